Source: an optimization exercise on an open RTL-to-GDS flow (aim: small area, a short achievable clock period and few clock cycles per item). Production flows keep margins and buffers that such runs may drop.
RTL that was checked went through simulation tests only; none was proved equivalent to the original.
The runs stand in the order in which they began. Some may have run side by side, so a run need not build on the results above it, and the first need not be the original design.
The series may have gaps, and a smaller design here may also do less where the tests do not look.
Function not checked in runs 2 to 4: the RTL went through the layout flow alone.
No activity file was given, so power comes from the tool's default toggle rates.

==> flow/design.v <==
package dsdmnist_pkg;
    localparam int unsigned ACC_W  = 25;
    localparam int unsigned K_W    = 33;
    localparam int unsigned FRAC   = 32;
    localparam int unsigned OUT_W  = 8;
    localparam int unsigned NCH    = 16;
    localparam int unsigned CH_W   = $clog2(NCH);
    localparam int unsigned PROD_W = ACC_W + K_W;
    localparam int unsigned RND_W  = PROD_W + 1;
    localparam int unsigned R_W    = RND_W - FRAC;
    localparam logic signed [K_W-1:0] K1 = 33'sh0_00A3_E3B6;
    localparam logic signed [K_W-1:0] K2 = 33'sh0_0230_FB0F;
    localparam logic signed [RND_W-1:0] RND_HALF = RND_W'(64'd1 << (FRAC - 1));
    localparam logic signed [R_W-1:0] S_HI = R_W'(2 ** (OUT_W - 1) - 1);
    localparam logic signed [R_W-1:0] S_LO = R_W'(-(2 ** (OUT_W - 1)));
    localparam logic signed [R_W-1:0] U_HI = R_W'(2 ** OUT_W - 1);
    localparam logic signed [R_W-1:0] U_LO = '0;
    typedef struct packed {
        logic             sat;
        logic [OUT_W-1:0] res;
    } rc_t;
    function automatic rc_t round_clip(input logic signed [PROD_W-1:0] prod,
                                       input logic                     signed_out);
        logic signed [RND_W-1:0] sum;
        logic signed [R_W-1:0]   r;
        logic signed [R_W-1:0]   hi;
        logic signed [R_W-1:0]   lo;
        rc_t                     rc;
        sum    = $signed({prod[PROD_W-1], prod}) + RND_HALF;
        r      = R_W'(sum >>> FRAC);
        hi     = signed_out ? S_HI : U_HI;
        lo     = signed_out ? S_LO : U_LO;
        rc.sat = 1'b0;
        rc.res = OUT_W'(r);
        if (r > hi) begin
            rc.sat = 1'b1;
            rc.res = OUT_W'(hi);
        end else if (r < lo) begin
            rc.sat = 1'b1;
            rc.res = OUT_W'(lo);
        end
        round_clip = rc;
    endfunction
endpackage
module dsdmnist_ktable #(
    parameter  int unsigned K_W  = dsdmnist_pkg::K_W,
    parameter  int unsigned NCH  = dsdmnist_pkg::NCH,
    localparam int unsigned CH_W = $clog2(NCH)
) (
    input  logic            clk_i,
    input  logic            rst_ni,
    input  logic            wr_i,
    input  logic [CH_W-1:0] waddr_i,
    input  logic [K_W-1:0]  wdata_i,
    input  logic [CH_W-1:0] raddr_i,
    output logic [K_W-1:0]  rd_data_c
);
    logic [K_W-1:0] tbl_q [NCH];
    always_ff @(posedge clk_i or negedge rst_ni) begin
        if (!rst_ni) begin
            for (int unsigned i = 0; i < NCH; i++) begin
                tbl_q[i] <= '0;
            end
        end else if (wr_i) begin
            tbl_q[waddr_i] <= wdata_i;
        end
    end
    always_comb begin
        rd_data_c = tbl_q[raddr_i];
    end
endmodule
module dsdmnist_requant #(
    parameter  int unsigned ACC_W = dsdmnist_pkg::ACC_W,
    parameter  int unsigned K_W   = dsdmnist_pkg::K_W,
    parameter  int unsigned FRAC  = dsdmnist_pkg::FRAC,
    parameter  int unsigned OUT_W = dsdmnist_pkg::OUT_W,
    parameter  int unsigned NCH   = dsdmnist_pkg::NCH,
    localparam int unsigned CH_W  = $clog2(NCH)
) (
    input  logic                    i_CLK,
    input  logic                    i_RST_n,
    input  logic                    i_K_WR,
    input  logic [CH_W-1:0]         i_K_ADDR,
    input  logic [K_W-1:0]          i_K_DATA,
    input  logic                    i_RELU_EN,
    input  logic                    i_SIGNED_OUT,
    input  logic                    i_VALID,
    output logic                    o_READY,
    input  logic signed [ACC_W-1:0] i_ACC,
    input  logic [CH_W-1:0]         i_CH,
    output logic                    o_VALID,
    input  logic                    i_READY,
    output logic [OUT_W-1:0]        o_RESULT,
    output logic                    o_SAT
);
    localparam int unsigned PROD_W = ACC_W + K_W;
    logic adv_c;
    logic [K_W-1:0]          k_rd_c;
    logic signed [ACC_W-1:0] s1_acc_d;
    logic                    s1_valid_q;
    logic signed [ACC_W-1:0] s1_acc_q;
    logic signed [K_W-1:0]   s1_k_q;
    logic                    s1_signed_q;
    logic signed [PROD_W-1:0] s2_prod_d;
    logic                     s2_valid_q;
    logic signed [PROD_W-1:0] s2_prod_q;
    logic                     s2_signed_q;
    dsdmnist_pkg::rc_t rc_c;
    logic                    out_valid_q;
    logic [OUT_W-1:0]        result_q;
    logic                    sat_q;
    always_comb begin
        adv_c   = ~out_valid_q | i_READY;
        o_READY = adv_c;
    end
    dsdmnist_ktable #(
        .K_W (K_W),
        .NCH (NCH)
    ) u_ktable (
        .clk_i     (i_CLK),
        .rst_ni    (i_RST_n),
        .wr_i      (i_K_WR),
        .waddr_i   (i_K_ADDR),
        .wdata_i   (i_K_DATA),
        .raddr_i   (i_CH),
        .rd_data_c (k_rd_c)
    );
    always_comb begin
        s1_acc_d = i_ACC;
        if (i_RELU_EN && i_ACC[ACC_W-1]) begin
            s1_acc_d = '0;
        end
    end
    always_ff @(posedge i_CLK or negedge i_RST_n) begin
        if (!i_RST_n) begin
            s1_valid_q  <= 1'b0;
            s1_acc_q    <= '0;
            s1_k_q      <= '0;
            s1_signed_q <= 1'b0;
        end else if (adv_c) begin
            s1_valid_q <= i_VALID;
            if (i_VALID) begin
                s1_acc_q    <= s1_acc_d;
                s1_k_q      <= $signed(k_rd_c);
                s1_signed_q <= i_SIGNED_OUT;
            end
        end
    end
    always_comb begin
        s2_prod_d = PROD_W'(s1_acc_q) * PROD_W'(s1_k_q);
    end
    always_ff @(posedge i_CLK or negedge i_RST_n) begin
        if (!i_RST_n) begin
            s2_valid_q  <= 1'b0;
            s2_prod_q   <= '0;
            s2_signed_q <= 1'b0;
        end else if (adv_c) begin
            s2_valid_q <= s1_valid_q;
            if (s1_valid_q) begin
                s2_prod_q   <= s2_prod_d;
                s2_signed_q <= s1_signed_q;
            end
        end
    end
    always_comb begin
        rc_c = dsdmnist_pkg::round_clip(s2_prod_q, s2_signed_q);
    end
    always_ff @(posedge i_CLK or negedge i_RST_n) begin
        if (!i_RST_n) begin
            out_valid_q <= 1'b0;
            result_q    <= '0;
            sat_q       <= 1'b0;
        end else if (adv_c) begin
            out_valid_q <= s2_valid_q;
            if (s2_valid_q) begin
                result_q <= rc_c.res;
                sat_q    <= rc_c.sat;
            end else begin
                result_q <= '0;
                sat_q    <= 1'b0;
            end
        end
    end
    always_comb begin
        o_VALID  = out_valid_q;
        o_RESULT = result_q;
        o_SAT    = sat_q;
    end
endmodule
==> flow/run.sh <==
#!/bin/bash
# synth_recipe.tcl (not shown) runs the flow's synth.tcl, then flattens the netlist and writes it again
# the make line also repeats each setting of config.mk as NAME=value (left out here)
make -C /OpenROAD-flow-scripts/flow DESIGN_CONFIG=/design/flow/config.mk WORK_HOME=/design/flow/orfs CLKGATE_MAP_FILE= SYNTH_SCRIPT=/design/flow/synth_recipe.tcl finish
==> flow/config.mk <==
export PLATFORM = sky130hd
export DESIGN_NAME = dsdmnist_requant
export DESIGN_NICKNAME = dsdmnist_requant
export VERILOG_FILES = /design/flow/design.v
export SDC_FILE = /design/flow/constraint.sdc
export NUM_CORES = 4
export LEC_CHECK = 0
export CAP_MARGIN = 20
export CORE_MARGIN = 2
export CORE_UTILIZATION = 40
export SLEW_MARGIN = 20
==> flow/constraint.sdc <==
create_clock -name core_clock -period 10.0 [get_ports {i_CLK}]
set_input_delay 2.0000 -clock core_clock [delete_from_list [all_inputs] [get_ports {i_CLK}]]
set_output_delay 2.0000 -clock core_clock [all_outputs]
set_load 0.01 [all_outputs]
==> impl_metrics.json, run 1 <==
{
  "status": "timing/DRC/antenna clean",
  "routed_via_density": 5.46,
  "ant_nets": 0,
  "finalHoldViolations": 0,
  "r2r_start": "s1_acc_q[1]$_DFFE_PN0P_",
  "synthesis.area_mm2": 0.0555,
  "slew_violations": 0,
  "cpMostUsedCell": "fa_1",
  "yosysSeqAreaShare": 0.283,
  "insertion_delay_ns": 0.68,
  "placement.io_buffers": 83,
  "worst_pin_slew_ns": 1.21,
  "cp_num_cells": 24,
  "vias": 38000,
  "cts_buffer_depth": 3,
  "cp.required_ns": 10.57,
  "cts_setup_buffers": 0,
  "initial_utilization": 0.404,
  "coreArea_mm2": 0.137,
  "drt_pass1_iterations": 6,
  "syn-num-nets": 6268,
  "grt_setup_unrepaired": "no",
  "die_h_um": 376,
  "wl_um": 158000,
  "fillCellCount": 13000,
  "place_hpwl_um": 106000,
  "cts_root_buf": "clkbuf_16",
  "max_stage_delay_ns": 0.90,
  "synthCells": 5178,
  "worstPathArrival_ns": 9.03,
  "critPathTopFamily": "adder cells",
  "reg2reg_depth": 24,
  "cts_resized": 0,
  "crit_end": "s2_prod_q[57]$_DFFE_PN0P_",
  "rows": 136,
  "relSlewSlack": 0.195,
  "io_pins": 84,
  "start_kind": "flop",
  "hp-class": "reg -> reg",
  "finClkSkew_ns": 0.0502,
  "cts_buffers": 73,
  "period_share": 0.845,
  "final_layout_size_suffix_gt1_frac": 0.156,
  "crit_chain": "buf_4 > and2_1 > fa_1 > fa_1 > inv_1 > fa_1 > fa_1 > inv_1 > fa_1 > fa_1 > inv_1 > fa_1 > inv_1 > ha_1 > a21o_1 > a211oi_2 > nor2_1 > o41a_1 > o311ai_2 > a21oi_2 > o21ai_2 > a31oi_1 > or4_1 > nand3_1",
  "fin_nets": 6208,
  "critical_path_class": "reg -> reg",
  "area_growth_pct": 9.69,
  "grt-ovfl-total": 0,
  "setup_tns_ns": 0,
  "synth_async_sr_flop_share": 1.00,
  "reg2reg_slack_ns": 1.55,
  "drt-initial-drc-count": 2859,
  "cts_num_sinks": 627,
  "ctsHtreeMaxLevel": 3,
  "avgRoutedWirePerCell_um": 22.6,
  "cp_slowest_cell": "dfrtp_1",
  "cp_max_fo": 23,
  "yosysWarnings": 3,
  "synth_edf_count": 0,
  "grt_pass1_vias": 41200,
  "grt_first_pass_wirelength_um": 249000,
  "setup_violations": 0,
  "gr-usage-all-layers": 0.231,
  "drc": 0,
  "die-area_mm2": 0.142,
  "place.gp.congestion": 0.896,
  "synth.distinct_cells": 69,
  "ctsHoldBuffers": 0,
  "syn_area_per_cell_um2": 10.7,
  "max_freq_mhz": 118,
  "ys_ff_latch": 627,
  "synthFlopType": "dfrtp_1",
  "drv_cap": 0,
  "grt_start_max_net_pins": 158,
  "end_kind": "flop",
  "r2r_end": "s2_prod_q[57]$_DFFE_PN0P_",
  "die_w_um": 376,
  "fin_crit_ns": 8.45,
  "antenna_found_initial": 12,
  "clk_pin_slew_ns": 0.06,
  "cts_tree": "built",
  "startpoint": "s1_acc_q[1]$_DFFE_PN0P_",
  "crit_buf_inv": 5
}
[final cells by class]
class                           instances  area, µm²  share of cell area
Multi-Input combinational cell       3408      35700               0.587
Sequential cell                       627      15700               0.258
Inverter                              823       3090              0.0508
Tap cell                             1794       2240              0.0369
Clock buffer                          107       2170              0.0357
Timing Repair Buffer                  185       1630              0.0267
Clock inverter                         23        319             0.00524
Antenna cell                            4       10.0            0.000164
[registers in the layout, indices dropped and copies added, names as in the netlist]
name,count
s2_prod_q,27
result_q,8
out_valid_q,1
u_ktable.tbl_q,528
s1_signed_q,1
s2_signed_q,1
s2_valid_q,1
s1_acc_q,25
s1_k_q,33
sat_q,1
s1_valid_q,1
[layer usage]
layer | part of all wire | vias to the layer above | track usage
li1 | - | 16300 | -
met4 | 0.028 | 16 | 0.0654
met5 | 0.00059 | - | 0
met2 | 0.46 | 1190 | 0.364
met3 | 0.072 | 250 | 0.0455
met1 | 0.44 | 20300 | 0.323
[worst min-delay path: cells and delay by family (launching register included)]
kind / cells / cell delay, ns
flops: 1 / 0.34
simple gates: 2 / 0.10
[kinds of logic (layout without fill, tap and decap cells)]
| family | count (synthesis) | count (layout) | share of synthesized area |
|---|---|---|---|
| buf+inv | 1143 | 1138 | 0.0776 |
| compound gates | 565 | 565 | 0.0686 |
| mux | 531 | 531 | 0.108 |
| other cells | 0 | 4 | 0 |
| xor+xnor | 61 | 61 | 0.00963 |
| flops | 627 | 627 | 0.283 |
| fa+ha+maj | 1017 | 1017 | 0.343 |
| simple gates | 1234 | 1234 | 0.111 |
[cell usage in the layout (no fill, tap or decap), types with 100 or more instances in the layout]
master,synthesis,routed
buf_4,1,100
o21ai_0,110,110
a22oi_1,183,183
ha_1,176,176
nand2_1,555,552
dfrtp_1,627,621
fa_1,841,841
inv_1,821,821
and2_1,406,406
mux2_2,529,529
[synth_stat cells, types with 5 or more instances]
master    count  area, µm²
nand2_1     555       2080
a31oi_1       5       31.3
xor2_1       17        149
a211oi_1      9       67.6
inv_1       821       3080
and3_1       10       62.6
o22ai_1      34        213
a21boi_0      5       37.5
o21bai_1      6       45.0
nand2b_1     18        113
o211ai_1      7       52.6
dfrtp_1     627      15700
clkbuf_1    306       1150
o21a_1        5       37.5
o21ai_0     110        551
a21oi_1      91        455
or3_1         7       43.8
fa_1        841      16800
ha_1        176       2200
nor2_1       70        263
mux2_2      529       5960
xnor2_1      44        385
nand3_1      49        245
nor2b_1       9       56.3
and2_1      406       2540
and4_1        7       61.3
a22o_1       24        210
nor4_1        5       31.3
nand4_1      65        407
nor3_1       14       70.1
buf_1        10       37.5
a221oi_1     26        228
a22oi_1     183       1370
a21o_1       32        240
[how the worst min path moves through the flow]
stage,from,end,cells past startpoint
global route,result_q[1]$_DFFE_PN0N_,result_q[1]$_DFFE_PN0N_,2
floorplan,s1_signed_q$_DFFE_PN0P_,s2_signed_q$_DFFE_PN0P_,2
CTS,sat_q$_DFFE_PN0N_,sat_q$_DFFE_PN0N_,2
finish,sat_q$_DFFE_PN0N_,sat_q$_DFFE_PN0N_,2
global placement,sat_q$_DFFE_PN0N_,sat_q$_DFFE_PN0N_,2
detailed placement,sat_q$_DFFE_PN0N_,sat_q$_DFFE_PN0N_,2
[stage by stage]
step	hold slack, ns	utilization	setup slack, ns	instances	instance area, µm²
floorplan	0.444	-	2.91	5178	55500
global placement	0.458	0.424	1.65	6837	58400
detailed placement	0.462	0.424	1.62	6837	58400
CTS	0.478	0.443	1.51	6967	60800
global route	0.503	0.443	1.11	6968	60900
finish	0.476	0.443	1.55	6971	60900
Testbench counts, summed over its fixed seeds: cycles 4,120, items 4,096.
Power of run 1 is left out: the tool's default activity adds up to more than one toggle a clock period on the data nets, which glitch-free logic cannot reach.
==> run 2: changes to the inputs <==
==> flow/design.v (replaced) <==
package dsdmnist_pkg;
    localparam int unsigned ACC_W  = 25;
    localparam int unsigned K_W    = 33;
    localparam int unsigned FRAC   = 32;
    localparam int unsigned OUT_W  = 8;
    localparam int unsigned NCH    = 16;
    localparam int unsigned CH_W   = $clog2(NCH);
    localparam int unsigned PROD_W = ACC_W + K_W;
endpackage
module dsdmnist_ktable #(
    parameter  int unsigned K_W  = dsdmnist_pkg::K_W,
    parameter  int unsigned NCH  = dsdmnist_pkg::NCH,
    localparam int unsigned CH_W = $clog2(NCH)
) (
    input  logic            clk_i,
    input  logic            rst_ni,
    input  logic            wr_i,
    input  logic [CH_W-1:0] waddr_i,
    input  logic [K_W-1:0]  wdata_i,
    input  logic [CH_W-1:0] raddr_i,
    output logic [K_W-1:0]  rd_data_c,
    output logic            rd_vld_c
);
    logic [K_W-1:0] tbl_q [NCH];
    logic [NCH-1:0] vld_q;
    always_ff @(posedge clk_i or negedge rst_ni) begin
        if (!rst_ni) begin
            vld_q <= '0;
        end else if (wr_i) begin
            vld_q[waddr_i] <= 1'b1;
        end
    end
    always_ff @(posedge clk_i) begin
        if (wr_i) begin
            tbl_q[waddr_i] <= wdata_i;
        end
    end
    always_comb begin
        rd_data_c = tbl_q[raddr_i];
        rd_vld_c  = vld_q[raddr_i];
    end
endmodule
module dsdmnist_requant #(
    parameter  int unsigned ACC_W = dsdmnist_pkg::ACC_W,
    parameter  int unsigned K_W   = dsdmnist_pkg::K_W,
    parameter  int unsigned FRAC  = dsdmnist_pkg::FRAC,
    parameter  int unsigned OUT_W = dsdmnist_pkg::OUT_W,
    parameter  int unsigned NCH   = dsdmnist_pkg::NCH,
    localparam int unsigned CH_W  = $clog2(NCH)
) (
    input  logic                    i_CLK,
    input  logic                    i_RST_n,
    input  logic                    i_K_WR,
    input  logic [CH_W-1:0]         i_K_ADDR,
    input  logic [K_W-1:0]          i_K_DATA,
    input  logic                    i_RELU_EN,
    input  logic                    i_SIGNED_OUT,
    input  logic                    i_VALID,
    output logic                    o_READY,
    input  logic signed [ACC_W-1:0] i_ACC,
    input  logic [CH_W-1:0]         i_CH,
    output logic                    o_VALID,
    input  logic                    i_READY,
    output logic [OUT_W-1:0]        o_RESULT,
    output logic                    o_SAT
);
    localparam int unsigned PW = 58;
    localparam int unsigned ND = 13;
    localparam int unsigned RW = 34;
    localparam int unsigned NF = 5;    
    logic                    v0_q, wr0_q, rdy_q;
    logic [ACC_W-1:0]        acc0_q;
    logic [CH_W-1:0]         ch0_q, wa0_q;
    logic                    relu0_q, sgn0_q;
    logic [K_W-1:0]          wd0_q;
    logic                    acc_c;
    assign acc_c   = i_VALID & rdy_q;
    assign o_READY = rdy_q;
    always_ff @(posedge i_CLK or negedge i_RST_n) begin
        if (!i_RST_n) begin
            v0_q  <= 1'b0;
            wr0_q <= 1'b0;
        end else begin
            v0_q  <= acc_c;
            wr0_q <= i_K_WR;
        end
    end
    always_ff @(posedge i_CLK) begin
        acc0_q  <= i_ACC;
        ch0_q   <= i_CH;
        relu0_q <= i_RELU_EN;
        sgn0_q  <= i_SIGNED_OUT;
        wa0_q   <= i_K_ADDR;
        wd0_q   <= i_K_DATA;
    end
    logic [K_W-1:0] k_c;
    logic           kv_c;
    dsdmnist_ktable #(.K_W(K_W), .NCH(NCH)) u_ktable (
        .clk_i     (i_CLK),
        .rst_ni    (i_RST_n),
        .wr_i      (wr0_q),
        .waddr_i   (wa0_q),
        .wdata_i   (wd0_q),
        .raddr_i   (ch0_q),
        .rd_data_c (k_c),
        .rd_vld_c  (kv_c)
    );
    logic             v1_q, sgn1_q;
    logic [K_W-1:0]   k1_q;
    logic [ACC_W-1:0] x1_q;
    logic             zero_c;
    assign zero_c = (relu0_q & acc0_q[ACC_W-1]) | ~kv_c;
    always_ff @(posedge i_CLK or negedge i_RST_n) begin
        if (!i_RST_n) v1_q <= 1'b0;
        else          v1_q <= v0_q;
    end
    always_ff @(posedge i_CLK) begin
        sgn1_q <= sgn0_q;
        k1_q   <= k_c;
        x1_q   <= zero_c ? '0 : acc0_q;
    end
    logic [ACC_W+1:0] xe_c;
    logic [ND-1:0]    b_one, b_two, b_neg;
    logic [RW:0]      ke_c;
    assign xe_c = {x1_q[ACC_W-1], x1_q, 1'b0};
    assign ke_c = {k1_q[K_W-1], k1_q, 1'b0};
    always_comb begin
        for (int i = 0; i < ND; i++) begin
            b_one[i] = xe_c[2*i+1] ^ xe_c[2*i];
            b_two[i] = (xe_c[2*i+2] & ~xe_c[2*i+1] & ~xe_c[2*i]) | (~xe_c[2*i+2] & xe_c[2*i+1] & xe_c[2*i]);
            b_neg[i] = xe_c[2*i+2];
        end
    end
    logic [RW-1:0] pp0;
    logic [RW-1:0] pp1;
    logic [RW-1:0] pp2;
    logic [RW-1:0] pp3;
    logic [RW-1:0] pp4;
    logic [RW-1:0] pp5;
    logic [RW-1:0] pp6;
    logic [RW-1:0] pp7;
    logic [RW-1:0] pp8;
    logic [RW-1:0] pp9;
    logic [RW-1:0] pp10;
    logic [RW-1:0] pp11;
    logic [RW-1:0] pp12;
    always_comb begin
        for (int j = 0; j < RW; j++) pp0[j] = ((b_one[0] & ke_c[j+1]) | (b_two[0] & ke_c[j])) ^ b_neg[0];
        for (int j = 0; j < RW; j++) pp1[j] = ((b_one[1] & ke_c[j+1]) | (b_two[1] & ke_c[j])) ^ b_neg[1];
        for (int j = 0; j < RW; j++) pp2[j] = ((b_one[2] & ke_c[j+1]) | (b_two[2] & ke_c[j])) ^ b_neg[2];
        for (int j = 0; j < RW; j++) pp3[j] = ((b_one[3] & ke_c[j+1]) | (b_two[3] & ke_c[j])) ^ b_neg[3];
        for (int j = 0; j < RW; j++) pp4[j] = ((b_one[4] & ke_c[j+1]) | (b_two[4] & ke_c[j])) ^ b_neg[4];
        for (int j = 0; j < RW; j++) pp5[j] = ((b_one[5] & ke_c[j+1]) | (b_two[5] & ke_c[j])) ^ b_neg[5];
        for (int j = 0; j < RW; j++) pp6[j] = ((b_one[6] & ke_c[j+1]) | (b_two[6] & ke_c[j])) ^ b_neg[6];
        for (int j = 0; j < RW; j++) pp7[j] = ((b_one[7] & ke_c[j+1]) | (b_two[7] & ke_c[j])) ^ b_neg[7];
        for (int j = 0; j < RW; j++) pp8[j] = ((b_one[8] & ke_c[j+1]) | (b_two[8] & ke_c[j])) ^ b_neg[8];
        for (int j = 0; j < RW; j++) pp9[j] = ((b_one[9] & ke_c[j+1]) | (b_two[9] & ke_c[j])) ^ b_neg[9];
        for (int j = 0; j < RW; j++) pp10[j] = ((b_one[10] & ke_c[j+1]) | (b_two[10] & ke_c[j])) ^ b_neg[10];
        for (int j = 0; j < RW; j++) pp11[j] = ((b_one[11] & ke_c[j+1]) | (b_two[11] & ke_c[j])) ^ b_neg[11];
        for (int j = 0; j < RW; j++) pp12[j] = ((b_one[12] & ke_c[j+1]) | (b_two[12] & ke_c[j])) ^ b_neg[12];
    end
    logic hs0;
    logic hc0;
    logic hs1;
    logic hc1;
    logic hs2;
    logic hc2;
    logic hs3;
    logic hc3;
    logic hs4;
    logic hc4;
    logic hs5;
    logic hc5;
    logic hs6;
    logic hc6;
    logic fs0;
    logic fc0;
    logic hs7;
    logic hc7;
    logic fs1;
    logic fc1;
    logic hs8;
    logic hc8;
    logic hs9;
    logic hc9;
    logic hs10;
    logic hc10;
    logic fs2;
    logic fc2;
    logic hs11;
    logic hc11;
    logic fs3;
    logic fc3;
    logic hs12;
    logic hc12;
    logic fs4;
    logic fc4;
    logic fs5;
    logic fc5;
    logic hs13;
    logic hc13;
    logic fs6;
    logic fc6;
    logic fs7;
    logic fc7;
    logic hs14;
    logic hc14;
    logic fs8;
    logic fc8;
    logic fs9;
    logic fc9;
    logic fs10;
    logic fc10;
    logic hs15;
    logic hc15;
    logic fs11;
    logic fc11;
    logic fs12;
    logic fc12;
    logic fs13;
    logic fc13;
    logic hs16;
    logic hc16;
    logic fs14;
    logic fc14;
    logic fs15;
    logic fc15;
    logic fs16;
    logic fc16;
    logic fs17;
    logic fc17;
    logic fs18;
    logic fc18;
    logic fs19;
    logic fc19;
    logic fs20;
    logic fc20;
    logic fs21;
    logic fc21;
    logic fs22;
    logic fc22;
    logic fs23;
    logic fc23;
    logic fs24;
    logic fc24;
    logic fs25;
    logic fc25;
    logic fs26;
    logic fc26;
    logic fs27;
    logic fc27;
    logic fs28;
    logic fc28;
    logic fs29;
    logic fc29;
    logic fs30;
    logic fc30;
    logic fs31;
    logic fc31;
    logic fs32;
    logic fc32;
    logic fs33;
    logic fc33;
    logic fs34;
    logic fc34;
    logic fs35;
    logic fc35;
    logic fs36;
    logic fc36;
    logic fs37;
    logic fc37;
    logic fs38;
    logic fc38;
    logic fs39;
    logic fc39;
    logic fs40;
    logic fc40;
    logic fs41;
    logic fc41;
    logic fs42;
    logic fc42;
    logic fs43;
    logic fc43;
    logic fs44;
    logic fc44;
    logic fs45;
    logic fc45;
    logic fs46;
    logic fc46;
    logic fs47;
    logic fc47;
    logic fs48;
    logic fc48;
    logic fs49;
    logic fc49;
    logic fs50;
    logic fc50;
    logic fs51;
    logic fc51;
    logic fs52;
    logic fc52;
    logic fs53;
    logic fc53;
    logic fs54;
    logic fc54;
    logic fs55;
    logic fc55;
    logic fs56;
    logic fc56;
    logic fs57;
    logic fc57;
    logic fs58;
    logic fc58;
    logic fs59;
    logic fc59;
    logic fs60;
    logic fc60;
    logic fs61;
    logic fc61;
    logic fs62;
    logic fc62;
    logic fs63;
    logic fc63;
    logic fs64;
    logic fc64;
    logic hs17;
    logic hc17;
    logic fs65;
    logic fc65;
    logic fs66;
    logic fc66;
    logic fs67;
    logic fc67;
    logic fs68;
    logic fc68;
    logic fs69;
    logic fc69;
    logic hs18;
    logic hc18;
    logic fs70;
    logic fc70;
    logic fs71;
    logic fc71;
    logic fs72;
    logic fc72;
    logic hs19;
    logic hc19;
    logic fs73;
    logic fc73;
    logic hs20;
    logic hc20;
    logic hs21;
    logic hc21;
    logic hs22;
    logic hc22;
    logic fs74;
    logic fc74;
    logic hs23;
    logic hc23;
    logic fs75;
    logic fc75;
    logic hs24;
    logic hc24;
    logic fs76;
    logic fc76;
    logic fs77;
    logic fc77;
    logic hs25;
    logic hc25;
    logic fs78;
    logic fc78;
    logic fs79;
    logic fc79;
    logic hs26;
    logic hc26;
    logic fs80;
    logic fc80;
    logic fs81;
    logic fc81;
    logic fs82;
    logic fc82;
    logic fs83;
    logic fc83;
    logic fs84;
    logic fc84;
    logic fs85;
    logic fc85;
    logic fs86;
    logic fc86;
    logic fs87;
    logic fc87;
    logic fs88;
    logic fc88;
    logic fs89;
    logic fc89;
    logic fs90;
    logic fc90;
    logic fs91;
    logic fc91;
    logic fs92;
    logic fc92;
    logic fs93;
    logic fc93;
    logic fs94;
    logic fc94;
    logic fs95;
    logic fc95;
    logic fs96;
    logic fc96;
    logic fs97;
    logic fc97;
    logic fs98;
    logic fc98;
    logic fs99;
    logic fc99;
    logic fs100;
    logic fc100;
    logic fs101;
    logic fc101;
    logic fs102;
    logic fc102;
    logic fs103;
    logic fc103;
    logic fs104;
    logic fc104;
    logic fs105;
    logic fc105;
    logic fs106;
    logic fc106;
    logic fs107;
    logic fc107;
    logic fs108;
    logic fc108;
    logic fs109;
    logic fc109;
    logic fs110;
    logic fc110;
    logic fs111;
    logic fc111;
    logic fs112;
    logic fc112;
    logic fs113;
    logic fc113;
    logic fs114;
    logic fc114;
    logic fs115;
    logic fc115;
    logic fs116;
    logic fc116;
    logic fs117;
    logic fc117;
    logic fs118;
    logic fc118;
    logic fs119;
    logic fc119;
    logic fs120;
    logic fc120;
    logic fs121;
    logic fc121;
    logic fs122;
    logic fc122;
    logic fs123;
    logic fc123;
    logic fs124;
    logic fc124;
    logic fs125;
    logic fc125;
    logic fs126;
    logic fc126;
    logic fs127;
    logic fc127;
    logic fs128;
    logic fc128;
    logic fs129;
    logic fc129;
    logic fs130;
    logic fc130;
    logic fs131;
    logic fc131;
    logic fs132;
    logic fc132;
    logic fs133;
    logic fc133;
    logic fs134;
    logic fc134;
    logic fs135;
    logic fc135;
    logic fs136;
    logic fc136;
    logic fs137;
    logic fc137;
    logic fs138;
    logic fc138;
    logic fs139;
    logic fc139;
    logic fs140;
    logic fc140;
    logic fs141;
    logic fc141;
    logic fs142;
    logic fc142;
    logic fs143;
    logic fc143;
    logic fs144;
    logic fc144;
    logic fs145;
    logic fc145;
    logic fs146;
    logic fc146;
    logic fs147;
    logic fc147;
    logic fs148;
    logic fc148;
    logic fs149;
    logic fc149;
    logic fs150;
    logic fc150;
    logic fs151;
    logic fc151;
    logic fs152;
    logic fc152;
    logic fs153;
    logic fc153;
    logic fs154;
    logic fc154;
    logic fs155;
    logic fc155;
    logic fs156;
    logic fc156;
    logic fs157;
    logic fc157;
    logic fs158;
    logic fc158;
    logic fs159;
    logic fc159;
    logic fs160;
    logic fc160;
    logic fs161;
    logic fc161;
    logic fs162;
    logic fc162;
    logic fs163;
    logic fc163;
    logic fs164;
    logic fc164;
    logic fs165;
    logic fc165;
    logic hs27;
    logic hc27;
    logic fs166;
    logic fc166;
    logic fs167;
    logic fc167;
    logic fs168;
    logic fc168;
    logic hs28;
    logic hc28;
    logic fs169;
    logic fc169;
    logic hs29;
    logic hc29;
    logic hs30;
    logic hc30;
    logic hs31;
    logic hc31;
    logic fs170;
    logic fc170;
    logic hs32;
    logic hc32;
    logic fs171;
    logic fc171;
    logic hs33;
    logic hc33;
    logic fs172;
    logic fc172;
    logic fs173;
    logic fc173;
    logic fs174;
    logic fc174;
    logic fs175;
    logic fc175;
    logic fs176;
    logic fc176;
    logic fs177;
    logic fc177;
    logic fs178;
    logic fc178;
    logic fs179;
    logic fc179;
    logic fs180;
    logic fc180;
    logic fs181;
    logic fc181;
    logic fs182;
    logic fc182;
    logic fs183;
    logic fc183;
    logic fs184;
    logic fc184;
    logic fs185;
    logic fc185;
    logic fs186;
    logic fc186;
    logic fs187;
    logic fc187;
    logic fs188;
    logic fc188;
    logic fs189;
    logic fc189;
    logic fs190;
    logic fc190;
    logic fs191;
    logic fc191;
    logic fs192;
    logic fc192;
    logic fs193;
    logic fc193;
    logic fs194;
    logic fc194;
    logic fs195;
    logic fc195;
    logic fs196;
    logic fc196;
    logic fs197;
    logic fc197;
    logic fs198;
    logic fc198;
    logic fs199;
    logic fc199;
    logic fs200;
    logic fc200;
    logic fs201;
    logic fc201;
    logic fs202;
    logic fc202;
    logic fs203;
    logic fc203;
    logic fs204;
    logic fc204;
    logic fs205;
    logic fc205;
    logic fs206;
    logic fc206;
    logic fs207;
    logic fc207;
    logic fs208;
    logic fc208;
    logic fs209;
    logic fc209;
    logic fs210;
    logic fc210;
    logic fs211;
    logic fc211;
    logic fs212;
    logic fc212;
    logic fs213;
    logic fc213;
    logic fs214;
    logic fc214;
    logic fs215;
    logic fc215;
    logic fs216;
    logic fc216;
    logic fs217;
    logic fc217;
    logic fs218;
    logic fc218;
    logic fs219;
    logic fc219;
    logic fs220;
    logic fc220;
    logic fs221;
    logic fc221;
    logic fs222;
    logic fc222;
    logic fs223;
    logic fc223;
    logic fs224;
    logic fc224;
    logic fs225;
    logic fc225;
    logic fs226;
    logic fc226;
    logic fs227;
    logic fc227;
    logic fs228;
    logic fc228;
    logic fs229;
    logic fc229;
    logic fs230;
    logic fc230;
    logic fs231;
    logic fc231;
    logic fs232;
    logic fc232;
    logic fs233;
    logic fc233;
    logic fs234;
    logic fc234;
    logic fs235;
    logic fc235;
    logic fs236;
    logic fc236;
    logic fs237;
    logic fc237;
    logic fs238;
    logic fc238;
    logic fs239;
    logic fc239;
    logic fs240;
    logic fc240;
    logic fs241;
    logic fc241;
    logic fs242;
    logic fc242;
    logic fs243;
    logic fc243;
    logic fs244;
    logic fc244;
    logic fs245;
    logic fc245;
    logic fs246;
    logic fc246;
    logic fs247;
    logic fc247;
    logic fs248;
    logic fc248;
    logic fs249;
    logic fc249;
    logic fs250;
    logic fc250;
    logic fs251;
    logic fc251;
    logic fs252;
    logic fc252;
    logic hs34;
    logic hc34;
    logic fs253;
    logic fc253;
    logic hs35;
    logic hc35;
    logic hs36;
    logic hc36;
    logic hs37;
    logic hc37;
    logic fs254;
    logic fc254;
    logic fs255;
    logic fc255;
    logic fs256;
    logic fc256;
    logic fs257;
    logic fc257;
    logic fs258;
    logic fc258;
    logic fs259;
    logic fc259;
    logic fs260;
    logic fc260;
    logic fs261;
    logic fc261;
    logic fs262;
    logic fc262;
    logic fs263;
    logic fc263;
    logic fs264;
    logic fc264;
    logic fs265;
    logic fc265;
    logic fs266;
    logic fc266;
    logic fs267;
    logic fc267;
    logic fs268;
    logic fc268;
    logic fs269;
    logic fc269;
    logic fs270;
    logic fc270;
    logic fs271;
    logic fc271;
    logic fs272;
    logic fc272;
    logic fs273;
    logic fc273;
    logic fs274;
    logic fc274;
    logic fs275;
    logic fc275;
    logic fs276;
    logic fc276;
    logic fs277;
    logic fc277;
    logic fs278;
    logic fc278;
    logic fs279;
    logic fc279;
    logic fs280;
    logic fc280;
    logic fs281;
    logic fc281;
    logic fs282;
    logic fc282;
    logic fs283;
    logic fc283;
    logic fs284;
    logic fc284;
    logic fs285;
    logic fc285;
    logic fs286;
    logic fc286;
    logic fs287;
    logic fc287;
    logic fs288;
    logic fc288;
    logic fs289;
    logic fc289;
    logic fs290;
    logic fc290;
    logic fs291;
    logic fc291;
    logic fs292;
    logic fc292;
    logic fs293;
    logic fc293;
    logic fs294;
    logic fc294;
    logic fs295;
    logic fc295;
    logic fs296;
    logic fc296;
    logic fs297;
    logic fc297;
    logic fs298;
    logic fc298;
    logic fs299;
    logic fc299;
    logic fs300;
    logic fc300;
    logic fs301;
    logic fc301;
    logic hs38;
    logic hc38;
    logic hs39;
    logic hc39;
    logic hs40;
    logic hc40;
    logic fs302;
    logic fc302;
    logic fs303;
    logic fc303;
    logic fs304;
    logic fc304;
    logic fs305;
    logic fc305;
    logic fs306;
    logic fc306;
    logic fs307;
    logic fc307;
    logic fs308;
    logic fc308;
    logic fs309;
    logic fc309;
    logic fs310;
    logic fc310;
    logic fs311;
    logic fc311;
    logic fs312;
    logic fc312;
    logic fs313;
    logic fc313;
    logic fs314;
    logic fc314;
    logic fs315;
    logic fc315;
    logic fs316;
    logic fc316;
    logic fs317;
    logic fc317;
    logic fs318;
    logic fc318;
    logic fs319;
    logic fc319;
    logic fs320;
    logic fc320;
    logic fs321;
    logic fc321;
    logic fs322;
    logic fc322;
    logic fs323;
    logic fc323;
    logic fs324;
    logic fc324;
    logic fs325;
    logic fc325;
    logic fs326;
    logic fc326;
    logic fs327;
    logic fc327;
    logic fs328;
    logic fc328;
    logic fs329;
    logic fc329;
    logic fs330;
    logic fc330;
    logic fs331;
    logic fc331;
    logic fs332;
    logic fc332;
    logic fs333;
    logic fc333;
    logic fs334;
    logic fc334;
    logic fs335;
    logic fc335;
    logic fs336;
    logic fc336;
    logic fs337;
    logic fc337;
    logic fs338;
    logic fc338;
    logic fs339;
    logic fc339;
    logic fs340;
    logic fc340;
    logic fs341;
    logic fc341;
    logic fs342;
    logic fc342;
    logic fs343;
    logic fc343;
    logic fs344;
    logic fc344;
    logic fs345;
    logic fc345;
    logic fs346;
    logic fc346;
    logic fs347;
    logic fc347;
    logic fs348;
    logic fc348;
    logic fs349;
    logic fc349;
    logic fs350;
    logic fc350;
    logic fs351;
    logic fc351;
    logic fs352;
    logic fc352;
    logic fs353;
    logic fc353;
    logic hs41;
    logic hc41;
    assign {hc0, hs0} = {1'b0, b_neg[12]} + {1'b0, pp0[24]};
    assign {hc1, hs1} = {1'b0, pp0[25]} + {1'b0, pp1[23]};
    assign {hc2, hs2} = {1'b0, pp0[26]} + {1'b0, pp1[24]};
    assign {hc3, hs3} = {1'b0, pp0[27]} + {1'b0, pp1[25]};
    assign {hc4, hs4} = {1'b0, pp0[28]} + {1'b0, pp1[26]};
    assign {hc5, hs5} = {1'b0, pp0[29]} + {1'b0, pp1[27]};
    assign {hc6, hs6} = {1'b0, pp0[30]} + {1'b0, pp1[28]};
    assign {fc0, fs0} = {1'b0, 1'b1} + {1'b0, pp0[31]} + {1'b0, pp1[29]};
    assign {hc7, hs7} = {1'b0, pp0[32]} + {1'b0, pp1[30]};
    assign {fc1, fs1} = {1'b0, 1'b1} + {1'b0, ~pp0[33]} + {1'b0, pp1[31]};
    assign {hc8, hs8} = {1'b0, 1'b1} + {1'b0, pp1[32]};
    assign {hc9, hs9} = {1'b0, b_neg[8]} + {1'b0, pp0[16]};
    assign {hc10, hs10} = {1'b0, pp0[17]} + {1'b0, pp1[15]};
    assign {fc2, fs2} = {1'b0, b_neg[9]} + {1'b0, pp0[18]} + {1'b0, pp1[16]};
    assign {hc11, hs11} = {1'b0, pp2[14]} + {1'b0, pp3[12]};
    assign {fc3, fs3} = {1'b0, pp0[19]} + {1'b0, pp1[17]} + {1'b0, pp2[15]};
    assign {hc12, hs12} = {1'b0, pp3[13]} + {1'b0, pp4[11]};
    assign {fc4, fs4} = {1'b0, b_neg[10]} + {1'b0, pp0[20]} + {1'b0, pp1[18]};
    assign {fc5, fs5} = {1'b0, pp2[16]} + {1'b0, pp3[14]} + {1'b0, pp4[12]};
    assign {hc13, hs13} = {1'b0, pp5[10]} + {1'b0, pp6[8]};
    assign {fc6, fs6} = {1'b0, pp0[21]} + {1'b0, pp1[19]} + {1'b0, pp2[17]};
    assign {fc7, fs7} = {1'b0, pp3[15]} + {1'b0, pp4[13]} + {1'b0, pp5[11]};
    assign {hc14, hs14} = {1'b0, pp6[9]} + {1'b0, pp7[7]};
    assign {fc8, fs8} = {1'b0, b_neg[11]} + {1'b0, pp0[22]} + {1'b0, pp1[20]};
    assign {fc9, fs9} = {1'b0, pp2[18]} + {1'b0, pp3[16]} + {1'b0, pp4[14]};
    assign {fc10, fs10} = {1'b0, pp5[12]} + {1'b0, pp6[10]} + {1'b0, pp7[8]};
    assign {hc15, hs15} = {1'b0, pp8[6]} + {1'b0, pp9[4]};
    assign {fc11, fs11} = {1'b0, pp0[23]} + {1'b0, pp1[21]} + {1'b0, pp2[19]};
    assign {fc12, fs12} = {1'b0, pp3[17]} + {1'b0, pp4[15]} + {1'b0, pp5[13]};
    assign {fc13, fs13} = {1'b0, pp6[11]} + {1'b0, pp7[9]} + {1'b0, pp8[7]};
    assign {hc16, hs16} = {1'b0, pp9[5]} + {1'b0, pp10[3]};
    assign {fc14, fs14} = {1'b0, pp1[22]} + {1'b0, pp2[20]} + {1'b0, pp3[18]};
    assign {fc15, fs15} = {1'b0, pp4[16]} + {1'b0, pp5[14]} + {1'b0, pp6[12]};
    assign {fc16, fs16} = {1'b0, pp7[10]} + {1'b0, pp8[8]} + {1'b0, pp9[6]};
    assign {fc17, fs17} = {1'b0, pp10[4]} + {1'b0, pp11[2]} + {1'b0, pp12[0]};
    assign {fc18, fs18} = {1'b0, pp2[21]} + {1'b0, pp3[19]} + {1'b0, pp4[17]};
    assign {fc19, fs19} = {1'b0, pp5[15]} + {1'b0, pp6[13]} + {1'b0, pp7[11]};
    assign {fc20, fs20} = {1'b0, pp8[9]} + {1'b0, pp9[7]} + {1'b0, pp10[5]};
    assign {fc21, fs21} = {1'b0, pp11[3]} + {1'b0, pp12[1]} + {1'b0, hc0};
    assign {fc22, fs22} = {1'b0, pp2[22]} + {1'b0, pp3[20]} + {1'b0, pp4[18]};
    assign {fc23, fs23} = {1'b0, pp5[16]} + {1'b0, pp6[14]} + {1'b0, pp7[12]};
    assign {fc24, fs24} = {1'b0, pp8[10]} + {1'b0, pp9[8]} + {1'b0, pp10[6]};
    assign {fc25, fs25} = {1'b0, pp11[4]} + {1'b0, pp12[2]} + {1'b0, hc1};
    assign {fc26, fs26} = {1'b0, pp2[23]} + {1'b0, pp3[21]} + {1'b0, pp4[19]};
    assign {fc27, fs27} = {1'b0, pp5[17]} + {1'b0, pp6[15]} + {1'b0, pp7[13]};
    assign {fc28, fs28} = {1'b0, pp8[11]} + {1'b0, pp9[9]} + {1'b0, pp10[7]};
    assign {fc29, fs29} = {1'b0, pp11[5]} + {1'b0, pp12[3]} + {1'b0, hc2};
    assign {fc30, fs30} = {1'b0, pp2[24]} + {1'b0, pp3[22]} + {1'b0, pp4[20]};
    assign {fc31, fs31} = {1'b0, pp5[18]} + {1'b0, pp6[16]} + {1'b0, pp7[14]};
    assign {fc32, fs32} = {1'b0, pp8[12]} + {1'b0, pp9[10]} + {1'b0, pp10[8]};
    assign {fc33, fs33} = {1'b0, pp11[6]} + {1'b0, pp12[4]} + {1'b0, hc3};
    assign {fc34, fs34} = {1'b0, pp2[25]} + {1'b0, pp3[23]} + {1'b0, pp4[21]};
    assign {fc35, fs35} = {1'b0, pp5[19]} + {1'b0, pp6[17]} + {1'b0, pp7[15]};
    assign {fc36, fs36} = {1'b0, pp8[13]} + {1'b0, pp9[11]} + {1'b0, pp10[9]};
    assign {fc37, fs37} = {1'b0, pp11[7]} + {1'b0, pp12[5]} + {1'b0, hc4};
    assign {fc38, fs38} = {1'b0, pp2[26]} + {1'b0, pp3[24]} + {1'b0, pp4[22]};
    assign {fc39, fs39} = {1'b0, pp5[20]} + {1'b0, pp6[18]} + {1'b0, pp7[16]};
    assign {fc40, fs40} = {1'b0, pp8[14]} + {1'b0, pp9[12]} + {1'b0, pp10[10]};
    assign {fc41, fs41} = {1'b0, pp11[8]} + {1'b0, pp12[6]} + {1'b0, hc5};
    assign {fc42, fs42} = {1'b0, pp2[27]} + {1'b0, pp3[25]} + {1'b0, pp4[23]};
    assign {fc43, fs43} = {1'b0, pp5[21]} + {1'b0, pp6[19]} + {1'b0, pp7[17]};
    assign {fc44, fs44} = {1'b0, pp8[15]} + {1'b0, pp9[13]} + {1'b0, pp10[11]};
    assign {fc45, fs45} = {1'b0, pp11[9]} + {1'b0, pp12[7]} + {1'b0, hc6};
    assign {fc46, fs46} = {1'b0, pp2[28]} + {1'b0, pp3[26]} + {1'b0, pp4[24]};
    assign {fc47, fs47} = {1'b0, pp5[22]} + {1'b0, pp6[20]} + {1'b0, pp7[18]};
    assign {fc48, fs48} = {1'b0, pp8[16]} + {1'b0, pp9[14]} + {1'b0, pp10[12]};
    assign {fc49, fs49} = {1'b0, pp11[10]} + {1'b0, pp12[8]} + {1'b0, hs7};
    assign {fc50, fs50} = {1'b0, pp2[29]} + {1'b0, pp3[27]} + {1'b0, pp4[25]};
    assign {fc51, fs51} = {1'b0, pp5[23]} + {1'b0, pp6[21]} + {1'b0, pp7[19]};
    assign {fc52, fs52} = {1'b0, pp8[17]} + {1'b0, pp9[15]} + {1'b0, pp10[13]};
    assign {fc53, fs53} = {1'b0, pp11[11]} + {1'b0, pp12[9]} + {1'b0, hc7};
    assign {fc54, fs54} = {1'b0, pp2[30]} + {1'b0, pp3[28]} + {1'b0, pp4[26]};
    assign {fc55, fs55} = {1'b0, pp5[24]} + {1'b0, pp6[22]} + {1'b0, pp7[20]};
    assign {fc56, fs56} = {1'b0, pp8[18]} + {1'b0, pp9[16]} + {1'b0, pp10[14]};
    assign {fc57, fs57} = {1'b0, pp11[12]} + {1'b0, pp12[10]} + {1'b0, hs8};
    assign {fc58, fs58} = {1'b0, ~pp1[33]} + {1'b0, pp2[31]} + {1'b0, pp3[29]};
    assign {fc59, fs59} = {1'b0, pp4[27]} + {1'b0, pp5[25]} + {1'b0, pp6[23]};
    assign {fc60, fs60} = {1'b0, pp7[21]} + {1'b0, pp8[19]} + {1'b0, pp9[17]};
    assign {fc61, fs61} = {1'b0, pp10[15]} + {1'b0, pp11[13]} + {1'b0, pp12[11]};
    assign {fc62, fs62} = {1'b0, 1'b1} + {1'b0, pp2[32]} + {1'b0, pp3[30]};
    assign {fc63, fs63} = {1'b0, pp4[28]} + {1'b0, pp5[26]} + {1'b0, pp6[24]};
    assign {fc64, fs64} = {1'b0, pp7[22]} + {1'b0, pp8[20]} + {1'b0, pp9[18]};
    assign {hc17, hs17} = {1'b0, pp10[16]} + {1'b0, pp11[14]};
    assign {fc65, fs65} = {1'b0, ~pp2[33]} + {1'b0, pp3[31]} + {1'b0, pp4[29]};
    assign {fc66, fs66} = {1'b0, pp5[27]} + {1'b0, pp6[25]} + {1'b0, pp7[23]};
    assign {fc67, fs67} = {1'b0, pp8[21]} + {1'b0, pp9[19]} + {1'b0, pp10[17]};
    assign {fc68, fs68} = {1'b0, 1'b1} + {1'b0, pp3[32]} + {1'b0, pp4[30]};
    assign {fc69, fs69} = {1'b0, pp5[28]} + {1'b0, pp6[26]} + {1'b0, pp7[24]};
    assign {hc18, hs18} = {1'b0, pp8[22]} + {1'b0, pp9[20]};
    assign {fc70, fs70} = {1'b0, ~pp3[33]} + {1'b0, pp4[31]} + {1'b0, pp5[29]};
    assign {fc71, fs71} = {1'b0, pp6[27]} + {1'b0, pp7[25]} + {1'b0, pp8[23]};
    assign {fc72, fs72} = {1'b0, 1'b1} + {1'b0, pp4[32]} + {1'b0, pp5[30]};
    assign {hc19, hs19} = {1'b0, pp6[28]} + {1'b0, pp7[26]};
    assign {fc73, fs73} = {1'b0, ~pp4[33]} + {1'b0, pp5[31]} + {1'b0, pp6[29]};
    assign {hc20, hs20} = {1'b0, 1'b1} + {1'b0, pp5[32]};
    assign {hc21, hs21} = {1'b0, b_neg[5]} + {1'b0, pp0[10]};
    assign {hc22, hs22} = {1'b0, pp0[11]} + {1'b0, pp1[9]};
    assign {fc74, fs74} = {1'b0, b_neg[6]} + {1'b0, pp0[12]} + {1'b0, pp1[10]};
    assign {hc23, hs23} = {1'b0, pp2[8]} + {1'b0, pp3[6]};
    assign {fc75, fs75} = {1'b0, pp0[13]} + {1'b0, pp1[11]} + {1'b0, pp2[9]};
    assign {hc24, hs24} = {1'b0, pp3[7]} + {1'b0, pp4[5]};
    assign {fc76, fs76} = {1'b0, b_neg[7]} + {1'b0, pp0[14]} + {1'b0, pp1[12]};
    assign {fc77, fs77} = {1'b0, pp2[10]} + {1'b0, pp3[8]} + {1'b0, pp4[6]};
    assign {hc25, hs25} = {1'b0, pp5[4]} + {1'b0, pp6[2]};
    assign {fc78, fs78} = {1'b0, pp0[15]} + {1'b0, pp1[13]} + {1'b0, pp2[11]};
    assign {fc79, fs79} = {1'b0, pp3[9]} + {1'b0, pp4[7]} + {1'b0, pp5[5]};
    assign {hc26, hs26} = {1'b0, pp6[3]} + {1'b0, pp7[1]};
    assign {fc80, fs80} = {1'b0, pp1[14]} + {1'b0, pp2[12]} + {1'b0, pp3[10]};
    assign {fc81, fs81} = {1'b0, pp4[8]} + {1'b0, pp5[6]} + {1'b0, pp6[4]};
    assign {fc82, fs82} = {1'b0, pp7[2]} + {1'b0, pp8[0]} + {1'b0, hs9};
    assign {fc83, fs83} = {1'b0, pp2[13]} + {1'b0, pp3[11]} + {1'b0, pp4[9]};
    assign {fc84, fs84} = {1'b0, pp5[7]} + {1'b0, pp6[5]} + {1'b0, pp7[3]};
    assign {fc85, fs85} = {1'b0, pp8[1]} + {1'b0, hc9} + {1'b0, hs10};
    assign {fc86, fs86} = {1'b0, pp4[10]} + {1'b0, pp5[8]} + {1'b0, pp6[6]};
    assign {fc87, fs87} = {1'b0, pp7[4]} + {1'b0, pp8[2]} + {1'b0, pp9[0]};
    assign {fc88, fs88} = {1'b0, hc10} + {1'b0, hs11} + {1'b0, fs2};
    assign {fc89, fs89} = {1'b0, pp5[9]} + {1'b0, pp6[7]} + {1'b0, pp7[5]};
    assign {fc90, fs90} = {1'b0, pp8[3]} + {1'b0, pp9[1]} + {1'b0, hc11};
    assign {fc91, fs91} = {1'b0, hs12} + {1'b0, fc2} + {1'b0, fs3};
    assign {fc92, fs92} = {1'b0, pp7[6]} + {1'b0, pp8[4]} + {1'b0, pp9[2]};
    assign {fc93, fs93} = {1'b0, pp10[0]} + {1'b0, hc12} + {1'b0, hs13};
    assign {fc94, fs94} = {1'b0, fc3} + {1'b0, fs4} + {1'b0, fs5};
    assign {fc95, fs95} = {1'b0, pp8[5]} + {1'b0, pp9[3]} + {1'b0, pp10[1]};
    assign {fc96, fs96} = {1'b0, hc13} + {1'b0, hs14} + {1'b0, fc4};
    assign {fc97, fs97} = {1'b0, fc5} + {1'b0, fs6} + {1'b0, fs7};
    assign {fc98, fs98} = {1'b0, pp10[2]} + {1'b0, pp11[0]} + {1'b0, hc14};
    assign {fc99, fs99} = {1'b0, hs15} + {1'b0, fc6} + {1'b0, fc7};
    assign {fc100, fs100} = {1'b0, fs8} + {1'b0, fs9} + {1'b0, fs10};
    assign {fc101, fs101} = {1'b0, pp11[1]} + {1'b0, hc15} + {1'b0, hs16};
    assign {fc102, fs102} = {1'b0, fc8} + {1'b0, fc9} + {1'b0, fc10};
    assign {fc103, fs103} = {1'b0, fs11} + {1'b0, fs12} + {1'b0, fs13};
    assign {fc104, fs104} = {1'b0, hc16} + {1'b0, hs0} + {1'b0, fc11};
    assign {fc105, fs105} = {1'b0, fc12} + {1'b0, fc13} + {1'b0, fs14};
    assign {fc106, fs106} = {1'b0, fs15} + {1'b0, fs16} + {1'b0, fs17};
    assign {fc107, fs107} = {1'b0, hs1} + {1'b0, fc14} + {1'b0, fc15};
    assign {fc108, fs108} = {1'b0, fc16} + {1'b0, fc17} + {1'b0, fs18};
    assign {fc109, fs109} = {1'b0, fs19} + {1'b0, fs20} + {1'b0, fs21};
    assign {fc110, fs110} = {1'b0, hs2} + {1'b0, fc18} + {1'b0, fc19};
    assign {fc111, fs111} = {1'b0, fc20} + {1'b0, fs22} + {1'b0, fs23};
    assign {fc112, fs112} = {1'b0, fs24} + {1'b0, fc21} + {1'b0, fs25};
    assign {fc113, fs113} = {1'b0, hs3} + {1'b0, fc22} + {1'b0, fc23};
    assign {fc114, fs114} = {1'b0, fc24} + {1'b0, fs26} + {1'b0, fs27};
    assign {fc115, fs115} = {1'b0, fs28} + {1'b0, fc25} + {1'b0, fs29};
    assign {fc116, fs116} = {1'b0, hs4} + {1'b0, fc26} + {1'b0, fc27};
    assign {fc117, fs117} = {1'b0, fc28} + {1'b0, fs30} + {1'b0, fs31};
    assign {fc118, fs118} = {1'b0, fs32} + {1'b0, fc29} + {1'b0, fs33};
    assign {fc119, fs119} = {1'b0, hs5} + {1'b0, fc30} + {1'b0, fc31};
    assign {fc120, fs120} = {1'b0, fc32} + {1'b0, fs34} + {1'b0, fs35};
    assign {fc121, fs121} = {1'b0, fs36} + {1'b0, fc33} + {1'b0, fs37};
    assign {fc122, fs122} = {1'b0, hs6} + {1'b0, fc34} + {1'b0, fc35};
    assign {fc123, fs123} = {1'b0, fc36} + {1'b0, fs38} + {1'b0, fs39};
    assign {fc124, fs124} = {1'b0, fs40} + {1'b0, fc37} + {1'b0, fs41};
    assign {fc125, fs125} = {1'b0, fc38} + {1'b0, fc39} + {1'b0, fc40};
    assign {fc126, fs126} = {1'b0, fs42} + {1'b0, fs43} + {1'b0, fs44};
    assign {fc127, fs127} = {1'b0, fs0} + {1'b0, fc41} + {1'b0, fs45};
    assign {fc128, fs128} = {1'b0, fc42} + {1'b0, fc43} + {1'b0, fc44};
    assign {fc129, fs129} = {1'b0, fc0} + {1'b0, fs46} + {1'b0, fs47};
    assign {fc130, fs130} = {1'b0, fs48} + {1'b0, fc45} + {1'b0, fs49};
    assign {fc131, fs131} = {1'b0, fc46} + {1'b0, fc47} + {1'b0, fc48};
    assign {fc132, fs132} = {1'b0, fs50} + {1'b0, fs51} + {1'b0, fs52};
    assign {fc133, fs133} = {1'b0, fs1} + {1'b0, fc49} + {1'b0, fs53};
    assign {fc134, fs134} = {1'b0, fc50} + {1'b0, fc51} + {1'b0, fc52};
    assign {fc135, fs135} = {1'b0, fc1} + {1'b0, fs54} + {1'b0, fs55};
    assign {fc136, fs136} = {1'b0, fs56} + {1'b0, fc53} + {1'b0, fs57};
    assign {fc137, fs137} = {1'b0, hc8} + {1'b0, fc54} + {1'b0, fc55};
    assign {fc138, fs138} = {1'b0, fc56} + {1'b0, fs58} + {1'b0, fs59};
    assign {fc139, fs139} = {1'b0, fs60} + {1'b0, fs61} + {1'b0, fc57};
    assign {fc140, fs140} = {1'b0, pp12[12]} + {1'b0, hs17} + {1'b0, fc58};
    assign {fc141, fs141} = {1'b0, fc59} + {1'b0, fc60} + {1'b0, fc61};
    assign {fc142, fs142} = {1'b0, fs62} + {1'b0, fs63} + {1'b0, fs64};
    assign {fc143, fs143} = {1'b0, pp11[15]} + {1'b0, pp12[13]} + {1'b0, hc17};
    assign {fc144, fs144} = {1'b0, fc62} + {1'b0, fc63} + {1'b0, fc64};
    assign {fc145, fs145} = {1'b0, fs65} + {1'b0, fs66} + {1'b0, fs67};
    assign {fc146, fs146} = {1'b0, pp10[18]} + {1'b0, pp11[16]} + {1'b0, pp12[14]};
    assign {fc147, fs147} = {1'b0, hs18} + {1'b0, fc65} + {1'b0, fc66};
    assign {fc148, fs148} = {1'b0, fc67} + {1'b0, fs68} + {1'b0, fs69};
    assign {fc149, fs149} = {1'b0, pp9[21]} + {1'b0, pp10[19]} + {1'b0, pp11[17]};
    assign {fc150, fs150} = {1'b0, pp12[15]} + {1'b0, hc18} + {1'b0, fc68};
    assign {fc151, fs151} = {1'b0, fc69} + {1'b0, fs70} + {1'b0, fs71};
    assign {fc152, fs152} = {1'b0, pp8[24]} + {1'b0, pp9[22]} + {1'b0, pp10[20]};
    assign {fc153, fs153} = {1'b0, pp11[18]} + {1'b0, pp12[16]} + {1'b0, hs19};
    assign {fc154, fs154} = {1'b0, fc70} + {1'b0, fc71} + {1'b0, fs72};
    assign {fc155, fs155} = {1'b0, pp7[27]} + {1'b0, pp8[25]} + {1'b0, pp9[23]};
    assign {fc156, fs156} = {1'b0, pp10[21]} + {1'b0, pp11[19]} + {1'b0, pp12[17]};
    assign {fc157, fs157} = {1'b0, hc19} + {1'b0, fc72} + {1'b0, fs73};
    assign {fc158, fs158} = {1'b0, pp6[30]} + {1'b0, pp7[28]} + {1'b0, pp8[26]};
    assign {fc159, fs159} = {1'b0, pp9[24]} + {1'b0, pp10[22]} + {1'b0, pp11[20]};
    assign {fc160, fs160} = {1'b0, pp12[18]} + {1'b0, hs20} + {1'b0, fc73};
    assign {fc161, fs161} = {1'b0, ~pp5[33]} + {1'b0, pp6[31]} + {1'b0, pp7[29]};
    assign {fc162, fs162} = {1'b0, pp8[27]} + {1'b0, pp9[25]} + {1'b0, pp10[23]};
    assign {fc163, fs163} = {1'b0, pp11[21]} + {1'b0, pp12[19]} + {1'b0, hc20};
    assign {fc164, fs164} = {1'b0, 1'b1} + {1'b0, pp6[32]} + {1'b0, pp7[30]};
    assign {fc165, fs165} = {1'b0, pp8[28]} + {1'b0, pp9[26]} + {1'b0, pp10[24]};
    assign {hc27, hs27} = {1'b0, pp11[22]} + {1'b0, pp12[20]};
    assign {fc166, fs166} = {1'b0, ~pp6[33]} + {1'b0, pp7[31]} + {1'b0, pp8[29]};
    assign {fc167, fs167} = {1'b0, pp9[27]} + {1'b0, pp10[25]} + {1'b0, pp11[23]};
    assign {fc168, fs168} = {1'b0, 1'b1} + {1'b0, pp7[32]} + {1'b0, pp8[30]};
    assign {hc28, hs28} = {1'b0, pp9[28]} + {1'b0, pp10[26]};
    assign {fc169, fs169} = {1'b0, ~pp7[33]} + {1'b0, pp8[31]} + {1'b0, pp9[29]};
    assign {hc29, hs29} = {1'b0, 1'b1} + {1'b0, pp8[32]};
    assign {hc30, hs30} = {1'b0, b_neg[3]} + {1'b0, pp0[6]};
    assign {hc31, hs31} = {1'b0, pp0[7]} + {1'b0, pp1[5]};
    assign {fc170, fs170} = {1'b0, b_neg[4]} + {1'b0, pp0[8]} + {1'b0, pp1[6]};
    assign {hc32, hs32} = {1'b0, pp2[4]} + {1'b0, pp3[2]};
    assign {fc171, fs171} = {1'b0, pp0[9]} + {1'b0, pp1[7]} + {1'b0, pp2[5]};
    assign {hc33, hs33} = {1'b0, pp3[3]} + {1'b0, pp4[1]};
    assign {fc172, fs172} = {1'b0, pp1[8]} + {1'b0, pp2[6]} + {1'b0, pp3[4]};
    assign {fc173, fs173} = {1'b0, pp4[2]} + {1'b0, pp5[0]} + {1'b0, hs21};
    assign {fc174, fs174} = {1'b0, pp2[7]} + {1'b0, pp3[5]} + {1'b0, pp4[3]};
    assign {fc175, fs175} = {1'b0, pp5[1]} + {1'b0, hc21} + {1'b0, hs22};
    assign {fc176, fs176} = {1'b0, pp4[4]} + {1'b0, pp5[2]} + {1'b0, pp6[0]};
    assign {fc177, fs177} = {1'b0, hc22} + {1'b0, hs23} + {1'b0, fs74};
    assign {fc178, fs178} = {1'b0, pp5[3]} + {1'b0, pp6[1]} + {1'b0, hc23};
    assign {fc179, fs179} = {1'b0, hs24} + {1'b0, fc74} + {1'b0, fs75};
    assign {fc180, fs180} = {1'b0, pp7[0]} + {1'b0, hc24} + {1'b0, hs25};
    assign {fc181, fs181} = {1'b0, fc75} + {1'b0, fs76} + {1'b0, fs77};
    assign {fc182, fs182} = {1'b0, hc25} + {1'b0, hs26} + {1'b0, fc76};
    assign {fc183, fs183} = {1'b0, fc77} + {1'b0, fs78} + {1'b0, fs79};
    assign {fc184, fs184} = {1'b0, hc26} + {1'b0, fc78} + {1'b0, fc79};
    assign {fc185, fs185} = {1'b0, fs80} + {1'b0, fs81} + {1'b0, fs82};
    assign {fc186, fs186} = {1'b0, fc80} + {1'b0, fc81} + {1'b0, fs83};
    assign {fc187, fs187} = {1'b0, fs84} + {1'b0, fc82} + {1'b0, fs85};
    assign {fc188, fs188} = {1'b0, fc83} + {1'b0, fc84} + {1'b0, fs86};
    assign {fc189, fs189} = {1'b0, fs87} + {1'b0, fc85} + {1'b0, fs88};
    assign {fc190, fs190} = {1'b0, fc86} + {1'b0, fc87} + {1'b0, fs89};
    assign {fc191, fs191} = {1'b0, fs90} + {1'b0, fc88} + {1'b0, fs91};
    assign {fc192, fs192} = {1'b0, fc89} + {1'b0, fs92} + {1'b0, fc90};
    assign {fc193, fs193} = {1'b0, fs93} + {1'b0, fc91} + {1'b0, fs94};
    assign {fc194, fs194} = {1'b0, fc92} + {1'b0, fs95} + {1'b0, fc93};
    assign {fc195, fs195} = {1'b0, fc94} + {1'b0, fs96} + {1'b0, fs97};
    assign {fc196, fs196} = {1'b0, fc95} + {1'b0, fs98} + {1'b0, fc96};
    assign {fc197, fs197} = {1'b0, fc97} + {1'b0, fs99} + {1'b0, fs100};
    assign {fc198, fs198} = {1'b0, fc98} + {1'b0, fc99} + {1'b0, fs101};
    assign {fc199, fs199} = {1'b0, fc100} + {1'b0, fs102} + {1'b0, fs103};
    assign {fc200, fs200} = {1'b0, fc101} + {1'b0, fc102} + {1'b0, fc103};
    assign {fc201, fs201} = {1'b0, fs104} + {1'b0, fs105} + {1'b0, fs106};
    assign {fc202, fs202} = {1'b0, fc104} + {1'b0, fc105} + {1'b0, fc106};
    assign {fc203, fs203} = {1'b0, fs107} + {1'b0, fs108} + {1'b0, fs109};
    assign {fc204, fs204} = {1'b0, fc107} + {1'b0, fc108} + {1'b0, fs110};
    assign {fc205, fs205} = {1'b0, fs111} + {1'b0, fc109} + {1'b0, fs112};
    assign {fc206, fs206} = {1'b0, fc110} + {1'b0, fc111} + {1'b0, fs113};
    assign {fc207, fs207} = {1'b0, fs114} + {1'b0, fc112} + {1'b0, fs115};
    assign {fc208, fs208} = {1'b0, fc113} + {1'b0, fc114} + {1'b0, fs116};
    assign {fc209, fs209} = {1'b0, fs117} + {1'b0, fc115} + {1'b0, fs118};
    assign {fc210, fs210} = {1'b0, fc116} + {1'b0, fc117} + {1'b0, fs119};
    assign {fc211, fs211} = {1'b0, fs120} + {1'b0, fc118} + {1'b0, fs121};
    assign {fc212, fs212} = {1'b0, fc119} + {1'b0, fc120} + {1'b0, fs122};
    assign {fc213, fs213} = {1'b0, fs123} + {1'b0, fc121} + {1'b0, fs124};
    assign {fc214, fs214} = {1'b0, fc122} + {1'b0, fc123} + {1'b0, fs125};
    assign {fc215, fs215} = {1'b0, fs126} + {1'b0, fc124} + {1'b0, fs127};
    assign {fc216, fs216} = {1'b0, fc125} + {1'b0, fc126} + {1'b0, fs128};
    assign {fc217, fs217} = {1'b0, fs129} + {1'b0, fc127} + {1'b0, fs130};
    assign {fc218, fs218} = {1'b0, fc128} + {1'b0, fc129} + {1'b0, fs131};
    assign {fc219, fs219} = {1'b0, fs132} + {1'b0, fs133} + {1'b0, fc130};
    assign {fc220, fs220} = {1'b0, fc131} + {1'b0, fc132} + {1'b0, fs134};
    assign {fc221, fs221} = {1'b0, fs135} + {1'b0, fc133} + {1'b0, fs136};
    assign {fc222, fs222} = {1'b0, fc134} + {1'b0, fc135} + {1'b0, fs137};
    assign {fc223, fs223} = {1'b0, fs138} + {1'b0, fs139} + {1'b0, fc136};
    assign {fc224, fs224} = {1'b0, fc137} + {1'b0, fc138} + {1'b0, fs140};
    assign {fc225, fs225} = {1'b0, fs141} + {1'b0, fs142} + {1'b0, fc139};
    assign {fc226, fs226} = {1'b0, fs143} + {1'b0, fc140} + {1'b0, fc141};
    assign {fc227, fs227} = {1'b0, fc142} + {1'b0, fs144} + {1'b0, fs145};
    assign {fc228, fs228} = {1'b0, fs146} + {1'b0, fc143} + {1'b0, fc144};
    assign {fc229, fs229} = {1'b0, fc145} + {1'b0, fs147} + {1'b0, fs148};
    assign {fc230, fs230} = {1'b0, fc146} + {1'b0, fs149} + {1'b0, fc147};
    assign {fc231, fs231} = {1'b0, fc148} + {1'b0, fs150} + {1'b0, fs151};
    assign {fc232, fs232} = {1'b0, fc149} + {1'b0, fs152} + {1'b0, fc150};
    assign {fc233, fs233} = {1'b0, fs153} + {1'b0, fc151} + {1'b0, fs154};
    assign {fc234, fs234} = {1'b0, fc152} + {1'b0, fs155} + {1'b0, fs156};
    assign {fc235, fs235} = {1'b0, fc153} + {1'b0, fc154} + {1'b0, fs157};
    assign {fc236, fs236} = {1'b0, fc155} + {1'b0, fc156} + {1'b0, fs158};
    assign {fc237, fs237} = {1'b0, fs159} + {1'b0, fc157} + {1'b0, fs160};
    assign {fc238, fs238} = {1'b0, fc158} + {1'b0, fc159} + {1'b0, fs161};
    assign {fc239, fs239} = {1'b0, fs162} + {1'b0, fs163} + {1'b0, fc160};
    assign {fc240, fs240} = {1'b0, hs27} + {1'b0, fc161} + {1'b0, fc162};
    assign {fc241, fs241} = {1'b0, fs164} + {1'b0, fs165} + {1'b0, fc163};
    assign {fc242, fs242} = {1'b0, pp12[21]} + {1'b0, hc27} + {1'b0, fc164};
    assign {fc243, fs243} = {1'b0, fc165} + {1'b0, fs166} + {1'b0, fs167};
    assign {fc244, fs244} = {1'b0, pp11[24]} + {1'b0, pp12[22]} + {1'b0, hs28};
    assign {fc245, fs245} = {1'b0, fc166} + {1'b0, fc167} + {1'b0, fs168};
    assign {fc246, fs246} = {1'b0, pp10[27]} + {1'b0, pp11[25]} + {1'b0, pp12[23]};
    assign {fc247, fs247} = {1'b0, hc28} + {1'b0, fc168} + {1'b0, fs169};
    assign {fc248, fs248} = {1'b0, pp9[30]} + {1'b0, pp10[28]} + {1'b0, pp11[26]};
    assign {fc249, fs249} = {1'b0, pp12[24]} + {1'b0, hs29} + {1'b0, fc169};
    assign {fc250, fs250} = {1'b0, ~pp8[33]} + {1'b0, pp9[31]} + {1'b0, pp10[29]};
    assign {fc251, fs251} = {1'b0, pp11[27]} + {1'b0, pp12[25]} + {1'b0, hc29};
    assign {fc252, fs252} = {1'b0, 1'b1} + {1'b0, pp9[32]} + {1'b0, pp10[30]};
    assign {hc34, hs34} = {1'b0, pp11[28]} + {1'b0, pp12[26]};
    assign {fc253, fs253} = {1'b0, ~pp9[33]} + {1'b0, pp10[31]} + {1'b0, pp11[29]};
    assign {hc35, hs35} = {1'b0, 1'b1} + {1'b0, pp10[32]};
    assign {hc36, hs36} = {1'b0, b_neg[2]} + {1'b0, pp0[4]};
    assign {hc37, hs37} = {1'b0, pp0[5]} + {1'b0, pp1[3]};
    assign {fc254, fs254} = {1'b0, pp1[4]} + {1'b0, pp2[2]} + {1'b0, pp3[0]};
    assign {fc255, fs255} = {1'b0, pp2[3]} + {1'b0, pp3[1]} + {1'b0, hc30};
    assign {fc256, fs256} = {1'b0, pp4[0]} + {1'b0, hc31} + {1'b0, hs32};
    assign {fc257, fs257} = {1'b0, hc32} + {1'b0, hs33} + {1'b0, fc170};
    assign {fc258, fs258} = {1'b0, hc33} + {1'b0, fc171} + {1'b0, fs172};
    assign {fc259, fs259} = {1'b0, fc172} + {1'b0, fs174} + {1'b0, fc173};
    assign {fc260, fs260} = {1'b0, fc174} + {1'b0, fs176} + {1'b0, fc175};
    assign {fc261, fs261} = {1'b0, fc176} + {1'b0, fs178} + {1'b0, fc177};
    assign {fc262, fs262} = {1'b0, fc178} + {1'b0, fs180} + {1'b0, fc179};
    assign {fc263, fs263} = {1'b0, fc180} + {1'b0, fc181} + {1'b0, fs182};
    assign {fc264, fs264} = {1'b0, fc182} + {1'b0, fc183} + {1'b0, fs184};
    assign {fc265, fs265} = {1'b0, fc184} + {1'b0, fs186} + {1'b0, fc185};
    assign {fc266, fs266} = {1'b0, fc186} + {1'b0, fs188} + {1'b0, fc187};
    assign {fc267, fs267} = {1'b0, fc188} + {1'b0, fs190} + {1'b0, fc189};
    assign {fc268, fs268} = {1'b0, fc190} + {1'b0, fs192} + {1'b0, fc191};
    assign {fc269, fs269} = {1'b0, fc192} + {1'b0, fs194} + {1'b0, fc193};
    assign {fc270, fs270} = {1'b0, fc194} + {1'b0, fs196} + {1'b0, fc195};
    assign {fc271, fs271} = {1'b0, fc196} + {1'b0, fs198} + {1'b0, fc197};
    assign {fc272, fs272} = {1'b0, fc198} + {1'b0, fc199} + {1'b0, fs200};
    assign {fc273, fs273} = {1'b0, fc200} + {1'b0, fc201} + {1'b0, fs202};
    assign {fc274, fs274} = {1'b0, fc202} + {1'b0, fs204} + {1'b0, fc203};
    assign {fc275, fs275} = {1'b0, fc204} + {1'b0, fs206} + {1'b0, fc205};
    assign {fc276, fs276} = {1'b0, fc206} + {1'b0, fs208} + {1'b0, fc207};
    assign {fc277, fs277} = {1'b0, fc208} + {1'b0, fs210} + {1'b0, fc209};
    assign {fc278, fs278} = {1'b0, fc210} + {1'b0, fs212} + {1'b0, fc211};
    assign {fc279, fs279} = {1'b0, fc212} + {1'b0, fs214} + {1'b0, fc213};
    assign {fc280, fs280} = {1'b0, fc214} + {1'b0, fs216} + {1'b0, fc215};
    assign {fc281, fs281} = {1'b0, fc216} + {1'b0, fs218} + {1'b0, fc217};
    assign {fc282, fs282} = {1'b0, fc218} + {1'b0, fs220} + {1'b0, fc219};
    assign {fc283, fs283} = {1'b0, fc220} + {1'b0, fs222} + {1'b0, fc221};
    assign {fc284, fs284} = {1'b0, fc222} + {1'b0, fs224} + {1'b0, fc223};
    assign {fc285, fs285} = {1'b0, fc224} + {1'b0, fs226} + {1'b0, fc225};
    assign {fc286, fs286} = {1'b0, fc226} + {1'b0, fs228} + {1'b0, fc227};
    assign {fc287, fs287} = {1'b0, fc228} + {1'b0, fs230} + {1'b0, fc229};
    assign {fc288, fs288} = {1'b0, fc230} + {1'b0, fs232} + {1'b0, fc231};
    assign {fc289, fs289} = {1'b0, fs234} + {1'b0, fc232} + {1'b0, fc233};
    assign {fc290, fs290} = {1'b0, fc234} + {1'b0, fs236} + {1'b0, fc235};
    assign {fc291, fs291} = {1'b0, fc236} + {1'b0, fs238} + {1'b0, fc237};
    assign {fc292, fs292} = {1'b0, fc238} + {1'b0, fs240} + {1'b0, fs241};
    assign {fc293, fs293} = {1'b0, fc240} + {1'b0, fs242} + {1'b0, fc241};
    assign {fc294, fs294} = {1'b0, fc242} + {1'b0, fs244} + {1'b0, fc243};
    assign {fc295, fs295} = {1'b0, fs246} + {1'b0, fc244} + {1'b0, fc245};
    assign {fc296, fs296} = {1'b0, fc246} + {1'b0, fs248} + {1'b0, fc247};
    assign {fc297, fs297} = {1'b0, fc248} + {1'b0, fs250} + {1'b0, fs251};
    assign {fc298, fs298} = {1'b0, hs34} + {1'b0, fc250} + {1'b0, fs252};
    assign {fc299, fs299} = {1'b0, pp12[27]} + {1'b0, hc34} + {1'b0, fc252};
    assign {fc300, fs300} = {1'b0, pp11[30]} + {1'b0, pp12[28]} + {1'b0, hs35};
    assign {fc301, fs301} = {1'b0, ~pp10[33]} + {1'b0, pp11[31]} + {1'b0, pp12[29]};
    assign {hc38, hs38} = {1'b0, 1'b1} + {1'b0, pp11[32]};
    assign {hc39, hs39} = {1'b0, b_neg[1]} + {1'b0, pp0[2]};
    assign {hc40, hs40} = {1'b0, pp0[3]} + {1'b0, pp1[1]};
    assign {fc302, fs302} = {1'b0, pp1[2]} + {1'b0, pp2[0]} + {1'b0, hs36};
    assign {fc303, fs303} = {1'b0, pp2[1]} + {1'b0, hc36} + {1'b0, hs37};
    assign {fc304, fs304} = {1'b0, hc37} + {1'b0, hs30} + {1'b0, fs254};
    assign {fc305, fs305} = {1'b0, hs31} + {1'b0, fc254} + {1'b0, fs255};
    assign {fc306, fs306} = {1'b0, fs170} + {1'b0, fc255} + {1'b0, fs256};
    assign {fc307, fs307} = {1'b0, fs171} + {1'b0, fc256} + {1'b0, fs257};
    assign {fc308, fs308} = {1'b0, fc257} + {1'b0, fs173} + {1'b0, fs258};
    assign {fc309, fs309} = {1'b0, fs175} + {1'b0, fc258} + {1'b0, fs259};
    assign {fc310, fs310} = {1'b0, fs177} + {1'b0, fc259} + {1'b0, fs260};
    assign {fc311, fs311} = {1'b0, fs179} + {1'b0, fc260} + {1'b0, fs261};
    assign {fc312, fs312} = {1'b0, fs181} + {1'b0, fc261} + {1'b0, fs262};
    assign {fc313, fs313} = {1'b0, fs183} + {1'b0, fc262} + {1'b0, fs263};
    assign {fc314, fs314} = {1'b0, fc263} + {1'b0, fs185} + {1'b0, fs264};
    assign {fc315, fs315} = {1'b0, fc264} + {1'b0, fs187} + {1'b0, fs265};
    assign {fc316, fs316} = {1'b0, fs189} + {1'b0, fc265} + {1'b0, fs266};
    assign {fc317, fs317} = {1'b0, fs191} + {1'b0, fc266} + {1'b0, fs267};
    assign {fc318, fs318} = {1'b0, fs193} + {1'b0, fc267} + {1'b0, fs268};
    assign {fc319, fs319} = {1'b0, fs195} + {1'b0, fc268} + {1'b0, fs269};
    assign {fc320, fs320} = {1'b0, fs197} + {1'b0, fc269} + {1'b0, fs270};
    assign {fc321, fs321} = {1'b0, fs199} + {1'b0, fc270} + {1'b0, fs271};
    assign {fc322, fs322} = {1'b0, fs201} + {1'b0, fc271} + {1'b0, fs272};
    assign {fc323, fs323} = {1'b0, fs203} + {1'b0, fc272} + {1'b0, fs273};
    assign {fc324, fs324} = {1'b0, fs205} + {1'b0, fc273} + {1'b0, fs274};
    assign {fc325, fs325} = {1'b0, fs207} + {1'b0, fc274} + {1'b0, fs275};
    assign {fc326, fs326} = {1'b0, fs209} + {1'b0, fc275} + {1'b0, fs276};
    assign {fc327, fs327} = {1'b0, fs211} + {1'b0, fc276} + {1'b0, fs277};
    assign {fc328, fs328} = {1'b0, fs213} + {1'b0, fc277} + {1'b0, fs278};
    assign {fc329, fs329} = {1'b0, fs215} + {1'b0, fc278} + {1'b0, fs279};
    assign {fc330, fs330} = {1'b0, fs217} + {1'b0, fc279} + {1'b0, fs280};
    assign {fc331, fs331} = {1'b0, fs219} + {1'b0, fc280} + {1'b0, fs281};
    assign {fc332, fs332} = {1'b0, fs221} + {1'b0, fc281} + {1'b0, fs282};
    assign {fc333, fs333} = {1'b0, fs223} + {1'b0, fc282} + {1'b0, fs283};
    assign {fc334, fs334} = {1'b0, fs225} + {1'b0, fc283} + {1'b0, fs284};
    assign {fc335, fs335} = {1'b0, fs227} + {1'b0, fc284} + {1'b0, fs285};
    assign {fc336, fs336} = {1'b0, fs229} + {1'b0, fc285} + {1'b0, fs286};
    assign {fc337, fs337} = {1'b0, fs231} + {1'b0, fc286} + {1'b0, fs287};
    assign {fc338, fs338} = {1'b0, fs233} + {1'b0, fc287} + {1'b0, fs288};
    assign {fc339, fs339} = {1'b0, fs235} + {1'b0, fc288} + {1'b0, fs289};
    assign {fc340, fs340} = {1'b0, fs237} + {1'b0, fc289} + {1'b0, fs290};
    assign {fc341, fs341} = {1'b0, fs239} + {1'b0, fc290} + {1'b0, fs291};
    assign {fc342, fs342} = {1'b0, fc239} + {1'b0, fs292} + {1'b0, fc291};
    assign {fc343, fs343} = {1'b0, fs243} + {1'b0, fc292} + {1'b0, fs293};
    assign {fc344, fs344} = {1'b0, fs245} + {1'b0, fc293} + {1'b0, fs294};
    assign {fc345, fs345} = {1'b0, fs247} + {1'b0, fc294} + {1'b0, fs295};
    assign {fc346, fs346} = {1'b0, fs249} + {1'b0, fc295} + {1'b0, fs296};
    assign {fc347, fs347} = {1'b0, fc249} + {1'b0, fs297} + {1'b0, fc296};
    assign {fc348, fs348} = {1'b0, fc251} + {1'b0, fs298} + {1'b0, fc297};
    assign {fc349, fs349} = {1'b0, fs253} + {1'b0, fc298} + {1'b0, fs299};
    assign {fc350, fs350} = {1'b0, fc253} + {1'b0, fc299} + {1'b0, fs300};
    assign {fc351, fs351} = {1'b0, hc35} + {1'b0, fs301} + {1'b0, fc300};
    assign {fc352, fs352} = {1'b0, pp12[30]} + {1'b0, hs38} + {1'b0, fc301};
    assign {fc353, fs353} = {1'b0, ~pp11[33]} + {1'b0, pp12[31]} + {1'b0, hc38};
    assign {hc41, hs41} = {1'b0, 1'b1} + {1'b0, pp12[32]};
    logic [PW-1:0] ra_c, rb_c;
    assign ra_c = {hc41, fc353, fc352, fc351, fc350, fc349, fc348, fc347, fc346, fc345, fc344, fc343, fc342, fc341, fc340, fc339, fc338, fc337, fc336, fc335, fc334, fc333, fc332, fc331, fc330, fc329, fc328, fc327, fc326, fc325, fc324, fc323, fc322, fc321, fc320, fc319, fc318, fc317, fc316, fc315, fc314, fc313, fc312, fc311, fc310, fc309, fc308, fc307, fc306, fc305, fc304, fc303, fc302, hc40, hc39, hs39, pp0[1], b_neg[0]};
    assign rb_c = {~pp12[33], hs41, fs353, fs352, fs351, fs350, fs349, fs348, fs347, fs346, fs345, fs344, fs343, fs342, fs341, fs340, fs339, fs338, fs337, fs336, fs335, fs334, fs333, fs332, fs331, fs330, fs329, fs328, fs327, fs326, fs325, fs324, fs323, fs322, fs321, fs320, fs319, fs318, fs317, fs316, fs315, fs314, fs313, fs312, fs311, fs310, fs309, fs308, fs307, fs306, fs305, fs304, fs303, fs302, hs40, pp1[0], 1'b0, pp0[0]};
    logic          v2_q, sgn2_q;
    logic [PW-1:0] ra2_q, rb2_q;
    always_ff @(posedge i_CLK or negedge i_RST_n) begin
        if (!i_RST_n) v2_q <= 1'b0;
        else          v2_q <= v1_q;
    end
    always_ff @(posedge i_CLK) begin
        sgn2_q <= sgn1_q;
        ra2_q  <= ra_c;
        rb2_q  <= rb_c;
    end
    logic [PW-1:0]    s_c;
    logic             ok_c, sat_c;
    logic [OUT_W-1:0] res_c;
    assign s_c = ra2_q + rb2_q;
    always_comb begin
        if (sgn2_q) begin
            ok_c = (s_c[PW-1:39] == '0) | (s_c[PW-1:39] == '1);
            res_c = s_c[PW-1] ? 8'h80 : 8'h7f;
        end else begin
            ok_c = (s_c[PW-1:40] == '0);
            res_c = s_c[PW-1] ? 8'h00 : 8'hff;
        end
        sat_c = ~ok_c;
        if (ok_c) res_c = s_c[39:32];
    end
    localparam int unsigned FD = NF - 1;
    logic [OUT_W:0]         fifo_q [FD];
    logic [$clog2(FD)-1:0]  rp_q, wp_q;
    logic [$clog2(NF+1)-1:0] fc_q;    
    logic [$clog2(NF+1)-1:0] cnt_q;   
    logic                   ov_q;
    logic [OUT_W-1:0]       ores_q;
    logic                   osat_q;
    logic                   pop_c, load_c, fempty_c, fwr_c, frd_c;
    logic [$clog2(NF+1)-1:0] cnt_n;
    assign pop_c    = ov_q & i_READY;
    assign load_c   = ~ov_q | i_READY;
    assign fempty_c = (fc_q == 0);
    assign frd_c    = load_c & ~fempty_c;
    assign fwr_c    = v2_q & ~(load_c & fempty_c);
    assign cnt_n    = cnt_q + acc_c - pop_c;
    always_ff @(posedge i_CLK or negedge i_RST_n) begin
        if (!i_RST_n) begin
            ov_q  <= 1'b0;
            rp_q  <= '0;
            wp_q  <= '0;
            fc_q  <= '0;
            cnt_q <= '0;
            rdy_q <= 1'b0;
        end else begin
            if (load_c) ov_q <= ~fempty_c | v2_q;
            if (frd_c) rp_q <= (rp_q == FD - 1) ? '0 : rp_q + 1'b1;
            if (fwr_c) wp_q <= (wp_q == FD - 1) ? '0 : wp_q + 1'b1;
            fc_q  <= fc_q + fwr_c - frd_c;
            cnt_q <= cnt_n;
            rdy_q <= (cnt_n < NF);
        end
    end
    always_ff @(posedge i_CLK) begin
        if (fwr_c) fifo_q[wp_q] <= {sat_c, res_c};
        if (load_c) begin
            if (~fempty_c) {osat_q, ores_q} <= fifo_q[rp_q];
            else           {osat_q, ores_q} <= {sat_c, res_c};
        end
    end
    assign o_VALID  = ov_q;
    assign o_RESULT = ores_q;
    assign o_SAT    = osat_q;
endmodule
--- a/flow/config.mk
+++ b/flow/config.mk
@@ -6,4 +6,5 @@
 export NUM_CORES = 4
 export LEC_CHECK = 0
+export ABC_AREA = 1
 export CAP_MARGIN = 20
 export CORE_MARGIN = 2
==> impl_metrics.json, run 2 <==
{
  "synth_edf_count": 573,
  "biggestRegsByFlops": "u_ktable.tbl_q: 528 flops, ra2_q: 58 flops, rb2_q: 56 flops",
  "start_kind": "flop",
  "place.gp.congestion": 0.958,
  "worst_pin_slew_ns": 1.25,
  "cts_root_buf": "clkbuf_16",
  "layout_commonest_cell": "nand2_1",
  "cts_buffer_depth": 3,
  "pwr-share-seq": 0.256,
  "powerDensity_mw_per_mm2": 327,
  "relSlewSlack": 0.164,
  "drv_cap": 0,
  "ant_nets": 0,
  "wl_um": 153000,
  "die_h_um": 356,
  "end_kind": "flop",
  "max_stage_delay_ns": 0.89,
  "combinationalPowerShare": 0.553,
  "period_share": 0.549,
  "cpMostUsedCell": "fa_1",
  "finalWorstSetupSlack_ns": 4.51,
  "placement.io_buffers": 83,
  "setup_violations": 0,
  "grt_setup_unrepaired": "no",
  "vias": 36800,
  "final_layout_size_suffix_gt1_frac": 0.0679,
  "rows": 129,
  "setup_tns_ns": 0,
  "area_growth_pct": 11.7,
  "die-area_mm2": 0.127,
  "coreArea_mm2": 0.123,
  "synth.distinct_cells": 43,
  "synth.most_common_cell": "nand2_1",
  "grt_pass1_vias": 36800,
  "yosysSeqAreaShare": 0.461,
  "pwr-share-clk": 0.191,
  "instances_no_fill": 6605,
  "hp-class": "reg -> reg",
  "syn-num-nets": 5464,
  "grt_first_pass_wirelength_um": 230000,
  "gr-usage-all-layers": 0.241,
  "crit_buf_inv": 4,
  "largest_reg_flops": 528,
  "die_w_um": 356,
  "clk_pin_slew_ns": 0.06,
  "critical_path_class": "reg -> reg",
  "p_int_w": 0.0103,
  "cp_max_fo": 28,
  "grt-ovfl-total": 0,
  "grt_start_max_net_pins": 217,
  "drt_pass1_iterations": 6,
  "finClkSkew_ns": 0.0384,
  "synth_common_cells": "670 x nand2_1, 573 x edfxtp_1, 556 x inv_1",
  "post-place-ws_ns": 4.63,
  "fin_crit_ns": 5.49,
  "place_hpwl_um": 95900,
  "final_util": 0.449,
  "yosysWarnings": 2,
  "crit_chain": "inv_2 > buf_4 > o21ai_2 > buf_4 > o22ai_1 > xor2_1 > fa_1 > fa_1 > fa_1 > fa_1 > fa_1 > inv_1",
  "synth_top_area_frac": 0.347,
  "fillCellCount": 11700,
  "insertion_delay_ns": 0.70,
  "power_switching_share": 0.432,
  "place_inst": 6422,
  "final_cell_mix": "663 x nand2_1, 573 x edfxtp_1, 549 x inv_1",
  "synthFlopType": "edfxtp_1",
  "finalHoldViolations": 0,
  "drt-initial-drc-count": 3628,
  "io_pins": 84,
  "fin_nets": 5420,
  "antenna_found_initial": 5,
  "ir_drop_uv": 261,
  "status": "timing/DRC/antenna clean",
  "use_met2": 0.388,
  "cp.required_ns": 10.58,
  "cts_num_sinks": 847,
  "avgRoutedWirePerCell_um": 23.2,
  "max_freq_mhz": 182,
  "grt.met1_usage": 0.308,
  "syn_area_per_cell_um2": 10.1,
  "synth_async_sr_flop_share": 0.0378,
  "reg2reg_slack_ns": 4.51,
  "worstPathArrival_ns": 6.07,
  "initial_utilization": 0.402,
  "cts_resized": 0,
  "cp_slowest_cell": "o21ai_2",
  "power_leakage_nw": 21.7,
  "routed_via_density": 5.57,
  "critPathTopFamily": "adder cells",
  "drc": 0,
  "synthesis.area_mm2": 0.0496,
  "top_usage_layer": "met2",
  "top_register": "u_ktable.tbl_q",
  "cts_buffers": 94,
  "yosys.area.top_type": "edfxtp_1",
  "ctsHoldBuffers": 0,
  "cts_setup_buffers": 0,
  "groute.layer.met3.usage": 0.0555,
  "synthTopCellsByArea": "edfxtp_1 35%, fa_1 14%, dfxtp_1 9.8%, xor2_1 7.0%, o22ai_1 5.4%",
  "p_switching_w": 0.00783,
  "ctsHtreeMaxLevel": 3,
  "ys_ff_latch": 847,
  "slew_violations": 0,
  "cts_tree": "built",
  "synthCells": 4928
}
==> run 2: cell type report <==
cell class	count	area, µm²	share of cell area
multi-input combinational	3187	23600	0.426
clock buffer	126	2630	0.0475
antenna	2	5.00	0.0000904
tap	1637	2050	0.0370
inverter	587	2210	0.0399
timing repair buffer	167	1550	0.0279
clock inverter	52	502	0.00906
sequential	847	22900	0.413
==> run 2: worst paths after layout <==
| kind | depth (start not counted) | endpoint | startpoint |
|---|---|---|---|
| worst max-delay path | 12 | rb2_q[24]$_DFF_P_ | x1_q[13]$_SDFF_PP0_ |
| worst min-delay path | 0 | sgn2_q$_DFF_P_ | sgn1_q$_DFF_P_ |
| worst max register to register | 12 | rb2_q[24]$_DFF_P_ | x1_q[13]$_SDFF_PP0_ |
| worst min register to register | 0 | sgn2_q$_DFF_P_ | sgn1_q$_DFF_P_ |
| max in group asynchronous | 1 | cnt_q[2]$_DFF_PN0_ | i_RST_n |
| min in group asynchronous | 1 | wr0_q$_DFF_PN0_ | i_RST_n |
==> run 2: power by group through the flow <==
stage	registers, W	clock network [W]	logic [W]
2_1_floorplan	0.00459	0	0.00701
3_3_place_gp	0.00470	0	0.00986
3_5_place_dp	0.00471	0	0.00996
4_1_cts	0.00464	0.00354	0.00997
5_1_grt	0.00467	0.00368	0.0114
6_report	0.00464	0.00346	0.0100
==> run 2: logic make-up after synthesis <==
family	share of synthesized area
AOI/OAI and AO/OA	0.124
buffers and inverters	0.0678
xor gates and xnor gates	0.0719
DFF	0.461
adders and majority gates	0.170
and+or+nand+nor	0.106
==> run 2: per-stage QoR <==
step	area (µm²)	power, W	hold WS, ns
floorplan	49600	0.0116	0.310
global route	55400	0.0197	0.341
detailed placement	52200	0.0147	0.316
CTS	55300	0.0181	0.332
finish	55400	0.0181	0.329
global placement	52100	0.0146	0.319
==> run 2: metal layers <==
| metal | part of all wire | vias up |
|---|---|---|
| met2 | 0.46 | 1866 |
| li1 | - | 16500 |
| met5 | 0.00013 | - |
| met1 | 0.40 | 17900 |
| met3 | 0.090 | 485 |
| met4 | 0.051 | 2 |
==> run 3: too many edits to list; what changed since run 2 <==
flow/design.v: 1422 -> 1754 lines; modules unchanged: 1
  dsdmnist_requant: edited, 1380 -> 1712 lines, shown in part
==> module dsdmnist_requant, changes in run 3, first 57 of 2921 lines <==
@@ -23,33 +23,11 @@
     output logic                    o_SAT
 );
-    localparam int unsigned PW = 58;
-    localparam int unsigned ND = 13;
-    localparam int unsigned RW = 34;
-    localparam int unsigned NF = 5;    
-    logic                    v0_q, wr0_q, rdy_q;
-    logic [ACC_W-1:0]        acc0_q;
-    logic [CH_W-1:0]         ch0_q, wa0_q;
-    logic                    relu0_q, sgn0_q;
-    logic [K_W-1:0]          wd0_q;
-    logic                    acc_c;
+    localparam int unsigned PW = 58;    
+    localparam int unsigned ND = 13;    
+    localparam int unsigned RW = 34;    
+    localparam int unsigned NF = 5;     
+    logic rdy_q, acc_c;
     assign acc_c   = i_VALID & rdy_q;
     assign o_READY = rdy_q;
-    always_ff @(posedge i_CLK or negedge i_RST_n) begin
-        if (!i_RST_n) begin
-            v0_q  <= 1'b0;
-            wr0_q <= 1'b0;
-        end else begin
-            v0_q  <= acc_c;
-            wr0_q <= i_K_WR;
-        end
-    end
-    always_ff @(posedge i_CLK) begin
-        acc0_q  <= i_ACC;
-        ch0_q   <= i_CH;
-        relu0_q <= i_RELU_EN;
-        sgn0_q  <= i_SIGNED_OUT;
-        wa0_q   <= i_K_ADDR;
-        wd0_q   <= i_K_DATA;
-    end
     logic [K_W-1:0] k_c;
     logic           kv_c;
@@ -57,37 +35,39 @@
         .clk_i     (i_CLK),
         .rst_ni    (i_RST_n),
-        .wr_i      (wr0_q),
-        .waddr_i   (wa0_q),
-        .wdata_i   (wd0_q),
-        .raddr_i   (ch0_q),
+        .wr_i      (i_K_WR),
+        .waddr_i   (i_K_ADDR),
+        .wdata_i   (i_K_DATA),
+        .raddr_i   (i_CH),
         .rd_data_c (k_c),
         .rd_vld_c  (kv_c)
     );
-    logic             v1_q, sgn1_q;
-    logic [K_W-1:0]   k1_q;
-    logic [ACC_W-1:0] x1_q;
-    logic             zero_c;
--- a/flow/config.mk
+++ b/flow/config.mk
@@ -6,5 +6,4 @@
 export NUM_CORES = 4
 export LEC_CHECK = 0
-export ABC_AREA = 1
 export CAP_MARGIN = 20
 export CORE_MARGIN = 2
==> impl_metrics.json, run 3 <==
{
  "status": "timing/DRC/antenna clean",
  "yosysSeqAreaShare": 0.482,
  "synth_top_area_frac": 0.354,
  "relSlewSlack": 0.236,
  "top_register": "u_ktable.tbl_q",
  "final_cell_mix": "573 x edfxtp_1, 415 x inv_1, 385 x a22oi_1",
  "placement.io_buffers": 83,
  "ctsHoldBuffers": 0,
  "drc": 0,
  "cts_num_sinks": 877,
  "synthesis.area_mm2": 0.0487,
  "synthTopCellsByArea": "edfxtp_1 35%, fa_1 14%, dfxtp_1 11%, mux4_2 8.3%, a22oi_1 5.9%",
  "yosys.area.top_type": "edfxtp_1",
  "reg2reg_depth": 14,
  "finalWorstSetupSlack_ns": 5.40,
  "ctsHtreeMaxLevel": 3,
  "crit_chain": "buf_8 > buf_4 > buf_4 > mux4_2 > mux4_2",
  "max_freq_mhz": 217,
  "drt-initial-drc-count": 2776,
  "cts_resized": 0,
  "grt_pass1_vias": 30500,
  "place.gp.congestion": 0.836,
  "met3_length_um": 11300,
  "synth_common_cells": "573 x edfxtp_1, 415 x inv_1, 385 x a22oi_1",
  "die_h_um": 353,
  "antenna_found_initial": 4,
  "clk_pin_slew_ns": 0.06,
  "hp-class": "reg -> reg",
  "initial_utilization": 0.405,
  "ant_nets": 0,
  "worst_pin_slew_ns": 1.15,
  "cts_setup_buffers": 0,
  "drt_pass1_iterations": 8,
  "avgRoutedWirePerCell_um": 24.8,
  "area_growth_pct": 11.8,
  "cts_buffer_depth": 3,
  "cts_buffers": 94,
  "fin_crit_ns": 4.60,
  "met1Wirelength_um": 53700,
  "layout_commonest_cell": "edfxtp_1",
  "insertion_delay_ns": 0.71,
  "setup_violations": 0,
  "setup_tns_ns": 0,
  "wl_um": 131000,
  "cts_tree": "built",
  "end_kind": "flop",
  "synthFlopType": "edfxtp_1",
  "drv_cap": 0,
  "crit_end": "k1_q[26]$_DFF_P_",
  "syn_area_per_cell_um2": 13.4,
  "max_stage_delay_ns": 0.78,
  "die_w_um": 353,
  "coreArea_mm2": 0.120,
  "r2r_start": "c38_0$_DFF_P_",
  "dr_wl_met2_um": 61600,
  "synthCells": 3634,
  "cp.required_ns": 10.57,
  "routed_via_density": 5.54,
  "synth_edf_count": 573,
  "synth.distinct_cells": 69,
  "instances_no_fill": 5278,
  "grt_setup_unrepaired": "no",
  "reg2reg_slack_ns": 5.69,
  "place_hpwl_um": 77200,
  "startpoint": "i_CH[0]",
  "cp_slowest_cell": "buf_4",
  "finClkSkew_ns": 0.0462,
  "biggestRegsByFlops": "u_ktable.tbl_q: 528 flops, fifo_q: 36 flops, k1_q: 33 flops",
  "synth.most_common_cell": "edfxtp_1",
  "worstPathArrival_ns": 5.18,
  "vias": 29300,
  "final_layout_size_suffix_gt1_frac": 0.133,
  "synth_async_sr_flop_share": 0.0353,
  "slew_violations": 0,
  "grt_start_max_net_pins": 77,
  "cts_root_buf": "clkbuf_16",
  "place_inst": 5100,
  "finalHoldViolations": 0,
  "top_layer": "met5",
  "fin_nets": 4119,
  "syn-num-nets": 4169,
  "post-place-ws_ns": 4.50,
  "yosysWarnings": 2,
  "die-area_mm2": 0.124,
  "r2r_end": "s3_q[51]$_DFF_P_",
  "start_kind": "input pin",
  "largest_reg_flops": 528,
  "gr-usage-all-layers": 0.209,
  "grt-ovfl-total": 0,
  "critical_path_class": "in -> reg",
  "ys_ff_latch": 877,
  "io_pins": 84,
  "cp_max_fo": 57,
  "rows": 127,
  "period_share": 0.460,
  "grt_first_pass_wirelength_um": 197000
}
run 3: cell types whose count changed in the layout (fill, tap and decap cells not counted), moves of 94 or more:
cell,previous run,this run
o221ai_1,94,0
mux4_2,0,179
xor2_1,397,197
inv_1,549,415
o22ai_1,430,0
o21ai_0,351,39
nor2_1,443,77
a22oi_1,0,385
xnor2_1,10,289
nand2_1,663,109
run 3: worst min path at each step:
stage | depth (start not counted) | slack (ns) | start | end
6_report | 0 | 0.33 | sgn2_q$_DFF_P_ | sgn3_q$_DFF_P_
5_1_grt | 0 | 0.34 | sgn2_q$_DFF_P_ | sgn3_q$_DFF_P_
4_1_cts | 0 | 0.34 | sgn2_q$_DFF_P_ | sgn3_q$_DFF_P_
3_5_place_dp | 0 | 0.32 | sgn1_q$_DFF_P_ | sgn2_q$_DFF_P_
3_3_place_gp | 0 | 0.32 | sgn1_q$_DFF_P_ | sgn2_q$_DFF_P_
2_1_floorplan | 0 | 0.31 | sgn1_q$_DFF_P_ | sgn2_q$_DFF_P_
run 3: kinds of logic after synthesis:
logic type,synth area share
fa+ha+maj,0.172
mux,0.0856
xor+xnor,0.0875
simple gates,0.0268
buf+inv,0.0566
flops,0.482
compound gates,0.0893
run 3: layer usage:
layer | global-route usage | vias up
met4 | 0.0654 | 8
li1 | - | 12600
met5 | 0 | -
met3 | 0.0481 | 302
met1 | 0.278 | 15000
met2 | 0.339 | 1346
run 3: cell type report:
type	instances	area (µm²)
Tap cell	1612	2020
Multi-Input combinational cell	2027	22600
Fill cell	10700	65900
Clock buffer	121	2560
Inverter	418	1570
Sequential cell	877	23500
Timing Repair Buffer	166	1450
Antenna cell	1	2.50
Clock inverter	56	738
run 3: per-stage QoR:
step / util / instance area, µm² / hold slack [ns]
2_1_floorplan: - / 48700 / 0.310
3_3_place_gp: 0.425 / 51100 / 0.321
3_5_place_dp: 0.425 / 51100 / 0.322
4_1_cts: 0.452 / 54400 / 0.341
5_1_grt: 0.452 / 54400 / 0.343
6_report: 0.452 / 54400 / 0.331
run 3: critical path, delay by kind of cell:
family                 cells  cell delay [ns]
buffers and inverters      3             2.04
muxes                      2             1.05
Power of run 3 is not shown: the default activity estimate is doubtful for this run.
==> run 4: changes to the inputs <==
--- a/flow/design.v
+++ b/flow/design.v
@@ -68,5 +68,5 @@
     localparam int unsigned ND = 13;    
     localparam int unsigned RW = 34;    
-    localparam int unsigned NF = 5;     
+    localparam int unsigned NF = 4;     
     logic rdy_q, acc_c;
     assign acc_c   = i_VALID & rdy_q;
@@ -1686,26 +1686,16 @@
     assign rb_c = {c57_0, 1'b1, c55_0, hs37, fs356, hs36, fs355, fs354, fs353, fs352, fs351, fs350, fs349, fs348, fs347, fs346, fs345, fs344, fs343, fs342, fs341, fs340, fs339, fs338, fs337, fs336, fs335, fs334, fs333, fs332, fs331, fs330, fs329, fs328, fs327, fs326, fs325, fs324, fs323, fs322, fs321, fs320, fs319, fs318, fs317, hs35, hs34, hs33, hs32, hs31, hs30, hs29, c5_2, 1'b0, 1'b0, 1'b0, 1'b0, c0_1};
     assign s_c  = ra_c + rb_c;
-    logic              v3_q, sgn3_q;
-    logic [PW-1:32]    s3_q;
-    always_ff @(posedge i_CLK or negedge i_RST_n) begin
-        if (!i_RST_n) v3_q <= 1'b0;
-        else          v3_q <= v2_q;
-    end
-    always_ff @(posedge i_CLK) begin
-        sgn3_q <= sgn2_q;
-        s3_q   <= s_c[PW-1:32];
-    end
     logic             ok_c, sat_c;
     logic [OUT_W-1:0] res_c;
     always_comb begin
-        if (sgn3_q) begin
-            ok_c  = (s3_q[PW-1:39] == '0) | (s3_q[PW-1:39] == '1);
-            res_c = s3_q[PW-1] ? 8'h80 : 8'h7f;
+        if (sgn2_q) begin
+            ok_c  = (s_c[PW-1:39] == '0) | (s_c[PW-1:39] == '1);
+            res_c = s_c[PW-1] ? 8'h80 : 8'h7f;
         end else begin
-            ok_c  = (s3_q[PW-1:40] == '0);
-            res_c = s3_q[PW-1] ? 8'h00 : 8'hff;
+            ok_c  = (s_c[PW-1:40] == '0);
+            res_c = s_c[PW-1] ? 8'h00 : 8'hff;
         end
         sat_c = ~ok_c;
-        if (ok_c) res_c = s3_q[39:32];
+        if (ok_c) res_c = s_c[39:32];
     end
     localparam int unsigned FD = NF - 1;
@@ -1723,5 +1713,5 @@
     assign fempty_c = (fc_q == 0);
     assign frd_c    = load_c & ~fempty_c;
-    assign fwr_c    = v3_q & ~(load_c & fempty_c);
+    assign fwr_c    = v2_q & ~(load_c & fempty_c);
     assign cnt_n    = cnt_q + CB'(acc_c) - CB'(pop_c);
     always_ff @(posedge i_CLK or negedge i_RST_n) begin
@@ -1734,5 +1724,5 @@
             rdy_q <= 1'b0;
         end else begin
-            if (load_c) ov_q <= ~fempty_c | v3_q;
+            if (load_c) ov_q <= ~fempty_c | v2_q;
             if (frd_c) rp_q <= (rp_q == PB'(FD - 1)) ? '0 : rp_q + 1'b1;
             if (fwr_c) wp_q <= (wp_q == PB'(FD - 1)) ? '0 : wp_q + 1'b1;
==> impl_metrics.json, run 4 <==
{
  "finalHoldViolations": 0,
  "grt_first_pass_wirelength_um": 204000,
  "synth_async_sr_flop_share": 0.0357,
  "drv_cap": 0,
  "yosysSeqAreaShare": 0.467,
  "fillCellCount": 10800,
  "worstPathArrival_ns": 6.33,
  "max_freq_mhz": 171,
  "cts_tree": "built",
  "cts_num_sinks": 840,
  "place_hpwl_um": 80500,
  "routed_via_density": 5.66,
  "placement.io_buffers": 83,
  "drt_pass1_iterations": 7,
  "cts_root_buf": "clkbuf_16",
  "relSlewSlack": 0.228,
  "synth.most_common_cell": "edfxtp_1",
  "synthTopCellsByArea": "edfxtp_1 35%, fa_1 14%, dfxtp_1 10%, mux4_2 7.9%, a22oi_1 6.0%",
  "coreArea_mm2": 0.120,
  "ctsHtreeMaxLevel": 3,
  "multi_input_area_mm2": 0.0232,
  "syn-num-nets": 4248,
  "ys_ff_latch": 840,
  "worst_pin_slew_ns": 1.16,
  "synth_common_cells": "564 x edfxtp_1, 399 x inv_1, 384 x a22oi_1",
  "drc": 0,
  "synth_top_area_frac": 0.350,
  "yosysWarnings": 2,
  "final_layout_size_suffix_gt1_frac": 0.125,
  "die_h_um": 352,
  "setup_violations": 0,
  "ctsHoldBuffers": 0,
  "place.gp.congestion": 0.876,
  "vias": 30300,
  "end_kind": "flop",
  "synth.distinct_cells": 86,
  "fin_crit_ns": 5.84,
  "syn_area_per_cell_um2": 13.0,
  "yosys.area.top_type": "edfxtp_1",
  "ant_nets": 0,
  "hp-class": "reg -> reg",
  "rows": 127,
  "cts_buffers": 89,
  "cp.required_ns": 10.49,
  "top_register": "u_ktable.tbl_q",
  "finalWorstSetupSlack_ns": 4.16,
  "grt_pass1_vias": 31600,
  "antenna_found_initial": 15,
  "synthFlopType": "edfxtp_1",
  "final_cell_mix": "564 x edfxtp_1, 399 x inv_1, 384 x a22oi_1",
  "layout_commonest_cell": "edfxtp_1",
  "register_area_mm2": 0.0226,
  "io_pins": 84,
  "cp_max_fo": 16,
  "grt_start_max_net_pins": 78,
  "synthesis.area_mm2": 0.0484,
  "finClkSkew_ns": 0.0591,
  "cts_resized": 0,
  "post-place-ws_ns": 4.20,
  "wl_um": 136000,
  "die_w_um": 352,
  "initial_utilization": 0.404,
  "area_growth_pct": 11.3,
  "largest_reg_flops": 528,
  "status": "timing/DRC/antenna clean",
  "synthCells": 3718,
  "cts_setup_buffers": 0,
  "drt-initial-drc-count": 3551,
  "grt_setup_unrepaired": "no",
  "gr-usage-all-layers": 0.218,
  "clk_pin_slew_ns": 0.06,
  "slew_violations": 0,
  "setup_tns_ns": 0,
  "grt-ovfl-total": 0,
  "cts_buffer_depth": 3,
  "insertion_delay_ns": 0.71,
  "biggestRegsByFlops": "u_ktable.tbl_q: 528 flops, k1_q: 33 flops, fifo_q: 27 flops",
  "critical_path_class": "reg -> reg",
  "die-area_mm2": 0.124,
  "start_kind": "flop",
  "synth_edf_count": 564,
  "period_share": 0.584,
  "fin_nets": 4189,
  "avgRoutedWirePerCell_um": 25.4
}
[run 4: cell types whose count changed after synthesis, sizes merged, moves of 10 or more]
cell	previous run	this run
a21o	35	22
a21oi	64	76
buf	49	59
dfxtp	273	246
inv	416	400
mux2i	1	19
nand2	110	128
nor2	89	113
nor3	10	25
o21ai	44	61
[run 4: layer usage]
metal | part of all wire | global-route usage
met5 | 0.0010 | 0
met4 | 0.037 | 0.0773
met3 | 0.10 | 0.0570
met2 | 0.46 | 0.342
met1 | 0.40 | 0.293
[run 4: cells by family (layout without fill, tap and decap cells)]
logic type	count (synthesis)	in the layout	synth area share
DFF	840	840	0.467
and+or+nand+nor	395	395	0.0392
buffers and inverters	720	736	0.0569
other	0	5	0
adders and majority gates	457	457	0.172
xor gates and xnor gates	476	476	0.0861
AOI/OAI and AO/OA	637	637	0.0949
muxes	193	193	0.0839
[run 4: area by class of cell]
type	count	area share
multi-input combinational	2158	0.430
tap	1612	0.0374
timing repair buffer	168	0.0271
sequential	840	0.420
clock inverter	51	0.0122
antenna	5	0.000232
clock buffer	115	0.0449
inverter	402	0.0280
[run 4: critical path, stage by stage (launching register included)]
cell      delay (ns)
dfxtp_1         0.31
inv_1           0.05
fa_1            0.43
fa_1            0.50
fa_1            0.55
inv_1           0.05
ha_1            0.44
and3_1          0.27
nand2_1         0.10
or2_2           0.30
a211oi_1        0.39
nor4_1          0.10
o41ai_1         0.34
xor2_1          0.33
nand2_1         0.14
nor4_4          0.34
or2_1           0.65
mux2i_1         0.35
[run 4: worst paths after layout]
check / slack, ns / cells past startpoint / start / to
worst max-delay path: 4.16 / 17 / c38_0$_DFF_P_ / fifo_q[1][1]$_DFFE_PP_
worst min-delay path: 0.34 / 0 / sgn1_q$_DFF_P_ / sgn2_q$_DFF_P_
worst max register to register: 4.16 / 17 / c38_0$_DFF_P_ / fifo_q[1][1]$_DFFE_PP_
worst min register to register: 0.34 / 0 / sgn1_q$_DFF_P_ / sgn2_q$_DFF_P_
max in group asynchronous: 8.01 / 1 / i_RST_n / u_ktable.vld_q[6]$_DFFE_PN0P_
min in group asynchronous: 1.42 / 1 / i_RST_n / u_ktable.vld_q[10]$_DFFE_PN0P_
[run 4: per-stage QoR]
step	hold slack, ns	utilization	area [µm²]	std cells
6_report	0.339	0.449	53900	5351
3_3_place_gp	0.323	0.424	50800	5180
2_1_floorplan	0.310	-	48400	3718
5_1_grt	0.360	0.449	53900	5347
4_1_cts	0.348	0.449	53900	5346
3_5_place_dp	0.326	0.424	50800	5180
Power of run 4 is not shown: the default activity estimate is doubtful for this run.
==> run 5: changes to the inputs <==
--- a/flow/design.v
+++ b/flow/design.v
@@ -19,6 +19,5 @@
     input  logic [K_W-1:0]  wdata_i,
     input  logic [CH_W-1:0] raddr_i,
-    output logic [K_W-1:0]  rd_data_c,
-    output logic            rd_vld_c
+    output logic [K_W-1:0]  rd_data_c
 );
     logic [K_W-1:0] tbl_q [NCH];
@@ -36,7 +35,13 @@
         end
     end
+    logic [NCH-1:0] sel_c;
     always_comb begin
-        rd_data_c = tbl_q[raddr_i];
-        rd_vld_c  = vld_q[raddr_i];
+        for (int i = 0; i < NCH; i++) begin
+            sel_c[i] = (raddr_i == CH_W'(i)) & vld_q[i];
+        end
+        rd_data_c = '0;
+        for (int i = 0; i < NCH; i++) begin
+            rd_data_c = rd_data_c | (tbl_q[i] & {K_W{sel_c[i]}});
+        end
     end
 endmodule
@@ -68,10 +73,9 @@
     localparam int unsigned ND = 13;    
     localparam int unsigned RW = 34;    
-    localparam int unsigned NF = 4;     
+    localparam int unsigned NF = 5;     
     logic rdy_q, acc_c;
     assign acc_c   = i_VALID & rdy_q;
     assign o_READY = rdy_q;
     logic [K_W-1:0] k_c;
-    logic           kv_c;
     dsdmnist_ktable #(.K_W(K_W), .NCH(NCH)) u_ktable (
         .clk_i     (i_CLK),
@@ -81,12 +85,9 @@
         .wdata_i   (i_K_DATA),
         .raddr_i   (i_CH),
-        .rd_data_c (k_c),
-        .rd_vld_c  (kv_c)
+        .rd_data_c (k_c)
     );
-    logic [ACC_W-1:0] x_c;
-    assign x_c = ((i_RELU_EN & i_ACC[ACC_W-1]) | ~kv_c) ? '0 : i_ACC;
     logic [ACC_W+1:0] xe_c;
     logic [ND-1:0]    e_one, e_two, e_neg;
-    assign xe_c = {x_c[ACC_W-1], x_c, 1'b0};
+    assign xe_c = {i_ACC[ACC_W-1], i_ACC, 1'b0};
     always_comb begin
         for (int i = 0; i < ND; i++) begin
@@ -96,5 +97,5 @@
         end
     end
-    logic           v1_q, sgn1_q;
+    logic           v1_q, sgn1_q, z1_q;
     logic [K_W-1:0] k1_q;
     logic [ND-1:0]  b_one, b_two, b_neg;
@@ -105,4 +106,5 @@
     always_ff @(posedge i_CLK) begin
         sgn1_q <= i_SIGNED_OUT;
+        z1_q   <= i_RELU_EN & i_ACC[ACC_W-1];
         k1_q   <= k_c;
         b_one  <= e_one;
@@ -986,5 +988,116 @@
     assign fs281 = ~pp11[33] ^ pp12[31] ^ fc221;
     assign fc281 = (~pp11[33] & pp12[31]) | (~pp11[33] & fc221) | (pp12[31] & fc221);
-    logic v2_q, sgn2_q;
+    logic fs282, fc282;
+    assign fs282 = fc1 ^ fs2 ^ fc222;
+    assign fc282 = (fc1 & fs2) | (fc1 & fc222) | (fs2 & fc222);
+    logic fs283, fc283;
+    assign fs283 = fc140 ^ fs141 ^ fs227;
+    assign fc283 = (fc140 & fs141) | (fc140 & fs227) | (fs141 & fs227);
+    logic fs284, fc284;
+    assign fs284 = fs142 ^ fc227 ^ fs228;
+    assign fc284 = (fs142 & fc227) | (fs142 & fs228) | (fc227 & fs228);
+    logic fs285, fc285;
+    assign fs285 = fs144 ^ fc228 ^ fs229;
+    assign fc285 = (fs144 & fc228) | (fs144 & fs229) | (fc228 & fs229);
+    logic fs286, fc286;
+    assign fs286 = fs146 ^ fc229 ^ fs230;
+    assign fc286 = (fs146 & fc229) | (fs146 & fs230) | (fc229 & fs230);
+    logic fs287, fc287;
+    assign fs287 = fs148 ^ fc230 ^ fs231;
+    assign fc287 = (fs148 & fc230) | (fs148 & fs231) | (fc230 & fs231);
+    logic fs288, fc288;
+    assign fs288 = fc231 ^ fs232 ^ fs233;
+    assign fc288 = (fc231 & fs232) | (fc231 & fs233) | (fs232 & fs233);
+    logic fs289, fc289;
+    assign fs289 = fs151 ^ fs152 ^ fc232;
+    assign fc289 = (fs151 & fs152) | (fs151 & fc232) | (fs152 & fc232);
+    logic fs290, fc290;
+    assign fs290 = fs153 ^ fs154 ^ fc234;
+    assign fc290 = (fs153 & fs154) | (fs153 & fc234) | (fs154 & fc234);
+    logic fs291, fc291;
+    assign fs291 = fs156 ^ fs157 ^ fc235;
+    assign fc291 = (fs156 & fs157) | (fs156 & fc235) | (fs157 & fc235);
+    logic fs292, fc292;
+    assign fs292 = fs159 ^ fc236 ^ fs237;
+    assign fc292 = (fs159 & fc236) | (fs159 & fs237) | (fc236 & fs237);
+    logic fs293, fc293;
+    assign fs293 = fc237 ^ fc238 ^ fs239;
+    assign fc293 = (fc237 & fc238) | (fc237 & fs239) | (fc238 & fs239);
+    logic fs294, fc294;
+    assign fs294 = fc239 ^ fs241 ^ fc240;
+    assign fc294 = (fc239 & fs241) | (fc239 & fc240) | (fs241 & fc240);
+    logic fs295, fc295;
+    assign fs295 = fc241 ^ fs243 ^ fc242;
+    assign fc295 = (fc241 & fs243) | (fc241 & fc242) | (fs243 & fc242);
+    logic fs296, fc296;
+    assign fs296 = fc243 ^ fs245 ^ fc244;
+    assign fc296 = (fc243 & fs245) | (fc243 & fc244) | (fs245 & fc244);
+    logic fs297, fc297;
+    assign fs297 = fc245 ^ fs247 ^ fc246;
+    assign fc297 = (fc245 & fs247) | (fc245 & fc246) | (fs247 & fc246);
+    logic fs298, fc298;
+    assign fs298 = fc247 ^ fs249 ^ fc248;
+    assign fc298 = (fc247 & fs249) | (fc247 & fc248) | (fs249 & fc248);
+    logic fs299, fc299;
+    assign fs299 = fc249 ^ fs251 ^ fc250;
+    assign fc299 = (fc249 & fs251) | (fc249 & fc250) | (fs251 & fc250);
+    logic fs300, fc300;
+    assign fs300 = fc251 ^ fs253 ^ fc252;
+    assign fc300 = (fc251 & fs253) | (fc251 & fc252) | (fs253 & fc252);
+    logic fs301, fc301;
+    assign fs301 = fc253 ^ fs255 ^ fc254;
+    assign fc301 = (fc253 & fs255) | (fc253 & fc254) | (fs255 & fc254);
+    logic fs302, fc302;
+    assign fs302 = fc255 ^ fs257 ^ fc256;
+    assign fc302 = (fc255 & fs257) | (fc255 & fc256) | (fs257 & fc256);
+    logic fs303, fc303;
+    assign fs303 = fc257 ^ fs259 ^ fc258;
+    assign fc303 = (fc257 & fs259) | (fc257 & fc258) | (fs259 & fc258);
+    logic fs304, fc304;
+    assign fs304 = fs193 ^ fc259 ^ fs261;
+    assign fc304 = (fs193 & fc259) | (fs193 & fs261) | (fc259 & fs261);
+    logic fs305, fc305;
+    assign fs305 = fc261 ^ fc262 ^ fs263;
+    assign fc305 = (fc261 & fc262) | (fc261 & fs263) | (fc262 & fs263);
+    logic fs306, fc306;
+    assign fs306 = fs197 ^ fs198 ^ fc263;
+    assign fc306 = (fs197 & fs198) | (fs197 & fc263) | (fs198 & fc263);
+    logic fs307, fc307;
+    assign fs307 = fs200 ^ fc265 ^ fs266;
+    assign fc307 = (fs200 & fc265) | (fs200 & fs266) | (fc265 & fs266);
+    logic fs308, fc308;
+    assign fs308 = fs201 ^ fs202 ^ fc266;
+    assign fc308 = (fs201 & fs202) | (fs201 & fc266) | (fs202 & fc266);
+    logic fs309, fc309;
+    assign fs309 = fs203 ^ fs204 ^ fc268;
+    assign fc309 = (fs203 & fs204) | (fs203 & fc268) | (fs204 & fc268);
+    logic fs310, fc310;
+    assign fs310 = fs206 ^ fc269 ^ fs270;
+    assign fc310 = (fs206 & fc269) | (fs206 & fs270) | (fc269 & fs270);
+    logic fs311, fc311;
+    assign fs311 = fs208 ^ fc270 ^ fs271;
+    assign fc311 = (fs208 & fc270) | (fs208 & fs271) | (fc270 & fs271);
+    logic fs312, fc312;
+    assign fs312 = fs209 ^ fs210 ^ fc271;
+    assign fc312 = (fs209 & fs210) | (fs209 & fc271) | (fs210 & fc271);
+    logic fs313, fc313;
+    assign fs313 = fs212 ^ fc272 ^ fs273;
+    assign fc313 = (fs212 & fc272) | (fs212 & fs273) | (fc272 & fs273);
+    logic fs314, fc314;
+    assign fs314 = fc212 ^ fs213 ^ fc273;
+    assign fc314 = (fc212 & fs213) | (fc212 & fc273) | (fs213 & fc273);
+    logic fs315, fc315;
+    assign fs315 = fs214 ^ fc274 ^ fs275;
+    assign fc315 = (fs214 & fc274) | (fs214 & fs275) | (fc274 & fs275);
+    logic fs316, fc316;
+    assign fs316 = fs217 ^ fs278 ^ fc277;
+    assign fc316 = (fs217 & fs278) | (fs217 & fc277) | (fs278 & fc277);
+    logic fs317, fc317;
+    assign fs317 = fc218 ^ fs219 ^ fc279;
+    assign fc317 = (fc218 & fs219) | (fc218 & fc279) | (fs219 & fc279);
+    logic fs318, fc318;
+    assign fs318 = fc130 ^ fs131 ^ fc280;
+    assign fc318 = (fc130 & fs131) | (fc130 & fc280) | (fs131 & fc280);
+    logic v2_q, sgn2_q, z2_q;
     logic c0_0;
     logic c0_1;
@@ -994,8 +1107,7 @@
     logic c4_0;
     logic c5_0;
-    logic c5_1;
-    logic c5_2;
     logic c6_0;
     logic c6_1;
+    logic c6_2;
     logic c7_0;
     logic c7_1;
@@ -1012,148 +1124,112 @@
     logic c13_0;
     logic c13_1;
-    logic c13_2;
-    logic c13_3;
     logic c14_0;
     logic c14_1;
-    logic c14_2;
     logic c15_0;
     logic c15_1;
-    logic c15_2;
     logic c16_0;
     logic c16_1;
-    logic c16_2;
     logic c17_0;
     logic c17_1;
-    logic c17_2;
     logic c18_0;
     logic c18_1;
-    logic c18_2;
     logic c19_0;
     logic c19_1;
     logic c19_2;
     logic c19_3;
-    logic c19_4;
     logic c20_0;
     logic c20_1;
     logic c20_2;
-    logic c20_3;
     logic c21_0;
     logic c21_1;
     logic c21_2;
-    logic c21_3;
     logic c22_0;
     logic c22_1;
     logic c22_2;
-    logic c22_3;
     logic c23_0;
     logic c23_1;
     logic c23_2;
-    logic c23_3;
     logic c24_0;
     logic c24_1;
     logic c24_2;
-    logic c24_3;
     logic c25_0;
     logic c25_1;
     logic c25_2;
-    logic c25_3;
     logic c26_0;
     logic c26_1;
     logic c26_2;
-    logic c26_3;
     logic c27_0;
     logic c27_1;
     logic c27_2;
-    logic c27_3;
     logic c28_0;
     logic c28_1;
     logic c28_2;
-    logic c28_3;
     logic c29_0;
     logic c29_1;
     logic c29_2;
-    logic c29_3;
     logic c30_0;
     logic c30_1;
     logic c30_2;
-    logic c30_3;
     logic c31_0;
     logic c31_1;
     logic c31_2;
-    logic c31_3;
     logic c32_0;
     logic c32_1;
     logic c32_2;
-    logic c32_3;
     logic c33_0;
     logic c33_1;
     logic c33_2;
-    logic c33_3;
     logic c34_0;
     logic c34_1;
     logic c34_2;
     logic c34_3;
-    logic c34_4;
     logic c35_0;
     logic c35_1;
     logic c35_2;
-    logic c35_3;
     logic c36_0;
     logic c36_1;
     logic c36_2;
     logic c36_3;
-    logic c36_4;
     logic c37_0;
     logic c37_1;
     logic c37_2;
-    logic c37_3;
     logic c38_0;
     logic c38_1;
     logic c38_2;
     logic c38_3;
-    logic c38_4;
     logic c39_0;
     logic c39_1;
     logic c39_2;
-    logic c39_3;
     logic c40_0;
     logic c40_1;
-    logic c40_2;
     logic c41_0;
     logic c41_1;
-    logic c41_2;
     logic c42_0;
     logic c42_1;
     logic c42_2;
-    logic c42_3;
     logic c43_0;
     logic c43_1;
-    logic c43_2;
     logic c44_0;
     logic c44_1;
     logic c44_2;
-    logic c44_3;
     logic c45_0;
     logic c45_1;
-    logic c45_2;
     logic c46_0;
     logic c46_1;
+    logic c46_2;
     logic c47_0;
     logic c47_1;
     logic c48_0;
-    logic c48_1;
-    logic c48_2;
     logic c49_0;
     logic c49_1;
+    logic c49_2;
     logic c50_0;
-    logic c50_1;
-    logic c50_2;
     logic c51_0;
     logic c51_1;
+    logic c51_2;
     logic c52_0;
     logic c53_0;
-    logic c53_1;
-    logic c53_2;
     logic c54_0;
+    logic c54_1;
     logic c55_0;
     logic c56_0;
@@ -1166,4 +1242,5 @@
     always_ff @(posedge i_CLK) begin
         sgn2_q <= sgn1_q;
+        z2_q   <= z1_q;
         c0_0 <= b_neg[0];
         c0_1 <= pp0[0];
@@ -1172,15 +1249,14 @@
         c3_0 <= fs132;
         c4_0 <= fs222;
-        c5_0 <= fc222;
-        c5_1 <= fc1;
-        c5_2 <= fs2;
-        c6_0 <= fs3;
-        c6_1 <= fs133;
+        c5_0 <= fs282;
+        c6_0 <= fc282;
+        c6_1 <= fs3;
+        c6_2 <= fs133;
         c7_0 <= fc133;
         c7_1 <= fs134;
         c8_0 <= fc134;
         c8_1 <= fs135;
-        c9_0 <= fs223;
-        c9_1 <= fs136;
+        c9_0 <= fs136;
+        c9_1 <= fs223;
         c10_0 <= fc223;
         c10_1 <= fs224;
@@ -1189,428 +1265,284 @@
         c12_0 <= fc225;
         c12_1 <= fs226;
-        c13_0 <= fc226;
-        c13_1 <= fs227;
-        c13_2 <= fc140;
-        c13_3 <= fs141;
-        c14_0 <= fc227;
-        c14_1 <= fs228;
-        c14_2 <= fs142;
-        c15_0 <= fc228;
-        c15_1 <= fs229;
-        c15_2 <= fs144;
-        c16_0 <= fc229;
-        c16_1 <= fs230;
-        c16_2 <= fs146;
-        c17_0 <= fc230;
-        c17_1 <= fs231;
-        c17_2 <= fs148;
-        c18_0 <= fc231;
-        c18_1 <= fs232;
-        c18_2 <= fs233;
-        c19_0 <= fc232;
-        c19_1 <= fc233;
+        c13_0 <= fs283;
+        c13_1 <= fc226;
+        c14_0 <= fc283;
+        c14_1 <= fs284;
+        c15_0 <= fc284;
+        c15_1 <= fs285;
+        c16_0 <= fc285;
+        c16_1 <= fs286;
+        c17_0 <= fc286;
+        c17_1 <= fs287;
+        c18_0 <= fc287;
+        c18_1 <= fs288;
+        c19_0 <= fc288;
+        c19_1 <= fs289;
         c19_2 <= fs234;
-        c19_3 <= fs151;
-        c19_4 <= fs152;
-        c20_0 <= fc234;
-        c20_1 <= fs235;
-        c20_2 <= fs153;
-        c20_3 <= fs154;
-        c21_0 <= fc235;
-        c21_1 <= fs236;
-        c21_2 <= fs156;
-        c21_3 <= fs157;
-        c22_0 <= fc236;
-        c22_1 <= fs237;
+        c19_3 <= fc233;
+        c20_0 <= fc289;
+        c20_1 <= fs290;
+        c20_2 <= fs235;
+        c21_0 <= fc290;
+        c21_1 <= fs291;
+        c21_2 <= fs236;
+        c22_0 <= fc291;
+        c22_1 <= fs292;
         c22_2 <= fs238;
-        c22_3 <= fs159;
-        c23_0 <= fc237;
-        c23_1 <= fc238;
-        c23_2 <= fs239;
-        c23_3 <= fs240;
-        c24_0 <= fc239;
-        c24_1 <= fc240;
-        c24_2 <= fs241;
-        c24_3 <= fs242;
-        c25_0 <= fc241;
-        c25_1 <= fc242;
-        c25_2 <= fs243;
-        c25_3 <= fs244;
-        c26_0 <= fc243;
-        c26_1 <= fc244;
-        c26_2 <= fs245;
-        c26_3 <= fs246;
-        c27_0 <= fc245;
-        c27_1 <= fc246;
-        c27_2 <= fs247;
-        c27_3 <= fs248;
-        c28_0 <= fc247;
-        c28_1 <= fc248;
-        c28_2 <= fs249;
-        c28_3 <= fs250;
-        c29_0 <= fc249;
-        c29_1 <= fc250;
-        c29_2 <= fs251;
-        c29_3 <= fs252;
-        c30_0 <= fc251;
-        c30_1 <= fc252;
-        c30_2 <= fs253;
-        c30_3 <= fs254;
-        c31_0 <= fc253;
-        c31_1 <= fc254;
-        c31_2 <= fs255;
-        c31_3 <= fs256;
-        c32_0 <= fc255;
-        c32_1 <= fc256;
-        c32_2 <= fs257;
-        c32_3 <= fs258;
-        c33_0 <= fc257;
-        c33_1 <= fc258;
-        c33_2 <= fs259;
-        c33_3 <= fs260;
-        c34_0 <= fc259;
-        c34_1 <= fc260;
-        c34_2 <= fs261;
-        c34_3 <= fs262;
-        c34_4 <= fs193;
-        c35_0 <= fc261;
-        c35_1 <= fc262;
-        c35_2 <= fs263;
-        c35_3 <= fs264;
-        c36_0 <= fc263;
-        c36_1 <= fc264;
+        c23_0 <= fc292;
+        c23_1 <= fs293;
+        c23_2 <= fs240;
+        c24_0 <= fc293;
+        c24_1 <= fs294;
+        c24_2 <= fs242;
+        c25_0 <= fc294;
+        c25_1 <= fs295;
+        c25_2 <= fs244;
+        c26_0 <= fc295;
+        c26_1 <= fs296;
+        c26_2 <= fs246;
+        c27_0 <= fc296;
+        c27_1 <= fs297;
+        c27_2 <= fs248;
+        c28_0 <= fc297;
+        c28_1 <= fs298;
+        c28_2 <= fs250;
+        c29_0 <= fc298;
+        c29_1 <= fs299;
+        c29_2 <= fs252;
+        c30_0 <= fc299;
+        c30_1 <= fs300;
+        c30_2 <= fs254;
+        c31_0 <= fc300;
+        c31_1 <= fs301;
+        c31_2 <= fs256;
+        c32_0 <= fc301;
+        c32_1 <= fs302;
+        c32_2 <= fs258;
+        c33_0 <= fc302;
+        c33_1 <= fs303;
+        c33_2 <= fs260;
+        c34_0 <= fc303;
+        c34_1 <= fs304;
+        c34_2 <= fs262;
+        c34_3 <= fc260;
+        c35_0 <= fc304;
+        c35_1 <= fs305;
+        c35_2 <= fs264;
+        c36_0 <= fc305;
+        c36_1 <= fs306;
         c36_2 <= fs265;
-        c36_3 <= fs197;
-        c36_4 <= fs198;
-        c37_0 <= fc265;
-        c37_1 <= fs266;
+        c36_3 <= fc264;
+        c37_0 <= fc306;
+        c37_1 <= fs307;
         c37_2 <= fs267;
-        c37_3 <= fs200;
-        c38_0 <= fc266;
-        c38_1 <= fc267;
-        c38_2 <= fs268;
-        c38_3 <= fs201;
-        c38_4 <= fs202;
-        c39_0 <= fc268;
-        c39_1 <= fs269;
-        c39_2 <= fs203;
-        c39_3 <= fs204;
-        c40_0 <= fc269;
-        c40_1 <= fs270;
-        c40_2 <= fs206;
-        c41_0 <= fc270;
-        c41_1 <= fs271;
-        c41_2 <= fs208;
-        c42_0 <= fc271;
-        c42_1 <= fs272;
-        c42_2 <= fs209;
-        c42_3 <= fs210;
-        c43_0 <= fc272;
-        c43_1 <= fs273;
-        c43_2 <= fs212;
-        c44_0 <= fc273;
-        c44_1 <= fs274;
-        c44_2 <= fc212;
-        c44_3 <= fs213;
-        c45_0 <= fc274;
-        c45_1 <= fs275;
-        c45_2 <= fs214;
-        c46_0 <= fc275;
-        c46_1 <= fs276;
+        c38_0 <= fc307;
+        c38_1 <= fs308;
+        c38_2 <= fc267;
+        c38_3 <= fs268;
+        c39_0 <= fc308;
+        c39_1 <= fs309;
+        c39_2 <= fs269;
+        c40_0 <= fc309;
+        c40_1 <= fs310;
+        c41_0 <= fc310;
+        c41_1 <= fs311;
+        c42_0 <= fc311;
+        c42_1 <= fs312;
+        c42_2 <= fs272;
+        c43_0 <= fc312;
+        c43_1 <= fs313;
+        c44_0 <= fc313;
+        c44_1 <= fs314;
+        c44_2 <= fs274;
+        c45_0 <= fc314;
+        c45_1 <= fs315;
+        c46_0 <= fc315;
+        c46_1 <= fc275;
+        c46_2 <= fs276;
         c47_0 <= fc276;
         c47_1 <= fs277;
-        c48_0 <= fc277;
-        c48_1 <= fs278;
-        c48_2 <= fs217;
-        c49_0 <= fc278;
-        c49_1 <= fs279;
-        c50_0 <= fc279;
-        c50_1 <= fc218;
-        c50_2 <= fs219;
-        c51_0 <= fc219;
-        c51_1 <= fs220;
+        c48_0 <= fs316;
+        c49_0 <= fc316;
+        c49_1 <= fc278;
+        c49_2 <= fs279;
+        c50_0 <= fs317;
+        c51_0 <= fc317;
+        c51_1 <= fc219;
+        c51_2 <= fs220;
         c52_0 <= fs280;
-        c53_0 <= fc280;
-        c53_1 <= fc130;
-        c53_2 <= fs131;
-        c54_0 <= fs221;
+        c53_0 <= fs318;
+        c54_0 <= fc318;
+        c54_1 <= fs221;
         c55_0 <= fs281;
-        c56_0 <= fc281;
-        c56_1 <= pp12[32];
+        c56_0 <= pp12[32];
+        c56_1 <= fc281;
         c57_0 <= ~pp12[33];
     end
-    logic fs282, fc282;
-    assign fs282 = c31_0 ^ c31_1 ^ c31_2;
-    assign fc282 = (c31_0 & c31_1) | (c31_0 & c31_2) | (c31_1 & c31_2);
-    logic fs283, fc283;
-    assign fs283 = c33_0 ^ c33_1 ^ c33_2;
-    assign fc283 = (c33_0 & c33_1) | (c33_0 & c33_2) | (c33_1 & c33_2);
-    logic fs284, fc284;
-    assign fs284 = c34_0 ^ c34_1 ^ c34_2;
-    assign fc284 = (c34_0 & c34_1) | (c34_0 & c34_2) | (c34_1 & c34_2);
-    logic fs285, fc285;
-    assign fs285 = c35_0 ^ c35_1 ^ c35_2;
-    assign fc285 = (c35_0 & c35_1) | (c35_0 & c35_2) | (c35_1 & c35_2);
-    logic fs286, fc286;
-    assign fs286 = c36_0 ^ c36_1 ^ c36_2;
-    assign fc286 = (c36_0 & c36_1) | (c36_0 & c36_2) | (c36_1 & c36_2);
-    logic fs287, fc287;
-    assign fs287 = c37_0 ^ c37_1 ^ c37_2;
-    assign fc287 = (c37_0 & c37_1) | (c37_0 & c37_2) | (c37_1 & c37_2);
-    logic fs288, fc288;
-    assign fs288 = c38_0 ^ c38_1 ^ c38_2;
-    assign fc288 = (c38_0 & c38_1) | (c38_0 & c38_2) | (c38_1 & c38_2);
-    logic fs289, fc289;
-    assign fs289 = c39_0 ^ c39_1 ^ c39_2;
-    assign fc289 = (c39_0 & c39_1) | (c39_0 & c39_2) | (c39_1 & c39_2);
-    logic fs290, fc290;
-    assign fs290 = c19_2 ^ c19_3 ^ c19_4;
-    assign fc290 = (c19_2 & c19_3) | (c19_2 & c19_4) | (c19_3 & c19_4);
-    logic fs291, fc291;
-    assign fs291 = c20_2 ^ c20_3 ^ hc0;
-    assign fc291 = (c20_2 & c20_3) | (c20_2 & hc0) | (c20_3 & hc0);
-    logic fs292, fc292;
-    assign fs292 = c21_2 ^ c21_3 ^ hc1;
-    assign fc292 = (c21_2 & c21_3) | (c21_2 & hc1) | (c21_3 & hc1);
-    logic fs293, fc293;
-    assign fs293 = c22_2 ^ c22_3 ^ hc2;
-    assign fc293 = (c22_2 & c22_3) | (c22_2 & hc2) | (c22_3 & hc2);
-    logic fs294, fc294;
-    assign fs294 = c23_2 ^ c23_3 ^ hc3;
-    assign fc294 = (c23_2 & c23_3) | (c23_2 & hc3) | (c23_3 & hc3);
-    logic fs295, fc295;
-    assign fs295 = c24_2 ^ c24_3 ^ hc4;
-    assign fc295 = (c24_2 & c24_3) | (c24_2 & hc4) | (c24_3 & hc4);
-    logic fs296, fc296;
-    assign fs296 = c25_2 ^ c25_3 ^ hc5;
-    assign fc296 = (c25_2 & c25_3) | (c25_2 & hc5) | (c25_3 & hc5);
-    logic fs297, fc297;
-    assign fs297 = c26_2 ^ c26_3 ^ hc6;
-    assign fc297 = (c26_2 & c26_3) | (c26_2 & hc6) | (c26_3 & hc6);
-    logic fs298, fc298;
-    assign fs298 = c27_2 ^ c27_3 ^ hc7;
-    assign fc298 = (c27_2 & c27_3) | (c27_2 & hc7) | (c27_3 & hc7);
-    logic fs299, fc299;
-    assign fs299 = c28_2 ^ c28_3 ^ hc8;
-    assign fc299 = (c28_2 & c28_3) | (c28_2 & hc8) | (c28_3 & hc8);
-    logic fs300, fc300;
-    assign fs300 = c29_2 ^ c29_3 ^ hc9;
-    assign fc300 = (c29_2 & c29_3) | (c29_2 & hc9) | (c29_3 & hc9);
-    logic fs301, fc301;
-    assign fs301 = c30_2 ^ c30_3 ^ hc10;
-    assign fc301 = (c30_2 & c30_3) | (c30_2 & hc10) | (c30_3 & hc10);
-    logic fs302, fc302;
-    assign fs302 = c31_3 ^ 1'b1 ^ hc11;
-    assign fc302 = (c31_3 & 1'b1) | (c31_3 & hc11) | (1'b1 & hc11);
-    logic fs303, fc303;
-    assign fs303 = c32_2 ^ c32_3 ^ hs12;
-    assign fc303 = (c32_2 & c32_3) | (c32_2 & hs12) | (c32_3 & hs12);
-    logic fs304, fc304;
-    assign fs304 = c33_3 ^ 1'b1 ^ hc12;
-    assign fc304 = (c33_3 & 1'b1) | (c33_3 & hc12) | (1'b1 & hc12);
-    logic fs305, fc305;
-    assign fs305 = 1'b1 ^ hs13 ^ fc283;
-    assign fc305 = (1'b1 & hs13) | (1'b1 & fc283) | (hs13 & fc283);
-    logic fs306, fc306;
-    assign fs306 = c35_3 ^ hc13 ^ fc284;
-    assign fc306 = (c35_3 & hc13) | (c35_3 & fc284) | (hc13 & fc284);
-    logic fs307, fc307;
-    assign fs307 = 1'b1 ^ hs14 ^ fc285;
-    assign fc307 = (1'b1 & hs14) | (1'b1 & fc285) | (hs14 & fc285);
-    logic fs308, fc308;
-    assign fs308 = c37_3 ^ hc14 ^ fc286;
-    assign fc308 = (c37_3 & hc14) | (c37_3 & fc286) | (hc14 & fc286);
-    logic fs309, fc309;
-    assign fs309 = 1'b1 ^ hs15 ^ fc287;
-    assign fc309 = (1'b1 & hs15) | (1'b1 & fc287) | (hs15 & fc287);
-    logic fs310, fc310;
-    assign fs310 = c39_3 ^ hc15 ^ fc288;
-    assign fc310 = (c39_3 & hc15) | (c39_3 & fc288) | (hc15 & fc288);
-    logic fs311, fc311;
-    assign fs311 = c40_2 ^ 1'b1 ^ hs16;
-    assign fc311 = (c40_2 & 1'b1) | (c40_2 & hs16) | (1'b1 & hs16);
-    logic fs312, fc312;
-    assign fs312 = c41_0 ^ c41_1 ^ c41_2;
-    assign fc312 = (c41_0 & c41_1) | (c41_0 & c41_2) | (c41_1 & c41_2);
-    logic fs313, fc313;
-    assign fs313 = c42_2 ^ c42_3 ^ 1'b1;
-    assign fc313 = (c42_2 & c42_3) | (c42_2 & 1'b1) | (c42_3 & 1'b1);
-    logic fs314, fc314;
-    assign fs314 = c43_0 ^ c43_1 ^ c43_2;
-    assign fc314 = (c43_0 & c43_1) | (c43_0 & c43_2) | (c43_1 & c43_2);
-    logic fs315, fc315;
-    assign fs315 = c44_2 ^ c44_3 ^ 1'b1;
-    assign fc315 = (c44_2 & c44_3) | (c44_2 & 1'b1) | (c44_3 & 1'b1);
-    logic fs316, fc316;
-    assign fs316 = c45_0 ^ c45_1 ^ c45_2;
-    assign fc316 = (c45_0 & c45_1) | (c45_0 & c45_2) | (c45_1 & c45_2);
-    logic fs317, fc317;
-    assign fs317 = c13_2 ^ c13_3 ^ hs19;
-    assign fc317 = (c13_2 & c13_3) | (c13_2 & hs19) | (c13_3 & hs19);
-    logic fs318, fc318;
-    assign fs318 = c14_2 ^ hc19 ^ hs20;
-    assign fc318 = (c14_2 & hc19) | (c14_2 & hs20) | (hc19 & hs20);
     logic fs319, fc319;
-    assign fs319 = c15_2 ^ hc20 ^ hs21;
-    assign fc319 = (c15_2 & hc20) | (c15_2 & hs21) | (hc20 & hs21);
+    assign fs319 = c31_0 ^ c31_1 ^ c31_2;
+    assign fc319 = (c31_0 & c31_1) | (c31_0 & c31_2) | (c31_1 & c31_2);
     logic fs320, fc320;
-    assign fs320 = c16_2 ^ hc21 ^ hs22;
-    assign fc320 = (c16_2 & hc21) | (c16_2 & hs22) | (hc21 & hs22);
+    assign fs320 = c33_0 ^ c33_1 ^ c33_2;
+    assign fc320 = (c33_0 & c33_1) | (c33_0 & c33_2) | (c33_1 & c33_2);
     logic fs321, fc321;
-    assign fs321 = c17_2 ^ hc22 ^ hs23;
-    assign fc321 = (c17_2 & hc22) | (c17_2 & hs23) | (hc22 & hs23);
+    assign fs321 = c34_2 ^ c34_3 ^ 1'b1;
+    assign fc321 = (c34_2 & c34_3) | (c34_2 & 1'b1) | (c34_3 & 1'b1);
     logic fs322, fc322;
-    assign fs322 = c18_2 ^ hc23 ^ hs24;
-    assign fc322 = (c18_2 & hc23) | (c18_2 & hs24) | (hc23 & hs24);
+    assign fs322 = c35_0 ^ c35_1 ^ c35_2;
+    assign fc322 = (c35_0 & c35_1) | (c35_0 & c35_2) | (c35_1 & c35_2);
     logic fs323, fc323;
-    assign fs323 = hc24 ^ hs0 ^ fs290;
-    assign fc323 = (hc24 & hs0) | (hc24 & fs290) | (hs0 & fs290);
+    assign fs323 = c36_2 ^ c36_3 ^ 1'b1;
+    assign fc323 = (c36_2 & c36_3) | (c36_2 & 1'b1) | (c36_3 & 1'b1);
     logic fs324, fc324;
-    assign fs324 = hs1 ^ fc290 ^ fs291;
-    assign fc324 = (hs1 & fc290) | (hs1 & fs291) | (fc290 & fs291);
+    assign fs324 = c37_0 ^ c37_1 ^ c37_2;
+    assign fc324 = (c37_0 & c37_1) | (c37_0 & c37_2) | (c37_1 & c37_2);
     logic fs325, fc325;
-    assign fs325 = hs2 ^ fc291 ^ fs292;
-    assign fc325 = (hs2 & fc291) | (hs2 & fs292) | (fc291 & fs292);
+    assign fs325 = c38_2 ^ c38_3 ^ 1'b1;
+    assign fc325 = (c38_2 & c38_3) | (c38_2 & 1'b1) | (c38_3 & 1'b1);
     logic fs326, fc326;
-    assign fs326 = hs3 ^ fc292 ^ fs293;
-    assign fc326 = (hs3 & fc292) | (hs3 & fs293) | (fc292 & fs293);
+    assign fs326 = c39_0 ^ c39_1 ^ c39_2;
+    assign fc326 = (c39_0 & c39_1) | (c39_0 & c39_2) | (c39_1 & c39_2);
     logic fs327, fc327;
-    assign fs327 = hs4 ^ fc293 ^ fs294;
-    assign fc327 = (hs4 & fc293) | (hs4 & fs294) | (fc293 & fs294);
+    assign fs327 = c19_2 ^ c19_3 ^ hs3;
+    assign fc327 = (c19_2 & c19_3) | (c19_2 & hs3) | (c19_3 & hs3);
     logic fs328, fc328;
-    assign fs328 = hs5 ^ fc294 ^ fs295;
-    assign fc328 = (hs5 & fc294) | (hs5 & fs295) | (fc294 & fs295);
+    assign fs328 = c20_2 ^ hc3 ^ hs4;
+    assign fc328 = (c20_2 & hc3) | (c20_2 & hs4) | (hc3 & hs4);
     logic fs329, fc329;
-    assign fs329 = hs6 ^ fc295 ^ fs296;
-    assign fc329 = (hs6 & fc295) | (hs6 & fs296) | (fc295 & fs296);
+    assign fs329 = c21_2 ^ hc4 ^ hs5;
+    assign fc329 = (c21_2 & hc4) | (c21_2 & hs5) | (hc4 & hs5);
     logic fs330, fc330;
-    assign fs330 = hs7 ^ fc296 ^ fs297;
-    assign fc330 = (hs7 & fc296) | (hs7 & fs297) | (fc296 & fs297);
+    assign fs330 = c22_2 ^ hc5 ^ hs6;
+    assign fc330 = (c22_2 & hc5) | (c22_2 & hs6) | (hc5 & hs6);
     logic fs331, fc331;
-    assign fs331 = hs8 ^ fc297 ^ fs298;
-    assign fc331 = (hs8 & fc297) | (hs8 & fs298) | (fc297 & fs298);
+    assign fs331 = c23_2 ^ hc6 ^ hs7;
+    assign fc331 = (c23_2 & hc6) | (c23_2 & hs7) | (hc6 & hs7);
     logic fs332, fc332;
-    assign fs332 = hs9 ^ fc298 ^ fs299;
-    assign fc332 = (hs9 & fc298) | (hs9 & fs299) | (fc298 & fs299);
+    assign fs332 = c24_2 ^ hc7 ^ hs8;
+    assign fc332 = (c24_2 & hc7) | (c24_2 & hs8) | (hc7 & hs8);
     logic fs333, fc333;
-    assign fs333 = hs10 ^ fc299 ^ fs300;
-    assign fc333 = (hs10 & fc299) | (hs10 & fs300) | (fc299 & fs300);
+    assign fs333 = c25_2 ^ hc8 ^ hs9;
+    assign fc333 = (c25_2 & hc8) | (c25_2 & hs9) | (hc8 & hs9);
     logic fs334, fc334;
-    assign fs334 = hs11 ^ fc300 ^ fs301;
-    assign fc334 = (hs11 & fc300) | (hs11 & fs301) | (fc300 & fs301);
+    assign fs334 = c26_2 ^ hc9 ^ hs10;
+    assign fc334 = (c26_2 & hc9) | (c26_2 & hs10) | (hc9 & hs10);
     logic fs335, fc335;
-    assign fs335 = fs282 ^ fc301 ^ fs302;
-    assign fc335 = (fs282 & fc301) | (fs282 & fs302) | (fc301 & fs302);
+    assign fs335 = c27_2 ^ hc10 ^ hs11;
+    assign fc335 = (c27_2 & hc10) | (c27_2 & hs11) | (hc10 & hs11);
     logic fs336, fc336;
-    assign fs336 = fc282 ^ fc302 ^ fs303;
-    assign fc336 = (fc282 & fc302) | (fc282 & fs303) | (fc302 & fs303);
+    assign fs336 = c28_2 ^ hc11 ^ hs12;
+    assign fc336 = (c28_2 & hc11) | (c28_2 & hs12) | (hc11 & hs12);
     logic fs337, fc337;
-    assign fs337 = fs283 ^ fc303 ^ fs304;
-    assign fc337 = (fs283 & fc303) | (fs283 & fs304) | (fc303 & fs304);
+    assign fs337 = c29_2 ^ hc12 ^ hs13;
+    assign fc337 = (c29_2 & hc12) | (c29_2 & hs13) | (hc12 & hs13);
     logic fs338, fc338;
-    assign fs338 = fs284 ^ fc304 ^ fs305;
-    assign fc338 = (fs284 & fc304) | (fs284 & fs305) | (fc304 & fs305);
+    assign fs338 = c30_2 ^ hc13 ^ hs14;
+    assign fc338 = (c30_2 & hc13) | (c30_2 & hs14) | (hc13 & hs14);
     logic fs339, fc339;
-    assign fs339 = fs285 ^ fc305 ^ fs306;
-    assign fc339 = (fs285 & fc305) | (fs285 & fs306) | (fc305 & fs306);
+    assign fs339 = 1'b1 ^ hc14 ^ fs319;
+    assign fc339 = (1'b1 & hc14) | (1'b1 & fs319) | (hc14 & fs319);
     logic fs340, fc340;
-    assign fs340 = fs286 ^ fc306 ^ fs307;
-    assign fc340 = (fs286 & fc306) | (fs286 & fs307) | (fc306 & fs307);
+    assign fs340 = c32_2 ^ hs15 ^ fc319;
+    assign fc340 = (c32_2 & hs15) | (c32_2 & fc319) | (hs15 & fc319);
     logic fs341, fc341;
-    assign fs341 = fs287 ^ fc307 ^ fs308;
-    assign fc341 = (fs287 & fc307) | (fs287 & fs308) | (fc307 & fs308);
+    assign fs341 = 1'b1 ^ hc15 ^ fs320;
+    assign fc341 = (1'b1 & hc15) | (1'b1 & fs320) | (hc15 & fs320);
     logic fs342, fc342;
-    assign fs342 = fs288 ^ fc308 ^ fs309;
-    assign fc342 = (fs288 & fc308) | (fs288 & fs309) | (fc308 & fs309);
+    assign fs342 = hs0 ^ fc320 ^ fs321;
+    assign fc342 = (hs0 & fc320) | (hs0 & fs321) | (fc320 & fs321);
     logic fs343, fc343;
-    assign fs343 = fs289 ^ fc309 ^ fs310;
-    assign fc343 = (fs289 & fc309) | (fs289 & fs310) | (fc309 & fs310);
+    assign fs343 = hc0 ^ fc321 ^ fs322;
+    assign fc343 = (hc0 & fc321) | (hc0 & fs322) | (fc321 & fs322);
     logic fs344, fc344;
-    assign fs344 = fc289 ^ fs311 ^ fc310;
-    assign fc344 = (fc289 & fs311) | (fc289 & fc310) | (fs311 & fc310);
+    assign fs344 = hs1 ^ fc322 ^ fs323;
+    assign fc344 = (hs1 & fc322) | (hs1 & fs323) | (fc322 & fs323);
     logic fs345, fc345;
-    assign fs345 = hc16 ^ fs312 ^ fc311;
-    assign fc345 = (hc16 & fs312) | (hc16 & fc311) | (fs312 & fc311);
+    assign fs345 = hc1 ^ fc323 ^ fs324;
+    assign fc345 = (hc1 & fc323) | (hc1 & fs324) | (fc323 & fs324);
     logic fs346, fc346;
-    assign fs346 = hs17 ^ fc312 ^ fs313;
-    assign fc346 = (hs17 & fc312) | (hs17 & fs313) | (fc312 & fs313);
+    assign fs346 = hs2 ^ fc324 ^ fs325;
+    assign fc346 = (hs2 & fc324) | (hs2 & fs325) | (fc324 & fs325);
     logic fs347, fc347;
-    assign fs347 = hc17 ^ fc313 ^ fs314;
-    assign fc347 = (hc17 & fc313) | (hc17 & fs314) | (fc313 & fs314);
+    assign fs347 = hc2 ^ fc325 ^ fs326;
+    assign fc347 = (hc2 & fc325) | (hc2 & fs326) | (fc325 & fs326);
     logic fs348, fc348;
-    assign fs348 = hs18 ^ fc314 ^ fs315;
-    assign fc348 = (hs18 & fc314) | (hs18 & fs315) | (fc314 & fs315);
+    assign fs348 = 1'b1 ^ hs16 ^ fc326;
+    assign fc348 = (1'b1 & hs16) | (1'b1 & fc326) | (hs16 & fc326);
     logic fs349, fc349;
-    assign fs349 = hc18 ^ fc315 ^ fs316;
-    assign fc349 = (hc18 & fc315) | (hc18 & fs316) | (fc315 & fs316);
+    assign fs349 = c41_0 ^ c41_1 ^ hc16;
+    assign fc349 = (c41_0 & c41_1) | (c41_0 & hc16) | (c41_1 & hc16);
     logic fs350, fc350;
-    assign fs350 = 1'b1 ^ hs25 ^ fc316;
-    assign fc350 = (1'b1 & hs25) | (1'b1 & fc316) | (hs25 & fc316);
+    assign fs350 = c42_2 ^ 1'b1 ^ hs17;
+    assign fc350 = (c42_2 & 1'b1) | (c42_2 & hs17) | (1'b1 & hs17);
     logic fs351, fc351;
-    assign fs351 = c47_0 ^ c47_1 ^ hc25;
-    assign fc351 = (c47_0 & c47_1) | (c47_0 & hc25) | (c47_1 & hc25);
+    assign fs351 = c43_0 ^ c43_1 ^ hc17;
+    assign fc351 = (c43_0 & c43_1) | (c43_0 & hc17) | (c43_1 & hc17);
     logic fs352, fc352;
-    assign fs352 = c48_2 ^ 1'b1 ^ hs26;
-    assign fc352 = (c48_2 & 1'b1) | (c48_2 & hs26) | (1'b1 & hs26);
+    assign fs352 = c44_2 ^ 1'b1 ^ hs18;
+    assign fc352 = (c44_2 & 1'b1) | (c44_2 & hs18) | (1'b1 & hs18);
     logic fs353, fc353;
-    assign fs353 = c49_0 ^ c49_1 ^ hc26;
-    assign fc353 = (c49_0 & c49_1) | (c49_0 & hc26) | (c49_1 & hc26);
+    assign fs353 = c45_0 ^ c45_1 ^ hc18;
+    assign fc353 = (c45_0 & c45_1) | (c45_0 & hc18) | (c45_1 & hc18);
     logic fs354, fc354;
-    assign fs354 = c50_2 ^ 1'b1 ^ hs27;
-    assign fc354 = (c50_2 & 1'b1) | (c50_2 & hs27) | (1'b1 & hs27);
+    assign fs354 = c46_2 ^ 1'b1 ^ hs19;
+    assign fc354 = (c46_2 & 1'b1) | (c46_2 & hs19) | (1'b1 & hs19);
     logic fs355, fc355;
-    assign fs355 = c51_0 ^ c51_1 ^ hc27;
-    assign fc355 = (c51_0 & c51_1) | (c51_0 & hc27) | (c51_1 & hc27);
+    assign fs355 = c47_0 ^ c47_1 ^ hc19;
+    assign fc355 = (c47_0 & c47_1) | (c47_0 & hc19) | (c47_1 & hc19);
     logic fs356, fc356;
-    assign fs356 = c53_0 ^ c53_1 ^ c53_2;
-    assign fc356 = (c53_0 & c53_1) | (c53_0 & c53_2) | (c53_1 & c53_2);
+    assign fs356 = c49_0 ^ c49_1 ^ c49_2;
+    assign fc356 = (c49_0 & c49_1) | (c49_0 & c49_2) | (c49_1 & c49_2);
+    logic fs357, fc357;
+    assign fs357 = c51_0 ^ c51_1 ^ c51_2;
+    assign fc357 = (c51_0 & c51_1) | (c51_0 & c51_2) | (c51_1 & c51_2);
     logic hs0, hc0;
-    assign hs0 = c19_0 ^ c19_1;
-    assign hc0 = c19_0 & c19_1;
+    assign hs0 = c34_0 ^ c34_1;
+    assign hc0 = c34_0 & c34_1;
     logic hs1, hc1;
-    assign hs1 = c20_0 ^ c20_1;
-    assign hc1 = c20_0 & c20_1;
+    assign hs1 = c36_0 ^ c36_1;
+    assign hc1 = c36_0 & c36_1;
     logic hs2, hc2;
-    assign hs2 = c21_0 ^ c21_1;
-    assign hc2 = c21_0 & c21_1;
+    assign hs2 = c38_0 ^ c38_1;
+    assign hc2 = c38_0 & c38_1;
     logic hs3, hc3;
-    assign hs3 = c22_0 ^ c22_1;
-    assign hc3 = c22_0 & c22_1;
+    assign hs3 = c19_0 ^ c19_1;
+    assign hc3 = c19_0 & c19_1;
     logic hs4, hc4;
-    assign hs4 = c23_0 ^ c23_1;
-    assign hc4 = c23_0 & c23_1;
+    assign hs4 = c20_0 ^ c20_1;
+    assign hc4 = c20_0 & c20_1;
     logic hs5, hc5;
-    assign hs5 = c24_0 ^ c24_1;
-    assign hc5 = c24_0 & c24_1;
+    assign hs5 = c21_0 ^ c21_1;
+    assign hc5 = c21_0 & c21_1;
     logic hs6, hc6;
-    assign hs6 = c25_0 ^ c25_1;
-    assign hc6 = c25_0 & c25_1;
+    assign hs6 = c22_0 ^ c22_1;
+    assign hc6 = c22_0 & c22_1;
     logic hs7, hc7;
-    assign hs7 = c26_0 ^ c26_1;
-    assign hc7 = c26_0 & c26_1;
+    assign hs7 = c23_0 ^ c23_1;
+    assign hc7 = c23_0 & c23_1;
     logic hs8, hc8;
-    assign hs8 = c27_0 ^ c27_1;
-    assign hc8 = c27_0 & c27_1;
+    assign hs8 = c24_0 ^ c24_1;
+    assign hc8 = c24_0 & c24_1;
     logic hs9, hc9;
-    assign hs9 = c28_0 ^ c28_1;
-    assign hc9 = c28_0 & c28_1;
+    assign hs9 = c25_0 ^ c25_1;
+    assign hc9 = c25_0 & c25_1;
     logic hs10, hc10;
-    assign hs10 = c29_0 ^ c29_1;
-    assign hc10 = c29_0 & c29_1;
+    assign hs10 = c26_0 ^ c26_1;
+    assign hc10 = c26_0 & c26_1;
     logic hs11, hc11;
-    assign hs11 = c30_0 ^ c30_1;
-    assign hc11 = c30_0 & c30_1;
+    assign hs11 = c27_0 ^ c27_1;
+    assign hc11 = c27_0 & c27_1;
     logic hs12, hc12;
-    assign hs12 = c32_0 ^ c32_1;
-    assign hc12 = c32_0 & c32_1;
+    assign hs12 = c28_0 ^ c28_1;
+    assign hc12 = c28_0 & c28_1;
     logic hs13, hc13;
-    assign hs13 = c34_3 ^ c34_4;
-    assign hc13 = c34_3 & c34_4;
+    assign hs13 = c29_0 ^ c29_1;
+    assign hc13 = c29_0 & c29_1;
     logic hs14, hc14;
-    assign hs14 = c36_3 ^ c36_4;
-    assign hc14 = c36_3 & c36_4;
+    assign hs14 = c30_0 ^ c30_1;
+    assign hc14 = c30_0 & c30_1;
     logic hs15, hc15;
-    assign hs15 = c38_3 ^ c38_4;
-    assign hc15 = c38_3 & c38_4;
+    assign hs15 = c32_0 ^ c32_1;
+    assign hc15 = c32_0 & c32_1;
     logic hs16, hc16;
     assign hs16 = c40_0 ^ c40_1;
@@ -1623,96 +1555,113 @@
     assign hc18 = c44_0 & c44_1;
     logic hs19, hc19;
-    assign hs19 = c13_0 ^ c13_1;
-    assign hc19 = c13_0 & c13_1;
+    assign hs19 = c46_0 ^ c46_1;
+    assign hc19 = c46_0 & c46_1;
     logic hs20, hc20;
-    assign hs20 = c14_0 ^ c14_1;
-    assign hc20 = c14_0 & c14_1;
+    assign hs20 = c6_0 ^ c6_1;
+    assign hc20 = c6_0 & c6_1;
     logic hs21, hc21;
-    assign hs21 = c15_0 ^ c15_1;
-    assign hc21 = c15_0 & c15_1;
+    assign hs21 = c7_0 ^ c7_1;
+    assign hc21 = c7_0 & c7_1;
     logic hs22, hc22;
-    assign hs22 = c16_0 ^ c16_1;
-    assign hc22 = c16_0 & c16_1;
+    assign hs22 = c8_0 ^ c8_1;
+    assign hc22 = c8_0 & c8_1;
     logic hs23, hc23;
-    assign hs23 = c17_0 ^ c17_1;
-    assign hc23 = c17_0 & c17_1;
+    assign hs23 = c9_0 ^ c9_1;
+    assign hc23 = c9_0 & c9_1;
     logic hs24, hc24;
-    assign hs24 = c18_0 ^ c18_1;
-    assign hc24 = c18_0 & c18_1;
+    assign hs24 = c10_0 ^ c10_1;
+    assign hc24 = c10_0 & c10_1;
     logic hs25, hc25;
-    assign hs25 = c46_0 ^ c46_1;
-    assign hc25 = c46_0 & c46_1;
+    assign hs25 = c11_0 ^ c11_1;
+    assign hc25 = c11_0 & c11_1;
     logic hs26, hc26;
-    assign hs26 = c48_0 ^ c48_1;
-    assign hc26 = c48_0 & c48_1;
+    assign hs26 = c12_0 ^ c12_1;
+    assign hc26 = c12_0 & c12_1;
     logic hs27, hc27;
-    assign hs27 = c50_0 ^ c50_1;
-    assign hc27 = c50_0 & c50_1;
+    assign hs27 = c13_0 ^ c13_1;
+    assign hc27 = c13_0 & c13_1;
     logic hs28, hc28;
-    assign hs28 = c5_0 ^ c5_1;
-    assign hc28 = c5_0 & c5_1;
+    assign hs28 = c14_0 ^ c14_1;
+    assign hc28 = c14_0 & c14_1;
     logic hs29, hc29;
-    assign hs29 = c6_0 ^ c6_1;
-    assign hc29 = c6_0 & c6_1;
+    assign hs29 = c15_0 ^ c15_1;
+    assign hc29 = c15_0 & c15_1;
     logic hs30, hc30;
-    assign hs30 = c7_0 ^ c7_1;
-    assign hc30 = c7_0 & c7_1;
+    assign hs30 = c16_0 ^ c16_1;
+    assign hc30 = c16_0 & c16_1;
     logic hs31, hc31;
-    assign hs31 = c8_0 ^ c8_1;
-    assign hc31 = c8_0 & c8_1;
+    assign hs31 = c17_0 ^ c17_1;
+    assign hc31 = c17_0 & c17_1;
     logic hs32, hc32;
-    assign hs32 = c9_0 ^ c9_1;
-    assign hc32 = c9_0 & c9_1;
+    assign hs32 = c18_0 ^ c18_1;
+    assign hc32 = c18_0 & c18_1;
     logic hs33, hc33;
-    assign hs33 = c10_0 ^ c10_1;
-    assign hc33 = c10_0 & c10_1;
+    assign hs33 = c48_0 ^ 1'b1;
+    assign hc33 = c48_0 & 1'b1;
     logic hs34, hc34;
-    assign hs34 = c11_0 ^ c11_1;
-    assign hc34 = c11_0 & c11_1;
+    assign hs34 = c50_0 ^ 1'b1;
+    assign hc34 = c50_0 & 1'b1;
     logic hs35, hc35;
-    assign hs35 = c12_0 ^ c12_1;
-    assign hc35 = c12_0 & c12_1;
+    assign hs35 = c52_0 ^ 1'b1;
+    assign hc35 = c52_0 & 1'b1;
     logic hs36, hc36;
-    assign hs36 = c52_0 ^ 1'b1;
-    assign hc36 = c52_0 & 1'b1;
+    assign hs36 = c54_0 ^ c54_1;
+    assign hc36 = c54_0 & c54_1;
     logic hs37, hc37;
-    assign hs37 = c54_0 ^ 1'b1;
-    assign hc37 = c54_0 & 1'b1;
-    logic hs38, hc38;
-    assign hs38 = c56_0 ^ c56_1;
-    assign hc38 = c56_0 & c56_1;
+    assign hs37 = c56_0 ^ c56_1;
+    assign hc37 = c56_0 & c56_1;
     logic [PW-1:0] ra_c, rb_c, s_c;
-    assign ra_c = {hc38, hs38, hc37, fc356, hc36, fc355, fc354, fc353, fc352, fc351, fc350, fc349, fc348, fc347, fc346, fc345, fc344, fc343, fc342, fc341, fc340, fc339, fc338, fc337, fc336, fc335, fc334, fc333, fc332, fc331, fc330, fc329, fc328, fc327, fc326, fc325, fc324, fc323, fc322, fc321, fc320, fc319, fc318, fc317, hc35, hc34, hc33, hc32, hc31, hc30, hc29, hc28, hs28, c4_0, c3_0, c2_0, c1_0, c0_0};
-    assign rb_c = {c57_0, 1'b1, c55_0, hs37, fs356, hs36, fs355, fs354, fs353, fs352, fs351, fs350, fs349, fs348, fs347, fs346, fs345, fs344, fs343, fs342, fs341, fs340, fs339, fs338, fs337, fs336, fs335, fs334, fs333, fs332, fs331, fs330, fs329, fs328, fs327, fs326, fs325, fs324, fs323, fs322, fs321, fs320, fs319, fs318, fs317, hs35, hs34, hs33, hs32, hs31, hs30, hs29, c5_2, 1'b0, 1'b0, 1'b0, 1'b0, c0_1};
+    assign ra_c = {hc37, hs37, hc36, hs36, hc35, fc357, hc34, fc356, hc33, fc355, fc354, fc353, fc352, fc351, fc350, fc349, fc348, fc347, fc346, fc345, fc344, fc343, fc342, fc341, fc340, fc339, fc338, fc337, fc336, fc335, fc334, fc333, fc332, fc331, fc330, fc329, fc328, fc327, hc32, hc31, hc30, hc29, hc28, hc27, hc26, hc25, hc24, hc23, hc22, hc21, hc20, hs20, c5_0, c4_0, c3_0, c2_0, c1_0, c0_0};
+    assign rb_c = {c57_0, 1'b1, c55_0, 1'b1, c53_0, hs35, fs357, hs34, fs356, hs33, fs355, fs354, fs353, fs352, fs351, fs350, fs349, fs348, fs347, fs346, fs345, fs344, fs343, fs342, fs341, fs340, fs339, fs338, fs337, fs336, fs335, fs334, fs333, fs332, fs331, fs330, fs329, fs328, fs327, hs32, hs31, hs30, hs29, hs28, hs27, hs26, hs25, hs24, hs23, hs22, hs21, c6_2, 1'b0, 1'b0, 1'b0, 1'b0, 1'b0, c0_1};
     assign s_c  = ra_c + rb_c;
+    logic              v3_q, sgn3_q, z3_q;
+    logic [PW-1:32]    s3_q;
+    always_ff @(posedge i_CLK or negedge i_RST_n) begin
+        if (!i_RST_n) v3_q <= 1'b0;
+        else          v3_q <= v2_q;
+    end
+    always_ff @(posedge i_CLK) begin
+        sgn3_q <= sgn2_q;
+        z3_q   <= z2_q;
+        s3_q   <= s_c[PW-1:32];
+    end
     logic             ok_c, sat_c;
     logic [OUT_W-1:0] res_c;
     always_comb begin
-        if (sgn2_q) begin
-            ok_c  = (s_c[PW-1:39] == '0) | (s_c[PW-1:39] == '1);
-            res_c = s_c[PW-1] ? 8'h80 : 8'h7f;
+        if (sgn3_q) begin
+            ok_c  = (s3_q[PW-1:39] == '0) | (s3_q[PW-1:39] == '1);
+            res_c = s3_q[PW-1] ? 8'h80 : 8'h7f;
         end else begin
-            ok_c  = (s_c[PW-1:40] == '0);
-            res_c = s_c[PW-1] ? 8'h00 : 8'hff;
+            ok_c  = (s3_q[PW-1:40] == '0);
+            res_c = s3_q[PW-1] ? 8'h00 : 8'hff;
         end
+        if (ok_c) res_c = s3_q[39:32];
         sat_c = ~ok_c;
-        if (ok_c) res_c = s_c[39:32];
+        if (z3_q) begin
+            res_c = '0;
+            sat_c = 1'b0;
+        end
     end
     localparam int unsigned FD = NF - 1;
     localparam int unsigned PB = (FD > 1) ? $clog2(FD) : 1;
     localparam int unsigned CB = $clog2(NF + 1);
-    logic [OUT_W:0] fifo_q [FD];
-    logic [PB-1:0]  rp_q, wp_q;
-    logic [CB-1:0]  fc_q, cnt_q, cnt_n;
-    logic           ov_q;
+    logic [OUT_W:0]   fifo_q [FD];
+    logic [PB-1:0]    rp_q, wp_q;
+    logic [CB-1:0]    fc_q;
+    logic [NF-1:0]    occ_q, occ_n;
+    logic             ov_q;
     logic [OUT_W-1:0] ores_q;
-    logic           osat_q;
-    logic           pop_c, load_c, fempty_c, fwr_c, frd_c;
+    logic             osat_q;
+    logic             pop_c, load_c, fempty_c, fwr_c, frd_c;
     assign pop_c    = ov_q & i_READY;
     assign load_c   = ~ov_q | i_READY;
     assign fempty_c = (fc_q == 0);
     assign frd_c    = load_c & ~fempty_c;
-    assign fwr_c    = v2_q & ~(load_c & fempty_c);
-    assign cnt_n    = cnt_q + CB'(acc_c) - CB'(pop_c);
+    assign fwr_c    = v3_q & ~(load_c & fempty_c);
+    always_comb begin
+        occ_n = occ_q;
+        if (acc_c & ~pop_c) occ_n = {occ_q[NF-2:0], 1'b1};
+        if (~acc_c & pop_c) occ_n = {1'b0, occ_q[NF-1:1]};
+    end
     always_ff @(posedge i_CLK or negedge i_RST_n) begin
         if (!i_RST_n) begin
@@ -1721,13 +1670,13 @@
             wp_q  <= '0;
             fc_q  <= '0;
-            cnt_q <= '0;
+            occ_q <= '0;
             rdy_q <= 1'b0;
         end else begin
-            if (load_c) ov_q <= ~fempty_c | v2_q;
+            if (load_c) ov_q <= ~fempty_c | v3_q;
             if (frd_c) rp_q <= (rp_q == PB'(FD - 1)) ? '0 : rp_q + 1'b1;
             if (fwr_c) wp_q <= (wp_q == PB'(FD - 1)) ? '0 : wp_q + 1'b1;
             fc_q  <= fc_q + CB'(fwr_c) - CB'(frd_c);
-            cnt_q <= cnt_n;
-            rdy_q <= (cnt_n < CB'(NF));
+            occ_q <= occ_n;
+            rdy_q <= ~occ_n[NF-1];
         end
     end
==> flow/flow/run.sh (new file) <==
#!/bin/bash
set -euo pipefail
bash standard.sh SETUP_SLACK_MARGIN=6.75 finish > standard_flow.log 2>&1
==> flow/standard.sh (new file) <==
#!/bin/bash
# synth_recipe.tcl (not shown) runs the flow's synth.tcl, then flattens the netlist and writes it again
# the make line also repeats each setting of config.mk as NAME=value (left out here)
make -C /OpenROAD-flow-scripts/flow DESIGN_CONFIG=/design/flow/config.mk WORK_HOME=/design/flow/orfs CLKGATE_MAP_FILE= SYNTH_SCRIPT=/design/flow/synth_recipe.tcl "${@:-finish}"
removed: flow/run.sh
==> impl_metrics.json, run 5 <==
{
  "final_util": 0.474,
  "pwr-share-seq": 0.256,
  "fin_crit_ns": 3.58,
  "syn_area_per_cell_um2": 12.6,
  "holdPathStages": 0,
  "p_int_w": 0.0109,
  "largest_reg_flops": 528,
  "grt-ovfl-total": 0,
  "die_w_um": 345,
  "worst_pin_slew_ns": 0.933,
  "top_register": "u_ktable.tbl_q",
  "syn-num-nets": 4209,
  "synth_edf_count": 573,
  "clk_pin_slew_ns": 0.06,
  "io_pins": 84,
  "antenna_found_initial": 10,
  "max_freq_mhz": 280,
  "area_growth_pct": 18.2,
  "power_leakage_nw": 20.3,
  "dr_wl_met2_um": 67500,
  "cp.required_ns": 10.55,
  "power_switching_share": 0.413,
  "yosysSeqAreaShare": 0.491,
  "cts_num_sinks": 845,
  "die-area_mm2": 0.119,
  "final_cell_mix": "573 x edfxtp_1, 430 x inv_1, 358 x a22oi_1",
  "yosysWarnings": 2,
  "fillCellCount": 10200,
  "synthTopCellsByArea": "edfxtp_1 37%, fa_1 15%, dfxtp_1 10%, a22oi_1 6.2%, xnor2_1 4.9%",
  "r2r_end": "s3_q[50]$_DFF_P_",
  "place_hpwl_um": 79100,
  "ant_nets": 0,
  "hp-class": "reg -> reg",
  "placement.io_buffers": 83,
  "relSlewSlack": 0.378,
  "finalHoldViolations": 0,
  "wl_um": 149000,
  "setup_tns_ns": 0,
  "powerDensity_mw_per_mm2": 337,
  "r2r_start": "c35_0$_DFF_P_",
  "synthCells": 3678,
  "cts_tree": "built",
  "gr-usage-all-layers": 0.238,
  "layout_commonest_cell": "edfxtp_1",
  "synthFlopType": "edfxtp_1",
  "reg2reg_slack_ns": 6.42,
  "synth.distinct_cells": 64,
  "synth_top_area_frac": 0.371,
  "insertion_delay_ns": 0.70,
  "coreArea_mm2": 0.116,
  "die_h_um": 345,
  "start_kind": "flop",
  "grt_first_pass_wirelength_um": 209000,
  "cp_max_fo": 4,
  "synth_common_cells": "573 x edfxtp_1, 448 x inv_1, 386 x a22oi_1",
  "fin_nets": 4246,
  "fin_area_mm2": 0.0549,
  "p_switching_w": 0.00765,
  "slew_violations": 0,
  "pwr-share-clk": 0.173,
  "crit_end": "s3_q[50]$_DFF_P_",
  "top_layer": "met5",
  "synthesis.area_mm2": 0.0464,
  "end_kind": "flop",
  "initial_utilization": 0.401,
  "drt_pass1_iterations": 6,
  "routed_via_density": 5.89,
  "grt_pass1_vias": 31400,
  "worstPathArrival_ns": 4.13,
  "critical_path_class": "reg -> reg",
  "ir_drop_uv": 371,
  "postPlaceCellArea_mm2": 0.0491,
  "place.gp.congestion": 0.810,
  "cts_root_buf": "clkbuf_16",
  "met1Wirelength_um": 58800,
  "synth.most_common_cell": "edfxtp_1",
  "rows": 125,
  "combinationalPowerShare": 0.571,
  "ctsHtreeMaxLevel": 3,
  "status": "timing/DRC/antenna clean",
  "grt_setup_unrepaired": "yes",
  "drt-initial-drc-count": 3443,
  "avgRoutedWirePerCell_um": 28.0,
  "drv_cap": 0,
  "yosys.area.top_type": "edfxtp_1",
  "drc": 0,
  "startpoint": "c35_0$_DFF_P_",
  "reg2reg_depth": 15,
  "period_share": 0.358,
  "cts_buffers": 87,
  "vias": 31300,
  "grt_start_max_net_pins": 36,
  "ys_ff_latch": 845,
  "cts_buffer_depth": 3,
  "biggestRegsByFlops": "u_ktable.tbl_q: 528 flops, fifo_q: 36 flops, k1_q: 33 flops",
  "synth_async_sr_flop_share": 0.0391,
  "setup_violations": 0,
  "finClkSkew_ns": 0.0500,
  "met3_length_um": 16500,
  "final_layout_size_suffix_gt1_frac": 0.163
}
run 5: changes by cell type in the layout (fill, tap and decap cells not counted), sizes merged, moves of 47 or more:
cell / before / now
nor2: 113 / 35
mux4: 170 / 9
buf: 90 / 167
inv: 404 / 451
a221oi: 2 / 134
a22o: 1 / 132
run 5: layout make-up:
cell class                 instances  area, µm²  share of cell area
antenna                            1       2.50           0.0000456
inverter                         450       1730              0.0314
tap                             1524       1910              0.0347
multi-input combinational       2068      22000               0.401
timing repair buffer             263       3480              0.0633
clock inverter                    42        420             0.00766
clock buffer                     120       2410              0.0439
sequential                       845      22900               0.418
run 5: worst min-delay path by stage:
stage	to	from	slack, ns
3_5_place_dp	sgn2_q$_DFF_P_	sgn1_q$_DFF_P_	0.31
3_3_place_gp	sgn2_q$_DFF_P_	sgn1_q$_DFF_P_	0.31
5_1_grt	sgn2_q$_DFF_P_	sgn1_q$_DFF_P_	0.33
4_1_cts	sgn2_q$_DFF_P_	sgn1_q$_DFF_P_	0.33
6_report	sgn2_q$_DFF_P_	sgn1_q$_DFF_P_	0.33
2_1_floorplan	sgn2_q$_DFF_P_	sgn1_q$_DFF_P_	0.31
run 5: power by group through the flow:
stage | Clock (W) | Sequential [W] | Combinational (W)
2_1_floorplan | 0 | 0.00465 | 0.00632
3_3_place_gp | 0 | 0.00478 | 0.00865
3_5_place_dp | 0 | 0.00479 | 0.00876
4_1_cts | 0.00325 | 0.00471 | 0.0101
5_1_grt | 0.00339 | 0.00479 | 0.0118
6_report | 0.00321 | 0.00473 | 0.0106
run 5: timing repair:
item,CTS,global route
resized for setup,314,203
endpoints found under the setup margin,683,102
pin swaps,63,58
hold buffers,0,0
setup buffers,51,15
cloned,9,23
run 5: routing by layer:
metal  track usage  up-vias
met2         0.378     1881
met3        0.0520      396
li1              -    13000
met5             0        -
met1         0.319    15900
met4        0.0908       18
run 5: cells by family (layout without fill, tap and decap cells):
| logic type | count (synthesis) | after routing | synth area share |
|---|---|---|---|
| AO/OA/AOI/OAI | 817 | 817 | 0.136 |
| AND/OR/NAND/NOR | 278 | 287 | 0.0311 |
| XOR/XNOR | 484 | 484 | 0.0913 |
| flip-flops | 845 | 845 | 0.491 |
| buffers and inverters | 774 | 875 | 0.0627 |
| adder cells (fa/ha/maj) | 458 | 458 | 0.180 |
| other | 0 | 1 | 0 |
| multiplexers | 22 | 22 | 0.00749 |
run 5: worst max-delay path: stages (launching register included):
cell and delay [ns]:
dfxtp_2 0.32, fa_1 0.56, inv_2 0.04, fa_1 0.48, inv_2 0.05, ha_4 0.22, nand4_1 0.12, a21oi_2 0.05
a311oi_2 0.34, o31ai_4 0.15, a211o_1 0.31, a311o_1 0.36, o211ai_2 0.09, nand2_1 0.10, buf_4 0.14, xor2_1 0.13
run 5: through the flow:
stage               power [W]  worst slack (ns)  hold WS (ns)  cells
global placement       0.0134              5.31         0.313   5052
CTS                    0.0180              6.41         0.326   5274
detailed placement     0.0135              5.25         0.312   5052
finish                 0.0185              6.42         0.326   5313
global route           0.0199              6.26         0.329   5312
floorplan              0.0110              6.38         0.310   3678
Testbench counts for the RTL of run 5, summed over its fixed seeds: cycles 4,128, items 4,096.
## Run 6: large edit since run 5, in outline
flow/design.v: 1693 -> 1711 lines; modules unchanged: 1
  dsdmnist_requant: edited, 1646 -> 1664 lines, shown in part
==> module dsdmnist_requant, changes in run 6, first 34 of 1502 lines <==
@@ -97,960 +97,960 @@
     logic fs0, fc0;
     assign fs0 = b_neg[1] ^ pp0[2] ^ pp1[0];
-    assign fc0 = (b_neg[1] & pp0[2]) | (b_neg[1] & pp1[0]) | (pp0[2] & pp1[0]);
+    assign fc0 = (b_neg[1] & pp0[2]) | (pp1[0] & (b_neg[1] ^ pp0[2]));
     logic fs1, fc1;
     assign fs1 = b_neg[2] ^ pp0[4] ^ pp1[2];
-    assign fc1 = (b_neg[2] & pp0[4]) | (b_neg[2] & pp1[2]) | (pp0[4] & pp1[2]);
+    assign fc1 = (b_neg[2] & pp0[4]) | (pp1[2] & (b_neg[2] ^ pp0[4]));
     logic fs2, fc2;
     assign fs2 = pp0[5] ^ pp1[3] ^ pp2[1];
-    assign fc2 = (pp0[5] & pp1[3]) | (pp0[5] & pp2[1]) | (pp1[3] & pp2[1]);
+    assign fc2 = (pp0[5] & pp1[3]) | (pp2[1] & (pp0[5] ^ pp1[3]));
     logic fs3, fc3;
     assign fs3 = b_neg[3] ^ pp0[6] ^ pp1[4];
-    assign fc3 = (b_neg[3] & pp0[6]) | (b_neg[3] & pp1[4]) | (pp0[6] & pp1[4]);
+    assign fc3 = (b_neg[3] & pp0[6]) | (pp1[4] & (b_neg[3] ^ pp0[6]));
     logic fs4, fc4;
     assign fs4 = pp0[7] ^ pp1[5] ^ pp2[3];
-    assign fc4 = (pp0[7] & pp1[5]) | (pp0[7] & pp2[3]) | (pp1[5] & pp2[3]);
+    assign fc4 = (pp0[7] & pp1[5]) | (pp2[3] & (pp0[7] ^ pp1[5]));
     logic fs5, fc5;
     assign fs5 = b_neg[4] ^ pp0[8] ^ pp1[6];
-    assign fc5 = (b_neg[4] & pp0[8]) | (b_neg[4] & pp1[6]) | (pp0[8] & pp1[6]);
+    assign fc5 = (b_neg[4] & pp0[8]) | (pp1[6] & (b_neg[4] ^ pp0[8]));
     logic fs6, fc6;
     assign fs6 = pp2[4] ^ pp3[2] ^ pp4[0];
-    assign fc6 = (pp2[4] & pp3[2]) | (pp2[4] & pp4[0]) | (pp3[2] & pp4[0]);
+    assign fc6 = (pp2[4] & pp3[2]) | (pp4[0] & (pp2[4] ^ pp3[2]));
     logic fs7, fc7;
     assign fs7 = pp0[9] ^ pp1[7] ^ pp2[5];
-    assign fc7 = (pp0[9] & pp1[7]) | (pp0[9] & pp2[5]) | (pp1[7] & pp2[5]);
+    assign fc7 = (pp0[9] & pp1[7]) | (pp2[5] & (pp0[9] ^ pp1[7]));
     logic fs8, fc8;
--- a/flow/config.mk
+++ b/flow/config.mk
@@ -9,3 +9,5 @@
 export CORE_MARGIN = 2
 export CORE_UTILIZATION = 40
+export CTS_CLUSTER_DIAMETER = 150
+export CTS_CLUSTER_SIZE = 30
 export SLEW_MARGIN = 20
==> impl_metrics.json, run 6 <==
{
  "synthCells": 3471,
  "routed_via_density": 5.94,
  "place.gp.congestion": 0.815,
  "hp-class": "reg -> reg",
  "hp-start": "sgn1_q$_DFF_P_",
  "layout_commonest_cell": "edfxtp_1",
  "post-place-ws_ns": 5.39,
  "synthFlopType": "edfxtp_1",
  "status": "timing/DRC/antenna clean",
  "setup_violations": 0,
  "grt_start_max_net_pins": 36,
  "worst_pin_slew_ns": 0.900,
  "final_layout_size_suffix_gt1_frac": 0.122,
  "crit_end": "k1_q[13]$_DFF_P_",
  "top_layer": "met5",
  "powerDensity_mw_per_mm2": 255,
  "placement.io_buffers": 83,
  "cp_num_cells": 6,
  "synth_async_sr_flop_share": 0.0391,
  "max_freq_mhz": 309,
  "ctsHoldBuffers": 0,
  "met1Wirelength_um": 57900,
  "reg2reg_slack_ns": 6.80,
  "drt_pass1_iterations": 8,
  "synthesis.area_mm2": 0.0456,
  "grt_first_pass_wirelength_um": 200000,
  "finalWorstSetupSlack_ns": 6.77,
  "biggestRegsByFlops": "u_ktable.tbl_q: 528 flops, fifo_q: 36 flops, k1_q: 33 flops",
  "top_register": "u_ktable.tbl_q",
  "vias": 29600,
  "synth_top_area_frac": 0.378,
  "cts_num_sinks": 843,
  "reg2reg_depth": 8,
  "worstPathArrival_ns": 3.82,
  "clk_pin_slew_ns": 0.12,
  "die_w_um": 341,
  "crit_buf_inv": 1,
  "fillCellCount": 10000,
  "syn_area_per_cell_um2": 13.1,
  "antenna_found_initial": 6,
  "ctsHtreeMaxLevel": 2,
  "synth_common_cells": "573 x edfxtp_1, 386 x a22oi_1, 351 x fa_1",
  "cts_buffer_depth": 3,
  "initial_utilization": 0.404,
  "power_leakage_nw": 18.6,
  "cp.required_ns": 10.59,
  "cts_root_buf": "clkbuf_16",
  "place_inst": 4808,
  "finClkSkew_ns": 0.0391,
  "r2r_start": "b_two[5]$_DFF_P_",
  "instances_no_fill": 4978,
  "io_pins": 84,
  "cts_tree": "built",
  "insertion_delay_ns": 0.65,
  "r2r_end": "c17_1$_DFF_P_",
  "ir_drop_uv": 180,
  "start_kind": "input pin",
  "drt-initial-drc-count": 3892,
  "grt_pass1_vias": 29200,
  "drc": 0,
  "yosys.area.top_type": "edfxtp_1",
  "fin_crit_ns": 3.23,
  "area_growth_pct": 13.4,
  "synth.most_common_cell": "edfxtp_1",
  "ys_ff_latch": 843,
  "wl_um": 143000,
  "critical_path_class": "in -> reg",
  "ant_nets": 0,
  "coreArea_mm2": 0.113,
  "finalHoldViolations": 0,
  "startpoint": "i_CH[1]",
  "synth_edf_count": 573,
  "relSlewSlack": 0.400,
  "avgRoutedWirePerCell_um": 28.7,
  "rows": 123,
  "cp_slowest_cell": "and3_2",
  "largest_reg_flops": 528,
  "final_cell_mix": "573 x edfxtp_1, 362 x a22oi_1, 347 x fa_1",
  "critPathTopFamily": "simple AND/OR/NAND/NOR gates",
  "max_stage_delay_ns": 0.70,
  "met3_length_um": 14700,
  "yosysWarnings": 2,
  "syn-num-nets": 4018,
  "setup_tns_ns": 0,
  "yosysSeqAreaShare": 0.500,
  "synthTopCellsByArea": "edfxtp_1 38%, fa_1 15%, dfxtp_1 10%, a22oi_1 6.4%, xnor2_1 5.8%",
  "dr_wl_met2_um": 66400,
  "die_h_um": 341,
  "grt-ovfl-total": 0,
  "fin_nets": 3999,
  "crit_chain": "dlygate4sd2_1 > nor2_4 > and3_2 > a22o_1 > a221oi_1 > nand4_1",
  "die-area_mm2": 0.117,
  "place_hpwl_um": 74700,
  "synth.distinct_cells": 52,
  "slew_violations": 0,
  "cts_buffers": 34,
  "cp_max_fo": 16,
  "end_kind": "flop",
  "period_share": 0.323,
  "grt_setup_unrepaired": "yes",
  "drv_cap": 0,
  "final_util": 0.458,
  "gr-usage-all-layers": 0.231
}
-- run 6: repair_timing --
action / CTS / global route
setup buffers: 39 / 38
cloned: 17 / 14
pin swaps: 8 / 12
endpoints found under the setup margin: 738 / 253
resized for setup: 228 / 149
-- run 6: through the flow --
step | area, µm² | hold slack, ns | power, W
floorplan | 46200 | 0.310 | 0.00923
detailed placement | 48100 | 0.313 | 0.0112
CTS | 50300 | 0.334 | 0.0131
global placement | 48100 | 0.310 | 0.0111
global route | 51600 | 0.337 | 0.0143
finish | 51700 | 0.331 | 0.0132
-- run 6: worst min-delay path by stage --
stage | to | depth (start not counted)
after floorplan | ps3_q$_DFF_P_ | 0
after global placement | ps3_q$_DFF_P_ | 0
after detailed placement | z3_q$_DFF_P_ | 0
after CTS | sgn2_q$_DFF_P_ | 0
after global routing | sgn2_q$_DFF_P_ | 0
final | sgn2_q$_DFF_P_ | 0
-- run 6: area by class of cell --
type / instances / area (µm²) / share of cell area
flip-flops and latches: 843 / 22900 / 0.444
multi-input cells: 2001 / 21200 / 0.411
repair buffers: 250 / 3340 / 0.0647
well taps: 1500 / 1880 / 0.0363
inverters: 322 / 1260 / 0.0244
clock buffers: 57 / 937 / 0.0181
clock inverters: 4 / 75.1 / 0.00145
diodes: 1 / 2.50 / 0.0000484
-- run 6: cell families (layout without fill, tap and decap cells) --
group / after synthesis / count (layout) / share of synthesized area
AOI/OAI and AO/OA: 749 / 749 / 0.128
adders and majority gates: 474 / 474 / 0.188
xor gates and xnor gates: 496 / 496 / 0.0954
other: 0 / 1 / 0
DFF: 843 / 843 / 0.500
muxes: 23 / 23 / 0.00775
and+or+nand+nor: 242 / 259 / 0.0273
buffers and inverters: 644 / 633 / 0.0531
-- run 6: worst register-to-register path, stage by stage, from the launching register on --
cell     delay (ns)
dfxtp_4        0.55
buf_8          0.24
a22oi_1        0.12
xnor2_1        0.16
fa_1           0.41
fa_1           0.53
fa_1           0.56
inv_1          0.06
fa_1           0.52
-- run 6: power by group --
group / internal [W] / total, W / switching (W)
Sequential: 0.00437 / 0.00469 / 0.000316
Combinational: 0.00293 / 0.00674 / 0.00381
Clock: 0.000670 / 0.00176 / 0.00109
-- run 6: metal layers --
layer / vias to the layer above / GRT usage
met4: 6 / 0.0685
li1: 12300 / -
met5: - / 0
met1: 15300 / 0.323
met3: 255 / 0.0363
met2: 1757 / 0.373
Testbench counts for the RTL of run 6, summed over its fixed seeds: cycles 4,128, items 4,096.
==> run 7: changes to the inputs <==
--- a/flow/config.mk
+++ b/flow/config.mk
@@ -9,5 +9,5 @@
 export CORE_MARGIN = 2
 export CORE_UTILIZATION = 40
-export CTS_CLUSTER_DIAMETER = 150
-export CTS_CLUSTER_SIZE = 30
+export CTS_CLUSTER_DIAMETER = 120
+export CTS_CLUSTER_SIZE = 24
 export SLEW_MARGIN = 20
==> impl_metrics.json, run 7 <==
{
  "cp_max_fo": 16,
  "placement.io_buffers": 83,
  "grt-ovfl-total": 0,
  "register_area_mm2": 0.0229,
  "biggestRegsByFlops": "u_ktable.tbl_q: 528 flops, fifo_q: 36 flops, k1_q: 33 flops",
  "cp.required_ns": 10.60,
  "ant_nets": 0,
  "syn-num-nets": 4018,
  "hp-start": "z2_q$_DFF_P_",
  "hold_end": "z3_q$_DFF_P_",
  "synth.most_common_cell": "edfxtp_1",
  "place.gp.congestion": 0.815,
  "slew_violations": 0,
  "synth_async_sr_flop_share": 0.0391,
  "avgRoutedWirePerCell_um": 28.8,
  "routed_via_density": 5.91,
  "drt-initial-drc-count": 4088,
  "io_pins": 84,
  "holdPathStages": 0,
  "grt_first_pass_wirelength_um": 191000,
  "top_register": "u_ktable.tbl_q",
  "fin_crit_ns": 3.26,
  "area_growth_pct": 13.8,
  "synth_top_area_frac": 0.378,
  "layout_commonest_cell": "edfxtp_1",
  "power_leakage_nw": 18.7,
  "drt_pass1_iterations": 8,
  "synthCells": 3471,
  "yosys.area.top_type": "edfxtp_1",
  "gr-usage-all-layers": 0.218,
  "powerDensity_mw_per_mm2": 258,
  "r2r_end": "c41_1$_DFF_P_",
  "final_util": 0.460,
  "cts_tree": "built",
  "synthTopCellsByArea": "edfxtp_1 38%, fa_1 15%, dfxtp_1 10%, a22oi_1 6.4%, xnor2_1 5.8%",
  "relSlewSlack": 0.424,
  "critical_path_class": "in -> reg",
  "ys_ff_latch": 843,
  "insertion_delay_ns": 0.65,
  "fin_area_mm2": 0.0518,
  "fillCellCount": 10000,
  "grt_setup_unrepaired": "yes",
  "start_kind": "input pin",
  "wl_um": 144000,
  "grt_start_max_net_pins": 36,
  "cts_num_sinks": 843,
  "worstPathArrival_ns": 3.86,
  "largest_reg_flops": 528,
  "die-area_mm2": 0.117,
  "ir_drop_uv": 140,
  "r2r_start": "b_neg[6]$_DFF_P_",
  "vias": 29500,
  "synth_edf_count": 573,
  "grt_pass1_vias": 29000,
  "period_share": 0.326,
  "initial_utilization": 0.404,
  "setup_violations": 0,
  "status": "timing/DRC/antenna clean",
  "yosysWarnings": 2,
  "hold_ws_ns": 0.336,
  "multi_input_area_mm2": 0.0212,
  "final_cell_mix": "573 x edfxtp_1, 361 x a22oi_1, 348 x fa_1",
  "synth.distinct_cells": 52,
  "worst_pin_slew_ns": 0.864,
  "die_h_um": 341,
  "setup_tns_ns": 0,
  "ctsHtreeMaxLevel": 2,
  "cts_buffer_depth": 3,
  "reg2reg_depth": 8,
  "fin_nets": 4003,
  "drv_cap": 0,
  "rows": 123,
  "cts_buffers": 41,
  "cts_root_buf": "clkbuf_16",
  "antenna_found_initial": 9,
  "postPlaceCellArea_mm2": 0.0481,
  "coreArea_mm2": 0.113,
  "yosysSeqAreaShare": 0.500,
  "final_layout_size_suffix_gt1_frac": 0.124,
  "drc": 0,
  "hp-class": "reg -> reg",
  "place_hpwl_um": 74700,
  "syn_area_per_cell_um2": 13.1,
  "reg2reg_slack_ns": 6.78,
  "finalHoldViolations": 0,
  "clk_pin_slew_ns": 0.11,
  "max_freq_mhz": 306,
  "synthesis.area_mm2": 0.0456,
  "synthFlopType": "edfxtp_1",
  "synth_common_cells": "573 x edfxtp_1, 386 x a22oi_1, 351 x fa_1",
  "finClkSkew_ns": 0.0250,
  "end_kind": "flop",
  "die_w_um": 341
}
## run 7: stage by stage
step / setup WS, ns / std cells / total power [W]
2_1_floorplan: 6.38 / 3471 / 0.00923
3_3_place_gp: 5.47 / 4807 / 0.0111
3_5_place_dp: 5.39 / 4808 / 0.0112
4_1_cts: 6.59 / 4904 / 0.0132
5_1_grt: 6.73 / 4988 / 0.0145
6_report: 6.74 / 4989 / 0.0133
## run 7: critical path, cell delays in order
cell and delay, ns:
dlymetal6s2s_1 0.27, nor2b_4 0.45, and3_2 0.73, a221oi_1 0.26, nand4_1 0.13
## run 7: metal layers
| metal | track usage | wire (µm) | vias to the layer above | part of all wire |
|---|---|---|---|---|
| met3 | 0.0371 | 15700 | 288 | 0.11 |
| met4 | 0.0546 | 4150 | 10 | 0.029 |
| met2 | 0.354 | 66500 | 1724 | 0.46 |
| li1 | - | - | 12300 | - |
| met1 | 0.305 | 57400 | 15200 | 0.40 |
| met5 | 0 | 66 | - | 0.00046 |
## run 7: kinds of logic (layout without fill, tap and decap cells)
group | count (synthesis) | count (layout) | synth area share
flip-flops | 843 | 843 | 0.500
AO/OA/AOI/OAI | 749 | 749 | 0.128
buffers and inverters | 644 | 644 | 0.0531
XOR/XNOR | 496 | 496 | 0.0954
adder cells (fa/ha/maj) | 474 | 474 | 0.188
AND/OR/NAND/NOR | 242 | 259 | 0.0273
multiplexers | 23 | 23 | 0.00775
other | 0 | 1 | 0
## run 7: area by class of cell
cell class                      instances  share of cell area
Inverter                              322              0.0243
Timing Repair Buffer                  247              0.0637
Clock buffer                           69              0.0220
Clock inverter                          6             0.00169
Sequential cell                       843               0.442
Multi-Input combinational cell       2001               0.410
Tap cell                             1500              0.0362
Antenna cell                            1           0.0000483
## run 7: power by group
group,switching [W],leakage (nW),total (W),internal [W]
Sequential,0.000326,7.57,0.00470,0.00437
Clock,0.00114,0.584,0.00194,0.000802
Combinational,0.00379,10.6,0.00671,0.00292
## run 7: worst max path at each step
stage,from,to,slack [ns],cells after the start
2_1_floorplan,i_K_ADDR[1],u_ktable.tbl_q[0][0]$_DFFE_PP_,6.38,4
3_3_place_gp,i_K_ADDR[3],u_ktable.tbl_q[8][16]$_DFFE_PP_,5.47,4
3_5_place_dp,i_K_ADDR[3],u_ktable.tbl_q[8][16]$_DFFE_PP_,5.39,4
4_1_cts,i_CH[3],k1_q[14]$_DFF_P_,6.59,6
5_1_grt,b_one[10]$_DFF_P_,c29_1$_DFF_P_,6.73,8
6_report,i_CH[0],k1_q[30]$_DFF_P_,6.74,5
## run 7: what timing repair did
| action | CTS | global route |
|---|---|---|
| hold buffers | 0 | 0 |
| pin swaps | 8 | 11 |
| hold endpoints to repair | 0 | 0 |
| cloned | 0 | 32 |
| gates resized for setup | 185 | 188 |
| endpoints found under the setup margin | 730 | 252 |
| setup buffers | 21 | 52 |
==> run 8: changes to the inputs <==
==> flow/design.v (replaced) <==
package dsdmnist_pkg;
    localparam int unsigned ACC_W  = 25;
    localparam int unsigned K_W    = 33;
    localparam int unsigned FRAC   = 32;
    localparam int unsigned OUT_W  = 8;
    localparam int unsigned NCH    = 16;
    localparam int unsigned CH_W   = $clog2(NCH);
    localparam int unsigned PROD_W = ACC_W + K_W;
endpackage
module dsdmnist_ktable #(
    parameter  int unsigned K_W  = dsdmnist_pkg::K_W,
    parameter  int unsigned NCH  = dsdmnist_pkg::NCH,
    localparam int unsigned CH_W = $clog2(NCH)
) (
    input  logic            clk_i,
    input  logic            rst_ni,
    input  logic            wr_i,
    input  logic [CH_W-1:0] waddr_i,
    input  logic [K_W-1:0]  wdata_i,
    input  logic [CH_W-1:0] raddr_i,
    output logic [K_W-1:0]  rd_data_c
);
    logic [K_W-1:0] tbl_q [NCH];
    logic [NCH-1:0] vld_q;
    always_ff @(posedge clk_i or negedge rst_ni) begin
        if (!rst_ni) begin
            vld_q <= '0;
        end else if (wr_i) begin
            vld_q[waddr_i] <= 1'b1;
        end
    end
    always_ff @(posedge clk_i) begin
        if (wr_i) begin
            tbl_q[waddr_i] <= wdata_i;
        end
    end
    logic [NCH-1:0] sel_c;
    always_comb begin
        for (int i = 0; i < NCH; i++) begin
            sel_c[i] = (raddr_i == CH_W'(i)) & vld_q[i];
        end
        rd_data_c = '0;
        for (int i = 0; i < NCH; i++) begin
            rd_data_c = rd_data_c | (tbl_q[i] & {K_W{sel_c[i]}});
        end
    end
endmodule
module dsdmnist_requant #(
    parameter  int unsigned ACC_W = dsdmnist_pkg::ACC_W,
    parameter  int unsigned K_W   = dsdmnist_pkg::K_W,
    parameter  int unsigned FRAC  = dsdmnist_pkg::FRAC,
    parameter  int unsigned OUT_W = dsdmnist_pkg::OUT_W,
    parameter  int unsigned NCH   = dsdmnist_pkg::NCH,
    localparam int unsigned CH_W  = $clog2(NCH)
) (
    input  logic                    i_CLK,
    input  logic                    i_RST_n,
    input  logic                    i_K_WR,
    input  logic [CH_W-1:0]         i_K_ADDR,
    input  logic [K_W-1:0]          i_K_DATA,
    input  logic                    i_RELU_EN,
    input  logic                    i_SIGNED_OUT,
    input  logic                    i_VALID,
    output logic                    o_READY,
    input  logic signed [ACC_W-1:0] i_ACC,
    input  logic [CH_W-1:0]         i_CH,
    output logic                    o_VALID,
    input  logic                    i_READY,
    output logic [OUT_W-1:0]        o_RESULT,
    output logic                    o_SAT
);
    localparam int unsigned PW = 42;    
    localparam int unsigned ND = 13;    
    localparam int unsigned RW = 34;    
    localparam int unsigned NF = 5;     
    logic rdy_q, acc_c;
    assign acc_c   = i_VALID & rdy_q;
    assign o_READY = rdy_q;
    logic [K_W-1:0] k_c;
    dsdmnist_ktable #(.K_W(K_W), .NCH(NCH)) u_ktable (
        .clk_i     (i_CLK),
        .rst_ni    (i_RST_n),
        .wr_i      (i_K_WR),
        .waddr_i   (i_K_ADDR),
        .wdata_i   (i_K_DATA),
        .raddr_i   (i_CH),
        .rd_data_c (k_c)
    );
    logic [ACC_W+1:0] xe_c;
    logic [ND-1:0]    e_one, e_two, e_neg;
    assign xe_c = {i_ACC[ACC_W-1], i_ACC, 1'b0};
    always_comb begin
        for (int i = 0; i < ND; i++) begin
            e_one[i] = xe_c[2*i+1] ^ xe_c[2*i];
            e_two[i] = (xe_c[2*i+2] & ~xe_c[2*i+1] & ~xe_c[2*i]) | (~xe_c[2*i+2] & xe_c[2*i+1] & xe_c[2*i]);
            e_neg[i] = xe_c[2*i+2];
        end
    end
    logic           v1_q, sgn1_q, z1_q;
    logic [K_W-1:0] k1_q;
    logic [ND-1:0]  b_one, b_two, b_neg;
    always_ff @(posedge i_CLK or negedge i_RST_n) begin
        if (!i_RST_n) v1_q <= 1'b0;
        else          v1_q <= acc_c;
    end
    always_ff @(posedge i_CLK) begin
        sgn1_q <= i_SIGNED_OUT;
        z1_q   <= i_RELU_EN & i_ACC[ACC_W-1];
        k1_q   <= k_c;
        b_one  <= e_one;
        b_two  <= e_two;
        b_neg  <= e_neg;
    end
    logic [RW:0] ke_c;
    assign ke_c = {k1_q[K_W-1], k1_q, 1'b0};
    logic [RW-1:0] pp0;
    logic [RW-1:0] pp1;
    logic [RW-1:0] pp2;
    logic [RW-1:0] pp3;
    logic [RW-1:0] pp4;
    logic [RW-1:0] pp5;
    logic [RW-1:0] pp6;
    logic [RW-1:0] pp7;
    logic [RW-1:0] pp8;
    logic [RW-1:0] pp9;
    logic [RW-1:0] pp10;
    logic [RW-1:0] pp11;
    logic [RW-1:0] pp12;
    always_comb begin
        for (int j = 0; j < RW; j++) pp0[j] = ((b_one[0] & ke_c[j+1]) | (b_two[0] & ke_c[j])) ^ b_neg[0];
        for (int j = 0; j < RW; j++) pp1[j] = ((b_one[1] & ke_c[j+1]) | (b_two[1] & ke_c[j])) ^ b_neg[1];
        for (int j = 0; j < RW; j++) pp2[j] = ((b_one[2] & ke_c[j+1]) | (b_two[2] & ke_c[j])) ^ b_neg[2];
        for (int j = 0; j < RW; j++) pp3[j] = ((b_one[3] & ke_c[j+1]) | (b_two[3] & ke_c[j])) ^ b_neg[3];
        for (int j = 0; j < RW; j++) pp4[j] = ((b_one[4] & ke_c[j+1]) | (b_two[4] & ke_c[j])) ^ b_neg[4];
        for (int j = 0; j < RW; j++) pp5[j] = ((b_one[5] & ke_c[j+1]) | (b_two[5] & ke_c[j])) ^ b_neg[5];
        for (int j = 0; j < RW; j++) pp6[j] = ((b_one[6] & ke_c[j+1]) | (b_two[6] & ke_c[j])) ^ b_neg[6];
        for (int j = 0; j < RW; j++) pp7[j] = ((b_one[7] & ke_c[j+1]) | (b_two[7] & ke_c[j])) ^ b_neg[7];
        for (int j = 0; j < RW; j++) pp8[j] = ((b_one[8] & ke_c[j+1]) | (b_two[8] & ke_c[j])) ^ b_neg[8];
        for (int j = 0; j < RW; j++) pp9[j] = ((b_one[9] & ke_c[j+1]) | (b_two[9] & ke_c[j])) ^ b_neg[9];
        for (int j = 0; j < RW; j++) pp10[j] = ((b_one[10] & ke_c[j+1]) | (b_two[10] & ke_c[j])) ^ b_neg[10];
        for (int j = 0; j < RW; j++) pp11[j] = ((b_one[11] & ke_c[j+1]) | (b_two[11] & ke_c[j])) ^ b_neg[11];
        for (int j = 0; j < RW; j++) pp12[j] = ((b_one[12] & ke_c[j+1]) | (b_two[12] & ke_c[j])) ^ b_neg[12];
    end
    logic fs0, fc0;
    assign fs0 = b_neg[1] ^ pp0[2] ^ pp1[0];
    assign fc0 = (b_neg[1] & pp0[2]) | (pp1[0] & (b_neg[1] ^ pp0[2]));
    logic fs1, fc1;
    assign fs1 = b_neg[2] ^ pp0[4] ^ pp1[2];
    assign fc1 = (b_neg[2] & pp0[4]) | (pp1[2] & (b_neg[2] ^ pp0[4]));
    logic fs2, fc2;
    assign fs2 = pp0[5] ^ pp1[3] ^ pp2[1];
    assign fc2 = (pp0[5] & pp1[3]) | (pp2[1] & (pp0[5] ^ pp1[3]));
    logic fs3, fc3;
    assign fs3 = b_neg[3] ^ pp0[6] ^ pp1[4];
    assign fc3 = (b_neg[3] & pp0[6]) | (pp1[4] & (b_neg[3] ^ pp0[6]));
    logic fs4, fc4;
    assign fs4 = pp0[7] ^ pp1[5] ^ pp2[3];
    assign fc4 = (pp0[7] & pp1[5]) | (pp2[3] & (pp0[7] ^ pp1[5]));
    logic fs5, fc5;
    assign fs5 = b_neg[4] ^ pp0[8] ^ pp1[6];
    assign fc5 = (b_neg[4] & pp0[8]) | (pp1[6] & (b_neg[4] ^ pp0[8]));
    logic fs6, fc6;
    assign fs6 = pp2[4] ^ pp3[2] ^ pp4[0];
    assign fc6 = (pp2[4] & pp3[2]) | (pp4[0] & (pp2[4] ^ pp3[2]));
    logic fs7, fc7;
    assign fs7 = pp0[9] ^ pp1[7] ^ pp2[5];
    assign fc7 = (pp0[9] & pp1[7]) | (pp2[5] & (pp0[9] ^ pp1[7]));
    logic fs8, fc8;
    assign fs8 = b_neg[5] ^ pp0[10] ^ pp1[8];
    assign fc8 = (b_neg[5] & pp0[10]) | (pp1[8] & (b_neg[5] ^ pp0[10]));
    logic fs9, fc9;
    assign fs9 = pp2[6] ^ pp3[4] ^ pp4[2];
    assign fc9 = (pp2[6] & pp3[4]) | (pp4[2] & (pp2[6] ^ pp3[4]));
    logic fs10, fc10;
    assign fs10 = pp0[11] ^ pp1[9] ^ pp2[7];
    assign fc10 = (pp0[11] & pp1[9]) | (pp2[7] & (pp0[11] ^ pp1[9]));
    logic fs11, fc11;
    assign fs11 = pp3[5] ^ pp4[3] ^ pp5[1];
    assign fc11 = (pp3[5] & pp4[3]) | (pp5[1] & (pp3[5] ^ pp4[3]));
    logic fs12, fc12;
    assign fs12 = b_neg[6] ^ pp0[12] ^ pp1[10];
    assign fc12 = (b_neg[6] & pp0[12]) | (pp1[10] & (b_neg[6] ^ pp0[12]));
    logic fs13, fc13;
    assign fs13 = pp2[8] ^ pp3[6] ^ pp4[4];
    assign fc13 = (pp2[8] & pp3[6]) | (pp4[4] & (pp2[8] ^ pp3[6]));
    logic fs14, fc14;
    assign fs14 = pp0[13] ^ pp1[11] ^ pp2[9];
    assign fc14 = (pp0[13] & pp1[11]) | (pp2[9] & (pp0[13] ^ pp1[11]));
    logic fs15, fc15;
    assign fs15 = pp3[7] ^ pp4[5] ^ pp5[3];
    assign fc15 = (pp3[7] & pp4[5]) | (pp5[3] & (pp3[7] ^ pp4[5]));
    logic fs16, fc16;
    assign fs16 = b_neg[7] ^ pp0[14] ^ pp1[12];
    assign fc16 = (b_neg[7] & pp0[14]) | (pp1[12] & (b_neg[7] ^ pp0[14]));
    logic fs17, fc17;
    assign fs17 = pp2[10] ^ pp3[8] ^ pp4[6];
    assign fc17 = (pp2[10] & pp3[8]) | (pp4[6] & (pp2[10] ^ pp3[8]));
    logic fs18, fc18;
    assign fs18 = pp5[4] ^ pp6[2] ^ pp7[0];
    assign fc18 = (pp5[4] & pp6[2]) | (pp7[0] & (pp5[4] ^ pp6[2]));
    logic fs19, fc19;
    assign fs19 = pp0[15] ^ pp1[13] ^ pp2[11];
    assign fc19 = (pp0[15] & pp1[13]) | (pp2[11] & (pp0[15] ^ pp1[13]));
    logic fs20, fc20;
    assign fs20 = pp3[9] ^ pp4[7] ^ pp5[5];
    assign fc20 = (pp3[9] & pp4[7]) | (pp5[5] & (pp3[9] ^ pp4[7]));
    logic fs21, fc21;
    assign fs21 = b_neg[8] ^ pp0[16] ^ pp1[14];
    assign fc21 = (b_neg[8] & pp0[16]) | (pp1[14] & (b_neg[8] ^ pp0[16]));
    logic fs22, fc22;
    assign fs22 = pp2[12] ^ pp3[10] ^ pp4[8];
    assign fc22 = (pp2[12] & pp3[10]) | (pp4[8] & (pp2[12] ^ pp3[10]));
    logic fs23, fc23;
    assign fs23 = pp5[6] ^ pp6[4] ^ pp7[2];
    assign fc23 = (pp5[6] & pp6[4]) | (pp7[2] & (pp5[6] ^ pp6[4]));
    logic fs24, fc24;
    assign fs24 = pp0[17] ^ pp1[15] ^ pp2[13];
    assign fc24 = (pp0[17] & pp1[15]) | (pp2[13] & (pp0[17] ^ pp1[15]));
    logic fs25, fc25;
    assign fs25 = pp3[11] ^ pp4[9] ^ pp5[7];
    assign fc25 = (pp3[11] & pp4[9]) | (pp5[7] & (pp3[11] ^ pp4[9]));
    logic fs26, fc26;
    assign fs26 = pp6[5] ^ pp7[3] ^ pp8[1];
    assign fc26 = (pp6[5] & pp7[3]) | (pp8[1] & (pp6[5] ^ pp7[3]));
    logic fs27, fc27;
    assign fs27 = b_neg[9] ^ pp0[18] ^ pp1[16];
    assign fc27 = (b_neg[9] & pp0[18]) | (pp1[16] & (b_neg[9] ^ pp0[18]));
    logic fs28, fc28;
    assign fs28 = pp2[14] ^ pp3[12] ^ pp4[10];
    assign fc28 = (pp2[14] & pp3[12]) | (pp4[10] & (pp2[14] ^ pp3[12]));
    logic fs29, fc29;
    assign fs29 = pp5[8] ^ pp6[6] ^ pp7[4];
    assign fc29 = (pp5[8] & pp6[6]) | (pp7[4] & (pp5[8] ^ pp6[6]));
    logic fs30, fc30;
    assign fs30 = pp0[19] ^ pp1[17] ^ pp2[15];
    assign fc30 = (pp0[19] & pp1[17]) | (pp2[15] & (pp0[19] ^ pp1[17]));
    logic fs31, fc31;
    assign fs31 = pp3[13] ^ pp4[11] ^ pp5[9];
    assign fc31 = (pp3[13] & pp4[11]) | (pp5[9] & (pp3[13] ^ pp4[11]));
    logic fs32, fc32;
    assign fs32 = pp6[7] ^ pp7[5] ^ pp8[3];
    assign fc32 = (pp6[7] & pp7[5]) | (pp8[3] & (pp6[7] ^ pp7[5]));
    logic fs33, fc33;
    assign fs33 = b_neg[10] ^ pp0[20] ^ pp1[18];
    assign fc33 = (b_neg[10] & pp0[20]) | (pp1[18] & (b_neg[10] ^ pp0[20]));
    logic fs34, fc34;
    assign fs34 = pp2[16] ^ pp3[14] ^ pp4[12];
    assign fc34 = (pp2[16] & pp3[14]) | (pp4[12] & (pp2[16] ^ pp3[14]));
    logic fs35, fc35;
    assign fs35 = pp5[10] ^ pp6[8] ^ pp7[6];
    assign fc35 = (pp5[10] & pp6[8]) | (pp7[6] & (pp5[10] ^ pp6[8]));
    logic fs36, fc36;
    assign fs36 = pp8[4] ^ pp9[2] ^ pp10[0];
    assign fc36 = (pp8[4] & pp9[2]) | (pp10[0] & (pp8[4] ^ pp9[2]));
    logic fs37, fc37;
    assign fs37 = pp0[21] ^ pp1[19] ^ pp2[17];
    assign fc37 = (pp0[21] & pp1[19]) | (pp2[17] & (pp0[21] ^ pp1[19]));
    logic fs38, fc38;
    assign fs38 = pp3[15] ^ pp4[13] ^ pp5[11];
    assign fc38 = (pp3[15] & pp4[13]) | (pp5[11] & (pp3[15] ^ pp4[13]));
    logic fs39, fc39;
    assign fs39 = pp6[9] ^ pp7[7] ^ pp8[5];
    assign fc39 = (pp6[9] & pp7[7]) | (pp8[5] & (pp6[9] ^ pp7[7]));
    logic fs40, fc40;
    assign fs40 = b_neg[11] ^ pp0[22] ^ pp1[20];
    assign fc40 = (b_neg[11] & pp0[22]) | (pp1[20] & (b_neg[11] ^ pp0[22]));
    logic fs41, fc41;
    assign fs41 = pp2[18] ^ pp3[16] ^ pp4[14];
    assign fc41 = (pp2[18] & pp3[16]) | (pp4[14] & (pp2[18] ^ pp3[16]));
    logic fs42, fc42;
    assign fs42 = pp5[12] ^ pp6[10] ^ pp7[8];
    assign fc42 = (pp5[12] & pp6[10]) | (pp7[8] & (pp5[12] ^ pp6[10]));
    logic fs43, fc43;
    assign fs43 = pp8[6] ^ pp9[4] ^ pp10[2];
    assign fc43 = (pp8[6] & pp9[4]) | (pp10[2] & (pp8[6] ^ pp9[4]));
    logic fs44, fc44;
    assign fs44 = pp0[23] ^ pp1[21] ^ pp2[19];
    assign fc44 = (pp0[23] & pp1[21]) | (pp2[19] & (pp0[23] ^ pp1[21]));
    logic fs45, fc45;
    assign fs45 = pp3[17] ^ pp4[15] ^ pp5[13];
    assign fc45 = (pp3[17] & pp4[15]) | (pp5[13] & (pp3[17] ^ pp4[15]));
    logic fs46, fc46;
    assign fs46 = pp6[11] ^ pp7[9] ^ pp8[7];
    assign fc46 = (pp6[11] & pp7[9]) | (pp8[7] & (pp6[11] ^ pp7[9]));
    logic fs47, fc47;
    assign fs47 = pp9[5] ^ pp10[3] ^ pp11[1];
    assign fc47 = (pp9[5] & pp10[3]) | (pp11[1] & (pp9[5] ^ pp10[3]));
    logic fs48, fc48;
    assign fs48 = b_neg[12] ^ pp0[24] ^ pp1[22];
    assign fc48 = (b_neg[12] & pp0[24]) | (pp1[22] & (b_neg[12] ^ pp0[24]));
    logic fs49, fc49;
    assign fs49 = pp2[20] ^ pp3[18] ^ pp4[16];
    assign fc49 = (pp2[20] & pp3[18]) | (pp4[16] & (pp2[20] ^ pp3[18]));
    logic fs50, fc50;
    assign fs50 = pp5[14] ^ pp6[12] ^ pp7[10];
    assign fc50 = (pp5[14] & pp6[12]) | (pp7[10] & (pp5[14] ^ pp6[12]));
    logic fs51, fc51;
    assign fs51 = pp8[8] ^ pp9[6] ^ pp10[4];
    assign fc51 = (pp8[8] & pp9[6]) | (pp10[4] & (pp8[8] ^ pp9[6]));
    logic fs52, fc52;
    assign fs52 = pp0[25] ^ pp1[23] ^ pp2[21];
    assign fc52 = (pp0[25] & pp1[23]) | (pp2[21] & (pp0[25] ^ pp1[23]));
    logic fs53, fc53;
    assign fs53 = pp3[19] ^ pp4[17] ^ pp5[15];
    assign fc53 = (pp3[19] & pp4[17]) | (pp5[15] & (pp3[19] ^ pp4[17]));
    logic fs54, fc54;
    assign fs54 = pp6[13] ^ pp7[11] ^ pp8[9];
    assign fc54 = (pp6[13] & pp7[11]) | (pp8[9] & (pp6[13] ^ pp7[11]));
    logic fs55, fc55;
    assign fs55 = pp9[7] ^ pp10[5] ^ pp11[3];
    assign fc55 = (pp9[7] & pp10[5]) | (pp11[3] & (pp9[7] ^ pp10[5]));
    logic fs56, fc56;
    assign fs56 = pp0[26] ^ pp1[24] ^ pp2[22];
    assign fc56 = (pp0[26] & pp1[24]) | (pp2[22] & (pp0[26] ^ pp1[24]));
    logic fs57, fc57;
    assign fs57 = pp3[20] ^ pp4[18] ^ pp5[16];
    assign fc57 = (pp3[20] & pp4[18]) | (pp5[16] & (pp3[20] ^ pp4[18]));
    logic fs58, fc58;
    assign fs58 = pp6[14] ^ pp7[12] ^ pp8[10];
    assign fc58 = (pp6[14] & pp7[12]) | (pp8[10] & (pp6[14] ^ pp7[12]));
    logic fs59, fc59;
    assign fs59 = pp9[8] ^ pp10[6] ^ pp11[4];
    assign fc59 = (pp9[8] & pp10[6]) | (pp11[4] & (pp9[8] ^ pp10[6]));
    logic fs60, fc60;
    assign fs60 = pp0[27] ^ pp1[25] ^ pp2[23];
    assign fc60 = (pp0[27] & pp1[25]) | (pp2[23] & (pp0[27] ^ pp1[25]));
    logic fs61, fc61;
    assign fs61 = pp3[21] ^ pp4[19] ^ pp5[17];
    assign fc61 = (pp3[21] & pp4[19]) | (pp5[17] & (pp3[21] ^ pp4[19]));
    logic fs62, fc62;
    assign fs62 = pp6[15] ^ pp7[13] ^ pp8[11];
    assign fc62 = (pp6[15] & pp7[13]) | (pp8[11] & (pp6[15] ^ pp7[13]));
    logic fs63, fc63;
    assign fs63 = pp9[9] ^ pp10[7] ^ pp11[5];
    assign fc63 = (pp9[9] & pp10[7]) | (pp11[5] & (pp9[9] ^ pp10[7]));
    logic fs64, fc64;
    assign fs64 = pp0[28] ^ pp1[26] ^ pp2[24];
    assign fc64 = (pp0[28] & pp1[26]) | (pp2[24] & (pp0[28] ^ pp1[26]));
    logic fs65, fc65;
    assign fs65 = pp3[22] ^ pp4[20] ^ pp5[18];
    assign fc65 = (pp3[22] & pp4[20]) | (pp5[18] & (pp3[22] ^ pp4[20]));
    logic fs66, fc66;
    assign fs66 = pp6[16] ^ pp7[14] ^ pp8[12];
    assign fc66 = (pp6[16] & pp7[14]) | (pp8[12] & (pp6[16] ^ pp7[14]));
    logic fs67, fc67;
    assign fs67 = pp9[10] ^ pp10[8] ^ pp11[6];
    assign fc67 = (pp9[10] & pp10[8]) | (pp11[6] & (pp9[10] ^ pp10[8]));
    logic fs68, fc68;
    assign fs68 = pp0[29] ^ pp1[27] ^ pp2[25];
    assign fc68 = (pp0[29] & pp1[27]) | (pp2[25] & (pp0[29] ^ pp1[27]));
    logic fs69, fc69;
    assign fs69 = pp3[23] ^ pp4[21] ^ pp5[19];
    assign fc69 = (pp3[23] & pp4[21]) | (pp5[19] & (pp3[23] ^ pp4[21]));
    logic fs70, fc70;
    assign fs70 = pp6[17] ^ pp7[15] ^ pp8[13];
    assign fc70 = (pp6[17] & pp7[15]) | (pp8[13] & (pp6[17] ^ pp7[15]));
    logic fs71, fc71;
    assign fs71 = pp9[11] ^ pp10[9] ^ pp11[7];
    assign fc71 = (pp9[11] & pp10[9]) | (pp11[7] & (pp9[11] ^ pp10[9]));
    logic fs72, fc72;
    assign fs72 = pp0[30] ^ pp1[28] ^ pp2[26];
    assign fc72 = (pp0[30] & pp1[28]) | (pp2[26] & (pp0[30] ^ pp1[28]));
    logic fs73, fc73;
    assign fs73 = pp3[24] ^ pp4[22] ^ pp5[20];
    assign fc73 = (pp3[24] & pp4[22]) | (pp5[20] & (pp3[24] ^ pp4[22]));
    logic fs74, fc74;
    assign fs74 = pp6[18] ^ pp7[16] ^ pp8[14];
    assign fc74 = (pp6[18] & pp7[16]) | (pp8[14] & (pp6[18] ^ pp7[16]));
    logic fs75, fc75;
    assign fs75 = pp9[12] ^ pp10[10] ^ pp11[8];
    assign fc75 = (pp9[12] & pp10[10]) | (pp11[8] & (pp9[12] ^ pp10[10]));
    logic fs76, fc76;
    assign fs76 = pp0[31] ^ pp1[29] ^ pp2[27];
    assign fc76 = (pp0[31] & pp1[29]) | (pp2[27] & (pp0[31] ^ pp1[29]));
    logic fs77, fc77;
    assign fs77 = pp3[25] ^ pp4[23] ^ pp5[21];
    assign fc77 = (pp3[25] & pp4[23]) | (pp5[21] & (pp3[25] ^ pp4[23]));
    logic fs78, fc78;
    assign fs78 = pp6[19] ^ pp7[17] ^ pp8[15];
    assign fc78 = (pp6[19] & pp7[17]) | (pp8[15] & (pp6[19] ^ pp7[17]));
    logic fs79, fc79;
    assign fs79 = pp9[13] ^ pp10[11] ^ pp11[9];
    assign fc79 = (pp9[13] & pp10[11]) | (pp11[9] & (pp9[13] ^ pp10[11]));
    logic fs80, fc80;
    assign fs80 = pp0[32] ^ pp1[30] ^ pp2[28];
    assign fc80 = (pp0[32] & pp1[30]) | (pp2[28] & (pp0[32] ^ pp1[30]));
    logic fs81, fc81;
    assign fs81 = pp3[26] ^ pp4[24] ^ pp5[22];
    assign fc81 = (pp3[26] & pp4[24]) | (pp5[22] & (pp3[26] ^ pp4[24]));
    logic fs82, fc82;
    assign fs82 = pp6[20] ^ pp7[18] ^ pp8[16];
    assign fc82 = (pp6[20] & pp7[18]) | (pp8[16] & (pp6[20] ^ pp7[18]));
    logic fs83, fc83;
    assign fs83 = pp9[14] ^ pp10[12] ^ pp11[10];
    assign fc83 = (pp9[14] & pp10[12]) | (pp11[10] & (pp9[14] ^ pp10[12]));
    logic fs84, fc84;
    assign fs84 = ~pp0[33] ^ pp1[31] ^ pp2[29];
    assign fc84 = (~pp0[33] & pp1[31]) | (pp2[29] & (~pp0[33] ^ pp1[31]));
    logic fs85, fc85;
    assign fs85 = pp3[27] ^ pp4[25] ^ pp5[23];
    assign fc85 = (pp3[27] & pp4[25]) | (pp5[23] & (pp3[27] ^ pp4[25]));
    logic fs86, fc86;
    assign fs86 = pp6[21] ^ pp7[19] ^ pp8[17];
    assign fc86 = (pp6[21] & pp7[19]) | (pp8[17] & (pp6[21] ^ pp7[19]));
    logic fs87, fc87;
    assign fs87 = pp9[15] ^ pp10[13] ^ pp11[11];
    assign fc87 = (pp9[15] & pp10[13]) | (pp11[11] & (pp9[15] ^ pp10[13]));
    logic fs88, fc88;
    assign fs88 = pp1[32] ^ pp2[30] ^ pp3[28];
    assign fc88 = (pp1[32] & pp2[30]) | (pp3[28] & (pp1[32] ^ pp2[30]));
    logic fs89, fc89;
    assign fs89 = pp4[26] ^ pp5[24] ^ pp6[22];
    assign fc89 = (pp4[26] & pp5[24]) | (pp6[22] & (pp4[26] ^ pp5[24]));
    logic fs90, fc90;
    assign fs90 = pp7[20] ^ pp8[18] ^ pp9[16];
    assign fc90 = (pp7[20] & pp8[18]) | (pp9[16] & (pp7[20] ^ pp8[18]));
    logic fs91, fc91;
    assign fs91 = pp10[14] ^ pp11[12] ^ pp12[10];
    assign fc91 = (pp10[14] & pp11[12]) | (pp12[10] & (pp10[14] ^ pp11[12]));
    logic fs92, fc92;
    assign fs92 = ~pp1[33] ^ pp2[31] ^ pp3[29];
    assign fc92 = (~pp1[33] & pp2[31]) | (pp3[29] & (~pp1[33] ^ pp2[31]));
    logic fs93, fc93;
    assign fs93 = pp4[27] ^ pp5[25] ^ pp6[23];
    assign fc93 = (pp4[27] & pp5[25]) | (pp6[23] & (pp4[27] ^ pp5[25]));
    logic fs94, fc94;
    assign fs94 = pp7[21] ^ pp8[19] ^ pp9[17];
    assign fc94 = (pp7[21] & pp8[19]) | (pp9[17] & (pp7[21] ^ pp8[19]));
    logic fs95, fc95;
    assign fs95 = pp10[15] ^ pp11[13] ^ pp12[11];
    assign fc95 = (pp10[15] & pp11[13]) | (pp12[11] & (pp10[15] ^ pp11[13]));
    logic fs96, fc96;
    assign fs96 = pp2[32] ^ pp3[30] ^ pp4[28];
    assign fc96 = (pp2[32] & pp3[30]) | (pp4[28] & (pp2[32] ^ pp3[30]));
    logic fs97, fc97;
    assign fs97 = pp5[26] ^ pp6[24] ^ pp7[22];
    assign fc97 = (pp5[26] & pp6[24]) | (pp7[22] & (pp5[26] ^ pp6[24]));
    logic fs98, fc98;
    assign fs98 = pp8[20] ^ pp9[18] ^ pp10[16];
    assign fc98 = (pp8[20] & pp9[18]) | (pp10[16] & (pp8[20] ^ pp9[18]));
    logic fs99, fc99;
    assign fs99 = ~pp2[33] ^ pp3[31] ^ pp4[29];
    assign fc99 = (~pp2[33] & pp3[31]) | (pp4[29] & (~pp2[33] ^ pp3[31]));
    logic fs100, fc100;
    assign fs100 = pp5[27] ^ pp6[25] ^ pp7[23];
    assign fc100 = (pp5[27] & pp6[25]) | (pp7[23] & (pp5[27] ^ pp6[25]));
    logic fs101, fc101;
    assign fs101 = pp8[21] ^ pp9[19] ^ pp10[17];
    assign fc101 = (pp8[21] & pp9[19]) | (pp10[17] & (pp8[21] ^ pp9[19]));
    logic fs102, fc102;
    assign fs102 = pp3[32] ^ pp4[30] ^ pp5[28];
    assign fc102 = (pp3[32] & pp4[30]) | (pp5[28] & (pp3[32] ^ pp4[30]));
    logic fs103, fc103;
    assign fs103 = pp6[26] ^ pp7[24] ^ pp8[22];
    assign fc103 = (pp6[26] & pp7[24]) | (pp8[22] & (pp6[26] ^ pp7[24]));
    logic fs104, fc104;
    assign fs104 = pp9[20] ^ pp10[18] ^ pp11[16];
    assign fc104 = (pp9[20] & pp10[18]) | (pp11[16] & (pp9[20] ^ pp10[18]));
    logic fs105, fc105;
    assign fs105 = ~pp3[33] ^ pp4[31] ^ pp5[29];
    assign fc105 = (~pp3[33] & pp4[31]) | (pp5[29] & (~pp3[33] ^ pp4[31]));
    logic fs106, fc106;
    assign fs106 = pp6[27] ^ pp7[25] ^ pp8[23];
    assign fc106 = (pp6[27] & pp7[25]) | (pp8[23] & (pp6[27] ^ pp7[25]));
    logic fs107, fc107;
    assign fs107 = pp9[21] ^ pp10[19] ^ pp11[17];
    assign fc107 = (pp9[21] & pp10[19]) | (pp11[17] & (pp9[21] ^ pp10[19]));
    logic fs108, fc108;
    assign fs108 = pp4[32] ^ pp5[30] ^ pp6[28];
    assign fc108 = (pp4[32] & pp5[30]) | (pp6[28] & (pp4[32] ^ pp5[30]));
    logic fs109, fc109;
    assign fs109 = pp7[26] ^ pp8[24] ^ pp9[22];
    assign fc109 = (pp7[26] & pp8[24]) | (pp9[22] & (pp7[26] ^ pp8[24]));
    logic fs110, fc110;
    assign fs110 = pp10[20] ^ pp11[18] ^ pp12[16];
    assign fc110 = (pp10[20] & pp11[18]) | (pp12[16] & (pp10[20] ^ pp11[18]));
    logic fs111, fc111;
    assign fs111 = ~pp4[33] ^ pp5[31] ^ pp6[29];
    assign fc111 = (~pp4[33] & pp5[31]) | (pp6[29] & (~pp4[33] ^ pp5[31]));
    logic fs112, fc112;
    assign fs112 = pp7[27] ^ pp8[25] ^ pp9[23];
    assign fc112 = (pp7[27] & pp8[25]) | (pp9[23] & (pp7[27] ^ pp8[25]));
    logic fs113, fc113;
    assign fs113 = pp10[21] ^ pp11[19] ^ pp12[17];
    assign fc113 = (pp10[21] & pp11[19]) | (pp12[17] & (pp10[21] ^ pp11[19]));
    logic fs114, fc114;
    assign fs114 = pp0[3] ^ pp1[1] ^ fc0;
    assign fc114 = (pp0[3] & pp1[1]) | (fc0 & (pp0[3] ^ pp1[1]));
    logic fs115, fc115;
    assign fs115 = pp2[2] ^ pp3[0] ^ fc2;
    assign fc115 = (pp2[2] & pp3[0]) | (fc2 & (pp2[2] ^ pp3[0]));
    logic fs116, fc116;
    assign fs116 = pp3[1] ^ fc3 ^ fs4;
    assign fc116 = (pp3[1] & fc3) | (fs4 & (pp3[1] ^ fc3));
    logic fs117, fc117;
    assign fs117 = fc4 ^ fs5 ^ fs6;
    assign fc117 = (fc4 & fs5) | (fs6 & (fc4 ^ fs5));
    logic fs118, fc118;
    assign fs118 = pp3[3] ^ pp4[1] ^ fc5;
    assign fc118 = (pp3[3] & pp4[1]) | (fc5 & (pp3[3] ^ pp4[1]));
    logic fs119, fc119;
    assign fs119 = pp5[0] ^ fc7 ^ fs8;
    assign fc119 = (pp5[0] & fc7) | (fs8 & (pp5[0] ^ fc7));
    logic fs120, fc120;
    assign fs120 = fc8 ^ fc9 ^ fs10;
    assign fc120 = (fc8 & fc9) | (fs10 & (fc8 ^ fc9));
    logic fs121, fc121;
    assign fs121 = pp5[2] ^ pp6[0] ^ fc10;
    assign fc121 = (pp5[2] & pp6[0]) | (fc10 & (pp5[2] ^ pp6[0]));
    logic fs122, fc122;
    assign fs122 = fc11 ^ fs12 ^ fs13;
    assign fc122 = (fc11 & fs12) | (fs13 & (fc11 ^ fs12));
    logic fs123, fc123;
    assign fs123 = pp6[1] ^ fc12 ^ fc13;
    assign fc123 = (pp6[1] & fc12) | (fc13 & (pp6[1] ^ fc12));
    logic fs124, fc124;
    assign fs124 = fc14 ^ fc15 ^ fs16;
    assign fc124 = (fc14 & fc15) | (fs16 & (fc14 ^ fc15));
    logic fs125, fc125;
    assign fs125 = pp6[3] ^ pp7[1] ^ fc16;
    assign fc125 = (pp6[3] & pp7[1]) | (fc16 & (pp6[3] ^ pp7[1]));
    logic fs126, fc126;
    assign fs126 = fc17 ^ fc18 ^ fs19;
    assign fc126 = (fc17 & fc18) | (fs19 & (fc17 ^ fc18));
    logic fs127, fc127;
    assign fs127 = pp8[0] ^ fc19 ^ fc20;
    assign fc127 = (pp8[0] & fc19) | (fc20 & (pp8[0] ^ fc19));
    logic fs128, fc128;
    assign fs128 = fs21 ^ fs22 ^ fs23;
    assign fc128 = (fs21 & fs22) | (fs23 & (fs21 ^ fs22));
    logic fs129, fc129;
    assign fs129 = fc21 ^ fc22 ^ fc23;
    assign fc129 = (fc21 & fc22) | (fc23 & (fc21 ^ fc22));
    logic fs130, fc130;
    assign fs130 = fs24 ^ fs25 ^ fs26;
    assign fc130 = (fs24 & fs25) | (fs26 & (fs24 ^ fs25));
    logic fs131, fc131;
    assign fs131 = pp8[2] ^ pp9[0] ^ fc24;
    assign fc131 = (pp8[2] & pp9[0]) | (fc24 & (pp8[2] ^ pp9[0]));
    logic fs132, fc132;
    assign fs132 = fc25 ^ fc26 ^ fs27;
    assign fc132 = (fc25 & fc26) | (fs27 & (fc25 ^ fc26));
    logic fs133, fc133;
    assign fs133 = pp9[1] ^ fc27 ^ fc28;
    assign fc133 = (pp9[1] & fc27) | (fc28 & (pp9[1] ^ fc27));
    logic fs134, fc134;
    assign fs134 = fc29 ^ fs30 ^ fs31;
    assign fc134 = (fc29 & fs30) | (fs31 & (fc29 ^ fs30));
    logic fs135, fc135;
    assign fs135 = fc30 ^ fc31 ^ fc32;
    assign fc135 = (fc30 & fc31) | (fc32 & (fc30 ^ fc31));
    logic fs136, fc136;
    assign fs136 = fs33 ^ fs34 ^ fs35;
    assign fc136 = (fs33 & fs34) | (fs35 & (fs33 ^ fs34));
    logic fs137, fc137;
    assign fs137 = pp9[3] ^ pp10[1] ^ fc33;
    assign fc137 = (pp9[3] & pp10[1]) | (fc33 & (pp9[3] ^ pp10[1]));
    logic fs138, fc138;
    assign fs138 = fc34 ^ fc35 ^ fc36;
    assign fc138 = (fc34 & fc35) | (fc36 & (fc34 ^ fc35));
    logic fs139, fc139;
    assign fs139 = fs37 ^ fs38 ^ fs39;
    assign fc139 = (fs37 & fs38) | (fs39 & (fs37 ^ fs38));
    logic fs140, fc140;
    assign fs140 = pp11[0] ^ fc37 ^ fc38;
    assign fc140 = (pp11[0] & fc37) | (fc38 & (pp11[0] ^ fc37));
    logic fs141, fc141;
    assign fs141 = fc39 ^ fs40 ^ fs41;
    assign fc141 = (fc39 & fs40) | (fs41 & (fc39 ^ fs40));
    logic fs142, fc142;
    assign fs142 = fc40 ^ fc41 ^ fc42;
    assign fc142 = (fc40 & fc41) | (fc42 & (fc40 ^ fc41));
    logic fs143, fc143;
    assign fs143 = fc43 ^ fs44 ^ fs45;
    assign fc143 = (fc43 & fs44) | (fs45 & (fc43 ^ fs44));
    logic fs144, fc144;
    assign fs144 = pp11[2] ^ pp12[0] ^ fc44;
    assign fc144 = (pp11[2] & pp12[0]) | (fc44 & (pp11[2] ^ pp12[0]));
    logic fs145, fc145;
    assign fs145 = fc45 ^ fc46 ^ fc47;
    assign fc145 = (fc45 & fc46) | (fc47 & (fc45 ^ fc46));
    logic fs146, fc146;
    assign fs146 = fs48 ^ fs49 ^ fs50;
    assign fc146 = (fs48 & fs49) | (fs50 & (fs48 ^ fs49));
    logic fs147, fc147;
    assign fs147 = pp12[1] ^ fc48 ^ fc49;
    assign fc147 = (pp12[1] & fc48) | (fc49 & (pp12[1] ^ fc48));
    logic fs148, fc148;
    assign fs148 = fc50 ^ fc51 ^ fs52;
    assign fc148 = (fc50 & fc51) | (fs52 & (fc50 ^ fc51));
    logic fs149, fc149;
    assign fs149 = fs53 ^ fs54 ^ fs55;
    assign fc149 = (fs53 & fs54) | (fs55 & (fs53 ^ fs54));
    logic fs150, fc150;
    assign fs150 = pp12[2] ^ fc52 ^ fc53;
    assign fc150 = (pp12[2] & fc52) | (fc53 & (pp12[2] ^ fc52));
    logic fs151, fc151;
    assign fs151 = fc54 ^ fc55 ^ fs56;
    assign fc151 = (fc54 & fc55) | (fs56 & (fc54 ^ fc55));
    logic fs152, fc152;
    assign fs152 = fs57 ^ fs58 ^ fs59;
    assign fc152 = (fs57 & fs58) | (fs59 & (fs57 ^ fs58));
    logic fs153, fc153;
    assign fs153 = pp12[3] ^ fc56 ^ fc57;
    assign fc153 = (pp12[3] & fc56) | (fc57 & (pp12[3] ^ fc56));
    logic fs154, fc154;
    assign fs154 = fc58 ^ fc59 ^ fs60;
    assign fc154 = (fc58 & fc59) | (fs60 & (fc58 ^ fc59));
    logic fs155, fc155;
    assign fs155 = fs61 ^ fs62 ^ fs63;
    assign fc155 = (fs61 & fs62) | (fs63 & (fs61 ^ fs62));
    logic fs156, fc156;
    assign fs156 = pp12[4] ^ fc60 ^ fc61;
    assign fc156 = (pp12[4] & fc60) | (fc61 & (pp12[4] ^ fc60));
    logic fs157, fc157;
    assign fs157 = fc62 ^ fc63 ^ fs64;
    assign fc157 = (fc62 & fc63) | (fs64 & (fc62 ^ fc63));
    logic fs158, fc158;
    assign fs158 = fs65 ^ fs66 ^ fs67;
    assign fc158 = (fs65 & fs66) | (fs67 & (fs65 ^ fs66));
    logic fs159, fc159;
    assign fs159 = pp12[5] ^ fc64 ^ fc65;
    assign fc159 = (pp12[5] & fc64) | (fc65 & (pp12[5] ^ fc64));
    logic fs160, fc160;
    assign fs160 = fc66 ^ fc67 ^ fs68;
    assign fc160 = (fc66 & fc67) | (fs68 & (fc66 ^ fc67));
    logic fs161, fc161;
    assign fs161 = fs69 ^ fs70 ^ fs71;
    assign fc161 = (fs69 & fs70) | (fs71 & (fs69 ^ fs70));
    logic fs162, fc162;
    assign fs162 = pp12[6] ^ fc68 ^ fc69;
    assign fc162 = (pp12[6] & fc68) | (fc69 & (pp12[6] ^ fc68));
    logic fs163, fc163;
    assign fs163 = fc70 ^ fc71 ^ fs72;
    assign fc163 = (fc70 & fc71) | (fs72 & (fc70 ^ fc71));
    logic fs164, fc164;
    assign fs164 = fs73 ^ fs74 ^ fs75;
    assign fc164 = (fs73 & fs74) | (fs75 & (fs73 ^ fs74));
    logic fs165, fc165;
    assign fs165 = pp12[7] ^ fc72 ^ fc73;
    assign fc165 = (pp12[7] & fc72) | (fc73 & (pp12[7] ^ fc72));
    logic fs166, fc166;
    assign fs166 = fc74 ^ fc75 ^ fs76;
    assign fc166 = (fc74 & fc75) | (fs76 & (fc74 ^ fc75));
    logic fs167, fc167;
    assign fs167 = fs77 ^ fs78 ^ fs79;
    assign fc167 = (fs77 & fs78) | (fs79 & (fs77 ^ fs78));
    logic fs168, fc168;
    assign fs168 = pp12[8] ^ fc76 ^ fc77;
    assign fc168 = (pp12[8] & fc76) | (fc77 & (pp12[8] ^ fc76));
    logic fs169, fc169;
    assign fs169 = fc78 ^ fc79 ^ fs80;
    assign fc169 = (fc78 & fc79) | (fs80 & (fc78 ^ fc79));
    logic fs170, fc170;
    assign fs170 = fs81 ^ fs82 ^ fs83;
    assign fc170 = (fs81 & fs82) | (fs83 & (fs81 ^ fs82));
    logic fs171, fc171;
    assign fs171 = pp12[9] ^ fc80 ^ fc81;
    assign fc171 = (pp12[9] & fc80) | (fc81 & (pp12[9] ^ fc80));
    logic fs172, fc172;
    assign fs172 = fc82 ^ fc83 ^ fs84;
    assign fc172 = (fc82 & fc83) | (fs84 & (fc82 ^ fc83));
    logic fs173, fc173;
    assign fs173 = fs85 ^ fs86 ^ fs87;
    assign fc173 = (fs85 & fs86) | (fs87 & (fs85 ^ fs86));
    logic fs174, fc174;
    assign fs174 = fc84 ^ fc85 ^ fc86;
    assign fc174 = (fc84 & fc85) | (fc86 & (fc84 ^ fc85));
    logic fs175, fc175;
    assign fs175 = fc87 ^ fs88 ^ fs89;
    assign fc175 = (fc87 & fs88) | (fs89 & (fc87 ^ fs88));
    logic fs176, fc176;
    assign fs176 = fc88 ^ fc89 ^ fc90;
    assign fc176 = (fc88 & fc89) | (fc90 & (fc88 ^ fc89));
    logic fs177, fc177;
    assign fs177 = fc91 ^ fs92 ^ fs93;
    assign fc177 = (fc91 & fs92) | (fs93 & (fc91 ^ fs92));
    logic fs178, fc178;
    assign fs178 = pp11[14] ^ pp12[12] ^ fc92;
    assign fc178 = (pp11[14] & pp12[12]) | (fc92 & (pp11[14] ^ pp12[12]));
    logic fs179, fc179;
    assign fs179 = fc93 ^ fc94 ^ fc95;
    assign fc179 = (fc93 & fc94) | (fc95 & (fc93 ^ fc94));
    logic fs180, fc180;
    assign fs180 = fs96 ^ fs97 ^ fs98;
    assign fc180 = (fs96 & fs97) | (fs98 & (fs96 ^ fs97));
    logic fs181, fc181;
    assign fs181 = pp11[15] ^ pp12[13] ^ fc96;
    assign fc181 = (pp11[15] & pp12[13]) | (fc96 & (pp11[15] ^ pp12[13]));
    logic fs182, fc182;
    assign fs182 = fc97 ^ fc98 ^ fs99;
    assign fc182 = (fc97 & fc98) | (fs99 & (fc97 ^ fc98));
    logic fs183, fc183;
    assign fs183 = pp12[14] ^ fc99 ^ fc100;
    assign fc183 = (pp12[14] & fc99) | (fc100 & (pp12[14] ^ fc99));
    logic fs184, fc184;
    assign fs184 = fc101 ^ fs102 ^ fs103;
    assign fc184 = (fc101 & fs102) | (fs103 & (fc101 ^ fs102));
    logic fs185, fc185;
    assign fs185 = pp12[15] ^ fc102 ^ fc103;
    assign fc185 = (pp12[15] & fc102) | (fc103 & (pp12[15] ^ fc102));
    logic fs186, fc186;
    assign fs186 = fc104 ^ fs105 ^ fs106;
    assign fc186 = (fc104 & fs105) | (fs106 & (fc104 ^ fs105));
    logic fs187, fc187;
    assign fs187 = fc105 ^ fc106 ^ fc107;
    assign fc187 = (fc105 & fc106) | (fc107 & (fc105 ^ fc106));
    logic fs188, fc188;
    assign fs188 = fs108 ^ fs109 ^ fs110;
    assign fc188 = (fs108 & fs109) | (fs110 & (fs108 ^ fs109));
    logic fs189, fc189;
    assign fs189 = fc108 ^ fc109 ^ fc110;
    assign fc189 = (fc108 & fc109) | (fc110 & (fc108 ^ fc109));
    logic fs190, fc190;
    assign fs190 = fs111 ^ fs112 ^ fs113;
    assign fc190 = (fs111 & fs112) | (fs113 & (fs111 ^ fs112));
    logic fs191, fc191;
    assign fs191 = pp2[0] ^ fs1 ^ fc114;
    assign fc191 = (pp2[0] & fs1) | (fc114 & (pp2[0] ^ fs1));
    logic fs192, fc192;
    assign fs192 = fc6 ^ fs7 ^ fc117;
    assign fc192 = (fc6 & fs7) | (fc117 & (fc6 ^ fs7));
    logic fs193, fc193;
    assign fs193 = fs9 ^ fc118 ^ fs119;
    assign fc193 = (fs9 & fc118) | (fs119 & (fs9 ^ fc118));
    logic fs194, fc194;
    assign fs194 = fs11 ^ fc119 ^ fs120;
    assign fc194 = (fs11 & fc119) | (fs120 & (fs11 ^ fc119));
    logic fs195, fc195;
    assign fs195 = fc120 ^ fs121 ^ fs122;
    assign fc195 = (fc120 & fs121) | (fs122 & (fc120 ^ fs121));
    logic fs196, fc196;
    assign fs196 = fs14 ^ fs15 ^ fc121;
    assign fc196 = (fs14 & fs15) | (fc121 & (fs14 ^ fs15));
    logic fs197, fc197;
    assign fs197 = fs17 ^ fs18 ^ fc123;
    assign fc197 = (fs17 & fs18) | (fc123 & (fs17 ^ fs18));
    logic fs198, fc198;
    assign fs198 = fs20 ^ fc124 ^ fs125;
    assign fc198 = (fs20 & fc124) | (fs125 & (fs20 ^ fc124));
    logic fs199, fc199;
    assign fs199 = fc125 ^ fc126 ^ fs127;
    assign fc199 = (fc125 & fc126) | (fs127 & (fc125 ^ fc126));
    logic fs200, fc200;
    assign fs200 = fc127 ^ fc128 ^ fs129;
    assign fc200 = (fc127 & fc128) | (fs129 & (fc127 ^ fc128));
    logic fs201, fc201;
    assign fs201 = fs28 ^ fs29 ^ fc129;
    assign fc201 = (fs28 & fs29) | (fc129 & (fs28 ^ fs29));
    logic fs202, fc202;
    assign fs202 = fc130 ^ fs131 ^ fs132;
    assign fc202 = (fc130 & fs131) | (fs132 & (fc130 ^ fs131));
    logic fs203, fc203;
    assign fs203 = fs32 ^ fc131 ^ fc132;
    assign fc203 = (fs32 & fc131) | (fc132 & (fs32 ^ fc131));
    logic fs204, fc204;
    assign fs204 = fs36 ^ fc133 ^ fc134;
    assign fc204 = (fs36 & fc133) | (fc134 & (fs36 ^ fc133));
    logic fs205, fc205;
    assign fs205 = fc135 ^ fc136 ^ fs137;
    assign fc205 = (fc135 & fc136) | (fs137 & (fc135 ^ fc136));
    logic fs206, fc206;
    assign fs206 = fs42 ^ fs43 ^ fc137;
    assign fc206 = (fs42 & fs43) | (fc137 & (fs42 ^ fs43));
    logic fs207, fc207;
    assign fs207 = fc138 ^ fc139 ^ fs140;
    assign fc207 = (fc138 & fc139) | (fs140 & (fc138 ^ fc139));
    logic fs208, fc208;
    assign fs208 = fs46 ^ fs47 ^ fc140;
    assign fc208 = (fs46 & fs47) | (fc140 & (fs46 ^ fs47));
    logic fs209, fc209;
    assign fs209 = fc141 ^ fs142 ^ fs143;
    assign fc209 = (fc141 & fs142) | (fs143 & (fc141 ^ fs142));
    logic fs210, fc210;
    assign fs210 = fs51 ^ fc142 ^ fc143;
    assign fc210 = (fs51 & fc142) | (fc143 & (fs51 ^ fc142));
    logic fs211, fc211;
    assign fs211 = fs144 ^ fs145 ^ fs146;
    assign fc211 = (fs144 & fs145) | (fs146 & (fs144 ^ fs145));
    logic fs212, fc212;
    assign fs212 = fc144 ^ fc145 ^ fc146;
    assign fc212 = (fc144 & fc145) | (fc146 & (fc144 ^ fc145));
    logic fs213, fc213;
    assign fs213 = fs147 ^ fs148 ^ fs149;
    assign fc213 = (fs147 & fs148) | (fs149 & (fs147 ^ fs148));
    logic fs214, fc214;
    assign fs214 = fc147 ^ fc148 ^ fc149;
    assign fc214 = (fc147 & fc148) | (fc149 & (fc147 ^ fc148));
    logic fs215, fc215;
    assign fs215 = fs150 ^ fs151 ^ fs152;
    assign fc215 = (fs150 & fs151) | (fs152 & (fs150 ^ fs151));
    logic fs216, fc216;
    assign fs216 = fc150 ^ fc151 ^ fc152;
    assign fc216 = (fc150 & fc151) | (fc152 & (fc150 ^ fc151));
    logic fs217, fc217;
    assign fs217 = fs153 ^ fs154 ^ fs155;
    assign fc217 = (fs153 & fs154) | (fs155 & (fs153 ^ fs154));
    logic fs218, fc218;
    assign fs218 = fc153 ^ fc154 ^ fc155;
    assign fc218 = (fc153 & fc154) | (fc155 & (fc153 ^ fc154));
    logic fs219, fc219;
    assign fs219 = fs156 ^ fs157 ^ fs158;
    assign fc219 = (fs156 & fs157) | (fs158 & (fs156 ^ fs157));
    logic fs220, fc220;
    assign fs220 = fc156 ^ fc157 ^ fc158;
    assign fc220 = (fc156 & fc157) | (fc158 & (fc156 ^ fc157));
    logic fs221, fc221;
    assign fs221 = fs159 ^ fs160 ^ fs161;
    assign fc221 = (fs159 & fs160) | (fs161 & (fs159 ^ fs160));
    logic fs222, fc222;
    assign fs222 = fc159 ^ fc160 ^ fc161;
    assign fc222 = (fc159 & fc160) | (fc161 & (fc159 ^ fc160));
    logic fs223, fc223;
    assign fs223 = fs162 ^ fs163 ^ fs164;
    assign fc223 = (fs162 & fs163) | (fs164 & (fs162 ^ fs163));
    logic fs224, fc224;
    assign fs224 = fc162 ^ fc163 ^ fc164;
    assign fc224 = (fc162 & fc163) | (fc164 & (fc162 ^ fc163));
    logic fs225, fc225;
    assign fs225 = fs165 ^ fs166 ^ fs167;
    assign fc225 = (fs165 & fs166) | (fs167 & (fs165 ^ fs166));
    logic fs226, fc226;
    assign fs226 = fc165 ^ fc166 ^ fc167;
    assign fc226 = (fc165 & fc166) | (fc167 & (fc165 ^ fc166));
    logic fs227, fc227;
    assign fs227 = fs168 ^ fs169 ^ fs170;
    assign fc227 = (fs168 & fs169) | (fs170 & (fs168 ^ fs169));
    logic fs228, fc228;
    assign fs228 = fc168 ^ fc169 ^ fc170;
    assign fc228 = (fc168 & fc169) | (fc170 & (fc168 ^ fc169));
    logic fs229, fc229;
    assign fs229 = fs171 ^ fs172 ^ fs173;
    assign fc229 = (fs171 & fs172) | (fs173 & (fs171 ^ fs172));
    logic fs230, fc230;
    assign fs230 = fs90 ^ fs91 ^ fc171;
    assign fc230 = (fs90 & fs91) | (fc171 & (fs90 ^ fs91));
    logic fs231, fc231;
    assign fs231 = fc172 ^ fc173 ^ fs174;
    assign fc231 = (fc172 & fc173) | (fs174 & (fc172 ^ fc173));
    logic fs232, fc232;
    assign fs232 = fs94 ^ fs95 ^ fc174;
    assign fc232 = (fs94 & fs95) | (fc174 & (fs94 ^ fs95));
    logic fs233, fc233;
    assign fs233 = fc175 ^ fs176 ^ fs177;
    assign fc233 = (fc175 & fs176) | (fs177 & (fc175 ^ fs176));
    logic fs234, fc234;
    assign fs234 = fc176 ^ fc177 ^ fs178;
    assign fc234 = (fc176 & fc177) | (fs178 & (fc176 ^ fc177));
    logic fs235, fc235;
    assign fs235 = fs100 ^ fs101 ^ fc178;
    assign fc235 = (fs100 & fs101) | (fc178 & (fs100 ^ fs101));
    logic fs236, fc236;
    assign fs236 = fc179 ^ fc180 ^ fs181;
    assign fc236 = (fc179 & fc180) | (fs181 & (fc179 ^ fc180));
    logic fs237, fc237;
    assign fs237 = fs104 ^ fc181 ^ fc182;
    assign fc237 = (fs104 & fc181) | (fc182 & (fs104 ^ fc181));
    logic fs238, fc238;
    assign fs238 = fs107 ^ fc183 ^ fc184;
    assign fc238 = (fs107 & fc183) | (fc184 & (fs107 ^ fc183));
    logic fs239, fc239;
    assign fs239 = fc185 ^ fc186 ^ fs187;
    assign fc239 = (fc185 & fc186) | (fs187 & (fc185 ^ fc186));
    logic fs240, fc240;
    assign fs240 = fc187 ^ fc188 ^ fs189;
    assign fc240 = (fc187 & fc188) | (fs189 & (fc187 ^ fc188));
    logic fs241, fc241;
    assign fs241 = fc1 ^ fs2 ^ fc191;
    assign fc241 = (fc1 & fs2) | (fc191 & (fc1 ^ fs2));
    logic fs242, fc242;
    assign fs242 = fc122 ^ fs123 ^ fs196;
    assign fc242 = (fc122 & fs123) | (fs196 & (fc122 ^ fs123));
    logic fs243, fc243;
    assign fs243 = fs124 ^ fc196 ^ fs197;
    assign fc243 = (fs124 & fc196) | (fs197 & (fs124 ^ fc196));
    logic fs244, fc244;
    assign fs244 = fs126 ^ fc197 ^ fs198;
    assign fc244 = (fs126 & fc197) | (fs198 & (fs126 ^ fc197));
    logic fs245, fc245;
    assign fs245 = fs128 ^ fc198 ^ fs199;
    assign fc245 = (fs128 & fc198) | (fs199 & (fs128 ^ fc198));
    logic fs246, fc246;
    assign fs246 = fs130 ^ fc199 ^ fs200;
    assign fc246 = (fs130 & fc199) | (fs200 & (fs130 ^ fc199));
    logic fs247, fc247;
    assign fs247 = fc200 ^ fs201 ^ fs202;
    assign fc247 = (fc200 & fs201) | (fs202 & (fc200 ^ fs201));
    logic fs248, fc248;
    assign fs248 = fs133 ^ fs134 ^ fc201;
    assign fc248 = (fs133 & fs134) | (fc201 & (fs133 ^ fs134));
    logic fs249, fc249;
    assign fs249 = fs135 ^ fs136 ^ fc203;
    assign fc249 = (fs135 & fs136) | (fc203 & (fs135 ^ fs136));
    logic fs250, fc250;
    assign fs250 = fs138 ^ fs139 ^ fc204;
    assign fc250 = (fs138 & fs139) | (fc204 & (fs138 ^ fs139));
    logic fs251, fc251;
    assign fs251 = fs141 ^ fc205 ^ fs206;
    assign fc251 = (fs141 & fc205) | (fs206 & (fs141 ^ fc205));
    logic fs252, fc252;
    assign fs252 = fc206 ^ fc207 ^ fs208;
    assign fc252 = (fc206 & fc207) | (fs208 & (fc206 ^ fc207));
    logic fs253, fc253;
    assign fs253 = fc208 ^ fs210 ^ fc209;
    assign fc253 = (fc208 & fs210) | (fc209 & (fc208 ^ fs210));
    logic fs254, fc254;
    assign fs254 = fc210 ^ fs212 ^ fc211;
    assign fc254 = (fc210 & fs212) | (fc211 & (fc210 ^ fs212));
    logic fs255, fc255;
    assign fs255 = fc212 ^ fs214 ^ fc213;
    assign fc255 = (fc212 & fs214) | (fc213 & (fc212 ^ fs214));
    logic fs256, fc256;
    assign fs256 = fc214 ^ fs216 ^ fc215;
    assign fc256 = (fc214 & fs216) | (fc215 & (fc214 ^ fs216));
    logic fs257, fc257;
    assign fs257 = fc216 ^ fs218 ^ fc217;
    assign fc257 = (fc216 & fs218) | (fc217 & (fc216 ^ fs218));
    logic fs258, fc258;
    assign fs258 = fc218 ^ fs220 ^ fc219;
    assign fc258 = (fc218 & fs220) | (fc219 & (fc218 ^ fs220));
    logic fs259, fc259;
    assign fs259 = fc220 ^ fs222 ^ fc221;
    assign fc259 = (fc220 & fs222) | (fc221 & (fc220 ^ fs222));
    logic fs260, fc260;
    assign fs260 = fc222 ^ fs224 ^ fc223;
    assign fc260 = (fc222 & fs224) | (fc223 & (fc222 ^ fs224));
    logic fs261, fc261;
    assign fs261 = fc224 ^ fs226 ^ fc225;
    assign fc261 = (fc224 & fs226) | (fc225 & (fc224 ^ fs226));
    logic fs262, fc262;
    assign fs262 = fc226 ^ fs228 ^ fc227;
    assign fc262 = (fc226 & fs228) | (fc227 & (fc226 ^ fs228));
    logic fs263, fc263;
    assign fs263 = fs175 ^ fc228 ^ fs230;
    assign fc263 = (fs175 & fc228) | (fs230 & (fs175 ^ fc228));
    logic fs264, fc264;
    assign fs264 = fc230 ^ fc231 ^ fs232;
    assign fc264 = (fc230 & fc231) | (fs232 & (fc230 ^ fc231));
    logic fs265, fc265;
    assign fs265 = fs179 ^ fs180 ^ fc232;
    assign fc265 = (fs179 & fs180) | (fc232 & (fs179 ^ fs180));
    logic fs266, fc266;
    assign fs266 = fs182 ^ fc234 ^ fs235;
    assign fc266 = (fs182 & fc234) | (fs235 & (fs182 ^ fc234));
    logic fs267, fc267;
    assign fs267 = fs183 ^ fs184 ^ fc235;
    assign fc267 = (fs183 & fs184) | (fc235 & (fs183 ^ fs184));
    logic fs268, fc268;
    assign fs268 = fs185 ^ fs186 ^ fc237;
    assign fc268 = (fs185 & fs186) | (fc237 & (fs185 ^ fs186));
    logic fs269, fc269;
    assign fs269 = fs188 ^ fc238 ^ fs239;
    assign fc269 = (fs188 & fc238) | (fs239 & (fs188 ^ fc238));
    logic fs270, fc270;
    assign fs270 = fs190 ^ fc239 ^ fs240;
    assign fc270 = (fs190 & fc239) | (fs240 & (fs190 ^ fc239));
    logic v2_q, sgn2_q, z2_q, ps2_q;
    logic big2_q;
    logic [ACC_W-1:0] x2_c;    
    always_comb begin
        x2_c[0] = b_one[0];
        for (int i = 0; i < ND - 1; i++) x2_c[2*i+1] = b_neg[i];
        for (int i = 1; i < ND; i++) x2_c[2*i] = b_one[i] ^ b_neg[i-1];
    end
    logic [ACC_W:11] xw_c;    
    logic [K_W:19] kw_c;    
    logic big_c;
    always_comb begin
        xw_c[11] = ~((x2_c[ACC_W-1:9] == '0) | (x2_c[ACC_W-1:9] == '1));
        xw_c[12] = ~((x2_c[ACC_W-1:10] == '0) | (x2_c[ACC_W-1:10] == '1));
        xw_c[13] = ~((x2_c[ACC_W-1:11] == '0) | (x2_c[ACC_W-1:11] == '1));
        xw_c[14] = ~((x2_c[ACC_W-1:12] == '0) | (x2_c[ACC_W-1:12] == '1));
        xw_c[15] = ~((x2_c[ACC_W-1:13] == '0) | (x2_c[ACC_W-1:13] == '1));
        xw_c[16] = ~((x2_c[ACC_W-1:14] == '0) | (x2_c[ACC_W-1:14] == '1));
        xw_c[17] = ~((x2_c[ACC_W-1:15] == '0) | (x2_c[ACC_W-1:15] == '1));
        xw_c[18] = ~((x2_c[ACC_W-1:16] == '0) | (x2_c[ACC_W-1:16] == '1));
        xw_c[19] = ~((x2_c[ACC_W-1:17] == '0) | (x2_c[ACC_W-1:17] == '1));
        xw_c[20] = ~((x2_c[ACC_W-1:18] == '0) | (x2_c[ACC_W-1:18] == '1));
        xw_c[21] = ~((x2_c[ACC_W-1:19] == '0) | (x2_c[ACC_W-1:19] == '1));
        xw_c[22] = ~((x2_c[ACC_W-1:20] == '0) | (x2_c[ACC_W-1:20] == '1));
        xw_c[23] = ~((x2_c[ACC_W-1:21] == '0) | (x2_c[ACC_W-1:21] == '1));
        xw_c[24] = ~((x2_c[ACC_W-1:22] == '0) | (x2_c[ACC_W-1:22] == '1));
        xw_c[25] = ~((x2_c[ACC_W-1:23] == '0) | (x2_c[ACC_W-1:23] == '1));
        kw_c[19] = ~((k1_q[K_W-1:17] == '0) | (k1_q[K_W-1:17] == '1));
        kw_c[20] = ~((k1_q[K_W-1:18] == '0) | (k1_q[K_W-1:18] == '1));
        kw_c[21] = ~((k1_q[K_W-1:19] == '0) | (k1_q[K_W-1:19] == '1));
        kw_c[22] = ~((k1_q[K_W-1:20] == '0) | (k1_q[K_W-1:20] == '1));
        kw_c[23] = ~((k1_q[K_W-1:21] == '0) | (k1_q[K_W-1:21] == '1));
        kw_c[24] = ~((k1_q[K_W-1:22] == '0) | (k1_q[K_W-1:22] == '1));
        kw_c[25] = ~((k1_q[K_W-1:23] == '0) | (k1_q[K_W-1:23] == '1));
        kw_c[26] = ~((k1_q[K_W-1:24] == '0) | (k1_q[K_W-1:24] == '1));
        kw_c[27] = ~((k1_q[K_W-1:25] == '0) | (k1_q[K_W-1:25] == '1));
        kw_c[28] = ~((k1_q[K_W-1:26] == '0) | (k1_q[K_W-1:26] == '1));
        kw_c[29] = ~((k1_q[K_W-1:27] == '0) | (k1_q[K_W-1:27] == '1));
        kw_c[30] = ~((k1_q[K_W-1:28] == '0) | (k1_q[K_W-1:28] == '1));
        kw_c[31] = ~((k1_q[K_W-1:29] == '0) | (k1_q[K_W-1:29] == '1));
        kw_c[32] = ~((k1_q[K_W-1:30] == '0) | (k1_q[K_W-1:30] == '1));
        kw_c[33] = ~((k1_q[K_W-1:31] == '0) | (k1_q[K_W-1:31] == '1));
        big_c = 1'b0;
        for (int a = 11; a <= ACC_W; a++) big_c = big_c | (xw_c[a] & kw_c[44 - a]);
    end
    logic c0_0;
    logic c0_1;
    logic c1_0;
    logic c2_0;
    logic c3_0;
    logic c4_0;
    logic c5_0;
    logic c6_0;
    logic c6_1;
    logic c6_2;
    logic c7_0;
    logic c7_1;
    logic c8_0;
    logic c8_1;
    logic c9_0;
    logic c9_1;
    logic c10_0;
    logic c10_1;
    logic c11_0;
    logic c11_1;
    logic c12_0;
    logic c12_1;
    logic c13_0;
    logic c13_1;
    logic c14_0;
    logic c14_1;
    logic c15_0;
    logic c15_1;
    logic c16_0;
    logic c16_1;
    logic c17_0;
    logic c17_1;
    logic c18_0;
    logic c18_1;
    logic c19_0;
    logic c19_1;
    logic c19_2;
    logic c19_3;
    logic c20_0;
    logic c20_1;
    logic c20_2;
    logic c21_0;
    logic c21_1;
    logic c21_2;
    logic c22_0;
    logic c22_1;
    logic c22_2;
    logic c23_0;
    logic c23_1;
    logic c23_2;
    logic c24_0;
    logic c24_1;
    logic c24_2;
    logic c25_0;
    logic c25_1;
    logic c25_2;
    logic c26_0;
    logic c26_1;
    logic c26_2;
    logic c27_0;
    logic c27_1;
    logic c27_2;
    logic c28_0;
    logic c28_1;
    logic c28_2;
    logic c29_0;
    logic c29_1;
    logic c29_2;
    logic c30_0;
    logic c30_1;
    logic c30_2;
    logic c31_0;
    logic c31_1;
    logic c31_2;
    logic c32_0;
    logic c32_1;
    logic c32_2;
    logic c33_0;
    logic c33_1;
    logic c33_2;
    logic c34_0;
    logic c34_1;
    logic c34_2;
    logic c34_3;
    logic c35_0;
    logic c35_1;
    logic c35_2;
    logic c36_0;
    logic c36_1;
    logic c36_2;
    logic c36_3;
    logic c37_0;
    logic c37_1;
    logic c37_2;
    logic c38_0;
    logic c38_1;
    logic c38_2;
    logic c38_3;
    logic c39_0;
    logic c39_1;
    logic c39_2;
    logic c40_0;
    logic c40_1;
    logic c41_0;
    logic c41_1;
    always_ff @(posedge i_CLK or negedge i_RST_n) begin
        if (!i_RST_n) v2_q <= 1'b0;
        else          v2_q <= v1_q;
    end
    always_ff @(posedge i_CLK) begin
        sgn2_q <= sgn1_q;
        z2_q   <= z1_q;
        ps2_q  <= b_neg[ND-1] ^ k1_q[K_W-1];
        big2_q <= big_c;
        c0_0 <= b_neg[0];
        c0_1 <= pp0[0];
        c1_0 <= pp0[1];
        c2_0 <= fs0;
        c3_0 <= fs114;
        c4_0 <= fs191;
        c5_0 <= fs241;
        c6_0 <= fc241;
        c6_1 <= fs3;
        c6_2 <= fs115;
        c7_0 <= fc115;
        c7_1 <= fs116;
        c8_0 <= fc116;
        c8_1 <= fs117;
        c9_0 <= fs118;
        c9_1 <= fs192;
        c10_0 <= fc192;
        c10_1 <= fs193;
        c11_0 <= fc193;
        c11_1 <= fs194;
        c12_0 <= fc194;
        c12_1 <= fs195;
        c13_0 <= fs242;
        c13_1 <= fc195;
        c14_0 <= fc242;
        c14_1 <= fs243;
        c15_0 <= fc243;
        c15_1 <= fs244;
        c16_0 <= fc244;
        c16_1 <= fs245;
        c17_0 <= fc245;
        c17_1 <= fs246;
        c18_0 <= fc246;
        c18_1 <= fs247;
        c19_0 <= fc247;
        c19_1 <= fs248;
        c19_2 <= fs203;
        c19_3 <= fc202;
        c20_0 <= fc248;
        c20_1 <= fs249;
        c20_2 <= fs204;
        c21_0 <= fc249;
        c21_1 <= fs250;
        c21_2 <= fs205;
        c22_0 <= fc250;
        c22_1 <= fs251;
        c22_2 <= fs207;
        c23_0 <= fc251;
        c23_1 <= fs252;
        c23_2 <= fs209;
        c24_0 <= fc252;
        c24_1 <= fs253;
        c24_2 <= fs211;
        c25_0 <= fc253;
        c25_1 <= fs254;
        c25_2 <= fs213;
        c26_0 <= fc254;
        c26_1 <= fs255;
        c26_2 <= fs215;
        c27_0 <= fc255;
        c27_1 <= fs256;
        c27_2 <= fs217;
        c28_0 <= fc256;
        c28_1 <= fs257;
        c28_2 <= fs219;
        c29_0 <= fc257;
        c29_1 <= fs258;
        c29_2 <= fs221;
        c30_0 <= fc258;
        c30_1 <= fs259;
        c30_2 <= fs223;
        c31_0 <= fc259;
        c31_1 <= fs260;
        c31_2 <= fs225;
        c32_0 <= fc260;
        c32_1 <= fs261;
        c32_2 <= fs227;
        c33_0 <= fc261;
        c33_1 <= fs262;
        c33_2 <= fs229;
        c34_0 <= fc262;
        c34_1 <= fs263;
        c34_2 <= fs231;
        c34_3 <= fc229;
        c35_0 <= fc263;
        c35_1 <= fs264;
        c35_2 <= fs233;
        c36_0 <= fc264;
        c36_1 <= fs265;
        c36_2 <= fs234;
        c36_3 <= fc233;
        c37_0 <= fc265;
        c37_1 <= fs266;
        c37_2 <= fs236;
        c38_0 <= fc266;
        c38_1 <= fs267;
        c38_2 <= fc236;
        c38_3 <= fs237;
        c39_0 <= fc267;
        c39_1 <= fs268;
        c39_2 <= fs238;
        c40_0 <= fc268;
        c40_1 <= fs269;
        c41_0 <= fc269;
        c41_1 <= fs270;
    end
    logic fs271, fc271;
    assign fs271 = c31_0 ^ c31_1 ^ c31_2;
    assign fc271 = (c31_0 & c31_1) | (c31_2 & (c31_0 ^ c31_1));
    logic fs272, fc272;
    assign fs272 = c33_0 ^ c33_1 ^ c33_2;
    assign fc272 = (c33_0 & c33_1) | (c33_2 & (c33_0 ^ c33_1));
    logic fs273, fc273;
    assign fs273 = c34_2 ^ c34_3 ^ 1'b1;
    assign fc273 = (c34_2 & c34_3) | (1'b1 & (c34_2 ^ c34_3));
    logic fs274, fc274;
    assign fs274 = c35_0 ^ c35_1 ^ c35_2;
    assign fc274 = (c35_0 & c35_1) | (c35_2 & (c35_0 ^ c35_1));
    logic fs275, fc275;
    assign fs275 = c36_2 ^ c36_3 ^ 1'b1;
    assign fc275 = (c36_2 & c36_3) | (1'b1 & (c36_2 ^ c36_3));
    logic fs276, fc276;
    assign fs276 = c37_0 ^ c37_1 ^ c37_2;
    assign fc276 = (c37_0 & c37_1) | (c37_2 & (c37_0 ^ c37_1));
    logic fs277, fc277;
    assign fs277 = c38_2 ^ c38_3 ^ 1'b1;
    assign fc277 = (c38_2 & c38_3) | (1'b1 & (c38_2 ^ c38_3));
    logic fs278, fc278;
    assign fs278 = c39_0 ^ c39_1 ^ c39_2;
    assign fc278 = (c39_0 & c39_1) | (c39_2 & (c39_0 ^ c39_1));
    logic fs279, fc279;
    assign fs279 = c19_2 ^ c19_3 ^ hs3;
    assign fc279 = (c19_2 & c19_3) | (hs3 & (c19_2 ^ c19_3));
    logic fs280, fc280;
    assign fs280 = c20_2 ^ hc3 ^ hs4;
    assign fc280 = (c20_2 & hc3) | (hs4 & (c20_2 ^ hc3));
    logic fs281, fc281;
    assign fs281 = c21_2 ^ hc4 ^ hs5;
    assign fc281 = (c21_2 & hc4) | (hs5 & (c21_2 ^ hc4));
    logic fs282, fc282;
    assign fs282 = c22_2 ^ hc5 ^ hs6;
    assign fc282 = (c22_2 & hc5) | (hs6 & (c22_2 ^ hc5));
    logic fs283, fc283;
    assign fs283 = c23_2 ^ hc6 ^ hs7;
    assign fc283 = (c23_2 & hc6) | (hs7 & (c23_2 ^ hc6));
    logic fs284, fc284;
    assign fs284 = c24_2 ^ hc7 ^ hs8;
    assign fc284 = (c24_2 & hc7) | (hs8 & (c24_2 ^ hc7));
    logic fs285, fc285;
    assign fs285 = c25_2 ^ hc8 ^ hs9;
    assign fc285 = (c25_2 & hc8) | (hs9 & (c25_2 ^ hc8));
    logic fs286, fc286;
    assign fs286 = c26_2 ^ hc9 ^ hs10;
    assign fc286 = (c26_2 & hc9) | (hs10 & (c26_2 ^ hc9));
    logic fs287, fc287;
    assign fs287 = c27_2 ^ hc10 ^ hs11;
    assign fc287 = (c27_2 & hc10) | (hs11 & (c27_2 ^ hc10));
    logic fs288, fc288;
    assign fs288 = c28_2 ^ hc11 ^ hs12;
    assign fc288 = (c28_2 & hc11) | (hs12 & (c28_2 ^ hc11));
    logic fs289, fc289;
    assign fs289 = c29_2 ^ hc12 ^ hs13;
    assign fc289 = (c29_2 & hc12) | (hs13 & (c29_2 ^ hc12));
    logic fs290, fc290;
    assign fs290 = c30_2 ^ hc13 ^ hs14;
    assign fc290 = (c30_2 & hc13) | (hs14 & (c30_2 ^ hc13));
    logic fs291, fc291;
    assign fs291 = 1'b1 ^ hc14 ^ fs271;
    assign fc291 = (1'b1 & hc14) | (fs271 & (1'b1 ^ hc14));
    logic fs292, fc292;
    assign fs292 = c32_2 ^ hs15 ^ fc271;
    assign fc292 = (c32_2 & hs15) | (fc271 & (c32_2 ^ hs15));
    logic fs293, fc293;
    assign fs293 = 1'b1 ^ hc15 ^ fs272;
    assign fc293 = (1'b1 & hc15) | (fs272 & (1'b1 ^ hc15));
    logic fs294, fc294;
    assign fs294 = hs0 ^ fc272 ^ fs273;
    assign fc294 = (hs0 & fc272) | (fs273 & (hs0 ^ fc272));
    logic fs295, fc295;
    assign fs295 = hc0 ^ fc273 ^ fs274;
    assign fc295 = (hc0 & fc273) | (fs274 & (hc0 ^ fc273));
    logic fs296, fc296;
    assign fs296 = hs1 ^ fc274 ^ fs275;
    assign fc296 = (hs1 & fc274) | (fs275 & (hs1 ^ fc274));
    logic fs297, fc297;
    assign fs297 = hc1 ^ fc275 ^ fs276;
    assign fc297 = (hc1 & fc275) | (fs276 & (hc1 ^ fc275));
    logic fs298, fc298;
    assign fs298 = hs2 ^ fc276 ^ fs277;
    assign fc298 = (hs2 & fc276) | (fs277 & (hs2 ^ fc276));
    logic fs299, fc299;
    assign fs299 = hc2 ^ fc277 ^ fs278;
    assign fc299 = (hc2 & fc277) | (fs278 & (hc2 ^ fc277));
    logic fs300, fc300;
    assign fs300 = 1'b1 ^ hs16 ^ fc278;
    assign fc300 = (1'b1 & hs16) | (fc278 & (1'b1 ^ hs16));
    logic fs301, fc301;
    assign fs301 = c41_0 ^ c41_1 ^ hc16;
    assign fc301 = (c41_0 & c41_1) | (hc16 & (c41_0 ^ c41_1));
    logic hs0, hc0;
    assign hs0 = c34_0 ^ c34_1;
    assign hc0 = c34_0 & c34_1;
    logic hs1, hc1;
    assign hs1 = c36_0 ^ c36_1;
    assign hc1 = c36_0 & c36_1;
    logic hs2, hc2;
    assign hs2 = c38_0 ^ c38_1;
    assign hc2 = c38_0 & c38_1;
    logic hs3, hc3;
    assign hs3 = c19_0 ^ c19_1;
    assign hc3 = c19_0 & c19_1;
    logic hs4, hc4;
    assign hs4 = c20_0 ^ c20_1;
    assign hc4 = c20_0 & c20_1;
    logic hs5, hc5;
    assign hs5 = c21_0 ^ c21_1;
    assign hc5 = c21_0 & c21_1;
    logic hs6, hc6;
    assign hs6 = c22_0 ^ c22_1;
    assign hc6 = c22_0 & c22_1;
    logic hs7, hc7;
    assign hs7 = c23_0 ^ c23_1;
    assign hc7 = c23_0 & c23_1;
    logic hs8, hc8;
    assign hs8 = c24_0 ^ c24_1;
    assign hc8 = c24_0 & c24_1;
    logic hs9, hc9;
    assign hs9 = c25_0 ^ c25_1;
    assign hc9 = c25_0 & c25_1;
    logic hs10, hc10;
    assign hs10 = c26_0 ^ c26_1;
    assign hc10 = c26_0 & c26_1;
    logic hs11, hc11;
    assign hs11 = c27_0 ^ c27_1;
    assign hc11 = c27_0 & c27_1;
    logic hs12, hc12;
    assign hs12 = c28_0 ^ c28_1;
    assign hc12 = c28_0 & c28_1;
    logic hs13, hc13;
    assign hs13 = c29_0 ^ c29_1;
    assign hc13 = c29_0 & c29_1;
    logic hs14, hc14;
    assign hs14 = c30_0 ^ c30_1;
    assign hc14 = c30_0 & c30_1;
    logic hs15, hc15;
    assign hs15 = c32_0 ^ c32_1;
    assign hc15 = c32_0 & c32_1;
    logic hs16, hc16;
    assign hs16 = c40_0 ^ c40_1;
    assign hc16 = c40_0 & c40_1;
    logic hs17, hc17;
    assign hs17 = c6_0 ^ c6_1;
    assign hc17 = c6_0 & c6_1;
    logic hs18, hc18;
    assign hs18 = c7_0 ^ c7_1;
    assign hc18 = c7_0 & c7_1;
    logic hs19, hc19;
    assign hs19 = c8_0 ^ c8_1;
    assign hc19 = c8_0 & c8_1;
    logic hs20, hc20;
    assign hs20 = c9_0 ^ c9_1;
    assign hc20 = c9_0 & c9_1;
    logic hs21, hc21;
    assign hs21 = c10_0 ^ c10_1;
    assign hc21 = c10_0 & c10_1;
    logic hs22, hc22;
    assign hs22 = c11_0 ^ c11_1;
    assign hc22 = c11_0 & c11_1;
    logic hs23, hc23;
    assign hs23 = c12_0 ^ c12_1;
    assign hc23 = c12_0 & c12_1;
    logic hs24, hc24;
    assign hs24 = c13_0 ^ c13_1;
    assign hc24 = c13_0 & c13_1;
    logic hs25, hc25;
    assign hs25 = c14_0 ^ c14_1;
    assign hc25 = c14_0 & c14_1;
    logic hs26, hc26;
    assign hs26 = c15_0 ^ c15_1;
    assign hc26 = c15_0 & c15_1;
    logic hs27, hc27;
    assign hs27 = c16_0 ^ c16_1;
    assign hc27 = c16_0 & c16_1;
    logic hs28, hc28;
    assign hs28 = c17_0 ^ c17_1;
    assign hc28 = c17_0 & c17_1;
    logic hs29, hc29;
    assign hs29 = c18_0 ^ c18_1;
    assign hc29 = c18_0 & c18_1;
    logic [PW-1:0] ra_c, rb_c;
    assign ra_c = {fc300, fc299, fc298, fc297, fc296, fc295, fc294, fc293, fc292, fc291, fc290, fc289, fc288, fc287, fc286, fc285, fc284, fc283, fc282, fc281, fc280, fc279, hc29, hc28, hc27, hc26, hc25, hc24, hc23, hc22, hc21, hc20, hc19, hc18, hc17, hs17, c5_0, c4_0, c3_0, c2_0, c1_0, c0_0};
    assign rb_c = {fs301, fs300, fs299, fs298, fs297, fs296, fs295, fs294, fs293, fs292, fs291, fs290, fs289, fs288, fs287, fs286, fs285, fs284, fs283, fs282, fs281, fs280, fs279, hs29, hs28, hs27, hs26, hs25, hs24, hs23, hs22, hs21, hs20, hs19, hs18, c6_2, 1'b0, 1'b0, 1'b0, 1'b0, 1'b0, c0_1};
    logic [FRAC:0] lo_c;
    logic [PW-1:0] rx_c, ro_c, rn_c;
    logic [PW-1:0] zt_c, ot_c;
    assign lo_c = {1'b0, ra_c[FRAC-1:0]} + {1'b0, rb_c[FRAC-1:0]};
    assign rx_c = ra_c ^ rb_c;
    assign ro_c = ra_c | rb_c;
    assign rn_c = ra_c & rb_c;
    assign zt_c = ~(rx_c ^ {ro_c[PW-2:0], 1'b0});
    assign ot_c =   rx_c ^ {rn_c[PW-2:0], 1'b0};
    logic        v3_q, sgn3_q, z3_q, ps3_q, big3_q;
    logic [40:32] a3_q, b3_q;
    logic        c3_q, za3_q, zt3_q, oa3_q;
    always_ff @(posedge i_CLK or negedge i_RST_n) begin
        if (!i_RST_n) v3_q <= 1'b0;
        else          v3_q <= v2_q;
    end
    always_ff @(posedge i_CLK) begin
        sgn3_q <= sgn2_q;
        z3_q   <= z2_q;
        ps3_q  <= ps2_q;
        big3_q <= big2_q;
        a3_q   <= ra_c[40:32];
        b3_q   <= rb_c[40:32];
        c3_q   <= lo_c[FRAC];
        za3_q  <= &zt_c[PW-1:41];
        zt3_q  <= zt_c[40];
        oa3_q  <= &ot_c[PW-1:40];
    end
    logic [8:0]       s4_c;
    logic             ok_c, sat_c;
    logic [OUT_W-1:0] res_c;
    assign s4_c = a3_q + b3_q + 9'(c3_q);
    always_comb begin
        if (sgn3_q) begin
            ok_c  = (za3_q & zt3_q & ~s4_c[7]) | (oa3_q & s4_c[7]);
            res_c = ps3_q ? 8'h80 : 8'h7f;
        end else begin
            ok_c  = za3_q & ~s4_c[8];
            res_c = ps3_q ? 8'h00 : 8'hff;
        end
        ok_c = ok_c & ~big3_q;
        if (ok_c) res_c = s4_c[7:0];
        sat_c = ~ok_c;
        if (z3_q) begin
            res_c = '0;
            sat_c = 1'b0;
        end
    end
    localparam int unsigned FD = NF - 1;
    localparam int unsigned PB = (FD > 1) ? $clog2(FD) : 1;
    localparam int unsigned CB = $clog2(NF + 1);
    logic [OUT_W:0]   fifo_q [FD];
    logic [PB-1:0]    rp_q, wp_q;
    logic [CB-1:0]    fc_q;
    logic [NF-1:0]    occ_q, occ_n;
    logic             ov_q;
    logic [OUT_W-1:0] ores_q;
    logic             osat_q;
    logic             pop_c, load_c, fempty_c, fwr_c, frd_c;
    assign pop_c    = ov_q & i_READY;
    assign load_c   = ~ov_q | i_READY;
    assign fempty_c = (fc_q == 0);
    assign frd_c    = load_c & ~fempty_c;
    assign fwr_c    = v3_q & ~(load_c & fempty_c);
    always_comb begin
        occ_n = occ_q;
        if (acc_c & ~pop_c) occ_n = {occ_q[NF-2:0], 1'b1};
        if (~acc_c & pop_c) occ_n = {1'b0, occ_q[NF-1:1]};
    end
    always_ff @(posedge i_CLK or negedge i_RST_n) begin
        if (!i_RST_n) begin
            ov_q  <= 1'b0;
            rp_q  <= '0;
            wp_q  <= '0;
            fc_q  <= '0;
            occ_q <= '0;
            rdy_q <= 1'b0;
        end else begin
            if (load_c) ov_q <= ~fempty_c | v3_q;
            if (frd_c) rp_q <= (rp_q == PB'(FD - 1)) ? '0 : rp_q + 1'b1;
            if (fwr_c) wp_q <= (wp_q == PB'(FD - 1)) ? '0 : wp_q + 1'b1;
            fc_q  <= fc_q + CB'(fwr_c) - CB'(frd_c);
            occ_q <= occ_n;
            rdy_q <= ~occ_n[NF-1];
        end
    end
    always_ff @(posedge i_CLK) begin
        if (fwr_c) fifo_q[wp_q] <= {sat_c, res_c};
        if (load_c) begin
            if (~fempty_c) {osat_q, ores_q} <= fifo_q[rp_q];
            else           {osat_q, ores_q} <= {sat_c, res_c};
        end
    end
    assign o_VALID  = ov_q;
    assign o_RESULT = ores_q;
    assign o_SAT    = osat_q;
endmodule
==> impl_metrics.json, run 8 <==
{
  "status": "timing/DRC/antenna clean",
  "grt_pass1_vias": 27200,
  "power_switching_share": 0.376,
  "rows": 119,
  "p_int_w": 0.00749,
  "die-area_mm2": 0.109,
  "p_switching_w": 0.00451,
  "place.gp.congestion": 0.866,
  "grt_start_max_net_pins": 36,
  "cts_num_sinks": 814,
  "fillCellCount": 9239,
  "cp_slowest_cell": "fa_1",
  "clk_pin_slew_ns": 0.10,
  "synth_async_sr_flop_share": 0.0405,
  "final_layout_size_suffix_gt1_frac": 0.130,
  "largest_reg_flops": 528,
  "ctsHoldBuffers": 0,
  "yosysWarnings": 2,
  "grt.met1_usage": 0.321,
  "synthFlopType": "edfxtp_1",
  "finalWorstSetupSlack_ns": 6.78,
  "avgRoutedWirePerCell_um": 28.0,
  "critPathTopFamily": "adder cells",
  "multi_input_area_mm2": 0.0190,
  "wl_um": 130000,
  "fin_nets": 3688,
  "place_inst": 4474,
  "synth.distinct_cells": 60,
  "worstPathArrival_ns": 3.81,
  "crit_buf_inv": 4,
  "syn-num-nets": 3663,
  "placement.io_buffers": 83,
  "cts_tree": "built",
  "critical_path_class": "reg -> reg",
  "layout_commonest_cell": "edfxtp_1",
  "groute.layer.met3.usage": 0.0374,
  "area_growth_pct": 14.5,
  "synthTopCellsByArea": "edfxtp_1 41%, fa_1 14%, dfxtp_1 9.8%, xnor2_1 7.3%, a22oi_1 6.0%",
  "die_h_um": 330,
  "cp_max_fo": 8,
  "syn_area_per_cell_um2": 13.3,
  "biggestRegsByFlops": "u_ktable.tbl_q: 528 flops, fifo_q: 36 flops, k1_q: 33 flops",
  "cts_root_buf": "clkbuf_16",
  "grt_setup_unrepaired": "yes",
  "antenna_found_initial": 8,
  "setup_violations": 0,
  "ir_drop_uv": 131,
  "finClkSkew_ns": 0.0311,
  "max_freq_mhz": 311,
  "synth_edf_count": 573,
  "drt-initial-drc-count": 3169,
  "fin_crit_ns": 3.22,
  "end_kind": "flop",
  "final_cell_mix": "573 x edfxtp_1, 348 x xnor2_1, 325 x a22oi_1",
  "ys_ff_latch": 814,
  "start_kind": "flop",
  "gr-usage-all-layers": 0.232,
  "cp_num_cells": 10,
  "synth_common_cells": "573 x edfxtp_1, 355 x xnor2_1, 338 x a22oi_1",
  "slew_violations": 0,
  "cts_buffer_depth": 3,
  "coreArea_mm2": 0.105,
  "routed_via_density": 5.93,
  "setup_tns_ns": 0,
  "place_hpwl_um": 70300,
  "drv_cap": 0,
  "die_w_um": 330,
  "synth_top_area_frac": 0.405,
  "ctsHtreeMaxLevel": 2,
  "finalHoldViolations": 0,
  "io_pins": 84,
  "pwr-share-clk": 0.161,
  "ant_nets": 0,
  "reg2reg_depth": 10,
  "insertion_delay_ns": 0.65,
  "yosysSeqAreaShare": 0.523,
  "top_usage_layer": "met2",
  "crit_chain": "buf_12 > buf_4 > a22oi_2 > xnor2_2 > fa_1 > inv_2 > fa_1 > inv_1 > fa_2 > fa_1",
  "use_met2": 0.374,
  "cpMostUsedCell": "fa_1",
  "powerDensity_mw_per_mm2": 247,
  "hp-class": "reg -> reg",
  "synthCells": 3195,
  "drt_pass1_iterations": 5,
  "post-place-ws_ns": 5.46,
  "instances_no_fill": 4645,
  "drc": 0,
  "power_leakage_nw": 17.2,
  "cts_buffers": 41,
  "grt-ovfl-total": 0,
  "grt_first_pass_wirelength_um": 186000,
  "max_stage_delay_ns": 0.57,
  "register_area_mm2": 0.0223,
  "pwr-share-seq": 0.371,
  "period_share": 0.322,
  "yosys.area.top_type": "edfxtp_1",
  "synthesis.area_mm2": 0.0424,
  "worst_pin_slew_ns": 0.833,
  "top_register": "u_ktable.tbl_q",
  "cp.required_ns": 10.59,
  "vias": 27500,
  "initial_utilization": 0.403,
  "relSlewSlack": 0.445,
  "synth.most_common_cell": "edfxtp_1",
  "holdPathStages": 0,
  "combinationalPowerShare": 0.468
}
## run 8: layout make-up
type	instances	share of cell area
diodes	1	0.0000515
multi-input cells	1847	0.390
flip-flops and latches	814	0.459
repair buffers	259	0.0671
clock buffers	68	0.0232
clock inverters	8	0.00319
inverters	257	0.0216
well taps	1391	0.0358
## run 8: metrics by stage
step / total power [W] / util / cell area [µm²] / hold slack [ns]
2_1_floorplan: 0.00826 / - / 43200 / 0.310
3_3_place_gp: 0.00989 / 0.428 / 45100 / 0.311
3_5_place_dp: 0.00998 / 0.428 / 45100 / 0.312
4_1_cts: 0.0120 / 0.451 / 47500 / 0.329
5_1_grt: 0.0130 / 0.462 / 48600 / 0.335
6_report: 0.0120 / 0.462 / 48600 / 0.323
## run 8: worst reg2reg max path, delay by kind of cell (launching register included)
family	cells	cell delay, ns
XOR/XNOR	1	0.12
adder cells (fa/ha/maj)	4	1.97
AO/OA/AOI/OAI	1	0.26
buffers and inverters	4	0.46
flip-flops	1	0.36
## run 8: power by group through the flow
stage / clock (W) / combinational [W] / sequential [W]
global route: 0.00209 / 0.00642 / 0.00450
global placement: 0 / 0.00536 / 0.00454
detailed placement: 0 / 0.00544 / 0.00454
CTS: 0.00198 / 0.00555 / 0.00446
finish: 0.00194 / 0.00561 / 0.00445
floorplan: 0 / 0.00387 / 0.00439
## run 8: path summary, 6_finish.rpt
path	start	to	slack, ns
setup / recovery	b_one[5]$_DFF_P_	c26_1$_DFF_P_	6.78
hold / removal	ps2_q$_DFF_P_	ps3_q$_DFF_P_	0.32
setup reg to reg	b_one[5]$_DFF_P_	c26_1$_DFF_P_	6.78
hold reg to reg	ps2_q$_DFF_P_	ps3_q$_DFF_P_	0.32
max in group asynchronous	i_RST_n	v1_q$_DFF_PN0_	8.00
min in group asynchronous	i_RST_n	u_ktable.vld_q[2]$_DFFE_PN0P_	1.46
## run 8: kinds of logic after synthesis
family                     count (synthesis)  share of synthesized area
DFF                                      814                      0.523
muxes                                     19                    0.00725
buffers and inverters                    536                     0.0476
adders and majority gates                395                      0.168
AOI/OAI and AO/OA                        734                      0.134
and+or+nand+nor                          283                     0.0348
xor gates and xnor gates                 414                     0.0854
## run 8: repair_timing
action | CTS | global route
gates resized for setup | 228 | 145
setup endpoints to repair | 678 | 354
setup buffers | 29 | 46
cloned | 12 | 7
pin swaps | 13 | 22
## run 8: routing by layer
layer	vias up	wire length [µm]
li1	11600	-
met1	14100	52300
met2	1561	60400
met3	296	12300
met4	6	5000
met5	-	36
Testbench counts for the RTL of run 8, summed over its fixed seeds: cycles 4,128, items 4,096.

re-timing with driven ports:
In the flow no input, the clock included, has a driving cell. The finished layouts below were timed again as built, in two steps. Step 1 assumes that a clkbuf_16 drives the clock port and a buf_2 every other input. Step 2 adds t to the input delays and takes it off the output delays; t is the mean of the earliest and latest rising clock arrival at the registers after step 1. Input paths then give back, and output paths get back, about the clock's delay inside the block. a / b / c = ideal ports / drivers / drivers and shift; a / b = the first two.
| run | t (ns) | slack for setup (ns) | hold slack, ns |
|---|---|---|---|
| run 1 | 0.730 | 1.546 / 1.546 / 1.546 | 0.476 / 0.476 / 0.476 |
| run 2 | 0.757 | 4.509 / 4.509 / 4.509 | 0.329 / 0.329 / 0.329 |
| run 3 | 0.763 | 5.399 / 5.427 / 4.664 | 0.331 / 0.331 / 0.331 |
| run 4 | 0.759 | 4.160 / 4.160 / 4.160 | 0.339 / 0.339 / 0.339 |
| run 5 | 0.746 | 6.423 / 6.423 / 6.054 | 0.326 / 0.326 / 0.326 |
| run 6 | 0.697 | 6.768 / 6.782 / 6.116 | 0.331 / 0.331 / 0.331 |
| run 7 | 0.708 | 6.735 / 6.751 / 6.073 | 0.336 / 0.336 / 0.336 |
| run 8 | 0.696 | 6.780 / 6.768 / 6.132 | 0.323 / 0.323 / 0.323 |
After both steps every run listed still meets setup and hold. For run 3, which loses most, drivers alone change the setup slack by +0.028 ns; drivers and shift together by -0.735 ns.
